Background: an optimization exercise with open tools, aiming at a short achievable clock period and few clock cycles. Do not read the settings as production practice.
At most, simulation tests tie the RTL to the original design; equivalence was not proved.
Order is by start time. A run may have started before the one above it ended, and the first run may already hold edits.
The series may have gaps, and a smaller design here may also do less where the tests do not look.
Only the layout flow was run in runs 2 to 4, 8, 10 to 18 and 20 to 22; the RTL was not checked for function there.

--- design/flow/constraint.sdc ---
create_clock -name core_clock -period 8.0 [get_ports {clk}]
set_input_delay 1.6000 -clock core_clock [delete_from_list [all_inputs] [get_ports {clk}]]
set_output_delay 1.6000 -clock core_clock [all_outputs]
set_load 0.01 [all_outputs]
--- design/flow/design.v ---
`default_nettype none
package mips_pkg;
	localparam int word_w      = 32;
	localparam int reg_addr_w  = 5;
	localparam int dmem_addr_w = 7;
	typedef logic [word_w-1:0]     word_t;
	typedef logic [reg_addr_w-1:0] reg_addr_t;
	localparam logic [5:0] op_special = 6'h00;
	localparam logic [5:0] op_j       = 6'h02;
	localparam logic [5:0] op_jal     = 6'h03;
	localparam logic [5:0] op_beq     = 6'h04;
	localparam logic [5:0] op_bne     = 6'h05;
	localparam logic [5:0] op_addi    = 6'h08;
	localparam logic [5:0] op_lw      = 6'h23;
	localparam logic [5:0] op_sw      = 6'h2b;
	localparam logic [5:0] fn_sll = 6'h00;
	localparam logic [5:0] fn_srl = 6'h02;
	localparam logic [5:0] fn_jr  = 6'h08;
	localparam logic [5:0] fn_add = 6'h20;
	localparam logic [5:0] fn_sub = 6'h22;
	localparam logic [5:0] fn_and = 6'h24;
	localparam logic [5:0] fn_or  = 6'h25;
	localparam logic [5:0] fn_slt = 6'h2a;
	typedef enum logic [2:0] {
		alu_add = 3'd0,
		alu_sub = 3'd1,
		alu_and = 3'd2,
		alu_or  = 3'd3,
		alu_slt = 3'd4,
		alu_sll = 3'd5,
		alu_srl = 3'd6
	} alu_op_t;
	typedef enum logic [1:0] {
		pc_seq    = 2'd0,  
		pc_branch = 2'd1,  
		pc_jump   = 2'd2,  
		pc_reg    = 2'd3   
	} pc_src_t;
	localparam word_t reset_pc = 32'h0000_0000;
	localparam reg_addr_t reg_ra = 5'd31;
endpackage
`default_nettype wire
`default_nettype none
import mips_pkg::*;
module instr_decoder (
	input  mips_pkg::word_t     ir,
	output mips_pkg::reg_addr_t rs,
	output mips_pkg::reg_addr_t rt,
	output mips_pkg::reg_addr_t rd,
	output logic [4:0]          shamt,
	output mips_pkg::word_t     imm_ext,
	output logic [25:0]         jump_target,
	output logic                reg_write,
	output logic                use_imm,
	output logic                mem_read,
	output logic                mem_write,
	output logic                branch_eq,
	output logic                branch_ne,
	output logic                link,
	output mips_pkg::alu_op_t   alu_op,
	output mips_pkg::pc_src_t   pc_src
);
	logic [5:0] opcode;
	logic [5:0] funct;
	assign opcode      = ir[31:26];
	assign funct       = ir[5:0];
	assign rs          = ir[25:21];
	assign rt          = ir[20:16];
	assign shamt       = ir[10:6];
	assign imm_ext     = {{16{ir[15]}}, ir[15:0]};
	assign jump_target = ir[25:0];
	always_comb begin
		reg_write = 1'b0;
		use_imm   = 1'b0;
		mem_read  = 1'b0;
		mem_write = 1'b0;
		branch_eq = 1'b0;
		branch_ne = 1'b0;
		link      = 1'b0;
		alu_op    = alu_add;
		pc_src    = pc_seq;
		rd        = ir[15:11];
		case (opcode)
			op_special: begin
				if (ir != '0) begin  
					reg_write = 1'b1;
					case (funct)
						fn_sll: alu_op = alu_sll;
						fn_srl: alu_op = alu_srl;
						fn_add: alu_op = alu_add;
						fn_sub: alu_op = alu_sub;
						fn_and: alu_op = alu_and;
						fn_or:  alu_op = alu_or;
						fn_slt: alu_op = alu_slt;
						fn_jr: begin
							reg_write = 1'b0;
							pc_src    = pc_reg;
						end
						default: reg_write = 1'b0;  
					endcase
				end
			end
			op_addi: begin
				reg_write = 1'b1;
				use_imm   = 1'b1;
				rd        = ir[20:16];
			end
			op_lw: begin
				reg_write = 1'b1;
				use_imm   = 1'b1;
				mem_read  = 1'b1;
				rd        = ir[20:16];
			end
			op_sw: begin
				use_imm   = 1'b1;
				mem_write = 1'b1;
			end
			op_beq: begin
				branch_eq = 1'b1;
				pc_src    = pc_branch;
			end
			op_bne: begin
				branch_ne = 1'b1;
				pc_src    = pc_branch;
			end
			op_j: pc_src = pc_jump;
			op_jal: begin
				pc_src    = pc_jump;
				link      = 1'b1;
				reg_write = 1'b1;
				rd        = reg_ra;
			end
			default: ;  
		endcase
	end
endmodule
`default_nettype wire
`default_nettype none
import mips_pkg::*;
module register_file (
	input  logic                clk,
	input  logic                rst_n,
	input  mips_pkg::reg_addr_t rs_addr,
	input  mips_pkg::reg_addr_t rt_addr,
	input  mips_pkg::reg_addr_t wr_addr,
	input  logic                wr_en,
	input  mips_pkg::word_t     wr_data,
	output mips_pkg::word_t     rs_data,
	output mips_pkg::word_t     rt_data
);
	mips_pkg::word_t regs [0:31];  
	always_ff @(posedge clk or negedge rst_n) begin
		if (!rst_n) begin
			for (int i = 1; i < 32; i++) begin
				regs[i] <= '0;
			end
		end else if (wr_en && wr_addr != '0) begin
			regs[wr_addr] <= wr_data;
		end
	end
	always_comb begin
		rs_data = '0;
		rt_data = '0;
		if (rs_addr != '0) begin
			rs_data = regs[rs_addr];
		end
		if (rt_addr != '0) begin
			rt_data = regs[rt_addr];
		end
	end
endmodule
`default_nettype wire
`default_nettype none
import mips_pkg::*;
module alu (
	input  mips_pkg::word_t   op_a,
	input  mips_pkg::word_t   op_b,
	input  logic [4:0]        shamt,
	input  mips_pkg::alu_op_t alu_op,
	output mips_pkg::word_t   result,
	output logic              zero
);
	mips_pkg::word_t sum;
	mips_pkg::word_t diff;
	logic  lt;
	assign sum  = op_a + op_b;
	assign diff = op_a - op_b;
	assign lt   = $signed(op_a) < $signed(op_b);
	assign zero = (op_a == op_b);
	always_comb begin
		case (alu_op)
			alu_add: result = sum;
			alu_sub: result = diff;
			alu_and: result = op_a & op_b;
			alu_or:  result = op_a | op_b;
			alu_slt: result = {{(word_w-1){1'b0}}, lt};
			alu_sll: result = op_b << shamt;
			alu_srl: result = op_b >> shamt;  
			default: result = '0;
		endcase
	end
endmodule
`default_nettype wire
`default_nettype none
import mips_pkg::*;
module pc_unit (
	input  logic              clk,
	input  logic              rst_n,
	input  mips_pkg::pc_src_t pc_src,
	input  logic              branch_eq,
	input  logic              branch_ne,
	input  logic              eq,
	input  mips_pkg::word_t   imm_ext,
	input  logic [25:0]       jump_target,
	input  mips_pkg::word_t   rs_data,
	output mips_pkg::word_t   pc,
	output mips_pkg::word_t   pc_plus4
);
	mips_pkg::word_t pc_next;
	mips_pkg::word_t branch_target;
	mips_pkg::word_t jump_addr;
	logic  taken;
	assign pc_plus4      = pc + 32'd4;
	assign branch_target = pc_plus4 + {imm_ext[word_w-3:0], 2'b00};
	assign jump_addr     = {pc[31:28], jump_target, 2'b00};
	assign taken = (branch_eq && eq) || (branch_ne && !eq);
	always_comb begin
		case (pc_src)
			pc_seq:    pc_next = pc_plus4;
			pc_branch: pc_next = taken ? branch_target : pc_plus4;
			pc_jump:   pc_next = jump_addr;
			pc_reg:    pc_next = rs_data;  
			default:   pc_next = pc_plus4;
		endcase
	end
	always_ff @(posedge clk or negedge rst_n) begin
		if (!rst_n) begin
			pc <= reset_pc;
		end else begin
			pc <= pc_next;
		end
	end
endmodule
`default_nettype wire
`default_nettype none
import mips_pkg::*;
module single_cycle_mips (
	input  logic                                clk,
	input  logic                                rst_n,
	output mips_pkg::word_t                     ir_addr,
	input  mips_pkg::word_t                     ir,
	input  mips_pkg::word_t                     read_data_mem,
	output logic                                cen,
	output logic                                wen,
	output logic                                oen,
	output logic [mips_pkg::dmem_addr_w-1:0]    a,
	output mips_pkg::word_t                     data_to_mem
);
	mips_pkg::reg_addr_t  rs_addr;
	mips_pkg::reg_addr_t  rt_addr;
	mips_pkg::reg_addr_t  wr_addr;
	logic [4:0] shamt;
	mips_pkg::word_t      imm_ext;
	logic [25:0] jump_target;
	logic       reg_write;
	logic       use_imm;
	logic       mem_read;
	logic       mem_write;
	logic       branch_eq;
	logic       branch_ne;
	logic       link;
	mips_pkg::alu_op_t    alu_op;
	mips_pkg::pc_src_t    pc_src;
	mips_pkg::word_t rs_data;
	mips_pkg::word_t rt_data;
	mips_pkg::word_t alu_b;
	mips_pkg::word_t alu_result;
	logic  alu_zero;
	mips_pkg::word_t pc_plus4;
	mips_pkg::word_t wr_data;
	instr_decoder u_decoder (
		.ir          (ir),
		.rs          (rs_addr),
		.rt          (rt_addr),
		.rd          (wr_addr),
		.shamt       (shamt),
		.imm_ext     (imm_ext),
		.jump_target (jump_target),
		.reg_write   (reg_write),
		.use_imm     (use_imm),
		.mem_read    (mem_read),
		.mem_write   (mem_write),
		.branch_eq   (branch_eq),
		.branch_ne   (branch_ne),
		.link        (link),
		.alu_op      (alu_op),
		.pc_src      (pc_src)
	);
	register_file u_regs (
		.clk     (clk),
		.rst_n   (rst_n),
		.rs_addr (rs_addr),
		.rt_addr (rt_addr),
		.wr_addr (wr_addr),
		.wr_en   (reg_write),
		.wr_data (wr_data),
		.rs_data (rs_data),
		.rt_data (rt_data)
	);
	assign alu_b = use_imm ? imm_ext : rt_data;
	alu u_alu (
		.op_a   (rs_data),
		.op_b   (alu_b),
		.shamt  (shamt),
		.alu_op (alu_op),
		.result (alu_result),
		.zero   (alu_zero)
	);
	pc_unit u_pc (
		.clk         (clk),
		.rst_n       (rst_n),
		.pc_src      (pc_src),
		.branch_eq   (branch_eq),
		.branch_ne   (branch_ne),
		.eq          (alu_zero),
		.imm_ext     (imm_ext),
		.jump_target (jump_target),
		.rs_data     (rs_data),
		.pc          (ir_addr),
		.pc_plus4    (pc_plus4)
	);
	always_comb begin
		if (mem_read)  wr_data = read_data_mem;
		else if (link) wr_data = pc_plus4;  
		else           wr_data = alu_result;
	end
	assign a           = alu_result[dmem_addr_w+1:2];
	assign data_to_mem = rt_data;
	assign cen = !rst_n || !(mem_read || mem_write);
	assign wen = !rst_n || !mem_write;
	assign oen = !rst_n || !mem_read;
endmodule
`default_nettype wire
--- design/flow/run.sh ---
#!/bin/bash
# synth_recipe.tcl (not shown) runs the flow's synth.tcl, then flattens the netlist and writes it again
# the make line also repeats each setting of config.mk as NAME=value (left out here)
make -C /OpenROAD-flow-scripts/flow DESIGN_CONFIG=/design/flow/config.mk WORK_HOME=/design/flow/orfs CLKGATE_MAP_FILE= SYNTH_SCRIPT=/design/flow/synth_recipe.tcl finish
--- design/flow/config.mk ---
export PLATFORM = sky130hd
export DESIGN_NAME = single_cycle_mips
export DESIGN_NICKNAME = single_cycle_mips
export VERILOG_FILES = /design/flow/design.v
export SDC_FILE = /design/flow/constraint.sdc
export NUM_CORES = 8
export LEC_CHECK = 0
export CAP_MARGIN = 20
export CORE_MARGIN = 2
export CORE_UTILIZATION = 40
export SETUP_SLACK_MARGIN = 3.5
export SLEW_MARGIN = 20
==> results of run 1 <==
repair_timing:
item	4_1_cts	5_1_grt
setup buffers	72	24
cloned	5	4
gates resized for setup	294	153
setup endpoints to repair	1064	1064
pin swaps	84	60
worst max-delay path: cells and delay by family:
kind	cells	cell delay (ps)
compound gates	9	2020
simple gates	5	1550
buf+inv	5	790
fa+ha+maj	1	230
layout by cell type, fill, tap and decap left out, drive strengths merged, types with 51 or more instances in the layout:
cell	count
nand2	913
and3	544
a222oi	61
o21ai	825
ha	130
a21oi	198
a221oi	140
nand4	97
a22o	87
buf	1335
nand3	278
a22oi	330
clkdlybuf4s50	118
a2111oi	141
o22ai	55
dfrtp	1024
mux2	260
mux2i	68
inv	133
nor3	66
clkbuf	149
nor2	314
o31ai	51
per-stage QoR:
stage	cells	hold WS, ps	util [%]	setup slack (ps)
6_report	10230	501.2	53.13	206.9
5_1_grt	10220	522.7	53.12	104.0
4_1_cts	10180	501.0	52.53	278.8
3_5_place_dp	9903	486.5	48.86	-706.3
3_3_place_gp	9903	482.0	48.86	-714.2
2_1_floorplan	7170	461.3	-	875.2
per-layer routing:
layer	routed length (µm)	part of all wire (%)	track usage, %
met1	153700	36	63.06
met2	168600	39	71.65
met3	59950	14	20.20
met4	45610	11	42.78
met5	179	0.042	0.3866
area by class of cell:
cell class | count | area, µm² | share of cell area, %
Multi-Input combinational cell | 5331 | 36770 | 44.25
Sequential cell | 1024 | 25620 | 30.84
Timing Repair Buffer | 1462 | 13560 | 16.32
Clock buffer | 146 | 3142 | 3.781
Tap cell | 2058 | 2575 | 3.099
Clock inverter | 58 | 880.8 | 1.060
Inverter | 133 | 510.5 | 0.6143
Antenna cell | 14 | 35.03 | 0.04216
path summary, 6_finish.rpt:
path / from / endpoint / slack (ps) / depth (start not counted)
worst max register to register: u_regs.regs[28][0] / u_regs.regs[2][18] / 1740 / 27
max in group asynchronous: rst_n / u_regs.regs[14][23] / 4140 / 4
worst min-delay path: u_regs.regs[2][8] / u_regs.regs[2][8] / 500 / 2
worst min register to register: u_regs.regs[2][8] / u_regs.regs[2][8] / 500 / 2
min in group asynchronous: rst_n / u_regs.regs[31][22] / 660 / 1
worst max-delay path: ir[18] / a[6] / 210 / 20
cells by family (layout without fill, tap and decap cells):
| family | count (synthesis) | in the layout |
|---|---|---|
| AND/OR/NAND/NOR | 2526 | 2527 |
| other | 0 | 14 |
| XOR/XNOR | 69 | 69 |
| buffers and inverters | 816 | 1799 |
| multiplexers | 338 | 338 |
| flip-flops | 1024 | 1024 |
| adder cells (fa/ha/maj) | 133 | 133 |
| AO/OA/AOI/OAI | 2264 | 2264 |
==> impl_metrics.toml, run 1 <==
[outcome]
status = "finished clean"

[global_routing]
grt_pass1_vias = 68260
antenna_found_initial = 27
overflow = 0
grt_max_degree = 143
grt_use_total_pct = 51.72
grt_pass1_wl_mm = 579.3

[critical_path]
critPathMaxFanout = 7
crit_path_end_kind = "output pin"
setup.worst_path.class = "in -> out"
path_common_cell = "buf_12"
start_kind = "input pin"
crit_chain = "buf_12 > buf_12 > or3b_1 > nor2_4 > buf_4 > a2111oi_0 > and4_2 > a31oi_4 > inv_2 > ha_4 > o21ba_4 > a2111oi_4 > o21ai_4 > a221o_1 > a221oi_2 > o31ai_1 > a211oi_1 > nand3_1 > or2_4 > buf_6"
crit_required_ps = 6400
critPathSlowestCell = "or3b_1"
cpPeakStageDelay_ps = 470
worstPathArrival_ps = 6190

[clocking]
cts_tree = "done"
clock-sinks = 1024
numCtsBuffers = 112
htree_levels = 3
clk-insertion-delay-late_ps = 800
cts_hold_buf = 0
cts.path.max_buffers = 3
path_clk_slew_ps = 60
cts_root_buffer = "clkbuf_16"

[synth]
ys_ff_latch = 1024
synth-xor-area-share_pct = 0.9588
yosysSeqAreaShare_pct = 40.66
synth.largest_area_cell = "dfrtp_1"
async_flop_share_pct = 100.0
yosys.area_share.simple_pct = 20.12
synth_adder_area_share_pct = 2.676
synth_top_cell_area_share_pct = 40.66
ys_top_cells_by_count = "dfrtp_1 (1024), nand2_1 (913), o21ai_0 (810), clkbuf_1 (584), and3_1 (544)"
synth_most_common_cell = "dfrtp_1"
synth_cell_types = 99
syn_inst = 7170
netlist_area_um2 = 63030
synth_comb_area_leader = "compound AO/OA/AOI/OAI gates"
synth_compound_area_share_pct = 24.42
synth_mux_area_share_pct = 6.088
synthTopCellsByArea = "dfrtp_1 (41%), o21ai_0 (6.4%), nand2_1 (5.4%)"
yosysWarningCount = 6
synthFlopType = "dfrtp_1"
syn_area_per_cell_um2 = 8.791
synth_edf_count = 0

[layout]
final_layout_size_suffix_gt1_share_pct = 27.96
final_area_um2 = 83090
fill_cells = 14400
finalNetCount = 8263
largest_register_ffs = 992
syn2layout_area_growth_pct = 31.84

[sta]
worstMarginPinSlew_ps = 1167
max_freq_ghz = 0.1283
finClkSkew_ps = 60.33
finalMaxSlewViolations = 0
setup_violations = 0
period_minus_slack_ps = 7793
fin_tns_setup_ps = 0
timing.slew.headroom_pct = 22.14
period_share_pct = 97.41
grt_setup_unrepaired = "true"
hold_viol_final = 0

[floorplanning]
dieArea_um2 = 160800
die-width_um = 401.0
die-height_um = 401.0
placeableCoreArea_um2 = 156400
start_util_pct = 40.30
rows = 145
ios = 140

[route]
drtPass1Iterations = 10
wl_per_cell_um = 41.86
drt_iter0_markers = 12700
vias = 72330
ant_nets = 0
drt-total-wl_mm = 428.0
drc = 0
vias_per_cell = 7.073

[placement]
place_congestion = 1.096
hpwl_mm = 314.3
dpl_cell_area_um2 = 76410
port_buffers = 139

[flow_run]
maxCapViolCount = 0

[worst_hold_path]
worstHoldPathType = "reg -> reg"
Testbench counts, summed over its fixed seeds: cycles 79,493.
Power of run 1 is not shown: the default activity estimate is doubtful for this run.
==> run 2, diff against run 1 <==
==> design/flow/design.v (replaced) <==
`default_nettype none
package mips_pkg;
	localparam int word_w      = 32;
	localparam int reg_addr_w  = 5;
	localparam int dmem_addr_w = 7;
	typedef logic [word_w-1:0]     word_t;
	typedef logic [reg_addr_w-1:0] reg_addr_t;
	localparam logic [5:0] op_special = 6'h00;
	localparam logic [5:0] op_j       = 6'h02;
	localparam logic [5:0] op_jal     = 6'h03;
	localparam logic [5:0] op_beq     = 6'h04;
	localparam logic [5:0] op_bne     = 6'h05;
	localparam logic [5:0] op_addi    = 6'h08;
	localparam logic [5:0] op_lw      = 6'h23;
	localparam logic [5:0] op_sw      = 6'h2b;
	localparam logic [5:0] fn_sll = 6'h00;
	localparam logic [5:0] fn_srl = 6'h02;
	localparam logic [5:0] fn_jr  = 6'h08;
	localparam logic [5:0] fn_add = 6'h20;
	localparam logic [5:0] fn_sub = 6'h22;
	localparam logic [5:0] fn_and = 6'h24;
	localparam logic [5:0] fn_or  = 6'h25;
	localparam logic [5:0] fn_slt = 6'h2a;
	typedef enum logic [2:0] {
		alu_add = 3'd0,
		alu_sub = 3'd1,
		alu_and = 3'd2,
		alu_or  = 3'd3,
		alu_slt = 3'd4,
		alu_sll = 3'd5,
		alu_srl = 3'd6
	} alu_op_t;
	typedef enum logic [1:0] {
		pc_seq    = 2'd0,  
		pc_branch = 2'd1,  
		pc_jump   = 2'd2,  
		pc_reg    = 2'd3   
	} pc_src_t;
	localparam word_t reset_pc = 32'h0000_0000;
	localparam reg_addr_t reg_ra = 5'd31;
endpackage
`default_nettype wire
`default_nettype none
import mips_pkg::*;
module instr_decoder (
	input  mips_pkg::word_t     ir,
	output mips_pkg::reg_addr_t rd,         
	output logic                reg_write,  
	output logic                use_imm,    
	output logic                mem_read,
	output logic                mem_write,
	output logic                branch_eq,
	output logic                branch_ne,
	output logic                jump,       
	output logic                link,       
	output logic                jump_reg,   
	output mips_pkg::alu_op_t   alu_op
);
	logic [5:0] opcode;
	logic [5:0] funct;
	logic       special;
	logic       wr;
	mips_pkg::reg_addr_t dst;
	assign opcode  = ir[31:26];
	assign funct   = ir[5:0];
	assign special = (opcode == op_special) && (ir != '0);
	always_comb begin
		wr        = 1'b0;
		use_imm   = 1'b0;
		mem_read  = 1'b0;
		mem_write = 1'b0;
		branch_eq = 1'b0;
		branch_ne = 1'b0;
		jump      = 1'b0;
		link      = 1'b0;
		jump_reg  = 1'b0;
		alu_op    = alu_add;
		dst       = ir[15:11];
		case (opcode)
			op_special: begin
				if (special) begin
					wr = 1'b1;
					case (funct)
						fn_sll: alu_op = alu_sll;
						fn_srl: alu_op = alu_srl;
						fn_add: alu_op = alu_add;
						fn_sub: alu_op = alu_sub;
						fn_and: alu_op = alu_and;
						fn_or:  alu_op = alu_or;
						fn_slt: alu_op = alu_slt;
						fn_jr: begin
							wr       = 1'b0;
							jump_reg = 1'b1;
						end
						default: wr = 1'b0;
					endcase
				end
			end
			op_addi: begin
				wr      = 1'b1;
				use_imm = 1'b1;
				dst     = ir[20:16];
			end
			op_lw: begin
				wr       = 1'b1;
				mem_read = 1'b1;
				dst      = ir[20:16];
			end
			op_sw:  mem_write = 1'b1;
			op_beq: branch_eq = 1'b1;
			op_bne: branch_ne = 1'b1;
			op_j:   jump = 1'b1;
			op_jal: begin
				jump = 1'b1;
				link = 1'b1;
				wr   = 1'b1;
				dst  = reg_ra;
			end
			default: ;
		endcase
	end
	assign reg_write = wr && (dst != '0);
	assign rd        = reg_write ? dst : '0;
endmodule
`default_nettype wire
`default_nettype none
import mips_pkg::*;
module register_file (
	input  logic                clk,
	input  logic                rst_n,
	input  mips_pkg::reg_addr_t rs_addr,
	input  mips_pkg::reg_addr_t rt_addr,
	input  mips_pkg::reg_addr_t wr_addr,
	input  logic                wr_en,
	input  mips_pkg::word_t     wr_data,
	output mips_pkg::word_t     rs_data,
	output mips_pkg::word_t     rt_data
);
	mips_pkg::word_t regs [0:31];  
	always_ff @(posedge clk or negedge rst_n) begin
		if (!rst_n) begin
			for (int i = 1; i < 32; i++) begin
				regs[i] <= '0;
			end
		end else if (wr_en && wr_addr != '0) begin
			regs[wr_addr] <= wr_data;
		end
	end
	always_comb begin
		rs_data = '0;
		rt_data = '0;
		if (rs_addr != '0) begin
			rs_data = regs[rs_addr];
		end
		if (rt_addr != '0) begin
			rt_data = regs[rt_addr];
		end
	end
endmodule
`default_nettype wire
`default_nettype none
import mips_pkg::*;
module alu (
	input  mips_pkg::word_t   op_a,
	input  mips_pkg::word_t   op_b,
	input  logic [4:0]        shamt,
	input  mips_pkg::alu_op_t alu_op,
	output mips_pkg::word_t   result
);
	mips_pkg::word_t sum;
	mips_pkg::word_t diff;
	logic  lt;
	assign sum  = op_a + op_b;
	assign diff = op_a - op_b;
	assign lt   = $signed(op_a) < $signed(op_b);
	always_comb begin
		case (alu_op)
			alu_add: result = sum;
			alu_sub: result = diff;
			alu_and: result = op_a & op_b;
			alu_or:  result = op_a | op_b;
			alu_slt: result = {{(word_w-1){1'b0}}, lt};
			alu_sll: result = op_b << shamt;
			alu_srl: result = op_b >> shamt;  
			default: result = '0;
		endcase
	end
endmodule
`default_nettype wire
`default_nettype none
import mips_pkg::*;
module pc_unit (
	input  logic              clk,
	input  logic              rst_n,
	input  logic              redirect,
	input  mips_pkg::word_t   redirect_pc,
	input  logic              jump,         
	input  logic [25:0]       jump_target,
	input  logic              jump_reg,     
	input  mips_pkg::word_t   ra_pred,
	input  logic              pred_taken,   
	input  mips_pkg::word_t   branch_target,
	output mips_pkg::word_t   pc,
	output mips_pkg::word_t   pc_plus4
);
	mips_pkg::word_t pc_next;
	assign pc_plus4 = pc + 32'd4;
	always_comb begin
		if (redirect)        pc_next = redirect_pc;
		else if (jump)       pc_next = {pc[31:28], jump_target, 2'b00};
		else if (jump_reg)   pc_next = ra_pred;
		else if (pred_taken) pc_next = branch_target;
		else                 pc_next = pc_plus4;
	end
	always_ff @(posedge clk or negedge rst_n) begin
		if (!rst_n) begin
			pc <= reset_pc;
		end else begin
			pc <= pc_next;
		end
	end
endmodule
`default_nettype wire
`default_nettype none
import mips_pkg::*;
module single_cycle_mips (
	input  logic                                clk,
	input  logic                                rst_n,
	output mips_pkg::word_t                     ir_addr,
	input  mips_pkg::word_t                     ir,
	input  mips_pkg::word_t                     read_data_mem,
	output logic                                cen,
	output logic                                wen,
	output logic                                oen,
	output logic [mips_pkg::dmem_addr_w-1:0]    a,
	output mips_pkg::word_t                     data_to_mem
);
	mips_pkg::reg_addr_t f_rd;
	logic       f_wr;
	logic       f_use_imm;
	logic       f_load;
	logic       f_store;
	logic       f_beq;
	logic       f_bne;
	logic       f_jump;
	logic       f_link;
	logic       f_jr;
	mips_pkg::alu_op_t f_alu_op;
	mips_pkg::reg_addr_t rs_addr;
	mips_pkg::reg_addr_t rt_addr;
	mips_pkg::word_t rf_rs;
	mips_pkg::word_t rf_rt;
	mips_pkg::word_t rs_v;
	mips_pkg::word_t rt_v;
	mips_pkg::word_t imm_ext;
	mips_pkg::word_t pc;
	mips_pkg::word_t pc_plus4;
	mips_pkg::word_t br_target;
	mips_pkg::word_t ra_pred;
	logic       f_pred;
	logic       f_skip0;
	logic [8:0] f_addr;
	mips_pkg::reg_addr_t x_rd;
	mips_pkg::alu_op_t   x_op;
	mips_pkg::word_t     x_a;
	mips_pkg::word_t     x_b;
	logic [4:0]          x_shamt;
	logic                x_load;
	logic                x_beq;
	logic                x_bne;
	logic                x_jr;
	logic                x_pred;
	mips_pkg::word_t     x_alt;
	logic [mips_pkg::dmem_addr_w-1:0] x_addr;
	mips_pkg::word_t     x_wdata;
	logic                x_cen;
	logic                x_wen;
	logic                x_oen;
	mips_pkg::word_t alu_res;
	mips_pkg::word_t wb_val;
	logic            eq;
	logic            taken;
	logic            mispredict;
	mips_pkg::word_t redirect_pc;
	instr_decoder u_decoder (
		.ir        (ir),
		.rd        (f_rd),
		.reg_write (f_wr),
		.use_imm   (f_use_imm),
		.mem_read  (f_load),
		.mem_write (f_store),
		.branch_eq (f_beq),
		.branch_ne (f_bne),
		.jump      (f_jump),
		.link      (f_link),
		.jump_reg  (f_jr),
		.alu_op    (f_alu_op)
	);
	assign rs_addr = ir[25:21];
	assign rt_addr = ir[20:16];
	assign imm_ext = {{16{ir[15]}}, ir[15:0]};
	register_file u_regs (
		.clk     (clk),
		.rst_n   (rst_n),
		.rs_addr (rs_addr),
		.rt_addr (rt_addr),
		.wr_addr (x_rd),
		.wr_en   (x_rd != '0),
		.wr_data (wb_val),
		.rs_data (rf_rs),
		.rt_data (rf_rt)
	);
	assign rs_v = (x_rd != '0 && x_rd == rs_addr) ? wb_val : rf_rs;
	assign rt_v = (x_rd != '0 && x_rd == rt_addr) ? wb_val : rf_rt;
	assign br_target = pc_plus4 + {imm_ext[word_w-3:0], 2'b00};
	assign f_pred    = (f_beq || f_bne) && ir[15];
	assign f_skip0   = (ir[15:0] == '0);  
	assign f_addr    = rs_v[8:0] + ir[8:0];
	pc_unit u_pc (
		.clk           (clk),
		.rst_n         (rst_n),
		.redirect      (mispredict),
		.redirect_pc   (redirect_pc),
		.jump          (f_jump),
		.jump_target   (ir[25:0]),
		.jump_reg      (f_jr),
		.ra_pred       (ra_pred),
		.pred_taken    (f_pred),
		.branch_target (br_target),
		.pc            (pc),
		.pc_plus4      (pc_plus4)
	);
	assign ir_addr = pc;
	always_ff @(posedge clk or negedge rst_n) begin
		if (!rst_n) begin
			ra_pred <= '0;
		end else if (f_link && !mispredict) begin
			ra_pred <= pc_plus4;
		end
	end
	always_ff @(posedge clk or negedge rst_n) begin
		if (!rst_n) begin
			x_rd    <= '0;
			x_op    <= alu_add;
			x_a     <= '0;
			x_b     <= '0;
			x_shamt <= '0;
			x_load  <= 1'b0;
			x_beq   <= 1'b0;
			x_bne   <= 1'b0;
			x_jr    <= 1'b0;
			x_pred  <= 1'b0;
			x_alt   <= '0;
			x_cen   <= 1'b1;
			x_wen   <= 1'b1;
			x_oen   <= 1'b1;
		end else begin
			x_rd    <= mispredict ? '0 : f_rd;
			x_op    <= f_alu_op;
			x_a     <= f_link ? pc_plus4 : rs_v;
			x_b     <= f_use_imm ? imm_ext : (f_link ? '0 : rt_v);
			x_shamt <= ir[10:6];
			x_load  <= f_load && !mispredict;
			x_beq   <= f_beq && !f_skip0 && !mispredict;
			x_bne   <= f_bne && !f_skip0 && !mispredict;
			x_jr    <= f_jr && !mispredict;
			x_pred  <= f_pred;
			x_alt   <= f_pred ? pc_plus4 : br_target;
			x_cen   <= mispredict || !(f_load || f_store);
			x_wen   <= mispredict || !f_store;
			x_oen   <= mispredict || !f_load;
		end
	end
	always_ff @(posedge clk or negedge rst_n) begin
		if (!rst_n) begin
			x_addr <= '0;
		end else if (f_load || f_store) begin
			x_addr <= f_addr[8:2];
		end
	end
	always_ff @(posedge clk or negedge rst_n) begin
		if (!rst_n) begin
			x_wdata <= '0;
		end else if (f_store) begin
			x_wdata <= rt_v;
		end
	end
	alu u_alu (
		.op_a   (x_a),
		.op_b   (x_b),
		.shamt  (x_shamt),
		.alu_op (x_op),
		.result (alu_res)
	);
	assign wb_val = x_load ? read_data_mem : alu_res;
	assign eq          = (x_a == x_b);
	assign taken       = (x_beq && eq) || (x_bne && !eq);
	assign mispredict  = ((x_beq || x_bne) && (taken != x_pred)) || (x_jr && (x_a != pc));
	assign redirect_pc = x_jr ? x_a : x_alt;
	assign a           = x_addr;
	assign data_to_mem = x_wdata;
	assign cen         = !rst_n || x_cen;
	assign wen         = !rst_n || x_wen;
	assign oen         = !rst_n || x_oen;
endmodule
`default_nettype wire
--- a/design/flow/config.mk
+++ b/design/flow/config.mk
@@ -5,8 +5,9 @@
 export SDC_FILE = /design/flow/constraint.sdc
 export NUM_CORES = 8
 export LEC_CHECK = 0
+export ABC_CLOCK_PERIOD_IN_PS = 3000
 export CAP_MARGIN = 20
 export CORE_MARGIN = 2
 export CORE_UTILIZATION = 40
-export SETUP_SLACK_MARGIN = 3.5
+export SETUP_SLACK_MARGIN = 5
 export SLEW_MARGIN = 20
==> impl_metrics.toml, run 2 <==
[sta]
fin_tns_setup_ps = 0
hold_ws_ps = 494.1
finalMaxSlewViolations = 26
timing.slew.headroom_pct = -8.855
worstMarginPinSlew_ps = 1624
period_share_pct = 55.43
grt_setup_unrepaired = "true"
period_minus_slack_ps = 4435
setup_violations = 0
max_freq_ghz = 0.2255
finClkSkew_ps = 55.18
hold_viol_final = 0

[layout]
syn2layout_area_growth_pct = 47.49
fill_cells = 14120
final_common_cell = "nand2_1"
multi_input_area_um2 = 44570
final_area_um2 = 101100
largest_register_ffs = 992
postLayoutCoreUtil_pct = 59.51
seq_area_um2 = 30490
final_layout_size_suffix_gt1_share_pct = 41.58
finalNetCount = 8832
top_register = "u_regs.regs"
final_cell_mix = "nand2_1 (1308), dfrtp_1 (1098), o21ai_2 (659)"

[route]
drtPass1Iterations = 9
drc = 0
ant_nets = 0
wl_per_cell_um = 43.83
drt-total-wl_mm = 481.1
vias = 79400
vias_per_cell = 7.233
drt_iter0_markers = 12830

[synth]
syn_inst = 7737
async_flop_share_pct = 100.0
syn_area_per_cell_um2 = 8.858
yosysWarningCount = 6
synth_cell_types = 117
synth_edf_count = 0
synth.largest_area_cell = "dfrtp_1"
ys_ff_latch = 1212
ys_top_cells_by_count = "nand2_1 (1546), dfrtp_1 (1209), o21ai_0 (933), clkbuf_1 (528), a22oi_1 (523)"
synthFlopType = "dfrtp_1"
netlist_area_um2 = 68530
synth_top_cell_area_share_pct = 44.15
synth_most_common_cell = "nand2_1"
synthTopCellsByArea = "dfrtp_1 (44%), nand2_1 (8.5%), o21ai_0 (6.8%)"
yosysSeqAreaShare_pct = 44.26

[critical_path]
crit_chain = "buf_16 > or2_4 > nor2_4 > buf_4 > a22oi_1 > nand4_1 > or4_4 > a21oi_2 > a21oi_2 > ha_1 > and3_4 > a22oi_2 > buf_4 > o211ai_4 > nand2_2 > o2111ai_2 > xor3_1 > o21ai_1"
r2r_start = "x_a[0]"
start_kind = "input pin"
crit_required_ps = 8650
crit_path_end_kind = "register"
cp.buffers_inverters = 3
r2r_cells = 22
crit_family = "simple AND/OR/NAND/NOR gates"
cpPeakStageDelay_ps = 500
crit_start = "ir[22]"
worstPathArrival_ps = 5090
critPathSlowestCell = "buf_4"
setup.worst_path.class = "in -> reg"
critPathMaxFanout = 14
worstSetupPathDepth = 18

[global_routing]
overflow = 0
grt_max_degree = 162
busiest_layer = "met2"
grt_pass1_vias = 74040
grt_pass1_wl_mm = 636.9
antenna_found_initial = 19
met2_usage_pct = 73.58
met3_usage_pct = 23.66
met1_usage_pct = 62.99
grt_use_total_pct = 53.07

[clocking]
cts_hold_buf = 0
cts_root_buffer = "clkbuf_16"
cts.path.max_buffers = 3
cts_tree = "done"
numCtsBuffers = 141
htree_levels = 4
clk-insertion-delay-late_ps = 830
clock-sinks = 1212
path_clk_slew_ps = 60

[worst_hold_path]
worstHoldPathType = "reg -> reg"
holdPathStages = 2
holdCritStartpoint = "x_wdata[31]"

[floorplanning]
die-width_um = 417.9
rows = 151
die-height_um = 417.9
dieArea_um2 = 174700
placeableCoreArea_um2 = 169800
ios = 140
start_util_pct = 40.35

[placement]
place_congestion = 1.005
dpl_cell_area_um2 = 74100
hpwl_mm = 279.5
port_buffers = 139

[outcome]
so_faults = "capacitance limit, slew limit"
status = "finished with violations"

[flow_run]
maxCapViolCount = 7
run 2: per-stage QoR:
step	instances	worst slack [ps]
after floorplan	7737	3435
after global placement	9688	1192
after detailed placement	9688	1223
after CTS	10810	3709
after global routing	10970	3511
final	10980	3565
run 2: cell families after synthesis:
kind of cell / after synthesis / share of synthesized area [%]
AO/OA/AOI/OAI: 2658 / 25.92
buffers and inverters: 847 / 5.085
multiplexers: 262 / 4.888
flip-flops: 1212 / 44.26
adder cells (fa/ha/maj): 136 / 2.516
XOR/XNOR: 120 / 1.566
AND/OR/NAND/NOR: 2502 / 15.77
run 2: worst min-delay path, cell delays in order (launching register included):
cell and delay [ps]:
dfrtp_1 350, nand2_1 60, o21ai_2 50
run 2: area by class of cell:
class	count	share of cell area [%]
clock inverter	59	0.8838
multi-input combinational	5700	44.10
inverter	160	0.6623
timing repair buffer	1415	17.32
antenna	11	0.02723
sequential	1212	30.16
clock buffer	202	4.100
tap	2218	2.746
run 2: final timing paths:
kind,to,slack [ps]
max,x_addr[6],3570
min,x_wdata[31],490
max reg2reg,ra_pred[20],3650
min reg2reg,x_wdata[31],490
max in group asynchronous,x_wdata[13],5210
min in group asynchronous,u_regs.regs[27][22],720
run 2: metal layers:
layer  up-vias  share of wire (%)
met1     39330                 34
met5         -              0.091
met2      7215                 40
li1      30300                  -
met4        24                 11
met3      2531                 15
run 2: what timing repair did:
item | CTS | global route
setup endpoints to repair | 1553 | 1620
gates resized for setup | 2458 | 1194
setup buffers | 732 | 146
pin swaps | 665 | 663
cloned | 124 | 14
Power of run 2 is not shown: the default activity estimate is doubtful for this run.
==> run 3, diff against run 2 <==
==> design/flow/design.v (replaced) <==
`default_nettype none
package mips_pkg;
	localparam int word_w      = 32;
	localparam int reg_addr_w  = 5;
	localparam int dmem_addr_w = 7;
	typedef logic [word_w-1:0]     word_t;
	typedef logic [reg_addr_w-1:0] reg_addr_t;
	localparam logic [5:0] op_special = 6'h00;
	localparam logic [5:0] op_j       = 6'h02;
	localparam logic [5:0] op_jal     = 6'h03;
	localparam logic [5:0] op_beq     = 6'h04;
	localparam logic [5:0] op_bne     = 6'h05;
	localparam logic [5:0] op_addi    = 6'h08;
	localparam logic [5:0] op_lw      = 6'h23;
	localparam logic [5:0] op_sw      = 6'h2b;
	localparam logic [5:0] fn_sll = 6'h00;
	localparam logic [5:0] fn_srl = 6'h02;
	localparam logic [5:0] fn_jr  = 6'h08;
	localparam logic [5:0] fn_add = 6'h20;
	localparam logic [5:0] fn_sub = 6'h22;
	localparam logic [5:0] fn_and = 6'h24;
	localparam logic [5:0] fn_or  = 6'h25;
	localparam logic [5:0] fn_slt = 6'h2a;
	typedef enum logic [2:0] {
		alu_add = 3'd0,
		alu_sub = 3'd1,
		alu_and = 3'd2,
		alu_or  = 3'd3,
		alu_slt = 3'd4,
		alu_sll = 3'd5,
		alu_srl = 3'd6
	} alu_op_t;
	typedef enum logic [1:0] {
		pc_seq    = 2'd0,  
		pc_branch = 2'd1,  
		pc_jump   = 2'd2,  
		pc_reg    = 2'd3   
	} pc_src_t;
	localparam word_t reset_pc = 32'h0000_0000;
	localparam reg_addr_t reg_ra = 5'd31;
endpackage
`default_nettype wire
`default_nettype none
import mips_pkg::*;
module instr_decoder (
	input  mips_pkg::word_t     ir,
	output mips_pkg::reg_addr_t rd,         
	output logic                reg_write,  
	output logic                use_imm,    
	output logic                mem_read,
	output logic                mem_write,
	output logic                branch_eq,
	output logic                branch_ne,
	output logic                jump,       
	output logic                link,       
	output logic                jump_reg,   
	output logic                use_rs,     
	output logic                use_rt,     
	output mips_pkg::alu_op_t   alu_op
);
	logic [5:0] opcode;
	logic [5:0] funct;
	logic       special;
	logic       wr;
	mips_pkg::reg_addr_t dst;
	assign opcode  = ir[31:26];
	assign funct   = ir[5:0];
	assign special = (opcode == op_special) && (ir != '0);
	always_comb begin
		wr        = 1'b0;
		use_imm   = 1'b0;
		mem_read  = 1'b0;
		mem_write = 1'b0;
		branch_eq = 1'b0;
		branch_ne = 1'b0;
		jump      = 1'b0;
		link      = 1'b0;
		jump_reg  = 1'b0;
		use_rs    = 1'b0;
		use_rt    = 1'b0;
		alu_op    = alu_add;
		dst       = ir[15:11];
		case (opcode)
			op_special: begin
				if (special) begin
					wr     = 1'b1;
					use_rs = 1'b1;
					use_rt = 1'b1;
					case (funct)
						fn_sll: begin alu_op = alu_sll; use_rs = 1'b0; end
						fn_srl: begin alu_op = alu_srl; use_rs = 1'b0; end
						fn_add: alu_op = alu_add;
						fn_sub: alu_op = alu_sub;
						fn_and: alu_op = alu_and;
						fn_or:  alu_op = alu_or;
						fn_slt: alu_op = alu_slt;
						fn_jr: begin
							wr       = 1'b0;
							jump_reg = 1'b1;
							use_rt   = 1'b0;
						end
						default: begin
							wr     = 1'b0;
							use_rs = 1'b0;
							use_rt = 1'b0;
						end
					endcase
				end
			end
			op_addi: begin
				wr      = 1'b1;
				use_rs  = 1'b1;
				use_imm = 1'b1;
				dst     = ir[20:16];
			end
			op_lw: begin
				wr       = 1'b1;
				use_rs   = 1'b1;
				mem_read = 1'b1;
				dst      = ir[20:16];
			end
			op_sw: begin
				mem_write = 1'b1;
				use_rs    = 1'b1;
				use_rt    = 1'b1;
			end
			op_beq: begin
				branch_eq = 1'b1;
				use_rs    = 1'b1;
				use_rt    = 1'b1;
			end
			op_bne: begin
				branch_ne = 1'b1;
				use_rs    = 1'b1;
				use_rt    = 1'b1;
			end
			op_j:   jump = 1'b1;
			op_jal: begin
				jump = 1'b1;
				link = 1'b1;
				wr   = 1'b1;
				dst  = reg_ra;
			end
			default: ;
		endcase
	end
	assign reg_write = wr && (dst != '0);
	assign rd        = reg_write ? dst : '0;
endmodule
`default_nettype wire
`default_nettype none
import mips_pkg::*;
module register_file (
	input  logic                clk,
	input  logic                rst_n,
	input  mips_pkg::reg_addr_t rs_addr,
	input  mips_pkg::reg_addr_t rt_addr,
	input  mips_pkg::reg_addr_t wr_addr,
	input  logic                wr_en,
	input  mips_pkg::word_t     wr_data,
	output mips_pkg::word_t     rs_data,
	output mips_pkg::word_t     rt_data
);
	mips_pkg::word_t regs [0:31];  
	always_ff @(posedge clk or negedge rst_n) begin
		if (!rst_n) begin
			for (int i = 1; i < 32; i++) begin
				regs[i] <= '0;
			end
		end else if (wr_en && wr_addr != '0) begin
			regs[wr_addr] <= wr_data;
		end
	end
	always_comb begin
		rs_data = '0;
		rt_data = '0;
		if (rs_addr != '0) begin
			rs_data = regs[rs_addr];
		end
		if (rt_addr != '0) begin
			rt_data = regs[rt_addr];
		end
	end
endmodule
`default_nettype wire
`default_nettype none
import mips_pkg::*;
module ks_add #(
	parameter int W = 32
) (
	input  logic [W-1:0] a,
	input  logic [W-1:0] b,
	input  logic         cin,
	output logic [W-1:0] s,
	output logic         cout
);
	localparam int L = $clog2(W);
	logic [W-1:0] g [0:L];
	logic [W-1:0] p [0:L];
	logic [W-1:0] c;    
	assign g[0] = a & b;
	assign p[0] = a ^ b;
	for (genvar l = 0; l < L; l++) begin : g_lvl
		for (genvar i = 0; i < W; i++) begin : g_bit
			if (i >= (1 << l)) begin : g_comb
				assign g[l+1][i] = g[l][i] | (p[l][i] & g[l][i-(1<<l)]);
				assign p[l+1][i] = p[l][i] & p[l][i-(1<<l)];
			end else begin : g_pass
				assign g[l+1][i] = g[l][i];
				assign p[l+1][i] = p[l][i];
			end
		end
	end
	assign c[0] = cin;
	for (genvar i = 1; i < W; i++) begin : g_c
		assign c[i] = g[L][i-1] | (p[L][i-1] & cin);
	end
	assign s    = p[0] ^ c;
	assign cout = g[L][W-1] | (p[L][W-1] & cin);
endmodule
module alu (
	input  mips_pkg::word_t   op_a,
	input  mips_pkg::word_t   op_b,
	input  mips_pkg::word_t   op_bx,      
	input  logic              sub,        
	input  logic [4:0]        shamt,
	input  logic [5:0]        sel,        
	output mips_pkg::word_t   result
);
	mips_pkg::word_t sum;
	logic  cout;
	logic  lt;
	ks_add #(.W(word_w)) u_add (
		.a    (op_a),
		.b    (op_bx),
		.cin  (sub),
		.s    (sum),
		.cout (cout)
	);
	assign lt = (op_a[word_w-1] == op_b[word_w-1]) ? sum[word_w-1] : op_a[word_w-1];
	mips_pkg::word_t shl, shr;
	alu_shift u_shift (.b (op_b), .shamt (shamt), .shl (shl), .shr (shr));
	alu_mux u_mux (
		.sel (sel), .sum (sum), .a_and_b (op_a & op_b), .a_or_b (op_a | op_b),
		.lt (lt), .shl (shl), .shr (shr), .result (result)
	);
endmodule
module alu_shift (
	input  mips_pkg::word_t b,
	input  logic [4:0]      shamt,
	output mips_pkg::word_t shl,
	output mips_pkg::word_t shr
);
	assign shl = b << shamt;
	assign shr = b >> shamt;
endmodule
module alu_mux (
	input  logic [5:0]      sel,
	input  mips_pkg::word_t sum,
	input  mips_pkg::word_t a_and_b,
	input  mips_pkg::word_t a_or_b,
	input  logic            lt,
	input  mips_pkg::word_t shl,
	input  mips_pkg::word_t shr,
	output mips_pkg::word_t result
);
	assign result = ({word_w{sel[0]}} & sum) |
	                ({word_w{sel[1]}} & a_and_b) |
	                ({word_w{sel[2]}} & a_or_b) |
	                ({word_w{sel[3]}} & {{(word_w-1){1'b0}}, lt}) |
	                ({word_w{sel[4]}} & shl) |
	                ({word_w{sel[5]}} & shr);
endmodule
module alu_sel (
	input  mips_pkg::alu_op_t alu_op,
	output logic [5:0]        sel,
	output logic              sub
);
	assign sel[0] = (alu_op == alu_add) || (alu_op == alu_sub);
	assign sel[1] = (alu_op == alu_and);
	assign sel[2] = (alu_op == alu_or);
	assign sel[3] = (alu_op == alu_slt);
	assign sel[4] = (alu_op == alu_sll);
	assign sel[5] = (alu_op == alu_srl);
	assign sub    = (alu_op == alu_sub) || (alu_op == alu_slt);
endmodule
`default_nettype wire
`default_nettype none
import mips_pkg::*;
module pc_unit (
	input  logic              clk,
	input  logic              rst_n,
	input  logic              x_redirect,
	input  mips_pkg::word_t   x_target,
	input  logic              d_redirect,
	input  mips_pkg::word_t   d_target,
	input  mips_pkg::word_t   f_next,
	output mips_pkg::word_t   pc
);
	always_ff @(posedge clk or negedge rst_n) begin
		if (!rst_n) begin
			pc <= reset_pc;
		end else if (x_redirect) begin
			pc <= x_target;
		end else if (d_redirect) begin
			pc <= d_target;
		end else begin
			pc <= f_next;
		end
	end
endmodule
`default_nettype wire
`default_nettype none
import mips_pkg::*;
module single_cycle_mips (
	input  logic                                clk,
	input  logic                                rst_n,
	output mips_pkg::word_t                     ir_addr,
	input  mips_pkg::word_t                     ir,
	input  mips_pkg::word_t                     read_data_mem,
	output logic                                cen,
	output logic                                wen,
	output logic                                oen,
	output logic [mips_pkg::dmem_addr_w-1:0]    a,
	output mips_pkg::word_t                     data_to_mem
);
	mips_pkg::word_t pc;
	mips_pkg::word_t ra_pred;              
	logic            d_v;
	mips_pkg::word_t d_ir;
	mips_pkg::word_t d_pc;
	logic            d_pred;               
	mips_pkg::word_t d_jrpred;             
	mips_pkg::word_t d_pc4;                
	mips_pkg::word_t d_bt;                 
	logic                x_v;
	mips_pkg::reg_addr_t x_rd;             
	logic [5:0]          x_sel;            
	logic                x_sub;
	mips_pkg::word_t     x_a, x_b, x_bx;   
	logic [4:0]          x_sh;
	logic                x_load, x_isadd;
	logic                x_beq, x_bne, x_pred, x_jr;
	mips_pkg::word_t     x_alt;            
	mips_pkg::word_t     x_jrpred;
	logic [mips_pkg::dmem_addr_w-1:0] x_addr;
	mips_pkg::word_t     x_wdata;
	logic                x_cen, x_wen, x_oen;
	mips_pkg::reg_addr_t w_rd;
	mips_pkg::word_t     w_val;
	mips_pkg::reg_addr_t v_rd;             
	logic                v_zero;
	logic [31:1]         zflag;
	logic            x_redirect, d_redirect;
	mips_pkg::word_t x_target, d_target;
	mips_pkg::word_t pc4, f_bt, f_next;
	logic [5:0]      f_op;
	logic            f_j, f_jal, f_jr, f_br, f_pred;
	logic            unused_c4;
	ks_add #(.W(word_w)) u_pc4 (.a (pc), .b (32'd4), .cin (1'b0), .s (pc4), .cout (unused_c4));
	logic [13:0] pc_hp1, pc_hm1;
	logic [15:0] f_bt_lo;
	logic        f_bt_c, unused_chp, unused_chm;
	ks_add #(.W(14)) u_hp1 (.a (pc[31:18]), .b (14'd1),      .cin (1'b0), .s (pc_hp1), .cout (unused_chp));
	ks_add #(.W(14)) u_hm1 (.a (pc[31:18]), .b ({14{1'b1}}), .cin (1'b0), .s (pc_hm1), .cout (unused_chm));
	ks_add #(.W(16)) u_fbt (.a (pc[17:2]), .b (ir[15:0]), .cin (1'b1), .s (f_bt_lo), .cout (f_bt_c));
	assign f_bt = {ir[15] ? (f_bt_c ? pc[31:18] : pc_hm1) : (f_bt_c ? pc_hp1 : pc[31:18]),
	               f_bt_lo, pc[1:0]};
	assign f_op   = ir[31:26];
	assign f_j    = (f_op == op_j) || (f_op == op_jal);
	assign f_jal  = (f_op == op_jal);
	assign f_jr   = (f_op == op_special) && (ir[5:0] == fn_jr);
	assign f_br   = (f_op == op_beq) || (f_op == op_bne);
	assign f_pred = f_br && ir[15];
	always_comb begin
		if (f_j)         f_next = {pc[31:28], ir[25:0], 2'b00};
		else if (f_jr)   f_next = ra_pred;
		else if (f_pred) f_next = f_bt;
		else             f_next = pc4;
	end
	pc_unit u_pc (
		.clk (clk), .rst_n (rst_n),
		.x_redirect (x_redirect), .x_target (x_target),
		.d_redirect (d_redirect), .d_target (d_target),
		.f_next (d_stall ? pc : f_next), .pc (pc)
	);
	assign ir_addr = pc;
	always_ff @(posedge clk or negedge rst_n) begin
		if (!rst_n) begin
			ra_pred <= '0;
		end else if (f_jal) begin
			ra_pred <= pc4;
		end
	end
	always_ff @(posedge clk or negedge rst_n) begin
		if (!rst_n) begin
			d_v      <= 1'b0;
			d_ir     <= '0;
			d_pc     <= '0;
			d_pred   <= 1'b0;
			d_jrpred <= '0;
			d_pc4    <= '0;
			d_bt     <= '0;
		end else if (d_stall && !x_redirect) begin
		end else begin
			d_v      <= !x_redirect && !d_redirect;
			d_ir     <= ir;
			d_pc     <= pc;
			d_pred   <= f_pred;
			d_jrpred <= ra_pred;
			d_pc4    <= pc4;
			d_bt     <= f_bt;
		end
	end
	mips_pkg::reg_addr_t dd_rd;
	logic dd_wr, dd_imm, dd_load, dd_store, dd_beq, dd_bne, dd_jump, dd_link, dd_jr, dd_urs, dd_urt;
	mips_pkg::alu_op_t dd_op;
	instr_decoder u_dec (
		.ir (d_ir), .rd (dd_rd), .reg_write (dd_wr), .use_imm (dd_imm),
		.mem_read (dd_load), .mem_write (dd_store), .branch_eq (dd_beq),
		.branch_ne (dd_bne), .jump (dd_jump), .link (dd_link), .jump_reg (dd_jr),
		.use_rs (dd_urs), .use_rt (dd_urt), .alu_op (dd_op)
	);
	mips_pkg::word_t     alu_res;
	mips_pkg::reg_addr_t rs, rt, e_rd;
	mips_pkg::word_t     rf_rs, rf_rt, rs_v, rt_v, imm, wb;
	assign rs  = d_ir[25:21];
	assign rt  = d_ir[20:16];
	assign imm = {{16{d_ir[15]}}, d_ir[15:0]};
	assign e_rd = x_v ? x_rd : '0;
	register_file u_regs (
		.clk (clk), .rst_n (rst_n),
		.rs_addr (rs), .rt_addr (rt),
		.wr_addr (e_rd), .wr_en (e_rd != '0), .wr_data (wb),
		.rs_data (rf_rs), .rt_data (rf_rt)
	);
	assign rs_v = (e_rd != '0 && e_rd == rs) ? wb : rf_rs;
	assign rt_v = (e_rd != '0 && e_rd == rt) ? wb : rf_rt;
	logic x_sumzero, rdm_zero, w_zero;
	assign x_sumzero = ((x_a ^ x_b) == {x_a[word_w-2:0] | x_b[word_w-2:0], 1'b0});
	assign rdm_zero  = (read_data_mem == '0);
	assign w_zero    = (w_val == '0);
	logic [31:0] zf_old;
	always_comb begin
		for (int k = 0; k < 32; k++) begin
			if (k == 0)              zf_old[k] = 1'b1;
			else if (w_rd == 5'(k))  zf_old[k] = w_zero;
			else if (v_rd == 5'(k))  zf_old[k] = v_zero;
			else                     zf_old[k] = zflag[k];
		end
	end
	logic x_zero, x_zknown, byp_rs, byp_rt;
	assign x_zero   = x_load ? rdm_zero : x_sumzero;
	assign x_zknown = x_load || x_isadd;
	assign byp_rs   = (e_rd != '0) && (e_rd == rs);
	assign byp_rt   = (e_rd != '0) && (e_rd == rt);
	logic d_br, d_skip, d_zc, d_early, d_zero, d_taken, d_unres;
	assign d_br    = dd_beq || dd_bne;
	assign d_skip  = (d_ir[15:0] == '0);      
	assign d_zc    = (rs == '0) || (rt == '0);
	assign d_early = d_zc && (x_zknown || !(byp_rs || byp_rt));
	assign d_zero  = (byp_rs ? x_zero : zf_old[rs]) && (byp_rt ? x_zero : zf_old[rt]);
	assign d_taken = dd_beq ? d_zero : !d_zero;
	assign d_unres = d_br && !d_skip && !d_early;
	assign d_redirect = d_v && d_br && !d_skip && d_early && (d_taken != d_pred);
	assign d_target   = d_taken ? d_bt : d_pc4;
	logic [8:0] addr_rf, addr_as, addr_ld, addr_lg, d_addr, cs_s, cs_c, x_lg;
	logic       unused_c1, unused_c2, unused_c3, unused_c5;
	ks_add #(.W(9)) u_addr_rf  (.a (rf_rs[8:0]), .b (d_ir[8:0]), .cin (1'b0), .s (addr_rf), .cout (unused_c1));
	assign cs_s = x_a[8:0] ^ x_bx[8:0] ^ d_ir[8:0];
	assign cs_c = {(x_a[7:0] & x_bx[7:0]) | (x_a[7:0] & d_ir[7:0]) | (x_bx[7:0] & d_ir[7:0]), x_sub};
	ks_add #(.W(9)) u_addr_as  (.a (cs_s), .b (cs_c), .cin (1'b0), .s (addr_as), .cout (unused_c2));
	ks_add #(.W(9)) u_addr_ld  (.a (read_data_mem[8:0]), .b (d_ir[8:0]), .cin (1'b0), .s (addr_ld), .cout (unused_c3));
	assign x_lg = x_sel[1] ? (x_a[8:0] & x_b[8:0]) : (x_a[8:0] | x_b[8:0]);
	ks_add #(.W(9)) u_addr_lg  (.a (x_lg), .b (d_ir[8:0]), .cin (1'b0), .s (addr_lg), .cout (unused_c5));
	always_comb begin
		if (!byp_rs)        d_addr = addr_rf;
		else if (x_load)    d_addr = addr_ld;
		else if (x_sel[0])  d_addr = addr_as;
		else                d_addr = addr_lg;
	end
	logic d_stall;
	assign d_stall = d_v && (dd_load || dd_store) && byp_rs && !x_load && (x_sel[3] || x_sel[4] || x_sel[5]);
	logic [5:0]      d_sel;
	logic            d_sub;
	mips_pkg::word_t d_b;
	alu_sel u_alu_sel (.alu_op (dd_op), .sel (d_sel), .sub (d_sub));
	assign d_b = dd_imm ? imm : (dd_link ? '0 : rt_v);
	logic dx;    
	assign dx = d_v && !x_redirect && !d_stall;
	always_ff @(posedge clk or negedge rst_n) begin
		if (!rst_n) begin
			x_v <= 1'b0; x_rd <= '0; x_sel <= '0; x_sub <= 1'b0; x_a <= '0; x_b <= '0; x_bx <= '0; x_sh <= '0;
			x_load <= 1'b0; x_isadd <= 1'b0;
			x_beq <= 1'b0; x_bne <= 1'b0; x_pred <= 1'b0; x_jr <= 1'b0;
			x_alt <= '0; x_jrpred <= '0;
			x_addr <= '0; x_wdata <= '0;
			x_cen <= 1'b1; x_wen <= 1'b1; x_oen <= 1'b1;
		end else begin
			x_v      <= dx;
			x_rd     <= dd_rd;
			x_sel    <= d_sel;
			x_sub    <= d_sub;
			x_a      <= dd_link ? d_pc4 : rs_v;
			x_b      <= d_b;
			x_bx     <= d_sub ? ~d_b : d_b;
			x_sh     <= d_ir[10:6];
			x_load   <= dd_load;
			x_isadd  <= (dd_op == alu_add) && !dd_load;
			x_beq    <= dd_beq && d_unres;
			x_bne    <= dd_bne && d_unres;
			x_pred   <= d_pred;
			x_jr     <= dd_jr;
			x_alt    <= d_pred ? d_pc4 : d_bt;
			x_jrpred <= d_jrpred;
			x_addr   <= d_addr[8:2];
			x_wdata  <= rt_v;
			x_cen    <= !(dx && (dd_load || dd_store));
			x_wen    <= !(dx && dd_store);
			x_oen    <= !(dx && dd_load);
		end
	end
	alu u_alu (.op_a (x_a), .op_b (x_b), .op_bx (x_bx), .sub (x_sub), .shamt (x_sh), .sel (x_sel), .result (alu_res));
	assign wb = x_load ? read_data_mem : alu_res;
	logic x_eq, x_taken;
	assign x_eq       = (x_a == x_b);
	assign x_taken    = (x_beq && x_eq) || (x_bne && !x_eq);
	assign x_redirect = x_v && (((x_beq || x_bne) && (x_taken != x_pred)) ||
	                            (x_jr && (x_a != x_jrpred)));
	assign x_target   = x_jr ? x_a : x_alt;
	always_ff @(posedge clk or negedge rst_n) begin
		if (!rst_n) begin
			w_rd   <= '0;
			w_val  <= '0;
			v_rd   <= '0;
			v_zero <= 1'b1;
			zflag  <= '1;
		end else begin
			w_rd  <= e_rd;
			w_val <= wb;
			v_rd   <= w_rd;
			v_zero <= w_zero;
			if (v_rd != '0) zflag[v_rd] <= v_zero;
		end
	end
	assign a           = x_addr;
	assign data_to_mem = x_wdata;
	assign cen         = !rst_n || x_cen;
	assign wen         = !rst_n || x_wen;
	assign oen         = !rst_n || x_oen;
endmodule
`default_nettype wire
==> design/flow/config.mk (replaced) <==
export PLATFORM = sky130hd
export DESIGN_NAME = single_cycle_mips
export DESIGN_NICKNAME = single_cycle_mips
export VERILOG_FILES = /design/flow/design.v
export SDC_FILE = /design/flow/constraint.sdc
export NUM_CORES = 8
export LEC_CHECK = 0
export CAP_MARGIN = 40
export CORE_MARGIN = 2
export CORE_UTILIZATION = 40
export SETUP_SLACK_MARGIN = 5
export SLEW_MARGIN = 40
export SYNTH_HIERARCHICAL = 1
export SYNTH_MINIMUM_KEEP_SIZE = 0
export TNS_END_PERCENT = 5
==> impl_metrics.toml, run 3 <==
[outcome]
status = "finished clean"

[sta]
worstMarginPinSlew_ps = 1164
max_freq_ghz = 0.2251
setup_ws_ps = 3557
setup_violations = 0
period_minus_slack_ps = 4443
finClkSkew_ps = 126.1
fin_tns_setup_ps = 0
timing.slew.headroom_pct = 22.27
hold_ws_ps = 372.9
finalMaxSlewViolations = 0
grt_setup_unrepaired = "true"
hold_viol_final = 0
period_share_pct = 55.54

[global_routing]
overflow = 0
antenna_found_initial = 86
grt_use_total_pct = 41.43
grt_max_degree = 165
grt_pass1_vias = 79170
grt_pass1_wl_mm = 649.4

[clocking]
htree_levels = 4
clk-insertion-delay-late_ps = 910
cts.path.max_buffers = 3
numCtsBuffers = 159
path_clk_slew_ps = 60
cts_root_buffer = "clkbuf_16"
cts_tree = "done"
clock-sinks = 1486

[worst_hold_path]
holdPathStages = 0
holdCritStartpoint = "d_jrpred[6]"
worstHoldPathType = "reg -> reg"
hold_end = "x_jrpred[6]"

[route]
vias = 84940
drt-total-wl_mm = 483.3
ant_nets = 0
vias_per_cell = 7.381
drt_iter0_markers = 17470
wl_per_cell_um = 42.00
drc = 0
drtPass1Iterations = 11

[critical_path]
r2r_cells = 10
critPathMaxFanout = 22
start_kind = "register"
r2r_start = "d_ir[20]"
crit_path_end_kind = "register"
reg2reg_to = "x_bx[14]"
setup.worst_path.class = "reg -> reg"
r2r_slack_ps = 3560
worstPathArrival_ps = 5180
crit_required_ps = 8740

[synth]
syn_area_per_cell_um2 = 10.86
netlist_area_um2 = 88190
syn_inst = 8121
yosysWarningCount = 23

[layout]
largest_register_ffs = 992
fill_cells = 19520
final_layout_size_suffix_gt1_share_pct = 34.62
syn2layout_area_growth_pct = 20.54
top_register = "u_regs.regs"
final_cell_mix = "dfrtp_1 (1398), mux2_2 (1308), a22oi_1 (679)"
final_common_cell = "dfrtp_1"
finalNetCount = 8684

[placement]
place_ws_ps = 2417
hpwl_mm = 287.1
port_buffers = 139
place_congestion = 1.017

[floorplanning]
die-width_um = 473.6
rows = 172
ios = 140
placeableCoreArea_um2 = 219500
start_util_pct = 40.18
die-height_um = 473.6
dieArea_um2 = 224300

[flow_run]
maxCapViolCount = 0
==> run 3: metrics by stage <==
stage	std cells	cell area [µm²]	utilization (%)
global route	11450	106200	48.36
global placement	10770	93150	42.44
floorplan	8203	88580	-
CTS	11350	104600	47.65
finish	11510	106300	48.43
detailed placement	10780	93730	42.70
==> run 3: worst max-delay path by stage <==
stage | from | end | slack (ps) | cells after the start
2_1_floorplan | ir[2] | u_pc.pc[23] | 4030 | 17
3_3_place_gp | w_val[1] | u_pc.pc[10] | 2050 | 13
3_5_place_dp | read_data_mem[3] | u_pc.pc[31] | 2420 | 12
4_1_cts | x_a[4] | x_bx[22] | 3860 | 19
5_1_grt | x_a[2] | x_bx[26] | 3690 | 18
6_report | d_ir[20] | x_bx[14] | 3560 | 10
==> run 3: final cells by class <==
class	count	area, µm²	share of cell area, %
Inverter	129	503.0	0.4732
Multi-Input combinational cell	5913	51260	48.22
Clock buffer	219	4564	4.294
Sequential cell	1486	37330	35.12
Antenna cell	93	232.7	0.2189
Clock inverter	78	1044	0.9816
Tap cell	2871	3592	3.379
Timing Repair Buffer	718	7780	7.319
==> run 3: repair_timing <==
item,in CTS,in global routing
gates resized for setup,590,204
cloned,30,14
hold buffers,0,0
endpoints found under the setup margin,1869,1778
setup buffers,241,42
pin swaps,149,70
==> run 3: layer usage <==
layer	part of all wire [%]	wire length (µm)	global-route usage [%]
met2	39	186200	55.90
met1	34	166700	48.42
met5	0.45	2157	5.494
met4	11	51180	31.76
met3	16	77020	22.14
==> run 3: critical path: stages, from the launching register on <==
cell and delay, ps:
dfrtp_4 720, buf_4 360, and2_4 520, and2_4 550, buf_4 530, a22oi_1 170
nand4_1 160, or4_1 540, mux2_2 300, a22o_1 210, xor2_1 160
Power of run 3 is not shown: the default activity estimate is doubtful for this run.
==> run 4, diff against run 3 <==
--- a/design/flow/design.v
+++ b/design/flow/design.v
@@ -194,7 +194,7 @@
 	output logic [W-1:0] s,
 	output logic         cout
 );
-	localparam int L = $clog2(W);
+	localparam int L = (W <= 2) ? 1 : (W <= 4) ? 2 : (W <= 8) ? 3 : (W <= 16) ? 4 : (W <= 32) ? 5 : 6;
 	logic [W-1:0] g [0:L];
 	logic [W-1:0] p [0:L];
 	logic [W-1:0] c;    
@@ -292,8 +292,6 @@
 	input  logic              rst_n,
 	input  logic              x_redirect,
 	input  mips_pkg::word_t   x_target,
-	input  logic              d_redirect,
-	input  mips_pkg::word_t   d_target,
 	input  mips_pkg::word_t   f_next,
 	output mips_pkg::word_t   pc
 );
@@ -302,8 +300,6 @@
 			pc <= reset_pc;
 		end else if (x_redirect) begin
 			pc <= x_target;
-		end else if (d_redirect) begin
-			pc <= d_target;
 		end else begin
 			pc <= f_next;
 		end
@@ -328,7 +324,6 @@
 	mips_pkg::word_t ra_pred;              
 	logic            d_v;
 	mips_pkg::word_t d_ir;
-	mips_pkg::word_t d_pc;
 	logic            d_pred;               
 	mips_pkg::word_t d_jrpred;             
 	mips_pkg::word_t d_pc4;                
@@ -337,7 +332,8 @@
 	mips_pkg::reg_addr_t x_rd;             
 	logic [5:0]          x_sel;            
 	logic                x_sub;
-	mips_pkg::word_t     x_a, x_b, x_bx;   
+	mips_pkg::word_t     x_a, x_b;         
+	logic                x_fa, x_fb, x_fs;  
 	logic [4:0]          x_sh;
 	logic                x_load, x_isadd;
 	logic                x_beq, x_bne, x_pred, x_jr;
@@ -351,8 +347,8 @@
 	mips_pkg::reg_addr_t v_rd;             
 	logic                v_zero;
 	logic [31:1]         zflag;
-	logic            x_redirect, d_redirect;
-	mips_pkg::word_t x_target, d_target;
+	logic            x_redirect;
+	mips_pkg::word_t x_target;
 	mips_pkg::word_t pc4, f_bt, f_next;
 	logic [5:0]      f_op;
 	logic            f_j, f_jal, f_jr, f_br, f_pred;
@@ -378,11 +374,12 @@
 		else if (f_pred) f_next = f_bt;
 		else             f_next = pc4;
 	end
+	mips_pkg::word_t s_next;
+	assign s_next = d_stall ? pc : (d_resolved ? (d_taken ? f_bt : pc4) : f_next);
 	pc_unit u_pc (
 		.clk (clk), .rst_n (rst_n),
 		.x_redirect (x_redirect), .x_target (x_target),
-		.d_redirect (d_redirect), .d_target (d_target),
-		.f_next (d_stall ? pc : f_next), .pc (pc)
+		.f_next (s_next), .pc (pc)
 	);
 	assign ir_addr = pc;
 	always_ff @(posedge clk or negedge rst_n) begin
@@ -392,26 +389,12 @@
 			ra_pred <= pc4;
 		end
 	end
-	always_ff @(posedge clk or negedge rst_n) begin
-		if (!rst_n) begin
-			d_v      <= 1'b0;
-			d_ir     <= '0;
-			d_pc     <= '0;
-			d_pred   <= 1'b0;
-			d_jrpred <= '0;
-			d_pc4    <= '0;
-			d_bt     <= '0;
-		end else if (d_stall && !x_redirect) begin
-		end else begin
-			d_v      <= !x_redirect && !d_redirect;
-			d_ir     <= ir;
-			d_pc     <= pc;
-			d_pred   <= f_pred;
-			d_jrpred <= ra_pred;
-			d_pc4    <= pc4;
-			d_bt     <= f_bt;
-		end
-	end
+	assign d_v      = 1'b1;
+	assign d_ir     = ir;
+	assign d_pred   = f_pred;
+	assign d_jrpred = ra_pred;
+	assign d_pc4    = pc4;
+	assign d_bt     = f_bt;
 	mips_pkg::reg_addr_t dd_rd;
 	logic dd_wr, dd_imm, dd_load, dd_store, dd_beq, dd_bne, dd_jump, dd_link, dd_jr, dd_urs, dd_urt;
 	mips_pkg::alu_op_t dd_op;
@@ -423,7 +406,7 @@
 	);
 	mips_pkg::word_t     alu_res;
 	mips_pkg::reg_addr_t rs, rt, e_rd;
-	mips_pkg::word_t     rf_rs, rf_rt, rs_v, rt_v, imm, wb;
+	mips_pkg::word_t     rf_rs0, rf_rt0, rf_rs, rf_rt, imm, wb;
 	assign rs  = d_ir[25:21];
 	assign rt  = d_ir[20:16];
 	assign imm = {{16{d_ir[15]}}, d_ir[15:0]};
@@ -431,13 +414,25 @@
 	register_file u_regs (
 		.clk (clk), .rst_n (rst_n),
 		.rs_addr (rs), .rt_addr (rt),
-		.wr_addr (e_rd), .wr_en (e_rd != '0), .wr_data (wb),
-		.rs_data (rf_rs), .rt_data (rf_rt)
+		.wr_addr (w_rd), .wr_en (w_rd != '0), .wr_data (w_val),
+		.rs_data (rf_rs0), .rt_data (rf_rt0)
 	);
-	assign rs_v = (e_rd != '0 && e_rd == rs) ? wb : rf_rs;
-	assign rt_v = (e_rd != '0 && e_rd == rt) ? wb : rf_rt;
+	assign rf_rs = (w_rd != '0 && w_rd == rs) ? w_val : rf_rs0;
+	assign rf_rt = (w_rd != '0 && w_rd == rt) ? w_val : rf_rt0;
+	mips_pkg::word_t a_eff, b_eff, bx_eff;
+	assign a_eff  = x_fa ? w_val : x_a;
+	assign b_eff  = x_fb ? w_val : x_b;
+	assign bx_eff = x_sub ? ~b_eff : b_eff;
 	logic x_sumzero, rdm_zero, w_zero;
-	assign x_sumzero = ((x_a ^ x_b) == {x_a[word_w-2:0] | x_b[word_w-2:0], 1'b0});
+	function automatic logic sumzero(input logic [word_w-1:0] p, input logic [word_w-1:0] q);
+		sumzero = ((p ^ q) == {p[word_w-2:0] | q[word_w-2:0], 1'b0});
+	endfunction
+	logic sz_00, sz_01, sz_10, sz_11;
+	assign sz_00 = sumzero(x_a, x_b);
+	assign sz_01 = sumzero(x_a, w_val);
+	assign sz_10 = sumzero(w_val, x_b);
+	assign sz_11 = sumzero(w_val, w_val);
+	assign x_sumzero = x_fa ? (x_fb ? sz_11 : sz_10) : (x_fb ? sz_01 : sz_00);
 	assign rdm_zero  = (read_data_mem == '0);
 	assign w_zero    = (w_val == '0);
 	logic [31:0] zf_old;
@@ -462,16 +457,16 @@
 	assign d_zero  = (byp_rs ? x_zero : zf_old[rs]) && (byp_rt ? x_zero : zf_old[rt]);
 	assign d_taken = dd_beq ? d_zero : !d_zero;
 	assign d_unres = d_br && !d_skip && !d_early;
-	assign d_redirect = d_v && d_br && !d_skip && d_early && (d_taken != d_pred);
-	assign d_target   = d_taken ? d_bt : d_pc4;
+	logic d_resolved;
+	assign d_resolved = d_br && !d_skip && d_early;
 	logic [8:0] addr_rf, addr_as, addr_ld, addr_lg, d_addr, cs_s, cs_c, x_lg;
 	logic       unused_c1, unused_c2, unused_c3, unused_c5;
 	ks_add #(.W(9)) u_addr_rf  (.a (rf_rs[8:0]), .b (d_ir[8:0]), .cin (1'b0), .s (addr_rf), .cout (unused_c1));
-	assign cs_s = x_a[8:0] ^ x_bx[8:0] ^ d_ir[8:0];
-	assign cs_c = {(x_a[7:0] & x_bx[7:0]) | (x_a[7:0] & d_ir[7:0]) | (x_bx[7:0] & d_ir[7:0]), x_sub};
+	assign cs_s = a_eff[8:0] ^ bx_eff[8:0] ^ d_ir[8:0];
+	assign cs_c = {(a_eff[7:0] & bx_eff[7:0]) | (a_eff[7:0] & d_ir[7:0]) | (bx_eff[7:0] & d_ir[7:0]), x_sub};
 	ks_add #(.W(9)) u_addr_as  (.a (cs_s), .b (cs_c), .cin (1'b0), .s (addr_as), .cout (unused_c2));
 	ks_add #(.W(9)) u_addr_ld  (.a (read_data_mem[8:0]), .b (d_ir[8:0]), .cin (1'b0), .s (addr_ld), .cout (unused_c3));
-	assign x_lg = x_sel[1] ? (x_a[8:0] & x_b[8:0]) : (x_a[8:0] | x_b[8:0]);
+	assign x_lg = x_sel[1] ? (a_eff[8:0] & b_eff[8:0]) : (a_eff[8:0] | b_eff[8:0]);
 	ks_add #(.W(9)) u_addr_lg  (.a (x_lg), .b (d_ir[8:0]), .cin (1'b0), .s (addr_lg), .cout (unused_c5));
 	always_comb begin
 		if (!byp_rs)        d_addr = addr_rf;
@@ -480,17 +475,18 @@
 		else                d_addr = addr_lg;
 	end
 	logic d_stall;
-	assign d_stall = d_v && (dd_load || dd_store) && byp_rs && !x_load && (x_sel[3] || x_sel[4] || x_sel[5]);
+	assign d_stall = (dd_load || dd_store) && byp_rs && !x_load && (x_sel[3] || x_sel[4] || x_sel[5]);
 	logic [5:0]      d_sel;
 	logic            d_sub;
 	mips_pkg::word_t d_b;
 	alu_sel u_alu_sel (.alu_op (dd_op), .sel (d_sel), .sub (d_sub));
-	assign d_b = dd_imm ? imm : (dd_link ? '0 : rt_v);
+	assign d_b = dd_imm ? imm : (dd_link ? '0 : rf_rt);
 	logic dx;    
 	assign dx = d_v && !x_redirect && !d_stall;
 	always_ff @(posedge clk or negedge rst_n) begin
 		if (!rst_n) begin
-			x_v <= 1'b0; x_rd <= '0; x_sel <= '0; x_sub <= 1'b0; x_a <= '0; x_b <= '0; x_bx <= '0; x_sh <= '0;
+			x_v <= 1'b0; x_rd <= '0; x_sel <= '0; x_sub <= 1'b0; x_a <= '0; x_b <= '0; x_sh <= '0;
+			x_fa <= 1'b0; x_fb <= 1'b0; x_fs <= 1'b0;
 			x_load <= 1'b0; x_isadd <= 1'b0;
 			x_beq <= 1'b0; x_bne <= 1'b0; x_pred <= 1'b0; x_jr <= 1'b0;
 			x_alt <= '0; x_jrpred <= '0;
@@ -501,9 +497,11 @@
 			x_rd     <= dd_rd;
 			x_sel    <= d_sel;
 			x_sub    <= d_sub;
-			x_a      <= dd_link ? d_pc4 : rs_v;
+			x_a      <= dd_link ? d_pc4 : rf_rs;
 			x_b      <= d_b;
-			x_bx     <= d_sub ? ~d_b : d_b;
+			x_fa     <= byp_rs && !dd_link;
+			x_fb     <= byp_rt && !dd_imm && !dd_link;
+			x_fs     <= byp_rt;
 			x_sh     <= d_ir[10:6];
 			x_load   <= dd_load;
 			x_isadd  <= (dd_op == alu_add) && !dd_load;
@@ -514,20 +512,20 @@
 			x_alt    <= d_pred ? d_pc4 : d_bt;
 			x_jrpred <= d_jrpred;
 			x_addr   <= d_addr[8:2];
-			x_wdata  <= rt_v;
+			x_wdata  <= rf_rt;
 			x_cen    <= !(dx && (dd_load || dd_store));
 			x_wen    <= !(dx && dd_store);
 			x_oen    <= !(dx && dd_load);
 		end
 	end
-	alu u_alu (.op_a (x_a), .op_b (x_b), .op_bx (x_bx), .sub (x_sub), .shamt (x_sh), .sel (x_sel), .result (alu_res));
+	alu u_alu (.op_a (a_eff), .op_b (b_eff), .op_bx (bx_eff), .sub (x_sub), .shamt (x_sh), .sel (x_sel), .result (alu_res));
 	assign wb = x_load ? read_data_mem : alu_res;
 	logic x_eq, x_taken;
-	assign x_eq       = (x_a == x_b);
+	assign x_eq       = (a_eff == b_eff);
 	assign x_taken    = (x_beq && x_eq) || (x_bne && !x_eq);
 	assign x_redirect = x_v && (((x_beq || x_bne) && (x_taken != x_pred)) ||
-	                            (x_jr && (x_a != x_jrpred)));
-	assign x_target   = x_jr ? x_a : x_alt;
+	                            (x_jr && (a_eff != x_jrpred)));
+	assign x_target   = x_jr ? a_eff : x_alt;
 	always_ff @(posedge clk or negedge rst_n) begin
 		if (!rst_n) begin
 			w_rd   <= '0;
@@ -544,7 +542,7 @@
 		end
 	end
 	assign a           = x_addr;
-	assign data_to_mem = x_wdata;
+	assign data_to_mem = x_fs ? w_val : x_wdata;
 	assign cen         = !rst_n || x_cen;
 	assign wen         = !rst_n || x_wen;
 	assign oen         = !rst_n || x_oen;
--- a/design/flow/config.mk
+++ b/design/flow/config.mk
@@ -7,7 +7,7 @@
 export LEC_CHECK = 0
 export CAP_MARGIN = 40
 export CORE_MARGIN = 2
-export CORE_UTILIZATION = 40
+export CORE_UTILIZATION = 45
 export SETUP_SLACK_MARGIN = 5
 export SLEW_MARGIN = 40
 export SYNTH_HIERARCHICAL = 1
==> impl_metrics.toml, run 4 <==
[synth]
syn_inst = 8327
netlist_area_um2 = 86160
syn_area_per_cell_um2 = 10.35
yosysWarningCount = 23

[sta]
finalMaxSlewViolations = 0
grt_setup_unrepaired = "true"
worstMarginPinSlew_ps = 1160
setup_violations = 0
max_freq_ghz = 0.2347
hold_viol_final = 0
finClkSkew_ps = 55.69
period_share_pct = 53.26
timing.slew.headroom_pct = 22.37
period_minus_slack_ps = 4261
fin_tns_setup_ps = 0

[clocking]
cts.path.max_buffers = 3
clock-sinks = 1327
cts_tree = "done"
cts_hold_buf = 0
clk-insertion-delay-late_ps = 880
htree_levels = 4
path_clk_slew_ps = 60
cts_root_buffer = "clkbuf_16"
numCtsBuffers = 150

[floorplanning]
placeableCoreArea_um2 = 190200
die-width_um = 441.6
rows = 160
dieArea_um2 = 195000
ios = 140
start_util_pct = 45.31
die-height_um = 441.6

[placement]
place_congestion = 1.031
dpl_cell_area_um2 = 91550
dp_cells = 10660
hpwl_mm = 290.8
port_buffers = 139

[route]
vias_per_cell = 7.453
drc = 0
drt-total-wl_mm = 486.1
ant_nets = 0
vias = 86300
drtPass1Iterations = 20
wl_per_cell_um = 41.98
drt_iter0_markers = 16400

[critical_path]
r2r_start = "x_fb"
critPathMaxFanout = 15
r2r_cells = 16
r2r_slack_ps = 3770
worstPathArrival_ps = 4980
reg2reg_to = "w_val[0]"
start_kind = "input pin"
crit_required_ps = 8720
crit_path_end_kind = "register"
setup.worst_path.class = "in -> reg"

[worst_hold_path]
hold_end = "x_jrpred[28]"
holdCritStartpoint = "ra_pred[28]"
holdPathStages = 0
worstHoldPathType = "reg -> reg"

[global_routing]
overflow = 0
grt_pass1_vias = 80980
grt_use_total_pct = 48.18
grt_max_degree = 161
antenna_found_initial = 60
grt_pass1_wl_mm = 654.9

[layout]
final_cell_mix = "dfrtp_1 (1251), mux2_2 (1165), a22oi_1 (681)"
final_area_um2 = 108100
final_layout_size_suffix_gt1_share_pct = 35.43
largest_register_ffs = 992
final_common_cell = "dfrtp_1"
finalNetCount = 9205
top_register = "u_regs.regs"
syn2layout_area_growth_pct = 25.42
fin_cells = 11580

[flow_run]
maxCapViolCount = 0

[outcome]
status = "finished clean"
run 4: changes by cell type in the layout (fill, tap and decap cells not counted), sizes merged, moves of 28 or more:
cell,change
xnor2,+136
mux2,-196
xor2,-46
inv,+110
buf,+264
dfrtp,-159
nor2,+49
ha,+71
o221a,+30
clkinvlp,+28
run 4: timing repair:
action                                  in CTS  in global routing
pin swaps                                  219                 99
endpoints found under the setup margin    1361               1537
setup buffers                              382                103
cloned                                      50                 11
gates resized for setup                    892                257
run 4: layout make-up:
cell class,count,area (µm²)
multi-input cells,6125,53480
flip-flops and latches,1327,33350
repair buffers,993,11640
clock inverters,69,902.1
inverters,260,1100
well taps,2511,3142
diodes,92,230.2
fillers,16250,82120
clock buffers,201,4228
run 4: critical path: stages:
cell	delay (ps)
buf_16	130
buf_12	140
or3b_4	490
nor2_4	720
a22oi_1	150
nand3_1	140
or4_4	180
nand2_2	70
o21ai_2	120
ha_4	260
a21oi_2	130
nand3_2	160
o21a_1	230
o311a_1	300
nand2_1	80
o21ai_1	70
run 4: worst max-delay path by stage:
stage	slack (ps)	to	depth (start not counted)	start
floorplan	3490	x_addr[5]	16	ir[22]
global placement	750	u_pc.pc[31]	10	read_data_mem[3]
detailed placement	1810	x_addr[5]	16	ir[21]
CTS	3790	oen	3	rst_n
global route	3720	w_val[30]	16	x_fa
finish	3740	x_addr[5]	16	ir[23]
run 4: per-layer routing:
metal | GRT usage, % | part of all wire (%) | vias to the layer above
li1 | - | - | 32630
met1 | 55.94 | 34 | 42520
met2 | 66.61 | 39 | 8141
met3 | 22.79 | 15 | 2975
met4 | 40.12 | 11 | 38
met5 | 3.617 | 0.16 | -
run 4: through the flow:
stage | utilization [%] | setup slack [ps] | hold slack, ps
floorplan | - | 3491 | 363.9
global placement | 47.83 | 753.4 | 379.7
detailed placement | 48.14 | 1810 | 382.0
CTS | 55.30 | 3794 | 385.4
global route | 56.73 | 3725 | 409.5
finish | 56.82 | 3739 | 392.5
Power of run 4 is not shown: the default activity estimate is doubtful for this run.
==> run 5, diff against run 4 <==
--- a/design/flow/design.v
+++ b/design/flow/design.v
@@ -153,8 +153,8 @@
 module register_file (
 	input  logic                clk,
 	input  logic                rst_n,
-	input  mips_pkg::reg_addr_t rs_addr,
-	input  mips_pkg::reg_addr_t rt_addr,
+	input  logic [31:1]         rs_sel,
+	input  logic [31:1]         rt_sel,
 	input  mips_pkg::reg_addr_t wr_addr,
 	input  logic                wr_en,
 	input  mips_pkg::word_t     wr_data,
@@ -174,11 +174,46 @@
 	always_comb begin
 		rs_data = '0;
 		rt_data = '0;
-		if (rs_addr != '0) begin
-			rs_data = regs[rs_addr];
+		for (int i = 1; i < 32; i++) begin
+			rs_data = rs_data | ({word_w{rs_sel[i]}} & regs[i]);
+			rt_data = rt_data | ({word_w{rt_sel[i]}} & regs[i]);
 		end
-		if (rt_addr != '0) begin
-			rt_data = regs[rt_addr];
+	end
+endmodule
+module zero_flags (
+	input  logic                clk,
+	input  logic                rst_n,
+	input  mips_pkg::reg_addr_t w_rd,      
+	input  mips_pkg::word_t     w_val,
+	input  logic                w_zk,
+	input  logic                w_zf,
+	output logic [31:0]         zk,        
+	output logic [31:0]         zf
+);
+	mips_pkg::reg_addr_t v_rd;
+	logic                v_zero;
+	logic [31:1]         zflag;
+	always_comb begin
+		for (int k = 0; k < 32; k++) begin
+			zk[k] = 1'b1;
+			if (k == 0)              zf[k] = 1'b1;
+			else if (w_rd == 5'(k)) begin
+				zk[k] = w_zk;
+				zf[k] = w_zf;
+			end
+			else if (v_rd == 5'(k))  zf[k] = v_zero;
+			else                     zf[k] = zflag[k];
+		end
+	end
+	always_ff @(posedge clk or negedge rst_n) begin
+		if (!rst_n) begin
+			v_rd   <= '0;
+			v_zero <= 1'b1;
+			zflag  <= '1;
+		end else begin
+			v_rd   <= w_rd;
+			v_zero <= (w_val == '0);
+			if (v_rd != '0) zflag[v_rd] <= v_zero;
 		end
 	end
 endmodule
@@ -225,6 +260,8 @@
 	input  logic              sub,        
 	input  logic [4:0]        shamt,
 	input  logic [5:0]        sel,        
+	input  logic              ld,         
+	input  mips_pkg::word_t   ld_data,
 	output mips_pkg::word_t   result
 );
 	mips_pkg::word_t sum;
@@ -242,7 +279,7 @@
 	alu_shift u_shift (.b (op_b), .shamt (shamt), .shl (shl), .shr (shr));
 	alu_mux u_mux (
 		.sel (sel), .sum (sum), .a_and_b (op_a & op_b), .a_or_b (op_a | op_b),
-		.lt (lt), .shl (shl), .shr (shr), .result (result)
+		.lt (lt), .shl (shl), .shr (shr), .ld (ld), .ld_data (ld_data), .result (result)
 	);
 endmodule
 module alu_shift (
@@ -262,6 +299,8 @@
 	input  logic            lt,
 	input  mips_pkg::word_t shl,
 	input  mips_pkg::word_t shr,
+	input  logic            ld,
+	input  mips_pkg::word_t ld_data,
 	output mips_pkg::word_t result
 );
 	assign result = ({word_w{sel[0]}} & sum) |
@@ -269,7 +308,8 @@
 	                ({word_w{sel[2]}} & a_or_b) |
 	                ({word_w{sel[3]}} & {{(word_w-1){1'b0}}, lt}) |
 	                ({word_w{sel[4]}} & shl) |
-	                ({word_w{sel[5]}} & shr);
+	                ({word_w{sel[5]}} & shr) |
+	                ({word_w{ld}} & ld_data);
 endmodule
 module alu_sel (
 	input  mips_pkg::alu_op_t alu_op,
@@ -292,6 +332,8 @@
 	input  logic              rst_n,
 	input  logic              x_redirect,
 	input  mips_pkg::word_t   x_target,
+	input  logic              d_redirect,
+	input  mips_pkg::word_t   d_target,
 	input  mips_pkg::word_t   f_next,
 	output mips_pkg::word_t   pc
 );
@@ -300,6 +342,8 @@
 			pc <= reset_pc;
 		end else if (x_redirect) begin
 			pc <= x_target;
+		end else if (d_redirect) begin
+			pc <= d_target;
 		end else begin
 			pc <= f_next;
 		end
@@ -324,15 +368,21 @@
 	mips_pkg::word_t ra_pred;              
 	logic            d_v;
 	mips_pkg::word_t d_ir;
+	mips_pkg::word_t d_pc;
 	logic            d_pred;               
 	mips_pkg::word_t d_jrpred;             
 	mips_pkg::word_t d_pc4;                
 	mips_pkg::word_t d_bt;                 
+	logic [31:1]     d_rs_oh, d_rt_oh;     
+	logic            d_bx_rs, d_bx_rt;     
+	logic            d_bw_rs, d_bw_rt;     
 	logic                x_v;
 	mips_pkg::reg_addr_t x_rd;             
 	logic [5:0]          x_sel;            
 	logic                x_sub;
 	mips_pkg::word_t     x_a, x_b;         
+	mips_pkg::word_t     x_bx;             
+	mips_pkg::word_t     w_valn;           
 	logic                x_fa, x_fb, x_fs;  
 	logic [4:0]          x_sh;
 	logic                x_load, x_isadd;
@@ -344,11 +394,8 @@
 	logic                x_cen, x_wen, x_oen;
 	mips_pkg::reg_addr_t w_rd;
 	mips_pkg::word_t     w_val;
-	mips_pkg::reg_addr_t v_rd;             
-	logic                v_zero;
-	logic [31:1]         zflag;
-	logic            x_redirect;
-	mips_pkg::word_t x_target;
+	logic            x_redirect, d_redirect;
+	mips_pkg::word_t x_target, d_target;
 	mips_pkg::word_t pc4, f_bt, f_next;
 	logic [5:0]      f_op;
 	logic            f_j, f_jal, f_jr, f_br, f_pred;
@@ -374,12 +421,11 @@
 		else if (f_pred) f_next = f_bt;
 		else             f_next = pc4;
 	end
-	mips_pkg::word_t s_next;
-	assign s_next = d_stall ? pc : (d_resolved ? (d_taken ? f_bt : pc4) : f_next);
 	pc_unit u_pc (
 		.clk (clk), .rst_n (rst_n),
 		.x_redirect (x_redirect), .x_target (x_target),
-		.f_next (s_next), .pc (pc)
+		.d_redirect (d_redirect), .d_target (d_target),
+		.f_next (d_stall ? pc : f_next), .pc (pc)
 	);
 	assign ir_addr = pc;
 	always_ff @(posedge clk or negedge rst_n) begin
@@ -389,12 +435,50 @@
 			ra_pred <= pc4;
 		end
 	end
-	assign d_v      = 1'b1;
-	assign d_ir     = ir;
-	assign d_pred   = f_pred;
-	assign d_jrpred = ra_pred;
-	assign d_pc4    = pc4;
-	assign d_bt     = f_bt;
+	logic [31:1] f_rs_oh, f_rt_oh;
+	always_comb begin
+		for (int i = 1; i < 32; i++) begin
+			f_rs_oh[i] = (ir[25:21] == 5'(i));
+			f_rt_oh[i] = (ir[20:16] == 5'(i));
+		end
+	end
+	always_ff @(posedge clk or negedge rst_n) begin
+		if (!rst_n) begin
+			d_v      <= 1'b0;
+			d_ir     <= '0;
+			d_pc     <= '0;
+			d_pred   <= 1'b0;
+			d_jrpred <= '0;
+			d_pc4    <= '0;
+			d_bt     <= '0;
+			d_rs_oh  <= '0;
+			d_rt_oh  <= '0;
+			d_bx_rs  <= 1'b0;
+			d_bx_rt  <= 1'b0;
+			d_bw_rs  <= 1'b0;
+			d_bw_rt  <= 1'b0;
+		end else if (d_stall) begin
+			d_v      <= d_v && !x_redirect;
+			d_bx_rs  <= 1'b0;
+			d_bx_rt  <= 1'b0;
+			d_bw_rs  <= (e_rd != '0) && (e_rd == rs);
+			d_bw_rt  <= (e_rd != '0) && (e_rd == rt);
+		end else begin
+			d_bx_rs  <= d_v && (dd_rd != '0) && (dd_rd == ir[25:21]);
+			d_bx_rt  <= d_v && (dd_rd != '0) && (dd_rd == ir[20:16]);
+			d_bw_rs  <= (e_rd != '0) && (e_rd == ir[25:21]);
+			d_bw_rt  <= (e_rd != '0) && (e_rd == ir[20:16]);
+			d_v      <= !x_redirect && !d_redirect;
+			d_ir     <= ir;
+			d_pc     <= pc;
+			d_pred   <= f_pred;
+			d_jrpred <= ra_pred;
+			d_pc4    <= pc4;
+			d_bt     <= f_bt;
+			d_rs_oh  <= f_rs_oh;
+			d_rt_oh  <= f_rt_oh;
+		end
+	end
 	mips_pkg::reg_addr_t dd_rd;
 	logic dd_wr, dd_imm, dd_load, dd_store, dd_beq, dd_bne, dd_jump, dd_link, dd_jr, dd_urs, dd_urt;
 	mips_pkg::alu_op_t dd_op;
@@ -413,17 +497,17 @@
 	assign e_rd = x_v ? x_rd : '0;
 	register_file u_regs (
 		.clk (clk), .rst_n (rst_n),
-		.rs_addr (rs), .rt_addr (rt),
+		.rs_sel (d_rs_oh), .rt_sel (d_rt_oh),
 		.wr_addr (w_rd), .wr_en (w_rd != '0), .wr_data (w_val),
 		.rs_data (rf_rs0), .rt_data (rf_rt0)
 	);
-	assign rf_rs = (w_rd != '0 && w_rd == rs) ? w_val : rf_rs0;
-	assign rf_rt = (w_rd != '0 && w_rd == rt) ? w_val : rf_rt0;
+	assign rf_rs = d_bw_rs ? w_val : rf_rs0;
+	assign rf_rt = d_bw_rt ? w_val : rf_rt0;
 	mips_pkg::word_t a_eff, b_eff, bx_eff;
 	assign a_eff  = x_fa ? w_val : x_a;
 	assign b_eff  = x_fb ? w_val : x_b;
-	assign bx_eff = x_sub ? ~b_eff : b_eff;
-	logic x_sumzero, rdm_zero, w_zero;
+	assign bx_eff = x_fb ? (x_sub ? w_valn : w_val) : x_bx;
+	logic x_sumzero, rdm_zero, w_zk, w_zf;
 	function automatic logic sumzero(input logic [word_w-1:0] p, input logic [word_w-1:0] q);
 		sumzero = ((p ^ q) == {p[word_w-2:0] | q[word_w-2:0], 1'b0});
 	endfunction
@@ -434,34 +518,33 @@
 	assign sz_11 = sumzero(w_val, w_val);
 	assign x_sumzero = x_fa ? (x_fb ? sz_11 : sz_10) : (x_fb ? sz_01 : sz_00);
 	assign rdm_zero  = (read_data_mem == '0);
-	assign w_zero    = (w_val == '0);
-	logic [31:0] zf_old;
-	always_comb begin
-		for (int k = 0; k < 32; k++) begin
-			if (k == 0)              zf_old[k] = 1'b1;
-			else if (w_rd == 5'(k))  zf_old[k] = w_zero;
-			else if (v_rd == 5'(k))  zf_old[k] = v_zero;
-			else                     zf_old[k] = zflag[k];
-		end
-	end
+	logic [31:0] zf_old, zk_old;
+	zero_flags u_zf (
+		.clk (clk), .rst_n (rst_n), .w_rd (w_rd), .w_val (w_val), .w_zk (w_zk), .w_zf (w_zf),
+		.zk (zk_old), .zf (zf_old)
+	);
 	logic x_zero, x_zknown, byp_rs, byp_rt;
 	assign x_zero   = x_load ? rdm_zero : x_sumzero;
 	assign x_zknown = x_load || x_isadd;
-	assign byp_rs   = (e_rd != '0) && (e_rd == rs);
-	assign byp_rt   = (e_rd != '0) && (e_rd == rt);
+	assign byp_rs   = d_bx_rs && x_v;
+	assign byp_rt   = d_bx_rt && x_v;
 	logic d_br, d_skip, d_zc, d_early, d_zero, d_taken, d_unres;
 	assign d_br    = dd_beq || dd_bne;
 	assign d_skip  = (d_ir[15:0] == '0);      
 	assign d_zc    = (rs == '0) || (rt == '0);
-	assign d_early = d_zc && (x_zknown || !(byp_rs || byp_rt));
+	assign d_early = d_zc && (byp_rs ? x_zknown : zk_old[rs]) && (byp_rt ? x_zknown : zk_old[rt]);
 	assign d_zero  = (byp_rs ? x_zero : zf_old[rs]) && (byp_rt ? x_zero : zf_old[rt]);
 	assign d_taken = dd_beq ? d_zero : !d_zero;
 	assign d_unres = d_br && !d_skip && !d_early;
-	logic d_resolved;
-	assign d_resolved = d_br && !d_skip && d_early;
+	assign d_redirect = d_v && d_br && !d_skip && d_early && (d_taken != d_pred);
+	assign d_target   = d_taken ? d_bt : d_pc4;
 	logic [8:0] addr_rf, addr_as, addr_ld, addr_lg, d_addr, cs_s, cs_c, x_lg;
 	logic       unused_c1, unused_c2, unused_c3, unused_c5;
-	ks_add #(.W(9)) u_addr_rf  (.a (rf_rs[8:0]), .b (d_ir[8:0]), .cin (1'b0), .s (addr_rf), .cout (unused_c1));
+	logic [8:0] addr_r0, addr_w;
+	logic       unused_c6;
+	ks_add #(.W(9)) u_addr_r0  (.a (rf_rs0[8:0]), .b (d_ir[8:0]), .cin (1'b0), .s (addr_r0), .cout (unused_c1));
+	ks_add #(.W(9)) u_addr_w   (.a (w_val[8:0]),  .b (d_ir[8:0]), .cin (1'b0), .s (addr_w),  .cout (unused_c6));
+	assign addr_rf = d_bw_rs ? addr_w : addr_r0;
 	assign cs_s = a_eff[8:0] ^ bx_eff[8:0] ^ d_ir[8:0];
 	assign cs_c = {(a_eff[7:0] & bx_eff[7:0]) | (a_eff[7:0] & d_ir[7:0]) | (bx_eff[7:0] & d_ir[7:0]), x_sub};
 	ks_add #(.W(9)) u_addr_as  (.a (cs_s), .b (cs_c), .cin (1'b0), .s (addr_as), .cout (unused_c2));
@@ -474,8 +557,18 @@
 		else if (x_sel[0])  d_addr = addr_as;
 		else                d_addr = addr_lg;
 	end
-	logic d_stall;
-	assign d_stall = (dd_load || dd_store) && byp_rs && !x_load && (x_sel[3] || x_sel[4] || x_sel[5]);
+	logic d_stall, stall_r, stall_next, f_mem;
+	assign d_stall = d_v && stall_r;
+	assign f_mem   = (ir[31:26] == op_lw) || (ir[31:26] == op_sw);
+	assign stall_next = !d_stall && f_mem && (ir[25:21] != '0) && (ir[25:21] == dd_rd) &&
+	                    (d_sel[3] || d_sel[4] || d_sel[5]);
+	always_ff @(posedge clk or negedge rst_n) begin
+		if (!rst_n) begin
+			stall_r <= 1'b0;
+		end else begin
+			stall_r <= stall_next;
+		end
+	end
 	logic [5:0]      d_sel;
 	logic            d_sub;
 	mips_pkg::word_t d_b;
@@ -485,7 +578,7 @@
 	assign dx = d_v && !x_redirect && !d_stall;
 	always_ff @(posedge clk or negedge rst_n) begin
 		if (!rst_n) begin
-			x_v <= 1'b0; x_rd <= '0; x_sel <= '0; x_sub <= 1'b0; x_a <= '0; x_b <= '0; x_sh <= '0;
+			x_v <= 1'b0; x_rd <= '0; x_sel <= '0; x_sub <= 1'b0; x_a <= '0; x_b <= '0; x_bx <= '0; x_sh <= '0;
 			x_fa <= 1'b0; x_fb <= 1'b0; x_fs <= 1'b0;
 			x_load <= 1'b0; x_isadd <= 1'b0;
 			x_beq <= 1'b0; x_bne <= 1'b0; x_pred <= 1'b0; x_jr <= 1'b0;
@@ -495,10 +588,11 @@
 		end else begin
 			x_v      <= dx;
 			x_rd     <= dd_rd;
-			x_sel    <= d_sel;
+			x_sel    <= dd_load ? 6'd0 : d_sel;
 			x_sub    <= d_sub;
 			x_a      <= dd_link ? d_pc4 : rf_rs;
 			x_b      <= d_b;
+			x_bx     <= d_sub ? ~d_b : d_b;
 			x_fa     <= byp_rs && !dd_link;
 			x_fb     <= byp_rt && !dd_imm && !dd_link;
 			x_fs     <= byp_rt;
@@ -518,8 +612,9 @@
 			x_oen    <= !(dx && dd_load);
 		end
 	end
-	alu u_alu (.op_a (a_eff), .op_b (b_eff), .op_bx (bx_eff), .sub (x_sub), .shamt (x_sh), .sel (x_sel), .result (alu_res));
-	assign wb = x_load ? read_data_mem : alu_res;
+	alu u_alu (.op_a (a_eff), .op_b (b_eff), .op_bx (bx_eff), .sub (x_sub), .shamt (x_sh), .sel (x_sel),
+	           .ld (x_load), .ld_data (read_data_mem), .result (alu_res));
+	assign wb = alu_res;
 	logic x_eq, x_taken;
 	assign x_eq       = (a_eff == b_eff);
 	assign x_taken    = (x_beq && x_eq) || (x_bne && !x_eq);
@@ -530,15 +625,15 @@
 		if (!rst_n) begin
 			w_rd   <= '0;
 			w_val  <= '0;
-			v_rd   <= '0;
-			v_zero <= 1'b1;
-			zflag  <= '1;
+			w_valn <= '1;
+			w_zk   <= 1'b1;
+			w_zf   <= 1'b1;
 		end else begin
-			w_rd  <= e_rd;
-			w_val <= wb;
-			v_rd   <= w_rd;
-			v_zero <= w_zero;
-			if (v_rd != '0) zflag[v_rd] <= v_zero;
+			w_zk   <= x_zknown;
+			w_zf   <= x_zero;
+			w_rd   <= e_rd;
+			w_val  <= wb;
+			w_valn <= ~wb;
 		end
 	end
 	assign a           = x_addr;
==> design/flow/flow/run.sh (new file) <==
#!/bin/bash
# The standard layout, with three changes after synthesis: the ports get
# sky130_fd_sc_hd__buf_4 buffers, sizing may swap a cell for one of another
# footprint, and the delay cells are not used (so the repairs use plain
# buffers). Each step's output goes to a log file of its own here.
set -euo pipefail
PLATFORM_DONT_USE=" sky130_fd_sc_hd__probe_p_8 sky130_fd_sc_hd__probec_p_8 sky130_fd_sc_hd__lpflow_bleeder_1 sky130_fd_sc_hd__lpflow_clkbufkapwr_1 sky130_fd_sc_hd__lpflow_clkbufkapwr_16 sky130_fd_sc_hd__lpflow_clkbufkapwr_2 sky130_fd_sc_hd__lpflow_clkbufkapwr_4 sky130_fd_sc_hd__lpflow_clkbufkapwr_8 sky130_fd_sc_hd__lpflow_clkinvkapwr_1 sky130_fd_sc_hd__lpflow_clkinvkapwr_16 sky130_fd_sc_hd__lpflow_clkinvkapwr_2 sky130_fd_sc_hd__lpflow_clkinvkapwr_4 sky130_fd_sc_hd__lpflow_clkinvkapwr_8 sky130_fd_sc_hd__lpflow_decapkapwr_12 sky130_fd_sc_hd__lpflow_decapkapwr_3 sky130_fd_sc_hd__lpflow_decapkapwr_4 sky130_fd_sc_hd__lpflow_decapkapwr_6 sky130_fd_sc_hd__lpflow_decapkapwr_8 sky130_fd_sc_hd__lpflow_inputiso0n_1 sky130_fd_sc_hd__lpflow_inputiso0p_1 sky130_fd_sc_hd__lpflow_inputiso1n_1 sky130_fd_sc_hd__lpflow_inputiso1p_1 sky130_fd_sc_hd__lpflow_inputisolatch_1 sky130_fd_sc_hd__lpflow_isobufsrc_1 sky130_fd_sc_hd__lpflow_isobufsrc_16 sky130_fd_sc_hd__lpflow_isobufsrc_2 sky130_fd_sc_hd__lpflow_isobufsrc_4 sky130_fd_sc_hd__lpflow_isobufsrc_8 sky130_fd_sc_hd__lpflow_isobufsrckapwr_16 sky130_fd_sc_hd__lpflow_lsbuf_lh_hl_isowell_tap_1 sky130_fd_sc_hd__lpflow_lsbuf_lh_hl_isowell_tap_2 sky130_fd_sc_hd__lpflow_lsbuf_lh_hl_isowell_tap_4 sky130_fd_sc_hd__lpflow_lsbuf_lh_isowell_4 sky130_fd_sc_hd__lpflow_lsbuf_lh_isowell_tap_1 sky130_fd_sc_hd__lpflow_lsbuf_lh_isowell_tap_2 sky130_fd_sc_hd__lpflow_lsbuf_lh_isowell_tap_4 "
DELAY_CELLS="sky130_fd_sc_hd__clkdlybuf4s15_1 sky130_fd_sc_hd__clkdlybuf4s15_2 sky130_fd_sc_hd__clkdlybuf4s18_1 sky130_fd_sc_hd__clkdlybuf4s18_2 sky130_fd_sc_hd__clkdlybuf4s25_1 sky130_fd_sc_hd__clkdlybuf4s25_2 sky130_fd_sc_hd__clkdlybuf4s50_1 sky130_fd_sc_hd__clkdlybuf4s50_2 sky130_fd_sc_hd__dlygate4sd1_1 sky130_fd_sc_hd__dlygate4sd2_1 sky130_fd_sc_hd__dlygate4sd3_1 sky130_fd_sc_hd__dlymetal6s2s_1 sky130_fd_sc_hd__dlymetal6s4s_1 sky130_fd_sc_hd__dlymetal6s6s_1"
bash standard.sh synth > flow_synth.log 2>&1
bash standard.sh "DONT_USE_CELLS=$PLATFORM_DONT_USE $DELAY_CELLS" MATCH_CELL_FOOTPRINT=0 \
	"BUFFER_PORTS_ARGS=-buffer_cell sky130_fd_sc_hd__buf_4" finish > flow_layout.log 2>&1
==> design/flow/standard.sh (new file) <==
#!/bin/bash
# synth_recipe.tcl (not shown) runs the flow's synth.tcl, then flattens the netlist and writes it again
# the make line also repeats each setting of config.mk as NAME=value (left out here)
make -C /OpenROAD-flow-scripts/flow DESIGN_CONFIG=/design/flow/config.mk WORK_HOME=/design/flow/orfs CLKGATE_MAP_FILE= SYNTH_SCRIPT=/design/flow/synth_recipe.tcl "${@:-finish}"
removed: design/flow/run.sh
==> impl_metrics.toml, run 5 <==
[global_routing]
grt_pass1_wl_mm = 625.7
antenna_found_initial = 40
met2_usage_pct = 56.81
grt_use_total_pct = 41.34
met1_usage_pct = 54.20
busiest_layer = "met2"
grt_pass1_vias = 80730
met3_usage_pct = 15.89
overflow = 0
grt_max_degree = 150

[synth]
yosysWarningCount = 24
syn_inst = 8862
netlist_area_um2 = 94260
syn_area_per_cell_um2 = 10.64

[sta]
grt_setup_unrepaired = "true"
finalMaxSlewViolations = 0
finClkSkew_ps = 96.12
setup_violations = 0
max_freq_ghz = 0.2300
hold_viol_final = 0
period_minus_slack_ps = 4349
timing.slew.headroom_pct = 31.93
fin_tns_setup_ps = 0
period_share_pct = 54.36
hold_ws_ps = 360.2
worstMarginPinSlew_ps = 1012

[clocking]
cts.path.max_buffers = 3
cts_root_buffer = "clkbuf_16"
clk-insertion-delay-late_ps = 890
path_clk_slew_ps = 70
htree_levels = 4
cts_hold_buf = 0
numCtsBuffers = 172
cts_tree = "done"
clock-sinks = 1590

[layout]
syn2layout_area_growth_pct = 14.51
final_cell_mix = "dfrtp_1 (1426), mux2_2 (1147), a22oi_1 (877)"
final_common_cell = "dfrtp_1"
final_layout_size_suffix_gt1_share_pct = 28.50
top_register = "u_regs.regs"
fin_cells = 12010
largest_register_ffs = 992
finalNetCount = 9396

[floorplanning]
dieArea_um2 = 213100
rows = 168
die-width_um = 461.7
die-height_um = 461.7
ios = 140
placeableCoreArea_um2 = 208900
start_util_pct = 45.11

[critical_path]
critPathSlowestCell = "fa_1"
crit_family = "buffers and inverters"
r2r_cells = 27
worstPathArrival_ps = 5050
r2r_start = "x_fb"
path_common_cell = "buf_1"
setup.worst_path.class = "reg -> reg"
cpPeakStageDelay_ps = 500
crit_required_ps = 8700
reg2reg_to = "w_val[0]"
start_kind = "register"
critPathMaxFanout = 5
cp.buffers_inverters = 23
r2r_slack_ps = 3650
crit_path_end_kind = "register"

[route]
vias_per_cell = 7.067
ant_nets = 0
wl_per_cell_um = 37.76
drtPass1Iterations = 11
vias = 84840
drt-total-wl_mm = 453.4
drt_iter0_markers = 14950
drc = 0

[worst_hold_path]
worstHoldPathType = "reg -> reg"
holdCritStartpoint = "d_jrpred[6]"
holdPathStages = 0
hold_end = "x_jrpred[6]"

[placement]
hpwl_mm = 285.9
dp_cells = 11440
port_buffers = 139
place_congestion = 0.9838

[outcome]
status = "finished clean"

[flow_run]
maxCapViolCount = 0
==> run 5: layout make-up <==
| class | instances | area [µm²] |
|---|---|---|
| antenna | 20 | 50.05 |
| clock buffer | 249 | 4957 |
| clock inverter | 67 | 902.1 |
| fill | 18590 | 101000 |
| inverter | 284 | 1087 |
| multi-input combinational | 6381 | 52210 |
| sequential | 1590 | 40100 |
| tap | 2805 | 3510 |
| timing repair buffer | 610 | 5117 |
==> run 5: timing repair <==
item / CTS / global route
resized for setup: 349 / 163
endpoints found under the setup margin: 1121 / 1174
pin swaps: 64 / 26
setup buffers: 160 / 45
gates cloned: 15 / 4
==> run 5: through the flow <==
| step | utilization, % | setup slack, ps | area (µm²) |
|---|---|---|---|
| floorplan | - | 4021 | 94700 |
| global placement | 46.74 | 1817 | 97660 |
| detailed placement | 47.17 | 2365 | 98550 |
| CTS | 51.09 | 3943 | 106700 |
| global route | 51.64 | 3522 | 107900 |
| finish | 51.66 | 3651 | 107900 |
==> run 5: worst max path at each step <==
stage	startpoint	to	slack, ps	depth (start not counted)
floorplan	ir[2]	u_pc.pc[25]	4020	16
global placement	read_data_mem[3]	u_pc.pc[12]	1820	11
detailed placement	x_fb	u_pc.pc[31]	2360	12
CTS	d_rs_oh[18]	x_addr[5]	3940	11
global route	x_fb	w_valn[0]	3520	28
finish	x_fb	w_val[0]	3650	27
==> run 5: layer usage <==
metal	wire length [µm]	vias to the layer above
met1	171600	42520
met3	64750	1879
met4	35660	36
met2	181000	7062
li1	-	33350
met5	340	-
Testbench counts for the RTL of run 5, summed over its fixed seeds: cycles 87,453.
Power of run 5 is not shown: the default activity estimate is doubtful for this run.
==> run 6, diff against run 5 <==
==> design/flow/run.sh (new file) <==
#!/bin/bash
# synth_recipe.tcl (not shown) runs the flow's synth.tcl, then flattens the netlist and writes it again
# the make line also repeats each setting of config.mk as NAME=value (left out here)
make -C /OpenROAD-flow-scripts/flow DESIGN_CONFIG=/design/flow/config.mk WORK_HOME=/design/flow/orfs CLKGATE_MAP_FILE= SYNTH_SCRIPT=/design/flow/synth_recipe.tcl finish
removed: design/flow/flow/run.sh
removed: design/flow/standard.sh
==> impl_metrics.toml, run 6 <==
[layout]
final_area_um2 = 109900
syn2layout_area_growth_pct = 16.64
final_common_cell = "dfrtp_1"
fill_cells = 18470
seq_area_um2 = 40110
final_cell_mix = "dfrtp_1 (1425), mux2_2 (1141), a22oi_1 (881)"
top_register = "u_regs.regs"
multi_input_area_um2 = 52540
largest_register_ffs = 992
finalNetCount = 9372
final_layout_size_suffix_gt1_share_pct = 28.86

[global_routing]
grt_max_degree = 147
grt_pass1_wl_mm = 622.0
grt_use_total_pct = 41.05
overflow = 0
grt_pass1_vias = 80550
antenna_found_initial = 38

[critical_path]
start_kind = "register"
critPathMaxFanout = 4
crit_family = "simple AND/OR/NAND/NOR gates"
setup.worst_path.class = "reg -> reg"
cp.buffers_inverters = 5
worstPathArrival_ps = 4880
crit_chain = "buf_6 > buf_12 > mux2i_4 > ha_4 > or3_4 > nor4_4 > nand4_1 > or4_4 > or4_4 > a31oi_4 > buf_8 > buf_8 > bufbuf_16 > o21ai_0"
crit_path_end_kind = "register"
crit_required_ps = 8730
critPathSlowestCell = "or4_4"
cpPeakStageDelay_ps = 470

[sta]
finalMaxSlewViolations = 0
period_share_pct = 51.83
timing.slew.headroom_pct = 31.63
grt_setup_unrepaired = "true"
setup_ws_ps = 3854
max_freq_ghz = 0.2412
hold_ws_ps = 366.4
worstMarginPinSlew_ps = 1026
hold_viol_final = 0
finClkSkew_ps = 76.46
fin_tns_setup_ps = 0
period_minus_slack_ps = 4146
setup_violations = 0

[clocking]
clock-sinks = 1590
clk-insertion-delay-late_ps = 890
path_clk_slew_ps = 60
numCtsBuffers = 171
cts_root_buffer = "clkbuf_16"
cts.path.max_buffers = 3
cts_tree = "done"
htree_levels = 4

[placement]
port_buffers = 139
dpl_cell_area_um2 = 99010
hpwl_mm = 268.9
place_ws_ps = 2197
place_congestion = 0.9948

[outcome]
status = "finished clean"

[route]
vias_per_cell = 7.094
wl_per_cell_um = 37.63
vias = 85060
ant_nets = 0
drc = 0
drt-total-wl_mm = 451.3
drt_iter0_markers = 14580
drtPass1Iterations = 12

[floorplanning]
die-width_um = 461.7
start_util_pct = 45.11
die-height_um = 461.7
ios = 140
dieArea_um2 = 213100
placeableCoreArea_um2 = 208900
rows = 168

[synth]
syn_area_per_cell_um2 = 10.64
netlist_area_um2 = 94260
yosysWarningCount = 24
syn_inst = 8862

[flow_run]
maxCapViolCount = 0

[worst_hold_path]
worstHoldPathType = "reg -> reg"
run 6: cell count changes in the layout (fill, tap and decap cells not counted), moves of 31 or more:
cell	previous run	this run
buf_4	199	246
dlygate4sd2_1	0	43
buf_6	63	95
clkbuf_4	31	0
buf_2	79	8
buf_1	134	0
clkdlybuf4s50_1	0	83
run 6: what timing repair did:
action	CTS	global route
hold buffers	0	0
gates resized for setup	336	236
setup buffers	104	82
pin swaps	51	47
cloned	25	3
endpoints found under the setup margin	892	1032
run 6: metal layers:
| metal | part of all wire [%] | global-route usage, % | wire (µm) | vias to the layer above |
|---|---|---|---|---|
| li1 | - | - | - | 33340 |
| met1 | 37 | 53.46 | 168800 | 42530 |
| met2 | 40 | 56.93 | 181700 | 7066 |
| met3 | 14 | 15.58 | 63950 | 2083 |
| met4 | 8.1 | 25.89 | 36340 | 46 |
| met5 | 0.10 | 0.7919 | 461 | - |
run 6: worst paths after layout:
| check | slack, ps | to | cells after the start | start |
|---|---|---|---|---|
| worst max-delay path | 3850 | u_pc.pc[30] | 14 | x_fa |
| worst max register to register | 3850 | u_pc.pc[30] | 14 | x_fa |
| min in group asynchronous | 680 | u_regs.regs[7][2] | 1 | rst_n |
| max in group asynchronous | 4410 | ra_pred[15] | 6 | rst_n |
| worst min register to register | 370 | x_jrpred[30] | 0 | d_jrpred[30] |
| worst min-delay path | 370 | x_jrpred[30] | 0 | d_jrpred[30] |
run 6: cell type report:
class,instances,area share (%)
Sequential cell,1590,36.48
Antenna cell,27,0.06145
Multi-Input combinational cell,6383,47.78
Timing Repair Buffer,585,5.961
Clock buffer,229,4.381
Inverter,284,0.9969
Tap cell,2805,3.192
Clock inverter,88,1.145
run 6: stage by stage:
| step | cells | utilization (%) |
|---|---|---|
| 6_report | 11990 | 52.62 |
| 5_1_grt | 11970 | 52.60 |
| 4_1_cts | 11880 | 51.63 |
| 3_5_place_dp | 11430 | 47.39 |
| 3_3_place_gp | 11410 | 47.12 |
| 2_1_floorplan | 8946 | - |
Power of run 6 is not shown: the default activity estimate is doubtful for this run.
==> run 7, diff against run 6 <==
--- a/design/flow/design.v
+++ b/design/flow/design.v
@@ -183,37 +183,29 @@
 module zero_flags (
 	input  logic                clk,
 	input  logic                rst_n,
-	input  mips_pkg::reg_addr_t w_rd,      
+	input  logic [31:1]         w_oh,      
 	input  mips_pkg::word_t     w_val,
 	input  logic                w_zk,
 	input  logic                w_zf,
-	output logic [31:0]         zk,        
-	output logic [31:0]         zf
+	output logic [31:1]         zk,        
+	output logic [31:1]         zf
 );
-	mips_pkg::reg_addr_t v_rd;
-	logic                v_zero;
-	logic [31:1]         zflag;
+	logic [31:1] zflag;
+	logic        w_zero;
+	assign w_zero = (w_val == '0);
 	always_comb begin
-		for (int k = 0; k < 32; k++) begin
-			zk[k] = 1'b1;
-			if (k == 0)              zf[k] = 1'b1;
-			else if (w_rd == 5'(k)) begin
-				zk[k] = w_zk;
-				zf[k] = w_zf;
-			end
-			else if (v_rd == 5'(k))  zf[k] = v_zero;
-			else                     zf[k] = zflag[k];
+		for (int k = 1; k < 32; k++) begin
+			zk[k] = w_oh[k] ? w_zk : 1'b1;
+			zf[k] = w_oh[k] ? w_zf : zflag[k];
 		end
 	end
 	always_ff @(posedge clk or negedge rst_n) begin
 		if (!rst_n) begin
-			v_rd   <= '0;
-			v_zero <= 1'b1;
-			zflag  <= '1;
+			zflag <= '1;
 		end else begin
-			v_rd   <= w_rd;
-			v_zero <= (w_val == '0);
-			if (v_rd != '0) zflag[v_rd] <= v_zero;
+			for (int k = 1; k < 32; k++) begin
+				if (w_oh[k]) zflag[k] <= w_zero;
+			end
 		end
 	end
 endmodule
@@ -518,11 +510,18 @@
 	assign sz_11 = sumzero(w_val, w_val);
 	assign x_sumzero = x_fa ? (x_fb ? sz_11 : sz_10) : (x_fb ? sz_01 : sz_00);
 	assign rdm_zero  = (read_data_mem == '0);
-	logic [31:0] zf_old, zk_old;
+	logic [31:1] zf_old, zk_old, w_oh;
 	zero_flags u_zf (
-		.clk (clk), .rst_n (rst_n), .w_rd (w_rd), .w_val (w_val), .w_zk (w_zk), .w_zf (w_zf),
+		.clk (clk), .rst_n (rst_n), .w_oh (w_oh), .w_val (w_val), .w_zk (w_zk), .w_zf (w_zf),
 		.zk (zk_old), .zf (zf_old)
 	);
+	logic rs0_z, rt0_z, zk_rs, zf_rs, zk_rt, zf_rt;
+	assign rs0_z = (d_rs_oh == '0);
+	assign rt0_z = (d_rt_oh == '0);
+	assign zk_rs = ((d_rs_oh & ~zk_old) == '0);
+	assign zf_rs = rs0_z || ((d_rs_oh & zf_old) != '0);
+	assign zk_rt = ((d_rt_oh & ~zk_old) == '0);
+	assign zf_rt = rt0_z || ((d_rt_oh & zf_old) != '0);
 	logic x_zero, x_zknown, byp_rs, byp_rt;
 	assign x_zero   = x_load ? rdm_zero : x_sumzero;
 	assign x_zknown = x_load || x_isadd;
@@ -532,8 +531,8 @@
 	assign d_br    = dd_beq || dd_bne;
 	assign d_skip  = (d_ir[15:0] == '0);      
 	assign d_zc    = (rs == '0) || (rt == '0);
-	assign d_early = d_zc && (byp_rs ? x_zknown : zk_old[rs]) && (byp_rt ? x_zknown : zk_old[rt]);
-	assign d_zero  = (byp_rs ? x_zero : zf_old[rs]) && (byp_rt ? x_zero : zf_old[rt]);
+	assign d_early = d_zc && (byp_rs ? x_zknown : zk_rs) && (byp_rt ? x_zknown : zk_rt);
+	assign d_zero  = (byp_rs ? x_zero : zf_rs) && (byp_rt ? x_zero : zf_rt);
 	assign d_taken = dd_beq ? d_zero : !d_zero;
 	assign d_unres = d_br && !d_skip && !d_early;
 	assign d_redirect = d_v && d_br && !d_skip && d_early && (d_taken != d_pred);
@@ -616,10 +615,16 @@
 	           .ld (x_load), .ld_data (read_data_mem), .result (alu_res));
 	assign wb = alu_res;
 	logic x_eq, x_taken;
-	assign x_eq       = (a_eff == b_eff);
+	logic eq00, eq01, eq10, jr_nf, jr_f;
+	assign eq00       = (x_a == x_b);
+	assign eq01       = (x_a == w_val);
+	assign eq10       = (w_val == x_b);
+	assign x_eq       = x_fa ? (x_fb ? 1'b1 : eq10) : (x_fb ? eq01 : eq00);
+	assign jr_nf      = (x_a != x_jrpred);
+	assign jr_f       = (w_val != x_jrpred);
 	assign x_taken    = (x_beq && x_eq) || (x_bne && !x_eq);
 	assign x_redirect = x_v && (((x_beq || x_bne) && (x_taken != x_pred)) ||
-	                            (x_jr && (a_eff != x_jrpred)));
+	                            (x_jr && (x_fa ? jr_f : jr_nf)));
 	assign x_target   = x_jr ? a_eff : x_alt;
 	always_ff @(posedge clk or negedge rst_n) begin
 		if (!rst_n) begin
@@ -628,9 +633,11 @@
 			w_valn <= '1;
 			w_zk   <= 1'b1;
 			w_zf   <= 1'b1;
+			w_oh   <= '0;
 		end else begin
 			w_zk   <= x_zknown;
 			w_zf   <= x_zero;
+			for (int k = 1; k < 32; k++) w_oh[k] <= (e_rd == 5'(k));
 			w_rd   <= e_rd;
 			w_val  <= wb;
 			w_valn <= ~wb;
==> impl_metrics.toml, run 7 <==
[outcome]
status = "finished clean"

[route]
drt-total-wl_mm = 459.6
drc = 0
vias = 84980
wl_per_cell_um = 38.77
maxUsedRoutingLayer = "met5"
drtPass1Iterations = 14
met2_length_mm = 179.4
drt_iter0_markers = 16310
vias_per_cell = 7.168
wl_met3_mm = 70.73
met1_length_mm = 172.6
ant_nets = 0

[layout]
seq_area_um2 = 40720
largest_register_ffs = 992
finalNetCount = 9317
final_common_cell = "dfrtp_1"
fill_cells = 17740
final_layout_size_suffix_gt1_share_pct = 30.76
final_cell_mix = "dfrtp_1 (1441), mux2_2 (1105), a22oi_1 (895)"
syn2layout_area_growth_pct = 19.32
top_register = "u_regs.regs"
multi_input_area_um2 = 51210

[critical_path]
critPathMaxFanout = 7
cp.buffers_inverters = 2
crit_required_ps = 8680
worstSetupPathDepth = 14
worstPathArrival_ps = 4580
cpPeakStageDelay_ps = 520
r2r_cells = 14
crit_chain = "buf_16 > mux2i_4 > inv_2 > ha_4 > a21o_1 > a2111oi_4 > o21bai_1 > a311o_1 > a32oi_4 > a31o_1 > o311ai_4 > mux2_4 > a22oi_2 > nand3_1"
setup.worst_path.class = "reg -> reg"
crit_family = "compound AO/OA/AOI/OAI gates"
critPathSlowestCell = "dfrtp_4"
start_kind = "register"
crit_path_end_kind = "register"

[floorplanning]
die-width_um = 458.7
rows = 166
dieArea_um2 = 210400
ios = 140
die-height_um = 458.7
start_util_pct = 45.39
placeableCoreArea_um2 = 205000

[sta]
timing.slew.headroom_pct = 31.41
fin_tns_setup_ps = 0
hold_ws_ps = 370.5
period_share_pct = 48.84
setup_violations = 0
period_minus_slack_ps = 3907
max_freq_ghz = 0.2560
worstMarginPinSlew_ps = 1029
finalMaxSlewViolations = 0
hold_viol_final = 0
grt_setup_unrepaired = "true"
finClkSkew_ps = 64.93

[global_routing]
overflow = 0
grt_use_total_pct = 42.13
antenna_found_initial = 37
grt_pass1_vias = 80940
grt_max_degree = 159
grt_pass1_wl_mm = 630.0

[clocking]
clock-sinks = 1615
path_clk_slew_ps = 60
cts_tree = "done"
clk-insertion-delay-late_ps = 890
cts_root_buffer = "clkbuf_16"
htree_levels = 4
cts.path.max_buffers = 3
numCtsBuffers = 175

[synth]
yosysWarningCount = 24
syn_area_per_cell_um2 = 10.72
syn_inst = 8677
netlist_area_um2 = 93050

[placement]
port_buffers = 139
place_congestion = 0.9842
hpwl_mm = 269.0

[flow_run]
maxCapViolCount = 0

[worst_hold_path]
holdPathStages = 0
worstHoldPathType = "reg -> reg"
==> run 7: final timing paths <==
kind                               from                   to  slack (ps)
setup / recovery                   x_fa             w_val[0]        4090
hold / removal             d_jrpred[23]         x_jrpred[23]         370
setup reg to reg                   x_fa             w_val[0]        4090
hold reg to reg            d_jrpred[23]         x_jrpred[23]         370
max in group asynchronous         rst_n  u_regs.regs[27][25]        4760
min in group asynchronous         rst_n          d_rs_oh[21]         570
==> run 7: what timing repair did <==
item / CTS / global route
gates resized for setup: 638 / 311
cloned: 49 / 12
endpoints found under the setup margin: 883 / 1046
setup buffers: 171 / 105
pin swaps: 94 / 99
hold buffers: 0 / 0
==> run 7: layout make-up <==
class / instances / share of cell area (%)
multi-input cells: 6161 / 46.13
flip-flops and latches: 1615 / 36.68
repair buffers: 703 / 7.492
clock buffers: 256 / 4.600
well taps: 2688 / 3.029
inverters: 332 / 1.145
clock inverters: 64 / 0.8272
diodes: 35 / 0.07889
repair inverters: 2 / 0.02254
==> run 7: per-stage QoR <==
stage	util (%)	setup WS, ps	cell area, µm²	cells
finish	54.16	4093	111000	11860
global route	54.12	4072	110900	11830
CTS	52.96	4095	108600	11700
detailed placement	47.68	2159	97750	11160
global placement	47.49	1706	97360	11150
floorplan	-	4134	93560	8759
==> run 7: per-layer routing <==
layer	up-vias	GRT usage, %
li1	32930	-
met1	42490	55.92
met2	7456	56.31
met3	2061	18.11
met4	40	25.03
met5	-	0.7348
==> run 7: worst reg2reg max path, cell delays in order, from the launching register on <==
cell and delay (ps):
dfrtp_4 520, buf_16 180, mux2i_4 340, inv_2 110
ha_4 250, a21o_1 230, a2111oi_4 310, o21bai_1 150
a311o_1 380, a32oi_4 300, a31o_1 240, o311ai_4 110
mux2_4 350, a22oi_2 130, nand3_1 120
Testbench counts for the RTL of run 7, summed over its fixed seeds: cycles 87,453.
Power of run 7 is not shown: the default activity estimate is doubtful for this run.
==> run 8, diff against run 7 <==
--- a/design/flow/design.v
+++ b/design/flow/design.v
@@ -155,8 +155,7 @@
 	input  logic                rst_n,
 	input  logic [31:1]         rs_sel,
 	input  logic [31:1]         rt_sel,
-	input  mips_pkg::reg_addr_t wr_addr,
-	input  logic                wr_en,
+	input  logic [31:1]         wr_sel,    
 	input  mips_pkg::word_t     wr_data,
 	output mips_pkg::word_t     rs_data,
 	output mips_pkg::word_t     rt_data
@@ -167,8 +166,10 @@
 			for (int i = 1; i < 32; i++) begin
 				regs[i] <= '0;
 			end
-		end else if (wr_en && wr_addr != '0) begin
-			regs[wr_addr] <= wr_data;
+		end else begin
+			for (int i = 1; i < 32; i++) begin
+				if (wr_sel[i]) regs[i] <= wr_data;
+			end
 		end
 	end
 	always_comb begin
@@ -209,6 +210,25 @@
 		end
 	end
 endmodule
+module one_flags (
+	input  logic                clk,
+	input  logic                rst_n,
+	input  logic [31:1]         w_oh,      
+	input  mips_pkg::word_t     w_val,
+	output logic [31:1]         one
+);
+	logic w_one;
+	assign w_one = (w_val == 32'd1);
+	always_ff @(posedge clk or negedge rst_n) begin
+		if (!rst_n) begin
+			one <= '0;
+		end else begin
+			for (int k = 1; k < 32; k++) begin
+				if (w_oh[k]) one[k] <= w_one;
+			end
+		end
+	end
+endmodule
 `default_nettype wire
 `default_nettype none
 import mips_pkg::*;
@@ -245,6 +265,51 @@
 	assign s    = p[0] ^ c;
 	assign cout = g[L][W-1] | (p[L][W-1] & cin);
 endmodule
+module gp_node (
+	input  logic g_hi,
+	input  logic p_hi,
+	input  logic g_lo,
+	input  logic p_lo,
+	output logic g,
+	output logic p
+);
+	assign g = g_hi | (p_hi & g_lo);
+	assign p = p_hi & p_lo;
+endmodule
+module ks_add_nodes #(
+	parameter int W = 32
+) (
+	input  logic [W-1:0] a,
+	input  logic [W-1:0] b,
+	input  logic         cin,
+	output logic [W-1:0] s
+);
+	localparam int L = (W <= 2) ? 1 : (W <= 4) ? 2 : (W <= 8) ? 3 : (W <= 16) ? 4 : (W <= 32) ? 5 : 6;
+	logic [W-1:0] g [0:L];
+	logic [W-1:0] p [0:L];
+	logic [W-1:0] c;    
+	assign g[0] = a & b;
+	assign p[0] = a ^ b;
+	for (genvar l = 0; l < L; l++) begin : g_lvl
+		for (genvar i = 0; i < W; i++) begin : g_bit
+			if (i >= (1 << l)) begin : g_comb
+				gp_node u_n (
+					.g_hi (g[l][i]), .p_hi (p[l][i]), .g_lo (g[l][i-(1<<l)]), .p_lo (p[l][i-(1<<l)]),
+					.g (g[l+1][i]), .p (p[l+1][i])
+				);
+			end else begin : g_pass
+				assign g[l+1][i] = g[l][i];
+				assign p[l+1][i] = p[l][i];
+			end
+		end
+	end
+	assign c[0] = cin;
+	for (genvar i = 1; i < W; i++) begin : g_c
+		logic unused_p;
+		gp_node u_c (.g_hi (g[L][i-1]), .p_hi (p[L][i-1]), .g_lo (cin), .p_lo (1'b1), .g (c[i]), .p (unused_p));
+	end
+	assign s = p[0] ^ c;
+endmodule
 module alu (
 	input  mips_pkg::word_t   op_a,
 	input  mips_pkg::word_t   op_b,
@@ -259,13 +324,13 @@
 	mips_pkg::word_t sum;
 	logic  cout;
 	logic  lt;
-	ks_add #(.W(word_w)) u_add (
+	ks_add_nodes #(.W(word_w)) u_add (
 		.a    (op_a),
 		.b    (op_bx),
 		.cin  (sub),
-		.s    (sum),
-		.cout (cout)
+		.s    (sum)
 	);
+	assign cout = 1'b0;
 	assign lt = (op_a[word_w-1] == op_b[word_w-1]) ? sum[word_w-1] : op_a[word_w-1];
 	mips_pkg::word_t shl, shr;
 	alu_shift u_shift (.b (op_b), .shamt (shamt), .shl (shl), .shr (shr));
@@ -368,6 +433,8 @@
 	logic [31:1]     d_rs_oh, d_rt_oh;     
 	logic            d_bx_rs, d_bx_rt;     
 	logic            d_bw_rs, d_bw_rt;     
+	logic            d_dec1;               
+	mips_pkg::reg_addr_t d_rd;             
 	logic                x_v;
 	mips_pkg::reg_addr_t x_rd;             
 	logic [5:0]          x_sel;            
@@ -385,6 +452,7 @@
 	mips_pkg::word_t     x_wdata;
 	logic                x_cen, x_wen, x_oen;
 	mips_pkg::reg_addr_t w_rd;
+	logic [31:1]         w_oh;             
 	mips_pkg::word_t     w_val;
 	logic            x_redirect, d_redirect;
 	mips_pkg::word_t x_target, d_target;
@@ -406,7 +474,8 @@
 	assign f_jal  = (f_op == op_jal);
 	assign f_jr   = (f_op == op_special) && (ir[5:0] == fn_jr);
 	assign f_br   = (f_op == op_beq) || (f_op == op_bne);
-	assign f_pred = f_br && ir[15];
+	logic f_cd, f_cd_zero;
+	assign f_pred = f_br && (f_cd ? (f_op == op_beq) == f_cd_zero : ir[15]);
 	always_comb begin
 		if (f_j)         f_next = {pc[31:28], ir[25:0], 2'b00};
 		else if (f_jr)   f_next = ra_pred;
@@ -427,6 +496,15 @@
 			ra_pred <= pc4;
 		end
 	end
+	mips_pkg::reg_addr_t f_rd;
+	logic f_wr, f_imm, f_load, f_store, f_beq, f_bne, f_jump, f_link, f_jrx, f_urs, f_urt;
+	mips_pkg::alu_op_t f_aop;
+	instr_decoder u_fdec (
+		.ir (ir), .rd (f_rd), .reg_write (f_wr), .use_imm (f_imm),
+		.mem_read (f_load), .mem_write (f_store), .branch_eq (f_beq),
+		.branch_ne (f_bne), .jump (f_jump), .link (f_link), .jump_reg (f_jrx),
+		.use_rs (f_urs), .use_rt (f_urt), .alu_op (f_aop)
+	);
 	logic [31:1] f_rs_oh, f_rt_oh;
 	always_comb begin
 		for (int i = 1; i < 32; i++) begin
@@ -449,6 +527,8 @@
 			d_bx_rt  <= 1'b0;
 			d_bw_rs  <= 1'b0;
 			d_bw_rt  <= 1'b0;
+			d_dec1   <= 1'b0;
+			d_rd     <= '0;
 		end else if (d_stall) begin
 			d_v      <= d_v && !x_redirect;
 			d_bx_rs  <= 1'b0;
@@ -469,6 +549,8 @@
 			d_bt     <= f_bt;
 			d_rs_oh  <= f_rs_oh;
 			d_rt_oh  <= f_rt_oh;
+			d_dec1   <= (ir[31:26] == op_addi) && (ir[15:0] == 16'hffff) && (ir[20:16] != '0);
+			d_rd     <= f_rd;
 		end
 	end
 	mips_pkg::reg_addr_t dd_rd;
@@ -490,7 +572,7 @@
 	register_file u_regs (
 		.clk (clk), .rst_n (rst_n),
 		.rs_sel (d_rs_oh), .rt_sel (d_rt_oh),
-		.wr_addr (w_rd), .wr_en (w_rd != '0), .wr_data (w_val),
+		.wr_sel (w_oh), .wr_data (w_val),
 		.rs_data (rf_rs0), .rt_data (rf_rt0)
 	);
 	assign rf_rs = d_bw_rs ? w_val : rf_rs0;
@@ -510,7 +592,13 @@
 	assign sz_11 = sumzero(w_val, w_val);
 	assign x_sumzero = x_fa ? (x_fb ? sz_11 : sz_10) : (x_fb ? sz_01 : sz_00);
 	assign rdm_zero  = (read_data_mem == '0);
-	logic [31:1] zf_old, zk_old, w_oh;
+	logic [31:1] zf_old, zk_old, one_f;
+	one_flags u_of (.clk (clk), .rst_n (rst_n), .w_oh (w_oh), .w_val (w_val), .one (one_f));
+	logic d_cd, f_zc;
+	assign d_cd      = d_v && d_dec1 && !d_bx_rs && ((d_rs_oh & w_oh) == '0);
+	assign f_zc      = (ir[20:16] == '0) ? (ir[25:21] == d_rd) : ((ir[25:21] == '0) && (ir[20:16] == d_rd));
+	assign f_cd      = d_cd && f_zc;
+	assign f_cd_zero = (d_rs_oh & one_f) != '0;
 	zero_flags u_zf (
 		.clk (clk), .rst_n (rst_n), .w_oh (w_oh), .w_val (w_val), .w_zk (w_zk), .w_zf (w_zf),
 		.zk (zk_old), .zf (zf_old)
==> impl_metrics.toml, run 8 <==
[sta]
fin_tns_setup_ps = 0
period_share_pct = 49.33
setup_violations = 0
period_minus_slack_ps = 3946
grt_setup_unrepaired = "true"
hold_viol_final = 0
finalMaxSlewViolations = 0
max_freq_ghz = 0.2534
finClkSkew_ps = 52.25
worstMarginPinSlew_ps = 940.5
timing.slew.headroom_pct = 36.31

[global_routing]
busiest_layer = "met2"
met1_usage_pct = 51.05
met3_usage_pct = 11.10
grt_pass1_wl_mm = 599.1
met2_usage_pct = 54.22
grt_use_total_pct = 38.17
antenna_found_initial = 27
grt_pass1_vias = 79560
grt_max_degree = 154
overflow = 0

[synth]
yosysWarningCount = 30
syn_inst = 8977
syn_area_per_cell_um2 = 10.75
netlist_area_um2 = 96480

[critical_path]
critPathMaxFanout = 42
worstPathArrival_ps = 4660
crit_family = "buffers and inverters"
critPathSlowestCell = "dfrtp_1"
path_common_cell = "buf_12"
start_kind = "register"
cp.buffers_inverters = 5
crit_required_ps = 8710
cpPeakStageDelay_ps = 370
setup.worst_path.class = "reg -> reg"
crit_chain = "buf_12 > inv_1 > ha_1 > xnor2_1 > nor4_1 > nand4_1 > nor4_4 > o22ai_4 > a211oi_4 > buf_6 > xnor2_4 > buf_12 > buf_16 > mux2_4 > mux2i_1 > o21ai_1"
crit_path_end_kind = "register"
r2r_slack_ps = 4050

[layout]
final_cell_mix = "dfrtp_1 (1451), mux2_2 (1180), a22oi_1 (905)"
final_common_cell = "dfrtp_1"
fill_cells = 18670
final_layout_size_suffix_gt1_share_pct = 29.09
finalNetCount = 9475
syn2layout_area_growth_pct = 16.25
top_register = "u_regs.regs"
largest_register_ffs = 992

[floorplanning]
rows = 169
placeableCoreArea_um2 = 212500
die-width_um = 467.0
start_util_pct = 45.40
ios = 140
die-height_um = 467.0
dieArea_um2 = 218100

[clocking]
cts_hold_buf = 0
htree_levels = 4
numCtsBuffers = 181
cts_tree = "done"
cts_root_buffer = "clkbuf_16"
clk-insertion-delay-late_ps = 870
path_clk_slew_ps = 60
cts.path.max_buffers = 3
clock-sinks = 1647

[route]
vias_per_cell = 6.823
drt-total-wl_mm = 436.2
drc = 0
drtPass1Iterations = 9
vias = 82860
wl_per_cell_um = 35.92
drt_iter0_markers = 12330
ant_nets = 0

[worst_hold_path]
worstHoldPathType = "reg -> reg"

[outcome]
status = "finished clean"

[placement]
place_congestion = 0.9793
port_buffers = 139
hpwl_mm = 278.8

[flow_run]
maxCapViolCount = 0
==> run 8: worst paths after layout <==
path,cells past startpoint,endpoint,from
max,16,u_pc.pc[26],w_val[8]
min,0,x_jrpred[4],d_jrpred[4]
max reg2reg,16,u_pc.pc[26],w_val[8]
min reg2reg,0,x_jrpred[4],d_jrpred[4]
max in group asynchronous,5,w_val[29],rst_n
min in group asynchronous,1,x_v,rst_n
==> run 8: cell type report <==
| class | count | area, µm² | share of cell area [%] |
|---|---|---|---|
| Timing Repair Buffer | 578 | 6510 | 5.804 |
| Sequential cell | 1647 | 41540 | 37.04 |
| Tap cell | 2821 | 3530 | 3.147 |
| Clock buffer | 279 | 5439 | 4.849 |
| Multi-Input combinational cell | 6376 | 52850 | 47.12 |
| Inverter | 366 | 1403 | 1.250 |
| Antenna cell | 22 | 55.05 | 0.04908 |
| Clock inverter | 55 | 837.1 | 0.7463 |
==> run 8: per-stage QoR <==
step	instances	cell area, µm²	util, %	setup WS, ps	hold WS (ps)
2_1_floorplan	9059	96870	-	3989	351.9
3_3_place_gp	11570	100800	47.41	1646	358.0
3_5_place_dp	11570	100900	47.50	1858	361.8
4_1_cts	11980	109200	51.40	4101	374.8
5_1_grt	12130	112100	52.76	4066	383.7
6_report	12140	112200	52.78	4054	374.3
==> run 8: what timing repair did <==
item,in CTS,in global routing
pin swaps,20,84
setup buffers,51,120
endpoints found under the setup margin,581,585
gates resized for setup,373,322
cloned,17,21
==> run 8: metal layers <==
| metal | part of all wire (%) | wire length (µm) |
|---|---|---|
| met5 | 0.025 | 109 |
| met2 | 41 | 181000 |
| met4 | 7.6 | 33350 |
| met1 | 39 | 169700 |
| met3 | 12 | 52080 |
Power of run 8 is not shown: the default activity estimate is doubtful for this run.
==> run 9, diff against run 8 <==
--- a/design/flow/design.v
+++ b/design/flow/design.v
@@ -155,7 +155,8 @@
 	input  logic                rst_n,
 	input  logic [31:1]         rs_sel,
 	input  logic [31:1]         rt_sel,
-	input  logic [31:1]         wr_sel,    
+	input  mips_pkg::reg_addr_t wr_addr,
+	input  logic                wr_en,
 	input  mips_pkg::word_t     wr_data,
 	output mips_pkg::word_t     rs_data,
 	output mips_pkg::word_t     rt_data
@@ -166,10 +167,8 @@
 			for (int i = 1; i < 32; i++) begin
 				regs[i] <= '0;
 			end
-		end else begin
-			for (int i = 1; i < 32; i++) begin
-				if (wr_sel[i]) regs[i] <= wr_data;
-			end
+		end else if (wr_en && wr_addr != '0) begin
+			regs[wr_addr] <= wr_data;
 		end
 	end
 	always_comb begin
@@ -265,51 +264,6 @@
 	assign s    = p[0] ^ c;
 	assign cout = g[L][W-1] | (p[L][W-1] & cin);
 endmodule
-module gp_node (
-	input  logic g_hi,
-	input  logic p_hi,
-	input  logic g_lo,
-	input  logic p_lo,
-	output logic g,
-	output logic p
-);
-	assign g = g_hi | (p_hi & g_lo);
-	assign p = p_hi & p_lo;
-endmodule
-module ks_add_nodes #(
-	parameter int W = 32
-) (
-	input  logic [W-1:0] a,
-	input  logic [W-1:0] b,
-	input  logic         cin,
-	output logic [W-1:0] s
-);
-	localparam int L = (W <= 2) ? 1 : (W <= 4) ? 2 : (W <= 8) ? 3 : (W <= 16) ? 4 : (W <= 32) ? 5 : 6;
-	logic [W-1:0] g [0:L];
-	logic [W-1:0] p [0:L];
-	logic [W-1:0] c;    
-	assign g[0] = a & b;
-	assign p[0] = a ^ b;
-	for (genvar l = 0; l < L; l++) begin : g_lvl
-		for (genvar i = 0; i < W; i++) begin : g_bit
-			if (i >= (1 << l)) begin : g_comb
-				gp_node u_n (
-					.g_hi (g[l][i]), .p_hi (p[l][i]), .g_lo (g[l][i-(1<<l)]), .p_lo (p[l][i-(1<<l)]),
-					.g (g[l+1][i]), .p (p[l+1][i])
-				);
-			end else begin : g_pass
-				assign g[l+1][i] = g[l][i];
-				assign p[l+1][i] = p[l][i];
-			end
-		end
-	end
-	assign c[0] = cin;
-	for (genvar i = 1; i < W; i++) begin : g_c
-		logic unused_p;
-		gp_node u_c (.g_hi (g[L][i-1]), .p_hi (p[L][i-1]), .g_lo (cin), .p_lo (1'b1), .g (c[i]), .p (unused_p));
-	end
-	assign s = p[0] ^ c;
-endmodule
 module alu (
 	input  mips_pkg::word_t   op_a,
 	input  mips_pkg::word_t   op_b,
@@ -324,13 +278,13 @@
 	mips_pkg::word_t sum;
 	logic  cout;
 	logic  lt;
-	ks_add_nodes #(.W(word_w)) u_add (
+	ks_add #(.W(word_w)) u_add (
 		.a    (op_a),
 		.b    (op_bx),
 		.cin  (sub),
-		.s    (sum)
+		.s    (sum),
+		.cout (cout)
 	);
-	assign cout = 1'b0;
 	assign lt = (op_a[word_w-1] == op_b[word_w-1]) ? sum[word_w-1] : op_a[word_w-1];
 	mips_pkg::word_t shl, shr;
 	alu_shift u_shift (.b (op_b), .shamt (shamt), .shl (shl), .shr (shr));
@@ -452,7 +406,6 @@
 	mips_pkg::word_t     x_wdata;
 	logic                x_cen, x_wen, x_oen;
 	mips_pkg::reg_addr_t w_rd;
-	logic [31:1]         w_oh;             
 	mips_pkg::word_t     w_val;
 	logic            x_redirect, d_redirect;
 	mips_pkg::word_t x_target, d_target;
@@ -572,7 +525,7 @@
 	register_file u_regs (
 		.clk (clk), .rst_n (rst_n),
 		.rs_sel (d_rs_oh), .rt_sel (d_rt_oh),
-		.wr_sel (w_oh), .wr_data (w_val),
+		.wr_addr (w_rd), .wr_en (w_rd != '0), .wr_data (w_val),
 		.rs_data (rf_rs0), .rt_data (rf_rt0)
 	);
 	assign rf_rs = d_bw_rs ? w_val : rf_rs0;
@@ -592,7 +545,7 @@
 	assign sz_11 = sumzero(w_val, w_val);
 	assign x_sumzero = x_fa ? (x_fb ? sz_11 : sz_10) : (x_fb ? sz_01 : sz_00);
 	assign rdm_zero  = (read_data_mem == '0);
-	logic [31:1] zf_old, zk_old, one_f;
+	logic [31:1] zf_old, zk_old, w_oh, one_f;
 	one_flags u_of (.clk (clk), .rst_n (rst_n), .w_oh (w_oh), .w_val (w_val), .one (one_f));
 	logic d_cd, f_zc;
 	assign d_cd      = d_v && d_dec1 && !d_bx_rs && ((d_rs_oh & w_oh) == '0);
==> impl_metrics.toml, run 9 <==
[layout]
largest_register_ffs = 992
final_cell_mix = "dfrtp_1 (1457), mux2_2 (1126), a22oi_1 (894)"
final_layout_size_suffix_gt1_share_pct = 31.52
syn2layout_area_growth_pct = 19.29
fill_cells = 18380
finalNetCount = 9606
multi_input_area_um2 = 52740
seq_area_um2 = 41700
postLayoutCoreUtil_pct = 53.95
final_common_cell = "dfrtp_1"
top_register = "u_regs.regs"

[sta]
timing.slew.headroom_pct = 33.17
hold_viol_final = 0
finClkSkew_ps = 92.34
finalMaxSlewViolations = 0
max_freq_ghz = 0.2561
worstMarginPinSlew_ps = 1002
fin_tns_setup_ps = 0
period_minus_slack_ps = 3904
setup_violations = 0
period_share_pct = 48.80
grt_setup_unrepaired = "true"

[global_routing]
grt_max_degree = 190
grt_pass1_vias = 83470
antenna_found_initial = 36
grt_pass1_wl_mm = 663.3
overflow = 0
grt_use_total_pct = 43.26

[floorplanning]
ios = 140
start_util_pct = 45.23
placeableCoreArea_um2 = 211900
dieArea_um2 = 216700
die-width_um = 465.5
rows = 169
die-height_um = 465.5

[clocking]
cts.path.max_buffers = 3
numCtsBuffers = 179
htree_levels = 4
cts_root_buffer = "clkbuf_16"
clock-sinks = 1652
clk-insertion-delay-late_ps = 920
path_clk_slew_ps = 60
cts_tree = "done"

[placement]
port_buffers = 139
place_congestion = 0.9977
hpwl_mm = 286.6

[synth]
syn_inst = 8926
yosysWarningCount = 25
netlist_area_um2 = 95830
syn_area_per_cell_um2 = 10.74

[route]
drtPass1Iterations = 12
wl_per_cell_um = 39.83
vias = 88130
drt_iter0_markers = 16460
drt-total-wl_mm = 488.5
drc = 0
ant_nets = 0
vias_per_cell = 7.186

[flow_run]
maxCapViolCount = 0

[critical_path]
setup.worst_path.class = "reg -> reg"
cp.buffers_inverters = 3
crit_path_end_kind = "register"
critPathSlowestCell = "dfrtp_4"
worstPathArrival_ps = 4570
critPathMaxFanout = 7
crit_family = "compound AO/OA/AOI/OAI gates"
cpPeakStageDelay_ps = 540
crit_chain = "buf_16 > buf_4 > mux2i_4 > inv_1 > ha_4 > a21o_1 > o21bai_2 > a311o_1 > a32oi_4 > a31o_1 > o311ai_2 > mux2_4 > a22oi_2 > nand3_1"
start_kind = "register"
crit_required_ps = 8670

[worst_hold_path]
worstHoldPathType = "reg -> reg"

[outcome]
status = "finished clean"
## run 9: area by class of cell
class	instances	share of cell area (%)
multi-input combinational	6313	46.14
inverter	390	1.298
antenna	13	0.02846
sequential	1652	36.48
tap	2821	3.088
timing repair buffer	743	7.570
clock buffer	269	4.585
clock inverter	62	0.8111
## run 9: layer usage
metal	track usage [%]	routed length (µm)
met3	18.66	75950
met2	57.68	189000
met4	28.26	42330
met1	56.54	180300
met5	0.2635	893
## run 9: path summary, 6_finish.rpt
path	start	end	slack (ps)	depth (start not counted)
setup / recovery	x_fa	w_val[0]	4100	14
hold reg to reg	d_jrpred[6]	x_jrpred[6]	370	0
max in group asynchronous	rst_n	u_regs.regs[8][29]	4520	6
min in group asynchronous	rst_n	d_ir[4]	690	1
hold / removal	d_jrpred[6]	x_jrpred[6]	370	0
setup reg to reg	x_fa	w_val[0]	4100	14
## run 9: what timing repair did
item,CTS,global route
setup buffers,200,122
hold buffers,0,0
endpoints found under the setup margin,874,1352
pin swaps,108,94
gates resized for setup,791,312
cloned,37,16
## run 9: stage by stage
step	hold WS (ps)	setup WS (ps)	instances	area, µm²
CTS	374.0	4190	12110	111700
floorplan	351.9	4032	9008	96230
detailed placement	360.2	2359	11540	100600
global route	378.8	4013	12250	114300
finish	372.2	4096	12260	114300
global placement	359.1	1970	11530	100200
Testbench counts for the RTL of run 9, summed over its fixed seeds: cycles 85,205.
Power of run 9 is not shown: the default activity estimate is doubtful for this run.
==> run 10, diff against run 9 <==
--- a/design/flow/design.v
+++ b/design/flow/design.v
@@ -155,8 +155,7 @@
 	input  logic                rst_n,
 	input  logic [31:1]         rs_sel,
 	input  logic [31:1]         rt_sel,
-	input  mips_pkg::reg_addr_t wr_addr,
-	input  logic                wr_en,
+	input  logic [31:1]         wr_sel,    
 	input  mips_pkg::word_t     wr_data,
 	output mips_pkg::word_t     rs_data,
 	output mips_pkg::word_t     rt_data
@@ -167,8 +166,10 @@
 			for (int i = 1; i < 32; i++) begin
 				regs[i] <= '0;
 			end
-		end else if (wr_en && wr_addr != '0) begin
-			regs[wr_addr] <= wr_data;
+		end else begin
+			for (int i = 1; i < 32; i++) begin
+				if (wr_sel[i]) regs[i] <= wr_data;
+			end
 		end
 	end
 	always_comb begin
@@ -264,6 +265,51 @@
 	assign s    = p[0] ^ c;
 	assign cout = g[L][W-1] | (p[L][W-1] & cin);
 endmodule
+module gp_node (
+	input  logic g_hi,
+	input  logic p_hi,
+	input  logic g_lo,
+	input  logic p_lo,
+	output logic g,
+	output logic p
+);
+	assign g = g_hi | (p_hi & g_lo);
+	assign p = p_hi & p_lo;
+endmodule
+module ks_add_nodes #(
+	parameter int W = 32
+) (
+	input  logic [W-1:0] a,
+	input  logic [W-1:0] b,
+	input  logic         cin,
+	output logic [W-1:0] s
+);
+	localparam int L = (W <= 2) ? 1 : (W <= 4) ? 2 : (W <= 8) ? 3 : (W <= 16) ? 4 : (W <= 32) ? 5 : 6;
+	logic [W-1:0] g [0:L];
+	logic [W-1:0] p [0:L];
+	logic [W-1:0] c;    
+	assign g[0] = a & b;
+	assign p[0] = a ^ b;
+	for (genvar l = 0; l < L; l++) begin : g_lvl
+		for (genvar i = 0; i < W; i++) begin : g_bit
+			if (i >= (1 << l)) begin : g_comb
+				gp_node u_n (
+					.g_hi (g[l][i]), .p_hi (p[l][i]), .g_lo (g[l][i-(1<<l)]), .p_lo (p[l][i-(1<<l)]),
+					.g (g[l+1][i]), .p (p[l+1][i])
+				);
+			end else begin : g_pass
+				assign g[l+1][i] = g[l][i];
+				assign p[l+1][i] = p[l][i];
+			end
+		end
+	end
+	assign c[0] = cin;
+	for (genvar i = 1; i < W; i++) begin : g_c
+		logic unused_p;
+		gp_node u_c (.g_hi (g[L][i-1]), .p_hi (p[L][i-1]), .g_lo (cin), .p_lo (1'b1), .g (c[i]), .p (unused_p));
+	end
+	assign s = p[0] ^ c;
+endmodule
 module alu (
 	input  mips_pkg::word_t   op_a,
 	input  mips_pkg::word_t   op_b,
@@ -278,13 +324,13 @@
 	mips_pkg::word_t sum;
 	logic  cout;
 	logic  lt;
-	ks_add #(.W(word_w)) u_add (
+	ks_add_nodes #(.W(word_w)) u_add (
 		.a    (op_a),
 		.b    (op_bx),
 		.cin  (sub),
-		.s    (sum),
-		.cout (cout)
+		.s    (sum)
 	);
+	assign cout = 1'b0;
 	assign lt = (op_a[word_w-1] == op_b[word_w-1]) ? sum[word_w-1] : op_a[word_w-1];
 	mips_pkg::word_t shl, shr;
 	alu_shift u_shift (.b (op_b), .shamt (shamt), .shl (shl), .shr (shr));
@@ -396,7 +442,7 @@
 	mips_pkg::word_t     x_a, x_b;         
 	mips_pkg::word_t     x_bx;             
 	mips_pkg::word_t     w_valn;           
-	logic                x_fa, x_fb, x_fs;  
+	logic                x_fa, x_fb;       
 	logic [4:0]          x_sh;
 	logic                x_load, x_isadd;
 	logic                x_beq, x_bne, x_pred, x_jr;
@@ -406,6 +452,7 @@
 	mips_pkg::word_t     x_wdata;
 	logic                x_cen, x_wen, x_oen;
 	mips_pkg::reg_addr_t w_rd;
+	logic [31:1]         w_oh;             
 	mips_pkg::word_t     w_val;
 	logic            x_redirect, d_redirect;
 	mips_pkg::word_t x_target, d_target;
@@ -525,7 +572,7 @@
 	register_file u_regs (
 		.clk (clk), .rst_n (rst_n),
 		.rs_sel (d_rs_oh), .rt_sel (d_rt_oh),
-		.wr_addr (w_rd), .wr_en (w_rd != '0), .wr_data (w_val),
+		.wr_sel (w_oh), .wr_data (w_val),
 		.rs_data (rf_rs0), .rt_data (rf_rt0)
 	);
 	assign rf_rs = d_bw_rs ? w_val : rf_rs0;
@@ -545,7 +592,7 @@
 	assign sz_11 = sumzero(w_val, w_val);
 	assign x_sumzero = x_fa ? (x_fb ? sz_11 : sz_10) : (x_fb ? sz_01 : sz_00);
 	assign rdm_zero  = (read_data_mem == '0);
-	logic [31:1] zf_old, zk_old, w_oh, one_f;
+	logic [31:1] zf_old, zk_old, one_f;
 	one_flags u_of (.clk (clk), .rst_n (rst_n), .w_oh (w_oh), .w_val (w_val), .one (one_f));
 	logic d_cd, f_zc;
 	assign d_cd      = d_v && d_dec1 && !d_bx_rs && ((d_rs_oh & w_oh) == '0);
@@ -619,7 +666,7 @@
 	always_ff @(posedge clk or negedge rst_n) begin
 		if (!rst_n) begin
 			x_v <= 1'b0; x_rd <= '0; x_sel <= '0; x_sub <= 1'b0; x_a <= '0; x_b <= '0; x_bx <= '0; x_sh <= '0;
-			x_fa <= 1'b0; x_fb <= 1'b0; x_fs <= 1'b0;
+			x_fa <= 1'b0; x_fb <= 1'b0;
 			x_load <= 1'b0; x_isadd <= 1'b0;
 			x_beq <= 1'b0; x_bne <= 1'b0; x_pred <= 1'b0; x_jr <= 1'b0;
 			x_alt <= '0; x_jrpred <= '0;
@@ -635,7 +682,6 @@
 			x_bx     <= d_sub ? ~d_b : d_b;
 			x_fa     <= byp_rs && !dd_link;
 			x_fb     <= byp_rt && !dd_imm && !dd_link;
-			x_fs     <= byp_rt;
 			x_sh     <= d_ir[10:6];
 			x_load   <= dd_load;
 			x_isadd  <= (dd_op == alu_add) && !dd_load;
@@ -646,7 +692,7 @@
 			x_alt    <= d_pred ? d_pc4 : d_bt;
 			x_jrpred <= d_jrpred;
 			x_addr   <= d_addr[8:2];
-			x_wdata  <= rf_rt;
+			x_wdata  <= byp_rt ? wb : rf_rt;    
 			x_cen    <= !(dx && (dd_load || dd_store));
 			x_wen    <= !(dx && dd_store);
 			x_oen    <= !(dx && dd_load);
@@ -685,7 +731,7 @@
 		end
 	end
 	assign a           = x_addr;
-	assign data_to_mem = x_fs ? w_val : x_wdata;
+	assign data_to_mem = x_wdata;
 	assign cen         = !rst_n || x_cen;
 	assign wen         = !rst_n || x_wen;
 	assign oen         = !rst_n || x_oen;
==> impl_metrics.toml, run 10 <==
[flow_run]
maxCapViolCount = 0

[critical_path]
setup.worst_path.class = "reg -> reg"
cpPeakStageDelay_ps = 970
crit_family = "simple AND/OR/NAND/NOR gates"
r2r_slack_ps = 4080
start_kind = "register"
crit_start = "w_oh[17]"
r2r_cells = 15
reg2reg_to = "u_pc.pc[26]"
critPathSlowestCell = "dfrtp_2"
cp.buffers_inverters = 5
critPathMaxFanout = 25
crit_chain = "inv_1 > nand2_1 > nand2_1 > a22oi_1 > nand4_1 > nor4_4 > a211oi_4 > buf_6 > xnor2_4 > buf_12 > buf_12 > buf_16 > mux2_4 > mux2i_1 > o21ai_1"
crit_required_ps = 8750
worstPathArrival_ps = 4670
crit_path_end_kind = "register"
r2r_start = "w_oh[17]"

[floorplanning]
rows = 169
dieArea_um2 = 217700
die-width_um = 466.6
placeableCoreArea_um2 = 212300
die-height_um = 466.6
start_util_pct = 45.36
ios = 140

[placement]
dpl_cell_area_um2 = 100800
place_congestion = 1.034
hpwl_mm = 279.8
port_buffers = 139

[layout]
postLayoutCoreUtil_pct = 53.56
seq_area_um2 = 41510
syn2layout_area_growth_pct = 18.10
final_area_um2 = 113700
finalNetCount = 9604
final_cell_mix = "dfrtp_1 (1454), mux2_2 (1100), a22oi_1 (894)"
final_common_cell = "dfrtp_1"
final_layout_size_suffix_gt1_share_pct = 29.46
fill_cells = 18500
top_register = "u_regs.regs"
multi_input_area_um2 = 53290
largest_register_ffs = 992

[outcome]
status = "finished clean"

[clocking]
clk-insertion-delay-late_ps = 880
path_clk_slew_ps = 60
htree_levels = 4
cts.path.max_buffers = 3
cts_hold_buf = 0
cts_root_buffer = "clkbuf_16"
clock-sinks = 1646
cts_tree = "done"
numCtsBuffers = 180

[global_routing]
grt_pass1_vias = 80970
grt_use_total_pct = 38.57
grt_pass1_wl_mm = 605.7
grt_max_degree = 152
antenna_found_initial = 31
overflow = 0

[sta]
period_minus_slack_ps = 3916
period_share_pct = 48.96
worstMarginPinSlew_ps = 962.9
fin_tns_setup_ps = 0
setup_violations = 0
timing.slew.headroom_pct = 35.13
finalMaxSlewViolations = 0
max_freq_ghz = 0.2553
hold_viol_final = 0
grt_setup_unrepaired = "true"
finClkSkew_ps = 50.17

[worst_hold_path]
hold_end = "x_jrpred[15]"
worstHoldPathType = "reg -> reg"
holdPathStages = 0
holdCritStartpoint = "d_jrpred[15]"

[synth]
yosysWarningCount = 30
syn_area_per_cell_um2 = 10.67
syn_inst = 9024
netlist_area_um2 = 96290

[route]
drc = 0
ant_nets = 0
vias = 84440
drt_iter0_markers = 12700
drtPass1Iterations = 12
vias_per_cell = 6.879
wl_per_cell_um = 35.89
drt-total-wl_mm = 440.6
run 10: worst register-to-register path, delay by kind of cell (launching register included):
family | cells | cell delay [ps]
xor gates and xnor gates | 1 | 250
and+or+nand+nor | 4 | 990
DFF | 1 | 970
AOI/OAI and AO/OA | 3 | 410
buffers and inverters | 5 | 760
muxes | 2 | 430
run 10: metal layers:
layer  vias up  track usage, %  share of wire, %
met4        22           26.95               9.1
met1     42860           50.25                38
met5         -          0.1318             0.034
li1      34120               -                 -
met2      5886           54.66                41
met3      1554           11.58                12
run 10: layout make-up:
class	instances	share of cell area (%)
multi-input combinational	6445	46.87
sequential	1646	36.51
timing repair buffer	663	6.803
clock buffer	270	4.654
tap	2821	3.104
inverter	343	1.169
clock inverter	65	0.8483
antenna	22	0.04841
run 10: through the flow:
stage | instances | hold slack [ps] | worst slack [ps]
final | 12280 | 372.8 | 4084
after global routing | 12260 | 382.2 | 4028
after CTS | 12110 | 373.1 | 4092
after detailed placement | 11620 | 360.2 | 1616
after global placement | 11620 | 358.1 | 1534
after floorplan | 9106 | 351.9 | 4053
run 10: how the worst max path moves through the flow:
| stage | slack (ps) | cells after the start | end |
|---|---|---|---|
| final | 4080 | 15 | u_pc.pc[26] |
| after CTS | 4090 | 12 | x_addr[5] |
| after floorplan | 4050 | 19 | x_wdata[0] |
| after global routing | 4030 | 16 | u_pc.pc[13] |
| after global placement | 1530 | 12 | u_pc.pc[31] |
| after detailed placement | 1620 | 12 | u_pc.pc[31] |
run 10: what timing repair did:
item,4_1_cts,5_1_grt
endpoints found under the hold margin,0,0
setup buffers,110,120
resized for setup,436,355
pin swaps,38,75
cloned,38,24
setup endpoints to repair,548,783
Power of run 10 is not shown: the default activity estimate is doubtful for this run.
==> run 11, diff against run 10 <==
--- a/design/flow/config.mk
+++ b/design/flow/config.mk
@@ -7,7 +7,7 @@
 export LEC_CHECK = 0
 export CAP_MARGIN = 40
 export CORE_MARGIN = 2
-export CORE_UTILIZATION = 45
+export CORE_UTILIZATION = 52
 export SETUP_SLACK_MARGIN = 5
 export SLEW_MARGIN = 40
 export SYNTH_HIERARCHICAL = 1
==> impl_metrics.toml, run 11 <==
[outcome]
status = "finished clean"

[sta]
timing.slew.headroom_pct = 32.73
hold_viol_final = 0
worstMarginPinSlew_ps = 1009
finalMaxSlewViolations = 0
hold_ws_ps = 352.0
fin_tns_setup_ps = 0
max_freq_ghz = 0.2534
period_share_pct = 49.34
setup_violations = 0
period_minus_slack_ps = 3947
finClkSkew_ps = 61.07
grt_setup_unrepaired = "true"

[clocking]
clk-insertion-delay-late_ps = 880
clock-sinks = 1646
cts_root_buffer = "clkbuf_16"
path_clk_slew_ps = 60
cts.path.max_buffers = 3
cts_tree = "done"
htree_levels = 4
numCtsBuffers = 181

[floorplanning]
dieArea_um2 = 188600
start_util_pct = 52.48
placeableCoreArea_um2 = 183500
die-width_um = 434.3
rows = 157
ios = 140
die-height_um = 434.3

[layout]
final_common_cell = "dfrtp_1"
largest_register_ffs = 992
multi_input_area_um2 = 53500
final_layout_size_suffix_gt1_share_pct = 30.27
fill_cells = 14990
finalNetCount = 9648
top_register = "u_regs.regs"
seq_area_um2 = 41580
syn2layout_area_growth_pct = 18.83
fin_cells = 11960
final_cell_mix = "dfrtp_1 (1440), mux2_2 (1108), a22oi_1 (890)"

[worst_hold_path]
worstHoldPathType = "reg -> reg"
holdCritStartpoint = "d_jrpred[12]"
holdPathStages = 0

[critical_path]
critPathMaxFanout = 24
crit_start = "d_rt_oh[18]"
crit_required_ps = 8720
crit_path_end = "x_bx[21]"
r2r_slack_ps = 4050
setup.worst_path.class = "reg -> reg"
r2r_start = "d_rt_oh[18]"
worstPathArrival_ps = 4670
start_kind = "register"
crit_path_end_kind = "register"
r2r_cells = 7
reg2reg_to = "x_bx[21]"

[synth]
netlist_area_um2 = 96290
syn_area_per_cell_um2 = 10.67
syn_inst = 9024
yosysWarningCount = 30

[route]
drt_iter0_markers = 12970
drtPass1Iterations = 10
drt-total-wl_mm = 449.0
vias = 85240
wl_per_cell_um = 37.56
vias_per_cell = 7.130
ant_nets = 0
drc = 0

[global_routing]
grt_pass1_wl_mm = 626.5
antenna_found_initial = 40
met3_usage_pct = 17.37
grt_use_total_pct = 46.89
busiest_layer = "met2"
grt_pass1_vias = 82670
grt_max_degree = 183
overflow = 0
met1_usage_pct = 59.13
met2_usage_pct = 65.32

[placement]
place_congestion = 1.039
dp_cells = 11250
hpwl_mm = 270.6
port_buffers = 139

[flow_run]
maxCapViolCount = 0
## run 11: metal layers
metal  vias up  routed length, µm
met5         -                272
met4        34              41670
met3      1825              59660
met2      6356             182500
met1     42770             165000
li1      34260                  -
## run 11: cell type report
type / instances / area share (%)
clock inverter: 61 / 0.6878
timing repair buffer: 699 / 7.588
sequential: 1646 / 36.34
tap: 2464 / 2.694
multi-input combinational: 6452 / 46.76
antenna: 17 / 0.03718
clock buffer: 274 / 4.740
inverter: 343 / 1.160
## run 11: critical path, cell delays in order, from the launching register on
cell and delay [ps]:
dfrtp_1 660, buf_4 440, a222oi_1 440, nand3_1 250, or4_1 710, mux2i_2 640
o21ai_0 370, xor2_1 230
## run 11: through the flow
| stage | util, % | cell area [µm²] | worst slack (ps) |
|---|---|---|---|
| after floorplan | - | 96700 | 4053 |
| after global placement | 54.52 | 100000 | 1131 |
| after detailed placement | 54.70 | 100400 | 2221 |
| after CTS | 61.92 | 113600 | 4362 |
| after global routing | 62.35 | 114400 | 4207 |
| final | 62.36 | 114400 | 4053 |
## run 11: timing repair
item                       CTS  global route
hold buffers                 0             0
setup buffers              246            19
gates resized for setup    822            80
gates cloned                74             6
pin swaps                   84            38
setup endpoints to repair  652           936
## run 11: how the worst min path moves through the flow
stage | slack [ps] | to
after detailed placement | 360 | x_jrpred[2]
final | 350 | x_jrpred[12]
after floorplan | 350 | x_pred
after CTS | 350 | x_jrpred[12]
after global routing | 380 | x_jrpred[12]
after global placement | 360 | x_jrpred[11]
Power of run 11 is not shown: the default activity estimate is doubtful for this run.
==> run 12, diff against run 11 <==
--- a/design/flow/config.mk
+++ b/design/flow/config.mk
@@ -7,7 +7,7 @@
 export LEC_CHECK = 0
 export CAP_MARGIN = 40
 export CORE_MARGIN = 2
-export CORE_UTILIZATION = 52
+export CORE_UTILIZATION = 58
 export SETUP_SLACK_MARGIN = 5
 export SLEW_MARGIN = 40
 export SYNTH_HIERARCHICAL = 1
==> impl_metrics.toml, run 12 <==
[route]
vias = 85840
maxUsedRoutingLayer = "met5"
met1_length_mm = 151.8
ant_nets = 0
drtPass1Iterations = 25
drc = 0
drt_iter0_markers = 14250
vias_per_cell = 7.384
met2_length_mm = 173.6
wl_per_cell_um = 37.05
wl_met3_mm = 60.47
drt-total-wl_mm = 430.7

[placement]
dpl_cell_area_um2 = 100000
hpwl_mm = 264.4
place_congestion = 1.034
place_ws_ps = 2076
port_buffers = 139

[clocking]
clk-insertion-delay-late_ps = 850
path_clk_slew_ps = 60
cts_tree = "done"
cts_root_buffer = "clkbuf_16"
cts_hold_buf = 0
numCtsBuffers = 178
cts.path.max_buffers = 3
htree_levels = 4
clock-sinks = 1646

[critical_path]
setup.worst_path.class = "reg -> reg"
worstPathArrival_ps = 4660
crit_required_ps = 8710
crit_path_end_kind = "register"
r2r_slack_ps = 4050
reg2reg_to = "x_wdata[0]"
r2r_start = "x_fb"
critPathMaxFanout = 11
r2r_cells = 9
start_kind = "register"

[floorplanning]
die-height_um = 411.5
dieArea_um2 = 169300
start_util_pct = 58.36
die-width_um = 411.5
rows = 149
ios = 140
placeableCoreArea_um2 = 165000

[synth]
syn_area_per_cell_um2 = 10.67
netlist_area_um2 = 96290
yosysWarningCount = 30
syn_inst = 9024

[global_routing]
overflow = 0
grt_pass1_vias = 82580
grt_use_total_pct = 49.44
grt_pass1_wl_mm = 599.5
grt_max_degree = 163
antenna_found_initial = 34

[worst_hold_path]
hold_end = "x_jrpred[13]"
holdPathStages = 0
holdCritStartpoint = "d_jrpred[13]"
worstHoldPathType = "reg -> reg"

[flow_run]
maxCapViolCount = 0

[sta]
period_share_pct = 49.33
grt_setup_unrepaired = "true"
max_freq_ghz = 0.2534
setup_violations = 0
finalMaxSlewViolations = 0
hold_ws_ps = 357.1
worstMarginPinSlew_ps = 990.4
period_minus_slack_ps = 3946
setup_ws_ps = 4054
timing.slew.headroom_pct = 33.28
fin_tns_setup_ps = 0
finClkSkew_ps = 37.82
hold_viol_final = 0

[layout]
final_cell_mix = "dfrtp_1 (1453), mux2_2 (1094), a22oi_1 (896)"
finalNetCount = 9600
largest_register_ffs = 992
fill_cells = 12400
final_layout_size_suffix_gt1_share_pct = 29.48
final_area_um2 = 112900
final_common_cell = "dfrtp_1"
top_register = "u_regs.regs"
syn2layout_area_growth_pct = 17.22

[outcome]
status = "finished clean"
==> run 12: final cells by class <==
type | count | area [µm²] | area share (%)
Multi-Input combinational cell | 6442 | 53280 | 47.20
Sequential cell | 1646 | 41530 | 36.79
Timing Repair Buffer | 664 | 8083 | 7.161
Clock buffer | 274 | 5301 | 4.697
Tap cell | 2189 | 2739 | 2.427
Inverter | 343 | 1304 | 1.155
Clock inverter | 52 | 601.8 | 0.5332
Antenna cell | 14 | 35.03 | 0.03104
==> run 12: per-layer routing <==
metal  track usage, %  vias to the layer above
li1                 -                    34110
met1            61.64                    42590
met2            68.39                     7020
met3            18.23                     2091
met4            40.23                       32
met5           0.7349                        -
==> run 12: repair_timing <==
action / CTS / global route
setup buffers: 197 / 37
endpoints found under the setup margin: 747 / 876
hold endpoints to repair: 0 / 0
cloned: 56 / 15
resized for setup: 681 / 114
pin swaps: 78 / 47
==> run 12: metrics by stage <==
step / utilization [%] / cells
after floorplan: - / 9106
after global placement: 60.42 / 10970
after detailed placement: 60.62 / 10980
after CTS: 67.66 / 11560
after global routing: 68.39 / 11610
final: 68.41 / 11620
==> run 12: worst max path at each step <==
stage / to / cells after the start / start / slack (ps)
finish: x_wdata[0] / 9 / x_fb / 4050
global route: x_wdata[0] / 19 / x_fa / 4070
CTS: x_wdata[0] / 11 / x_fb / 4350
detailed placement: u_pc.pc[30] / 11 / read_data_mem[4] / 2080
global placement: u_pc.pc[21] / 11 / read_data_mem[0] / 1580
floorplan: x_wdata[0] / 19 / x_fb / 4050
==> run 12: critical path, stage by stage, from the launching register on <==
cell and delay (ps):
dfrtp_4 570, buf_4 260, mux2_2 590, mux4_1 680, a32oi_1 280, nand3b_1 220, a222oi_1 790, nand3_2 200
nor2_2 170, a21oi_2 40
Power of run 12 is not shown: the default activity estimate is doubtful for this run.
==> run 13, diff against run 12 <==
==> design/flow/flow/run.sh (new file) <==
#!/bin/bash
# The standard layout, with one change after synthesis: the port buffers are
# sky130_fd_sc_hd__buf_4 (not the buffer the placer picks by itself). Each
# step's output goes to a log file of its own here.
set -euo pipefail
bash standard.sh synth > flow_synth.log 2>&1
bash standard.sh "BUFFER_PORTS_ARGS=-buffer_cell sky130_fd_sc_hd__buf_4" finish > flow_layout.log 2>&1
==> design/flow/standard.sh (new file) <==
#!/bin/bash
# synth_recipe.tcl (not shown) runs the flow's synth.tcl, then flattens the netlist and writes it again
# the make line also repeats each setting of config.mk as NAME=value (left out here)
make -C /OpenROAD-flow-scripts/flow DESIGN_CONFIG=/design/flow/config.mk WORK_HOME=/design/flow/orfs CLKGATE_MAP_FILE= SYNTH_SCRIPT=/design/flow/synth_recipe.tcl "${@:-finish}"
--- a/design/flow/config.mk
+++ b/design/flow/config.mk
@@ -7,7 +7,7 @@
 export LEC_CHECK = 0
 export CAP_MARGIN = 40
 export CORE_MARGIN = 2
-export CORE_UTILIZATION = 58
+export CORE_UTILIZATION = 52
 export SETUP_SLACK_MARGIN = 5
 export SLEW_MARGIN = 40
 export SYNTH_HIERARCHICAL = 1
removed: design/flow/run.sh
==> impl_metrics.toml, run 13 <==
[outcome]
status = "finished clean"

[critical_path]
crit_path_end_kind = "register"
worstPathArrival_ps = 4710
r2r_cells = 8
critPathSlowestCell = "or4_1"
setup.worst_path.class = "reg -> reg"
crit_required_ps = 8710
cpPeakStageDelay_ps = 850
start_kind = "register"
crit_chain = "buf_4 > a22o_1 > a221oi_2 > nand3_1 > or4_1 > mux2i_1 > o21ai_0 > xor2_1"
critPathMaxFanout = 22

[sta]
timing.slew.headroom_pct = 31.57
finalMaxSlewViolations = 0
hold_viol_final = 0
period_minus_slack_ps = 4005
grt_setup_unrepaired = "true"
setup_violations = 0
fin_tns_setup_ps = 0
worstMarginPinSlew_ps = 1026
finClkSkew_ps = 54.30
hold_ws_ps = 372.6
period_share_pct = 50.07
max_freq_ghz = 0.2497

[global_routing]
overflow = 0
grt_use_total_pct = 44.79
antenna_found_initial = 28
grt_max_degree = 156
grt_pass1_vias = 80550
grt_pass1_wl_mm = 601.2

[flow_run]
maxCapViolCount = 0

[layout]
syn2layout_area_growth_pct = 15.67
finalNetCount = 9530
fill_cells = 15320
final_layout_size_suffix_gt1_share_pct = 29.81
final_common_cell = "dfrtp_1"
largest_register_ffs = 992
top_register = "u_regs.regs"
final_cell_mix = "dfrtp_1 (1469), mux2_2 (1103), a22oi_1 (897)"
postLayoutCoreUtil_pct = 60.71

[route]
ant_nets = 0
drtPass1Iterations = 10
vias = 83870
drt_iter0_markers = 12150
vias_per_cell = 7.089
wl_per_cell_um = 36.62
drt-total-wl_mm = 433.2
drc = 0

[synth]
syn_inst = 9024
netlist_area_um2 = 96290
syn_area_per_cell_um2 = 10.67
yosysWarningCount = 30

[floorplanning]
placeableCoreArea_um2 = 183500
rows = 157
start_util_pct = 52.48
dieArea_um2 = 188600
die-height_um = 434.3
die-width_um = 434.3
ios = 140

[placement]
place_congestion = 1.026
hpwl_mm = 278.5
port_buffers = 139

[clocking]
cts.path.max_buffers = 3
clock-sinks = 1646
cts_hold_buf = 0
path_clk_slew_ps = 60
clk-insertion-delay-late_ps = 880
numCtsBuffers = 182
htree_levels = 4
cts_tree = "done"
cts_root_buffer = "clkbuf_16"

[worst_hold_path]
holdPathStages = 0
worstHoldPathType = "reg -> reg"
## run 13: worst max-delay path, delay by kind of cell (launching register included)
family / cells / cell delay (ps)
buf+inv: 1 / 350
mux: 1 / 820
simple gates: 2 / 970
compound gates: 3 / 770
xor+xnor: 1 / 200
flops: 1 / 710
## run 13: worst paths after layout
| check | startpoint | end | slack, ps |
|---|---|---|---|
| setup / recovery | d_rt_oh[5] | x_bx[30] | 3990 |
| hold / removal | d_jrpred[4] | x_jrpred[4] | 370 |
| setup reg to reg | d_rt_oh[5] | x_bx[30] | 3990 |
| hold reg to reg | d_jrpred[4] | x_jrpred[4] | 370 |
| max in group asynchronous | rst_n | w_val[22] | 5090 |
| min in group asynchronous | rst_n | u_regs.regs[23][5] | 600 |
## run 13: final cells by class
cell class / instances / area, µm² / area share (%)
flip-flops and latches: 1646 / 41530 / 37.29
clock inverters: 74 / 808.3 / 0.7257
repair buffers: 586 / 6322 / 5.676
inverters: 343 / 1308 / 1.174
multi-input cells: 6446 / 53040 / 47.62
clock buffers: 264 / 5265 / 4.727
diodes: 8 / 20.02 / 0.01797
well taps: 2464 / 3083 / 2.768
## run 13: stage by stage
step,setup WS [ps],std cells,area (µm²)
after floorplan,4053,9106,96700
after global placement,1393,11250,99700
after detailed placement,2519,11250,100100
after CTS,4088,11720,109000
after global routing,4086,11820,111400
final,3995,11830,111400
## run 13: what timing repair did
action                                  4_1_cts  5_1_grt
endpoints found under the setup margin      379      404
cloned                                       22        6
pin swaps                                    22       89
resized for setup                           321      274
setup buffers                               102       94
## run 13: metal layers
metal / GRT usage, % / vias up / part of all wire (%)
li1: - / 33900 / -
met1: 58.70 / 42550 / 38
met2: 63.43 / 5920 / 41
met3: 14.13 / 1476 / 12
met4: 29.77 / 20 / 8.1
met5: 0 / - / 0.044
Power of run 13 is not shown: the default activity estimate is doubtful for this run.
==> run 14, diff against run 13 <==
--- a/design/flow/design.v
+++ b/design/flow/design.v
@@ -447,6 +447,7 @@
 	logic                x_load, x_isadd;
 	logic                x_beq, x_bne, x_pred, x_jr;
 	mips_pkg::word_t     x_alt;            
+	logic                x_one;            
 	mips_pkg::word_t     x_jrpred;
 	logic [mips_pkg::dmem_addr_w-1:0] x_addr;
 	mips_pkg::word_t     x_wdata;
@@ -623,7 +624,7 @@
 	assign d_zero  = (byp_rs ? x_zero : zf_rs) && (byp_rt ? x_zero : zf_rt);
 	assign d_taken = dd_beq ? d_zero : !d_zero;
 	assign d_unres = d_br && !d_skip && !d_early;
-	assign d_redirect = d_v && d_br && !d_skip && d_early && (d_taken != d_pred);
+	assign d_redirect = d_v && !x_skip1 && d_br && !d_skip && d_early && (d_taken != d_pred);
 	assign d_target   = d_taken ? d_bt : d_pc4;
 	logic [8:0] addr_rf, addr_as, addr_ld, addr_lg, d_addr, cs_s, cs_c, x_lg;
 	logic       unused_c1, unused_c2, unused_c3, unused_c5;
@@ -662,14 +663,14 @@
 	alu_sel u_alu_sel (.alu_op (dd_op), .sel (d_sel), .sub (d_sub));
 	assign d_b = dd_imm ? imm : (dd_link ? '0 : rf_rt);
 	logic dx;    
-	assign dx = d_v && !x_redirect && !d_stall;
+	assign dx = d_v && !x_redirect && !x_skip1 && !d_stall;
 	always_ff @(posedge clk or negedge rst_n) begin
 		if (!rst_n) begin
 			x_v <= 1'b0; x_rd <= '0; x_sel <= '0; x_sub <= 1'b0; x_a <= '0; x_b <= '0; x_bx <= '0; x_sh <= '0;
 			x_fa <= 1'b0; x_fb <= 1'b0;
 			x_load <= 1'b0; x_isadd <= 1'b0;
 			x_beq <= 1'b0; x_bne <= 1'b0; x_pred <= 1'b0; x_jr <= 1'b0;
-			x_alt <= '0; x_jrpred <= '0;
+			x_alt <= '0; x_jrpred <= '0; x_one <= 1'b0;
 			x_addr <= '0; x_wdata <= '0;
 			x_cen <= 1'b1; x_wen <= 1'b1; x_oen <= 1'b1;
 		end else begin
@@ -688,6 +689,7 @@
 			x_beq    <= dd_beq && d_unres;
 			x_bne    <= dd_bne && d_unres;
 			x_pred   <= d_pred;
+			x_one    <= (d_ir[15:0] == 16'd1);
 			x_jr     <= dd_jr;
 			x_alt    <= d_pred ? d_pc4 : d_bt;
 			x_jrpred <= d_jrpred;
@@ -710,8 +712,10 @@
 	assign jr_nf      = (x_a != x_jrpred);
 	assign jr_f       = (w_val != x_jrpred);
 	assign x_taken    = (x_beq && x_eq) || (x_bne && !x_eq);
-	assign x_redirect = x_v && (((x_beq || x_bne) && (x_taken != x_pred)) ||
-	                            (x_jr && (x_fa ? jr_f : jr_nf)));
+	logic x_mis, x_skip1;
+	assign x_mis      = x_v && (x_beq || x_bne) && (x_taken != x_pred);
+	assign x_skip1    = x_mis && x_taken && x_one && (pc == x_alt);
+	assign x_redirect = (x_mis && !x_skip1) || (x_v && x_jr && (x_fa ? jr_f : jr_nf));
 	assign x_target   = x_jr ? a_eff : x_alt;
 	always_ff @(posedge clk or negedge rst_n) begin
 		if (!rst_n) begin
==> design/flow/run.sh (new file) <==
#!/bin/bash
# synth_recipe.tcl (not shown) runs the flow's synth.tcl, then flattens the netlist and writes it again
# the make line also repeats each setting of config.mk as NAME=value (left out here)
make -C /OpenROAD-flow-scripts/flow DESIGN_CONFIG=/design/flow/config.mk WORK_HOME=/design/flow/orfs CLKGATE_MAP_FILE= SYNTH_SCRIPT=/design/flow/synth_recipe.tcl finish
removed: design/flow/flow/run.sh
removed: design/flow/standard.sh
==> impl_metrics.toml, run 14 <==
[outcome]
status = "finished clean"

[floorplanning]
start_util_pct = 52.49
die-width_um = 434.3
placeableCoreArea_um2 = 183500
ios = 140
rows = 157
dieArea_um2 = 188700
die-height_um = 434.3

[clocking]
path_clk_slew_ps = 60
clk-insertion-delay-late_ps = 890
clock-sinks = 1647
numCtsBuffers = 181
cts.path.max_buffers = 3
htree_levels = 4
cts_hold_buf = 0
cts_tree = "done"
cts_root_buffer = "clkbuf_16"

[route]
drt-total-wl_mm = 441.5
maxUsedRoutingLayer = "met5"
vias = 84090
met2_length_mm = 179.5
met1_length_mm = 168.0
vias_per_cell = 7.126
ant_nets = 0
wl_met3_mm = 59.38
drt_iter0_markers = 12920
wl_per_cell_um = 37.41
drtPass1Iterations = 9
drc = 0

[layout]
final_cell_mix = "dfrtp_1 (1464), mux2_2 (1144), a22oi_1 (910)"
final_area_um2 = 111800
syn2layout_area_growth_pct = 16.09
top_register = "u_regs.regs"
final_layout_size_suffix_gt1_share_pct = 28.25
final_common_cell = "dfrtp_1"
largest_register_ffs = 992
finalNetCount = 9502
postLayoutCoreUtil_pct = 60.93

[synth]
netlist_area_um2 = 96300
syn_area_per_cell_um2 = 10.71
syn_inst = 8990
yosysWarningCount = 30

[critical_path]
start_kind = "register"
crit_chain = "buf_4 > a221oi_2 > nand3_1 > or4_1 > mux2i_1 > o21ai_0 > xor2_1"
worstPathArrival_ps = 4730
critPathMaxFanout = 24
crit_path_end_kind = "register"
critPathSlowestCell = "or4_1"
crit_family = "simple AND/OR/NAND/NOR gates"
setup.worst_path.class = "reg -> reg"
cpPeakStageDelay_ps = 740
crit_required_ps = 8710
cp.buffers_inverters = 1

[sta]
max_freq_ghz = 0.2487
setup_violations = 0
finalMaxSlewViolations = 0
finClkSkew_ps = 69.73
fin_tns_setup_ps = 0
hold_viol_final = 0
period_minus_slack_ps = 4021
timing.slew.headroom_pct = 36.09
grt_setup_unrepaired = "true"
period_share_pct = 50.26
worstMarginPinSlew_ps = 951.3

[placement]
place_congestion = 1.021
hpwl_mm = 282.0
port_buffers = 139
dpl_cell_area_um2 = 100400

[global_routing]
grt_use_total_pct = 45.24
grt_max_degree = 178
grt_pass1_wl_mm = 606.1
grt_pass1_vias = 80490
overflow = 0
antenna_found_initial = 32

[worst_hold_path]
worstHoldPathType = "reg -> reg"

[flow_run]
maxCapViolCount = 0
-- run 14: final timing paths --
check / start / to / slack, ps / depth (start not counted)
max: d_rt_oh[20] / x_bx[25] / 3980 / 7
min: d_jrpred[26] / x_jrpred[26] / 370 / 0
max reg2reg: d_rt_oh[20] / x_bx[25] / 3980 / 7
min reg2reg: d_jrpred[26] / x_jrpred[26] / 370 / 0
max in group asynchronous: rst_n / w_oh[10] / 4380 / 7
min in group asynchronous: rst_n / u_regs.regs[10][2] / 670 / 1
-- run 14: through the flow --
stage | hold slack [ps] | setup WS (ps) | instances
2_1_floorplan | 351.9 | 3574 | 9072
3_3_place_gp | 358.4 | 2264 | 11220
3_5_place_dp | 359.8 | 2141 | 11230
4_1_cts | 372.2 | 4192 | 11680
5_1_grt | 383.3 | 4031 | 11790
6_report | 369.9 | 3979 | 11800
-- run 14: per-layer routing --
layer	GRT usage, %	vias up
met5	0	-
met1	60.17	42420
li1	-	33920
met4	29.21	22
met2	62.70	6184
met3	15.36	1540
-- run 14: worst register-to-register path, stage by stage, from the launching register on --
cell      delay (ps)
dfrtp_2          700
buf_4            450
a221oi_2         380
nand3_1          150
or4_1            740
mux2i_1          690
o21ai_0          320
xor2_1           410
-- run 14: final cells by class --
cell class                 instances  area (µm²)
timing repair buffer             584        6714
clock buffer                     274        5330
tap                             2464        3083
sequential                      1647       41560
inverter                         346        1325
multi-input combinational       6417       52960
fill                           15150       71680
clock inverter                    55       779.5
antenna                           14       35.03
-- run 14: what timing repair did --
item | CTS | global route
setup buffers | 102 | 82
gates resized for setup | 379 | 252
pin swaps | 46 | 64
setup endpoints to repair | 506 | 963
cloned | 21 | 16
Power of run 14 is not shown: the default activity estimate is doubtful for this run.
==> run 15, diff against run 14 <==
--- a/design/flow/config.mk
+++ b/design/flow/config.mk
@@ -12,4 +12,4 @@
 export SLEW_MARGIN = 40
 export SYNTH_HIERARCHICAL = 1
 export SYNTH_MINIMUM_KEEP_SIZE = 0
-export TNS_END_PERCENT = 5
+export TNS_END_PERCENT = 20
==> impl_metrics.toml, run 15 <==
[outcome]
status = "finished clean"

[critical_path]
worstPathArrival_ps = 4610
crit_path_end_kind = "register"
critPathMaxFanout = 8
start_kind = "input pin"
setup.worst_path.class = "in -> reg"
crit_required_ps = 8710

[route]
wl_per_cell_um = 37.64
ant_nets = 0
vias_per_cell = 7.151
drtPass1Iterations = 10
drt-total-wl_mm = 453.5
vias = 86150
drc = 0
drt_iter0_markers = 12810

[floorplanning]
rows = 157
dieArea_um2 = 188700
die-height_um = 434.3
start_util_pct = 52.49
die-width_um = 434.3
ios = 140
placeableCoreArea_um2 = 183500

[sta]
setup_violations = 0
finalMaxSlewViolations = 0
fin_tns_setup_ps = 0
hold_viol_final = 0
timing.slew.headroom_pct = 32.94
hold_ws_ps = 371.7
period_share_pct = 48.76
finClkSkew_ps = 35.32
grt_setup_unrepaired = "true"
worstMarginPinSlew_ps = 998.2
max_freq_ghz = 0.2564
period_minus_slack_ps = 3901

[layout]
largest_register_ffs = 992
fin_cells = 12050
syn2layout_area_growth_pct = 20.59
final_layout_size_suffix_gt1_share_pct = 33.77
multi_input_area_um2 = 54290
seq_area_um2 = 41640
fill_cells = 14710
top_register = "u_regs.regs"
finalNetCount = 9737
final_cell_mix = "dfrtp_1 (1427), mux2_2 (1134), a22oi_1 (879)"
final_common_cell = "dfrtp_1"

[clocking]
cts_root_buffer = "clkbuf_16"
numCtsBuffers = 181
clk-insertion-delay-late_ps = 860
clock-sinks = 1647
cts_tree = "done"
cts.path.max_buffers = 3
path_clk_slew_ps = 70
htree_levels = 4

[global_routing]
grt_use_total_pct = 46.93
antenna_found_initial = 33
overflow = 0
grt_max_degree = 158
grt_pass1_wl_mm = 627.1
grt_pass1_vias = 82700

[placement]
dp_cells = 11220
place_congestion = 1.040
port_buffers = 139
hpwl_mm = 276.8

[flow_run]
maxCapViolCount = 0

[synth]
netlist_area_um2 = 96300
yosysWarningCount = 30
syn_area_per_cell_um2 = 10.71
syn_inst = 8990

[worst_hold_path]
worstHoldPathType = "reg -> reg"
-- run 15: path summary, 6_finish.rpt --
check / start / to / slack, ps / cells after the start
worst max-delay path: ir[17] / u_pc.pc[11] / 4100 / 14
worst min-delay path: d_jrpred[14] / x_jrpred[14] / 370 / 0
worst max register to register: x_fb / x_wdata[0] / 4130 / 11
worst min register to register: d_jrpred[14] / x_jrpred[14] / 370 / 0
max in group asynchronous: rst_n / u_pc.pc[17] / 4850 / 6
min in group asynchronous: rst_n / x_a[26] / 740 / 1
-- run 15: per-stage QoR --
stage,setup slack (ps),cell area (µm²),utilization (%)
2_1_floorplan,3574,96980,-
3_5_place_dp,2087,100500,54.78
3_3_place_gp,2049,100200,54.61
5_1_grt,4004,116100,63.27
4_1_cts,4213,114300,62.30
6_report,4099,116100,63.29
-- run 15: what timing repair did --
item | CTS | global route
gates resized for setup | 1129 | 225
pin swaps | 241 | 100
hold buffers | 0 | 0
setup buffers | 336 | 79
endpoints found under the setup margin | 912 | 946
cloned | 47 | 9
endpoints found under the hold margin | 0 | 0
-- run 15: worst max-delay path, stage by stage --
cell and delay (ps):
buf_6 90, buf_8 120, or4_4 540, or4_4 440, nor4_4 170, o2111ai_2 160, o21bai_4 250, a211oi_4 280
buf_6 210, buf_16 190, mux2i_1 200, o21ai_1 80, mux2i_1 170, o21ai_1 90
-- run 15: routing by layer --
| layer | share of wire, % | vias up | global-route usage (%) |
|---|---|---|---|
| li1 | - | 34380 | - |
| met1 | 37 | 43200 | 59.24 |
| met2 | 41 | 6693 | 65.44 |
| met3 | 14 | 1854 | 18.55 |
| met4 | 8.7 | 24 | 33.09 |
| met5 | 0.037 | - | 0 |
-- run 15: final cells by class --
class / count / area share, %
Multi-Input combinational cell: 6417 / 46.75
Sequential cell: 1647 / 35.86
Timing Repair Buffer: 817 / 8.235
Clock buffer: 279 / 4.685
Tap cell: 2464 / 2.655
Inverter: 346 / 1.164
Clock inverter: 61 / 0.5947
Antenna cell: 14 / 0.03017
Timing Repair inverter: 2 / 0.02370
Power of run 15 is not shown: the default activity estimate is doubtful for this run.
==> run 16, diff against run 15 <==
--- a/design/flow/design.v
+++ b/design/flow/design.v
@@ -616,12 +616,17 @@
 	assign x_zknown = x_load || x_isadd;
 	assign byp_rs   = d_bx_rs && x_v;
 	assign byp_rt   = d_bx_rt && x_v;
-	logic d_br, d_skip, d_zc, d_early, d_zero, d_taken, d_unres;
+	logic d_br, d_skip, d_same, d_early, d_zero, d_taken, d_unres;
+	logic k_rs, k_rt, z_rs, z_rt;
 	assign d_br    = dd_beq || dd_bne;
 	assign d_skip  = (d_ir[15:0] == '0);      
-	assign d_zc    = (rs == '0) || (rt == '0);
-	assign d_early = d_zc && (byp_rs ? x_zknown : zk_rs) && (byp_rt ? x_zknown : zk_rt);
-	assign d_zero  = (byp_rs ? x_zero : zf_rs) && (byp_rt ? x_zero : zf_rt);
+	assign d_same  = (rs == rt);
+	assign k_rs    = byp_rs ? x_isadd : zk_rs;
+	assign k_rt    = byp_rt ? x_isadd : zk_rt;
+	assign z_rs    = byp_rs ? x_sumzero : zf_rs;
+	assign z_rt    = byp_rt ? x_sumzero : zf_rt;
+	assign d_early = d_same || (k_rs && k_rt && (z_rs || z_rt));
+	assign d_zero  = d_same || (z_rs && z_rt);   
 	assign d_taken = dd_beq ? d_zero : !d_zero;
 	assign d_unres = d_br && !d_skip && !d_early;
 	assign d_redirect = d_v && !x_skip1 && d_br && !d_skip && d_early && (d_taken != d_pred);
@@ -630,15 +635,20 @@
 	logic       unused_c1, unused_c2, unused_c3, unused_c5;
 	logic [8:0] addr_r0, addr_w;
 	logic       unused_c6;
-	ks_add #(.W(9)) u_addr_r0  (.a (rf_rs0[8:0]), .b (d_ir[8:0]), .cin (1'b0), .s (addr_r0), .cout (unused_c1));
-	ks_add #(.W(9)) u_addr_w   (.a (w_val[8:0]),  .b (d_ir[8:0]), .cin (1'b0), .s (addr_w),  .cout (unused_c6));
+	ks_add_nodes #(.W(9)) u_addr_r0  (.a (rf_rs0[8:0]), .b (d_ir[8:0]), .cin (1'b0), .s (addr_r0));
+	assign unused_c1 = 1'b0;
+	ks_add_nodes #(.W(9)) u_addr_w   (.a (w_val[8:0]),  .b (d_ir[8:0]), .cin (1'b0), .s (addr_w));
+	assign unused_c6 = 1'b0;
 	assign addr_rf = d_bw_rs ? addr_w : addr_r0;
 	assign cs_s = a_eff[8:0] ^ bx_eff[8:0] ^ d_ir[8:0];
 	assign cs_c = {(a_eff[7:0] & bx_eff[7:0]) | (a_eff[7:0] & d_ir[7:0]) | (bx_eff[7:0] & d_ir[7:0]), x_sub};
-	ks_add #(.W(9)) u_addr_as  (.a (cs_s), .b (cs_c), .cin (1'b0), .s (addr_as), .cout (unused_c2));
-	ks_add #(.W(9)) u_addr_ld  (.a (read_data_mem[8:0]), .b (d_ir[8:0]), .cin (1'b0), .s (addr_ld), .cout (unused_c3));
+	ks_add_nodes #(.W(9)) u_addr_as  (.a (cs_s), .b (cs_c), .cin (1'b0), .s (addr_as));
+	assign unused_c2 = 1'b0;
+	ks_add_nodes #(.W(9)) u_addr_ld  (.a (read_data_mem[8:0]), .b (d_ir[8:0]), .cin (1'b0), .s (addr_ld));
+	assign unused_c3 = 1'b0;
 	assign x_lg = x_sel[1] ? (a_eff[8:0] & b_eff[8:0]) : (a_eff[8:0] | b_eff[8:0]);
-	ks_add #(.W(9)) u_addr_lg  (.a (x_lg), .b (d_ir[8:0]), .cin (1'b0), .s (addr_lg), .cout (unused_c5));
+	ks_add_nodes #(.W(9)) u_addr_lg  (.a (x_lg), .b (d_ir[8:0]), .cin (1'b0), .s (addr_lg));
+	assign unused_c5 = 1'b0;
 	always_comb begin
 		if (!byp_rs)        d_addr = addr_rf;
 		else if (x_load)    d_addr = addr_ld;
--- a/design/flow/config.mk
+++ b/design/flow/config.mk
@@ -12,4 +12,4 @@
 export SLEW_MARGIN = 40
 export SYNTH_HIERARCHICAL = 1
 export SYNTH_MINIMUM_KEEP_SIZE = 0
-export TNS_END_PERCENT = 20
+export TNS_END_PERCENT = 5
==> impl_metrics.toml, run 16 <==
[sta]
timing.slew.headroom_pct = 34.53
period_minus_slack_ps = 4114
fin_tns_setup_ps = 0
worstMarginPinSlew_ps = 954.7
setup_violations = 0
grt_setup_unrepaired = "true"
hold_viol_final = 0
max_freq_ghz = 0.2431
finClkSkew_ps = 82.26
finalMaxSlewViolations = 0
period_share_pct = 51.43

[layout]
final_layout_size_suffix_gt1_share_pct = 26.00
largest_register_ffs = 992
fill_cells = 15700
final_cell_mix = "dfrtp_1 (1462), mux2_2 (1129), a22oi_1 (901)"
syn2layout_area_growth_pct = 14.91
top_register = "u_regs.regs"
finalNetCount = 9653
final_common_cell = "dfrtp_1"

[floorplanning]
rows = 158
ios = 140
dieArea_um2 = 190800
die-width_um = 436.9
start_util_pct = 52.43
die-height_um = 436.9
placeableCoreArea_um2 = 185800

[route]
met2_length_mm = 183.4
drtPass1Iterations = 13
met1_length_mm = 171.2
drt_iter0_markers = 13220
drt-total-wl_mm = 453.1
ant_nets = 0
maxUsedRoutingLayer = "met5"
vias = 85590
vias_per_cell = 7.140
wl_met3_mm = 62.90
wl_per_cell_um = 37.80
drc = 0

[global_routing]
grt_max_degree = 151
antenna_found_initial = 34
grt_pass1_wl_mm = 629.2
grt_use_total_pct = 46.10
grt_pass1_vias = 82560
overflow = 0

[critical_path]
start_kind = "register"
crit_chain = "buf_4 > a221oi_2 > nand3_1 > or4_1 > mux2i_2 > o21ai_0 > xor2_1"
cpPeakStageDelay_ps = 890
crit_family = "simple AND/OR/NAND/NOR gates"
critPathSlowestCell = "or4_1"
crit_path_end_kind = "register"
crit_required_ps = 8670
cp.buffers_inverters = 1
worstPathArrival_ps = 4780
setup.worst_path.class = "reg -> reg"
critPathMaxFanout = 24

[clocking]
clock-sinks = 1647
numCtsBuffers = 182
cts_tree = "done"
cts.path.max_buffers = 3
cts_root_buffer = "clkbuf_16"
path_clk_slew_ps = 60
clk-insertion-delay-late_ps = 890
htree_levels = 4

[synth]
netlist_area_um2 = 97430
syn_area_per_cell_um2 = 10.66
yosysWarningCount = 32
syn_inst = 9140

[placement]
place_congestion = 1.029
port_buffers = 139
hpwl_mm = 287.9

[flow_run]
maxCapViolCount = 0

[outcome]
status = "finished clean"

[worst_hold_path]
worstHoldPathType = "reg -> reg"
[run 16: cell count changes in the layout (fill, tap and decap cells not counted), sizes merged, moves of 20 or more]
cell	change
a21oi	+20
conb	+25
clkdlybuf4s50	+54
a21o	+145
buf	-301
and2	+84
xnor2	-31
xor2	+47
[run 16: final timing paths]
kind                       depth (start not counted)  slack [ps]          end        start
max                                                7        3890     x_bx[21]   d_rt_oh[8]
min                                                0         370  x_jrpred[8]  d_jrpred[8]
max reg2reg                                        7        3890     x_bx[21]   d_rt_oh[8]
min reg2reg                                        0         370  x_jrpred[8]  d_jrpred[8]
max in group asynchronous                          5        5010  ra_pred[13]        rst_n
min in group asynchronous                          1         770    w_val[20]        rst_n
[run 16: layout make-up]
| class | count | area [µm²] | share of cell area (%) |
|---|---|---|---|
| multi-input combinational | 6591 | 53450 | 47.74 |
| tap | 2480 | 3103 | 2.772 |
| antenna | 23 | 57.56 | 0.05141 |
| timing repair buffer | 568 | 6282 | 5.612 |
| clock buffer | 275 | 5439 | 4.858 |
| sequential | 1647 | 41520 | 37.08 |
| inverter | 343 | 1290 | 1.152 |
| clock inverter | 59 | 818.3 | 0.7309 |
[run 16: metrics by stage]
| step | instances | worst slack, ps | utilization, % | instance area, µm² | hold slack, ps |
|---|---|---|---|---|---|
| after CTS | 11930 | 4128 | 59.83 | 111200 | 373.3 |
| after global placement | 11450 | 2527 | 54.68 | 101600 | 358.5 |
| final | 11990 | 3886 | 60.25 | 112000 | 373.3 |
| after global routing | 11970 | 3756 | 60.22 | 111900 | 383.9 |
| after floorplan | 9247 | 4018 | - | 97910 | 351.9 |
| after detailed placement | 11450 | 2493 | 54.79 | 101800 | 357.9 |
[run 16: timing repair]
| item | 4_1_cts | 5_1_grt |
|---|---|---|
| hold buffers | 0 | 0 |
| setup buffers | 115 | 19 |
| endpoints found under the hold margin | 0 | 0 |
| setup endpoints to repair | 430 | 608 |
| cloned | 30 | 7 |
| pin swaps | 25 | 21 |
| gates resized for setup | 281 | 50 |
[run 16: per-layer routing]
| layer | vias up | track usage (%) |
|---|---|---|
| li1 | 34320 | - |
| met1 | 43130 | 59.88 |
| met2 | 6518 | 63.90 |
| met3 | 1600 | 18.06 |
| met4 | 22 | 29.13 |
| met5 | - | 0.07560 |
Power of run 16 is not shown: the default activity estimate is doubtful for this run.
==> run 17, diff against run 16 <==
--- a/design/flow/config.mk
+++ b/design/flow/config.mk
@@ -12,4 +12,4 @@
 export SLEW_MARGIN = 40
 export SYNTH_HIERARCHICAL = 1
 export SYNTH_MINIMUM_KEEP_SIZE = 0
-export TNS_END_PERCENT = 5
+export TNS_END_PERCENT = 0
==> impl_metrics.toml, run 17 <==
[worst_hold_path]
holdPathStages = 0
worstHoldPathType = "reg -> reg"
hold_end = "x_jrpred[3]"
holdCritStartpoint = "d_jrpred[3]"

[clocking]
cts_hold_buf = 0
clk-insertion-delay-late_ps = 890
htree_levels = 4
cts_tree = "done"
numCtsBuffers = 181
cts_root_buffer = "clkbuf_16"
path_clk_slew_ps = 70
cts.path.max_buffers = 3
clock-sinks = 1647

[global_routing]
overflow = 0
grt_pass1_vias = 82010
antenna_found_initial = 37
grt_max_degree = 146
grt_use_total_pct = 45.96
grt_pass1_wl_mm = 624.9

[floorplanning]
ios = 140
die-height_um = 436.9
rows = 158
die-width_um = 436.9
dieArea_um2 = 190800
start_util_pct = 52.43
placeableCoreArea_um2 = 185800

[layout]
final_layout_size_suffix_gt1_share_pct = 26.72
final_cell_mix = "dfrtp_1 (1458), mux2_2 (1133), a22oi_1 (899)"
largest_register_ffs = 992
final_common_cell = "dfrtp_1"
syn2layout_area_growth_pct = 15.63
finalNetCount = 9714
top_register = "u_regs.regs"
postLayoutCoreUtil_pct = 60.62

[critical_path]
cp.buffers_inverters = 1
critPathSlowestCell = "or4_1"
worstSetupPathDepth = 8
crit_chain = "buf_4 > a22o_1 > a221oi_2 > nand3_1 > or4_1 > mux2i_2 > o21ai_0 > xor2_1"
crit_path_end_kind = "register"
start_kind = "register"
setup.worst_path.class = "reg -> reg"
cpPeakStageDelay_ps = 830
worstPathArrival_ps = 4910
crit_family = "simple AND/OR/NAND/NOR gates"
r2r_start = "d_rt_oh[2]"
reg2reg_to = "x_bx[22]"
r2r_slack_ps = 3800
critPathMaxFanout = 26
crit_required_ps = 8710
r2r_cells = 8

[synth]
netlist_area_um2 = 97430
yosysWarningCount = 32
syn_inst = 9140
syn_area_per_cell_um2 = 10.66

[sta]
hold_ws_ps = 373.2
timing.slew.headroom_pct = 37.02
finalMaxSlewViolations = 0
grt_setup_unrepaired = "true"
max_freq_ghz = 0.2382
setup_violations = 0
finClkSkew_ps = 95.39
period_minus_slack_ps = 4199
hold_viol_final = 0
period_share_pct = 52.48
worstMarginPinSlew_ps = 918.4
fin_tns_setup_ps = 0

[placement]
place_congestion = 1.040
hpwl_mm = 289.3
port_buffers = 139

[outcome]
status = "finished clean"

[route]
drt-total-wl_mm = 457.9
wl_per_cell_um = 38.03
vias_per_cell = 7.166
drt_iter0_markers = 14670
ant_nets = 0
drc = 0
drtPass1Iterations = 14
vias = 86300

[flow_run]
maxCapViolCount = 0
[run 17: cell type report]
cell class,instances,area (µm²)
sequential,1647,41580
multi-input combinational,6592,53540
clock buffer,278,5389
antenna,16,40.04
clock inverter,57,706.9
fill,15480,73170
timing repair buffer,629,7008
inverter,343,1290
tap,2480,3103
[run 17: repair_timing]
item | CTS | global route
pin swaps | 25 | 23
setup buffers | 136 | 64
cloned | 21 | 20
endpoints found under the setup margin | 686 | 835
gates resized for setup | 303 | 113
[run 17: per-layer routing]
layer / global-route usage, % / share of wire, % / up-vias / wire, µm
li1: - / - / 34430 / -
met5: 1.915 / 0.23 / - / 1062
met2: 62.81 / 40 / 6666 / 182000
met1: 59.48 / 37 / 43340 / 170100
met4: 28.14 / 8.1 / 38 / 37040
met3: 19.79 / 15 / 1825 / 67690
[run 17: worst max-delay path by stage]
stage / start / slack (ps) / to
after detailed placement: ir[19] / 2440 / u_pc.pc[31]
final: d_rt_oh[2] / 3800 / x_bx[22]
after CTS: x_fa / 4070 / x_addr[6]
after global placement: ir[2] / 2510 / u_pc.pc[30]
after global routing: d_rs_oh[5] / 3880 / u_pc.pc[5]
after floorplan: ir[2] / 4020 / u_pc.pc[30]
[run 17: metrics by stage]
step,instances,worst slack (ps),area (µm²)
6_report,12040,3801,112700
5_1_grt,12030,3884,112600
4_1_cts,11940,4066,111000
3_5_place_dp,11450,2438,101800
3_3_place_gp,11440,2507,101500
2_1_floorplan,9247,4018,97900
Power of run 17 is not shown: the default activity estimate is doubtful for this run.
==> run 18, diff against run 17 <==
--- a/design/flow/config.mk
+++ b/design/flow/config.mk
@@ -12,4 +12,4 @@
 export SLEW_MARGIN = 40
 export SYNTH_HIERARCHICAL = 1
 export SYNTH_MINIMUM_KEEP_SIZE = 0
-export TNS_END_PERCENT = 0
+export TNS_END_PERCENT = 100
==> impl_metrics.toml, run 18 <==
[outcome]
status = "finished clean"

[placement]
hpwl_mm = 293.6
dp_cells = 11440
place_ws_ps = 2716
port_buffers = 139
place_congestion = 1.057

[layout]
postLayoutCoreUtil_pct = 64.96
final_layout_size_suffix_gt1_share_pct = 36.28
fin_cells = 12450
fill_cells = 14760
largest_register_ffs = 992
final_cell_mix = "dfrtp_1 (1394), mux2_2 (1100), a22oi_1 (859)"
multi_input_area_um2 = 56650
seq_area_um2 = 41680
syn2layout_area_growth_pct = 23.89
top_register = "u_regs.regs"
finalNetCount = 10110
final_common_cell = "dfrtp_1"

[worst_hold_path]
holdPathStages = 0
worstHoldPathType = "reg -> reg"
holdCritStartpoint = "d_jrpred[2]"
hold_end = "x_jrpred[2]"

[sta]
period_share_pct = 50.47
period_minus_slack_ps = 4037
finClkSkew_ps = 57.15
max_freq_ghz = 0.2477
finalMaxSlewViolations = 0
setup_violations = 0
worstMarginPinSlew_ps = 1025
timing.slew.headroom_pct = 31.41
fin_tns_setup_ps = 0
setup_ws_ps = 3963
hold_viol_final = 0
grt_setup_unrepaired = "true"

[route]
ant_nets = 0
drt-total-wl_mm = 485.7
wl_per_cell_um = 39.01
vias = 89690
drt_iter0_markers = 15100
vias_per_cell = 7.203
drc = 0
drtPass1Iterations = 10

[floorplanning]
ios = 140
rows = 158
die-width_um = 436.9
placeableCoreArea_um2 = 185800
die-height_um = 436.9
start_util_pct = 52.43
dieArea_um2 = 190800

[critical_path]
r2r_start = "w_zf"
reg2reg_to = "u_pc.pc[14]"
r2r_cells = 19
crit_path_end_kind = "register"
r2r_slack_ps = 3960
setup.worst_path.class = "reg -> reg"
start_kind = "register"
crit_required_ps = 8740
critPathMaxFanout = 8
worstPathArrival_ps = 4780

[clocking]
cts_root_buffer = "clkbuf_16"
numCtsBuffers = 181
cts_tree = "done"
htree_levels = 4
clock-sinks = 1647
clk-insertion-delay-late_ps = 890
cts.path.max_buffers = 3
path_clk_slew_ps = 60

[global_routing]
grt_pass1_vias = 85130
grt_pass1_wl_mm = 656.7
overflow = 0
grt_use_total_pct = 48.55
antenna_found_initial = 35
grt_max_degree = 168

[synth]
syn_area_per_cell_um2 = 10.66
syn_inst = 9140
yosysWarningCount = 32
netlist_area_um2 = 97430

[flow_run]
maxCapViolCount = 0
==> run 18: worst max path at each step <==
| stage | from | slack (ps) | to | cells after the start |
|---|---|---|---|---|
| 2_1_floorplan | ir[2] | 4020 | u_pc.pc[30] | 15 |
| 3_3_place_gp | ir[0] | 2450 | u_pc.pc[31] | 15 |
| 3_5_place_dp | ir[24] | 2720 | u_pc.pc[31] | 13 |
| 4_1_cts | w_val[24] | 4160 | u_pc.pc[14] | 16 |
| 5_1_grt | w_zf | 3930 | u_pc.pc[14] | 19 |
| 6_report | w_zf | 3960 | u_pc.pc[14] | 19 |
==> run 18: area by class of cell <==
class / instances / share of cell area [%]
antenna: 25 / 0.05183
clock buffer: 275 / 4.478
clock inverter: 62 / 0.5577
inverter: 343 / 1.102
multi-input combinational: 6596 / 46.93
sequential: 1647 / 34.53
tap: 2480 / 2.571
timing repair buffer: 1024 / 9.782
==> run 18: repair_timing <==
action / CTS / global route
endpoints found under the setup margin: 615 / 825
hold buffers: 0 / 0
pin swaps: 171 / 155
setup buffers: 419 / 158
resized for setup: 1356 / 487
cloned: 47 / 22
==> run 18: stage by stage <==
step	hold slack, ps	instance area [µm²]
2_1_floorplan	351.9	98470
3_3_place_gp	359.1	101900
3_5_place_dp	360.9	102100
4_1_cts	367.3	116800
5_1_grt	376.9	120600
6_report	366.1	120700
==> run 18: metal layers <==
metal | part of all wire (%) | GRT usage [%] | wire [µm] | up-vias
met1 | 37 | 62.63 | 177600 | 45320
met2 | 40 | 66.06 | 192500 | 7137
li1 | - | - | - | 35250
met5 | 0.20 | 2.067 | 967 | -
met4 | 8.7 | 32.30 | 42460 | 40
met3 | 15 | 20.09 | 72200 | 1947
==> run 18: critical path, cell delays in order (launching register included) <==
cell and delay [ps]:
dfstp_4 520, clkbuf_16 190, nand2_1 90, nand2_2 110
a22o_1 260, a221oi_2 190, nand4_1 190, nor4_4 300
buf_6 210, nor4_2 60, mux2i_1 170, o211ai_1 160
clkbuf_16 230, xor2_4 160, nor4b_4 310, buf_6 190
buf_12 100, buf_12 150, mux2i_1 220, o21ai_1 80
Power of run 18 is not shown: the default activity estimate is doubtful for this run.
==> run 19, diff against run 18 <==
--- a/design/flow/design.v
+++ b/design/flow/design.v
@@ -616,17 +616,12 @@
 	assign x_zknown = x_load || x_isadd;
 	assign byp_rs   = d_bx_rs && x_v;
 	assign byp_rt   = d_bx_rt && x_v;
-	logic d_br, d_skip, d_same, d_early, d_zero, d_taken, d_unres;
-	logic k_rs, k_rt, z_rs, z_rt;
+	logic d_br, d_skip, d_zc, d_early, d_zero, d_taken, d_unres;
 	assign d_br    = dd_beq || dd_bne;
 	assign d_skip  = (d_ir[15:0] == '0);      
-	assign d_same  = (rs == rt);
-	assign k_rs    = byp_rs ? x_isadd : zk_rs;
-	assign k_rt    = byp_rt ? x_isadd : zk_rt;
-	assign z_rs    = byp_rs ? x_sumzero : zf_rs;
-	assign z_rt    = byp_rt ? x_sumzero : zf_rt;
-	assign d_early = d_same || (k_rs && k_rt && (z_rs || z_rt));
-	assign d_zero  = d_same || (z_rs && z_rt);   
+	assign d_zc    = (rs == '0) || (rt == '0);
+	assign d_early = d_zc && (byp_rs ? x_isadd : zk_rs) && (byp_rt ? x_isadd : zk_rt);
+	assign d_zero  = (byp_rs ? x_sumzero : zf_rs) && (byp_rt ? x_sumzero : zf_rt);
 	assign d_taken = dd_beq ? d_zero : !d_zero;
 	assign d_unres = d_br && !d_skip && !d_early;
 	assign d_redirect = d_v && !x_skip1 && d_br && !d_skip && d_early && (d_taken != d_pred);
--- a/design/flow/config.mk
+++ b/design/flow/config.mk
@@ -12,4 +12,4 @@
 export SLEW_MARGIN = 40
 export SYNTH_HIERARCHICAL = 1
 export SYNTH_MINIMUM_KEEP_SIZE = 0
-export TNS_END_PERCENT = 100
+export TNS_END_PERCENT = 5
==> impl_metrics.toml, run 19 <==
[outcome]
status = "finished clean"

[route]
drc = 0
vias = 85650
ant_nets = 0
drtPass1Iterations = 11
vias_per_cell = 7.097
drt_iter0_markers = 12960
drt-total-wl_mm = 451.4
wl_per_cell_um = 37.41

[sta]
hold_viol_final = 0
worstMarginPinSlew_ps = 975.5
fin_tns_setup_ps = 0
grt_setup_unrepaired = "true"
timing.slew.headroom_pct = 34.97
period_minus_slack_ps = 3938
max_freq_ghz = 0.2539
hold_ws_ps = 360.9
period_share_pct = 49.23
finalMaxSlewViolations = 0
setup_violations = 0
finClkSkew_ps = 56.35

[worst_hold_path]
holdCritStartpoint = "d_jrpred[22]"
worstHoldPathType = "reg -> reg"

[floorplanning]
start_util_pct = 52.35
placeableCoreArea_um2 = 185400
die-height_um = 436.1
ios = 140
rows = 158
die-width_um = 436.1
dieArea_um2 = 190200

[synth]
syn_area_per_cell_um2 = 10.71
syn_inst = 9068
yosysWarningCount = 32
netlist_area_um2 = 97080

[placement]
port_buffers = 139
hpwl_mm = 274.3
place_congestion = 1.019
dpl_cell_area_um2 = 101300

[critical_path]
crit_required_ps = 8690
setup.worst_path.class = "reg -> reg"
r2r_start = "d_rt_oh[17]"
start_kind = "register"
critPathMaxFanout = 24
crit_start = "d_rt_oh[17]"
crit_path_end_kind = "register"
worstPathArrival_ps = 4630

[layout]
final_area_um2 = 115300
top_register = "u_regs.regs"
seq_area_um2 = 41560
fill_cells = 15280
syn2layout_area_growth_pct = 18.78
final_cell_mix = "dfrtp_1 (1443), mux2_2 (1141), a22oi_1 (904)"
final_layout_size_suffix_gt1_share_pct = 30.18
multi_input_area_um2 = 54520
finalNetCount = 9738
postLayoutCoreUtil_pct = 62.18
largest_register_ffs = 992
final_common_cell = "dfrtp_1"

[clocking]
cts_hold_buf = 0
cts_root_buffer = "clkbuf_16"
clk-insertion-delay-late_ps = 880
path_clk_slew_ps = 60
cts_tree = "done"
cts.path.max_buffers = 3
htree_levels = 4
clock-sinks = 1647
numCtsBuffers = 181

[global_routing]
met2_usage_pct = 63.64
grt_max_degree = 164
grt_pass1_wl_mm = 614.4
grt_use_total_pct = 44.80
busiest_layer = "met2"
met3_usage_pct = 15.17
antenna_found_initial = 31
grt_pass1_vias = 82470
met1_usage_pct = 58.04
overflow = 0

[flow_run]
maxCapViolCount = 0
run 19: worst paths after layout:
kind | slack (ps) | cells past startpoint | endpoint
max in group asynchronous | 4530 | 7 | u_regs.regs[1][23]
min in group asynchronous | 670 | 1 | u_regs.regs[25][16]
setup / recovery | 4060 | 7 | x_bx[24]
setup reg to reg | 4060 | 7 | x_bx[24]
hold reg to reg | 360 | 0 | x_jrpred[22]
hold / removal | 360 | 0 | x_jrpred[22]
run 19: routing by layer:
layer | vias up | wire length, µm
li1 | 34480 | -
met1 | 42990 | 165900
met2 | 6433 | 184700
met3 | 1734 | 59830
met4 | 18 | 40840
met5 | - | 115
run 19: metrics by stage:
stage	setup slack (ps)	instances
after floorplan	3723	9175
after global placement	2216	11340
after global routing	4102	12050
after CTS	4204	11890
after detailed placement	2145	11340
final	4062	12070
run 19: area by class of cell:
cell class,count,area share [%]
clock inverter,59,0.5805
timing repair buffer,718,7.521
antenna,18,0.03906
multi-input combinational,6526,47.28
sequential,1647,36.05
inverter,343,1.170
clock buffer,275,4.662
timing repair inverter,1,0.007596
tap,2480,2.691
run 19: critical path: stages, from the launching register on:
cell and delay, ps:
dfrtp_1 670, buf_4 430, a22oi_1 220, nand3_1 290, or4_1 840, mux2i_1 740, o21ai_0 340, xor2_1 230
run 19: repair_timing:
| item | in CTS | in global routing |
|---|---|---|
| gates cloned | 42 | 36 |
| setup buffers | 172 | 118 |
| setup endpoints to repair | 672 | 986 |
| pin swaps | 53 | 103 |
| gates resized for setup | 502 | 335 |
| hold endpoints to repair | 0 | 0 |
Testbench counts for the RTL of run 19, summed over its fixed seeds: cycles 84,597.
Power of run 19 is not shown: the default activity estimate is doubtful for this run.
==> run 20, diff against run 19 <==
--- a/design/flow/design.v
+++ b/design/flow/design.v
@@ -229,6 +229,41 @@
 		end
 	end
 endmodule
+module value_flags (
+	input  logic                clk,
+	input  logic                rst_n,
+	input  logic [31:1]         w_oh,      
+	input  mips_pkg::word_t     w_val,
+	output logic [31:1]         zero,
+	output logic [255:0]        hash       
+);
+	logic [31:1] zr;
+	logic [7:0]  hr [32];
+	logic        w_zero;
+	logic [7:0]  w_hash;
+	assign w_zero = (w_val == '0);
+	assign w_hash = w_val[7:0] ^ w_val[15:8] ^ w_val[23:16] ^ w_val[31:24];
+	always_comb begin
+		hash[7:0] = '0;
+		for (int k = 1; k < 32; k++) begin
+			zero[k] = w_oh[k] ? w_zero : zr[k];
+			hash[8*k +: 8] = w_oh[k] ? w_hash : hr[k];
+		end
+	end
+	always_ff @(posedge clk or negedge rst_n) begin
+		if (!rst_n) begin
+			zr <= '1;
+			for (int k = 0; k < 32; k++) hr[k] <= '0;
+		end else begin
+			for (int k = 1; k < 32; k++) begin
+				if (w_oh[k]) begin
+					zr[k] <= w_zero;
+					hr[k] <= w_hash;
+				end
+			end
+		end
+	end
+endmodule
 `default_nettype wire
 `default_nettype none
 import mips_pkg::*;
@@ -434,6 +469,7 @@
 	logic            d_bx_rs, d_bx_rt;     
 	logic            d_bw_rs, d_bw_rt;     
 	logic            d_dec1;               
+	logic            d_res, d_eq;          
 	mips_pkg::reg_addr_t d_rd;             
 	logic                x_v;
 	mips_pkg::reg_addr_t x_rd;             
@@ -475,7 +511,7 @@
 	assign f_jal  = (f_op == op_jal);
 	assign f_jr   = (f_op == op_special) && (ir[5:0] == fn_jr);
 	assign f_br   = (f_op == op_beq) || (f_op == op_bne);
-	logic f_cd, f_cd_zero;
+	logic f_cd, f_cd_zero, f_res, f_eq;
 	assign f_pred = f_br && (f_cd ? (f_op == op_beq) == f_cd_zero : ir[15]);
 	always_comb begin
 		if (f_j)         f_next = {pc[31:28], ir[25:0], 2'b00};
@@ -530,6 +566,8 @@
 			d_bw_rt  <= 1'b0;
 			d_dec1   <= 1'b0;
 			d_rd     <= '0;
+			d_res    <= 1'b0;
+			d_eq     <= 1'b0;
 		end else if (d_stall) begin
 			d_v      <= d_v && !x_redirect;
 			d_bx_rs  <= 1'b0;
@@ -551,6 +589,8 @@
 			d_rs_oh  <= f_rs_oh;
 			d_rt_oh  <= f_rt_oh;
 			d_dec1   <= (ir[31:26] == op_addi) && (ir[15:0] == 16'hffff) && (ir[20:16] != '0);
+			d_res    <= f_res;
+			d_eq     <= f_eq;
 			d_rd     <= f_rd;
 		end
 	end
@@ -595,6 +635,26 @@
 	assign rdm_zero  = (read_data_mem == '0);
 	logic [31:1] zf_old, zk_old, one_f;
 	one_flags u_of (.clk (clk), .rst_n (rst_n), .w_oh (w_oh), .w_val (w_val), .one (one_f));
+	logic [31:1] vz;
+	logic [255:0] vh;
+	value_flags u_vf (.clk (clk), .rst_n (rst_n), .w_oh (w_oh), .w_val (w_val), .zero (vz), .hash (vh));
+	logic [7:0] h_rs, h_rt;
+	logic       z_rs_f, z_rt_f, fly_rs, fly_rt, f_same;
+	always_comb begin
+		h_rs = '0;
+		h_rt = '0;
+		for (int k = 1; k < 32; k++) begin
+			h_rs = h_rs | ({8{f_rs_oh[k]}} & vh[8*k +: 8]);
+			h_rt = h_rt | ({8{f_rt_oh[k]}} & vh[8*k +: 8]);
+		end
+	end
+	assign z_rs_f = (ir[25:21] == '0) || ((f_rs_oh & vz) != '0);
+	assign z_rt_f = (ir[20:16] == '0) || ((f_rt_oh & vz) != '0);
+	assign fly_rs = (ir[25:21] != '0) && ((d_v && d_rd == ir[25:21]) || (e_rd == ir[25:21]));
+	assign fly_rt = (ir[20:16] != '0) && ((d_v && d_rd == ir[20:16]) || (e_rd == ir[20:16]));
+	assign f_same = (ir[25:21] == ir[20:16]);
+	assign f_eq   = f_same || (z_rs_f && z_rt_f);
+	assign f_res  = f_same || (!fly_rs && !fly_rt && (f_eq || (h_rs != h_rt) || (z_rs_f != z_rt_f)));
 	logic d_cd, f_zc;
 	assign d_cd      = d_v && d_dec1 && !d_bx_rs && ((d_rs_oh & w_oh) == '0);
 	assign f_zc      = (ir[20:16] == '0) ? (ir[25:21] == d_rd) : ((ir[25:21] == '0) && (ir[20:16] == d_rd));
@@ -620,8 +680,8 @@
 	assign d_br    = dd_beq || dd_bne;
 	assign d_skip  = (d_ir[15:0] == '0);      
 	assign d_zc    = (rs == '0) || (rt == '0);
-	assign d_early = d_zc && (byp_rs ? x_isadd : zk_rs) && (byp_rt ? x_isadd : zk_rt);
-	assign d_zero  = (byp_rs ? x_sumzero : zf_rs) && (byp_rt ? x_sumzero : zf_rt);
+	assign d_early = d_res || (d_zc && (byp_rs ? x_isadd : zk_rs) && (byp_rt ? x_isadd : zk_rt));
+	assign d_zero  = d_res ? d_eq : ((byp_rs ? x_sumzero : zf_rs) && (byp_rt ? x_sumzero : zf_rt));
 	assign d_taken = dd_beq ? d_zero : !d_zero;
 	assign d_unres = d_br && !d_skip && !d_early;
 	assign d_redirect = d_v && !x_skip1 && d_br && !d_skip && d_early && (d_taken != d_pred);
==> impl_metrics.toml, run 20 <==
[clocking]
path_clk_slew_ps = 70
cts_tree = "done"
htree_levels = 4
clk-insertion-delay-late_ps = 930
cts.path.max_buffers = 3
cts_root_buffer = "clkbuf_16"
numCtsBuffers = 201
clock-sinks = 1928

[layout]
final_cell_mix = "dfrtp_1 (1682), mux2_2 (1130), a22oi_1 (1049)"
top_register = "u_regs.regs"
final_layout_size_suffix_gt1_share_pct = 28.39
syn2layout_area_growth_pct = 19.31
final_common_cell = "dfrtp_1"
finalNetCount = 11630
top_regs = "u_regs.regs (992), u_vf.hr (248)"
largest_register_ffs = 992

[route]
wl_per_cell_um = 41.15
drt-total-wl_mm = 591.3
drt_iter0_markers = 18680
drc = 0
vias_per_cell = 7.405
ant_nets = 0
vias = 106400
drtPass1Iterations = 17

[sta]
finalMaxSlewViolations = 0
setup_violations = 0
worstMarginPinSlew_ps = 1098
grt_setup_unrepaired = "true"
period_share_pct = 53.33
timing.slew.headroom_pct = 26.81
period_minus_slack_ps = 4266
max_freq_ghz = 0.2344
fin_tns_setup_ps = 0
finClkSkew_ps = 108.2
hold_viol_final = 0

[global_routing]
grt_max_degree = 150
grt_pass1_wl_mm = 789.3
overflow = 0
grt_pass1_vias = 99360
grt_use_total_pct = 51.29
antenna_found_initial = 59

[critical_path]
r2r_start = "x_fa"
r2r_cells = 17
crit_path_end_kind = "register"
reg2reg_to = "x_wdata[0]"
setup.worst_path.class = "reg -> reg"
start_kind = "register"
critPathMaxFanout = 8
crit_required_ps = 8670
r2r_slack_ps = 3730
worstPathArrival_ps = 4940

[worst_hold_path]
holdPathStages = 0
hold_end = "x_jrpred[4]"
worstHoldPathType = "reg -> reg"
holdCritStartpoint = "d_jrpred[4]"

[synth]
netlist_area_um2 = 112400
syn_area_per_cell_um2 = 10.29
syn_inst = 10920
yosysWarningCount = 34

[floorplanning]
die-height_um = 468.9
rows = 170
die-width_um = 468.9
dieArea_um2 = 219900
placeableCoreArea_um2 = 214800
start_util_pct = 52.32
ios = 140

[placement]
place_congestion = 1.078
hpwl_mm = 370.5
port_buffers = 139

[flow_run]
maxCapViolCount = 0

[outcome]
status = "finished clean"
[run 20: layer usage]
| layer | GRT usage [%] | part of all wire, % | up-vias |
|---|---|---|---|
| met3 | 23.22 | 15 | 2916 |
| met5 | 1.905 | 0.19 | - |
| met1 | 62.96 | 35 | 52870 |
| met2 | 70.09 | 39 | 9538 |
| li1 | - | - | 41030 |
| met4 | 38.36 | 9.8 | 50 |
[run 20: worst max path at each step]
stage	from	to	slack [ps]	cells past startpoint
after floorplan	ir[25]	d_res	3380	14
after global placement	ir[22]	d_res	1380	12
after detailed placement	ir[21]	d_res	1920	12
after CTS	d_rs_oh[7]	x_addr[6]	3920	13
after global routing	x_fa	x_wdata[0]	3790	18
final	x_fa	x_wdata[0]	3730	17
[run 20: worst max-delay path, stage by stage (launching register included)]
cell     delay, ps
dfrtp_4        580
buf_12         210
buf_12         170
mux2i_4        370
inv_2          110
ha_4           270
a21o_1         180
a21o_1         190
a21o_1         230
a21o_1         180
a21o_1         180
a21o_4         220
xor3_1         210
mux2_4         290
a22oi_2        190
nand3_2        150
nor2_4         200
a21oi_4         80
[run 20: stage by stage]
stage	util [%]	instance area [µm²]	hold WS, ps	std cells	worst slack, ps
floorplan	-	113000	351.9	11030	3377
global placement	54.44	116900	357.2	13470	1384
detailed placement	54.62	117300	357.7	13470	1918
CTS	60.31	129600	349.4	14080	3922
global route	62.36	134000	350.0	14320	3790
finish	62.42	134100	342.7	14370	3734
[run 20: layout make-up]
class | instances | area [µm²]
fillers | 17440 | 80740
flip-flops and latches | 1928 | 48710
diodes | 54 | 135.1
well taps | 2838 | 3551
repair buffers | 926 | 10860
multi-input cells | 7859 | 62230
clock buffers | 294 | 5879
inverters | 390 | 1513
clock inverters | 80 | 1206
[run 20: timing repair]
| action | CTS | global route |
|---|---|---|
| hold buffers | 0 | 0 |
| gates cloned | 36 | 28 |
| pin swaps | 52 | 111 |
| gates resized for setup | 543 | 407 |
| setup endpoints to repair | 756 | 699 |
| setup buffers | 199 | 200 |
Power of run 20 is not shown: the default activity estimate is doubtful for this run.
==> run 21, diff against run 20 <==
--- a/design/flow/design.v
+++ b/design/flow/design.v
@@ -229,41 +229,6 @@
 		end
 	end
 endmodule
-module value_flags (
-	input  logic                clk,
-	input  logic                rst_n,
-	input  logic [31:1]         w_oh,      
-	input  mips_pkg::word_t     w_val,
-	output logic [31:1]         zero,
-	output logic [255:0]        hash       
-);
-	logic [31:1] zr;
-	logic [7:0]  hr [32];
-	logic        w_zero;
-	logic [7:0]  w_hash;
-	assign w_zero = (w_val == '0);
-	assign w_hash = w_val[7:0] ^ w_val[15:8] ^ w_val[23:16] ^ w_val[31:24];
-	always_comb begin
-		hash[7:0] = '0;
-		for (int k = 1; k < 32; k++) begin
-			zero[k] = w_oh[k] ? w_zero : zr[k];
-			hash[8*k +: 8] = w_oh[k] ? w_hash : hr[k];
-		end
-	end
-	always_ff @(posedge clk or negedge rst_n) begin
-		if (!rst_n) begin
-			zr <= '1;
-			for (int k = 0; k < 32; k++) hr[k] <= '0;
-		end else begin
-			for (int k = 1; k < 32; k++) begin
-				if (w_oh[k]) begin
-					zr[k] <= w_zero;
-					hr[k] <= w_hash;
-				end
-			end
-		end
-	end
-endmodule
 `default_nettype wire
 `default_nettype none
 import mips_pkg::*;
@@ -469,7 +434,6 @@
 	logic            d_bx_rs, d_bx_rt;     
 	logic            d_bw_rs, d_bw_rt;     
 	logic            d_dec1;               
-	logic            d_res, d_eq;          
 	mips_pkg::reg_addr_t d_rd;             
 	logic                x_v;
 	mips_pkg::reg_addr_t x_rd;             
@@ -478,7 +442,7 @@
 	mips_pkg::word_t     x_a, x_b;         
 	mips_pkg::word_t     x_bx;             
 	mips_pkg::word_t     w_valn;           
-	logic                x_fa, x_fb;       
+	logic                x_fa, x_fb, x_fs;  
 	logic [4:0]          x_sh;
 	logic                x_load, x_isadd;
 	logic                x_beq, x_bne, x_pred, x_jr;
@@ -511,7 +475,7 @@
 	assign f_jal  = (f_op == op_jal);
 	assign f_jr   = (f_op == op_special) && (ir[5:0] == fn_jr);
 	assign f_br   = (f_op == op_beq) || (f_op == op_bne);
-	logic f_cd, f_cd_zero, f_res, f_eq;
+	logic f_cd, f_cd_zero;
 	assign f_pred = f_br && (f_cd ? (f_op == op_beq) == f_cd_zero : ir[15]);
 	always_comb begin
 		if (f_j)         f_next = {pc[31:28], ir[25:0], 2'b00};
@@ -566,8 +530,6 @@
 			d_bw_rt  <= 1'b0;
 			d_dec1   <= 1'b0;
 			d_rd     <= '0;
-			d_res    <= 1'b0;
-			d_eq     <= 1'b0;
 		end else if (d_stall) begin
 			d_v      <= d_v && !x_redirect;
 			d_bx_rs  <= 1'b0;
@@ -589,8 +551,6 @@
 			d_rs_oh  <= f_rs_oh;
 			d_rt_oh  <= f_rt_oh;
 			d_dec1   <= (ir[31:26] == op_addi) && (ir[15:0] == 16'hffff) && (ir[20:16] != '0);
-			d_res    <= f_res;
-			d_eq     <= f_eq;
 			d_rd     <= f_rd;
 		end
 	end
@@ -635,26 +595,6 @@
 	assign rdm_zero  = (read_data_mem == '0);
 	logic [31:1] zf_old, zk_old, one_f;
 	one_flags u_of (.clk (clk), .rst_n (rst_n), .w_oh (w_oh), .w_val (w_val), .one (one_f));
-	logic [31:1] vz;
-	logic [255:0] vh;
-	value_flags u_vf (.clk (clk), .rst_n (rst_n), .w_oh (w_oh), .w_val (w_val), .zero (vz), .hash (vh));
-	logic [7:0] h_rs, h_rt;
-	logic       z_rs_f, z_rt_f, fly_rs, fly_rt, f_same;
-	always_comb begin
-		h_rs = '0;
-		h_rt = '0;
-		for (int k = 1; k < 32; k++) begin
-			h_rs = h_rs | ({8{f_rs_oh[k]}} & vh[8*k +: 8]);
-			h_rt = h_rt | ({8{f_rt_oh[k]}} & vh[8*k +: 8]);
-		end
-	end
-	assign z_rs_f = (ir[25:21] == '0) || ((f_rs_oh & vz) != '0);
-	assign z_rt_f = (ir[20:16] == '0) || ((f_rt_oh & vz) != '0);
-	assign fly_rs = (ir[25:21] != '0) && ((d_v && d_rd == ir[25:21]) || (e_rd == ir[25:21]));
-	assign fly_rt = (ir[20:16] != '0) && ((d_v && d_rd == ir[20:16]) || (e_rd == ir[20:16]));
-	assign f_same = (ir[25:21] == ir[20:16]);
-	assign f_eq   = f_same || (z_rs_f && z_rt_f);
-	assign f_res  = f_same || (!fly_rs && !fly_rt && (f_eq || (h_rs != h_rt) || (z_rs_f != z_rt_f)));
 	logic d_cd, f_zc;
 	assign d_cd      = d_v && d_dec1 && !d_bx_rs && ((d_rs_oh & w_oh) == '0);
 	assign f_zc      = (ir[20:16] == '0) ? (ir[25:21] == d_rd) : ((ir[25:21] == '0) && (ir[20:16] == d_rd));
@@ -680,8 +620,8 @@
 	assign d_br    = dd_beq || dd_bne;
 	assign d_skip  = (d_ir[15:0] == '0);      
 	assign d_zc    = (rs == '0) || (rt == '0);
-	assign d_early = d_res || (d_zc && (byp_rs ? x_isadd : zk_rs) && (byp_rt ? x_isadd : zk_rt));
-	assign d_zero  = d_res ? d_eq : ((byp_rs ? x_sumzero : zf_rs) && (byp_rt ? x_sumzero : zf_rt));
+	assign d_early = d_zc && (byp_rs ? x_isadd : zk_rs) && (byp_rt ? x_isadd : zk_rt);
+	assign d_zero  = (byp_rs ? x_sumzero : zf_rs) && (byp_rt ? x_sumzero : zf_rt);
 	assign d_taken = dd_beq ? d_zero : !d_zero;
 	assign d_unres = d_br && !d_skip && !d_early;
 	assign d_redirect = d_v && !x_skip1 && d_br && !d_skip && d_early && (d_taken != d_pred);
@@ -732,7 +672,7 @@
 	always_ff @(posedge clk or negedge rst_n) begin
 		if (!rst_n) begin
 			x_v <= 1'b0; x_rd <= '0; x_sel <= '0; x_sub <= 1'b0; x_a <= '0; x_b <= '0; x_bx <= '0; x_sh <= '0;
-			x_fa <= 1'b0; x_fb <= 1'b0;
+			x_fa <= 1'b0; x_fb <= 1'b0; x_fs <= 1'b0;
 			x_load <= 1'b0; x_isadd <= 1'b0;
 			x_beq <= 1'b0; x_bne <= 1'b0; x_pred <= 1'b0; x_jr <= 1'b0;
 			x_alt <= '0; x_jrpred <= '0; x_one <= 1'b0;
@@ -759,7 +699,8 @@
 			x_alt    <= d_pred ? d_pc4 : d_bt;
 			x_jrpred <= d_jrpred;
 			x_addr   <= d_addr[8:2];
-			x_wdata  <= byp_rt ? wb : rf_rt;    
+			x_wdata  <= rf_rt;
+			x_fs     <= byp_rt;
 			x_cen    <= !(dx && (dd_load || dd_store));
 			x_wen    <= !(dx && dd_store);
 			x_oen    <= !(dx && dd_load);
@@ -800,7 +741,7 @@
 		end
 	end
 	assign a           = x_addr;
-	assign data_to_mem = x_wdata;
+	assign data_to_mem = x_fs ? w_val : x_wdata;
 	assign cen         = !rst_n || x_cen;
 	assign wen         = !rst_n || x_wen;
 	assign oen         = !rst_n || x_oen;
==> impl_metrics.toml, run 21 <==
[worst_hold_path]
holdPathStages = 0
hold_end = "x_jrpred[21]"
worstHoldPathType = "reg -> reg"
holdCritStartpoint = "d_jrpred[21]"

[global_routing]
grt_pass1_vias = 81540
grt_max_degree = 155
overflow = 0
grt_use_total_pct = 45.13
grt_pass1_wl_mm = 616.7
antenna_found_initial = 35

[clocking]
path_clk_slew_ps = 60
cts_root_buffer = "clkbuf_16"
cts_tree = "done"
clk-insertion-delay-late_ps = 870
clock-sinks = 1648
htree_levels = 4
cts.path.max_buffers = 3
numCtsBuffers = 178

[layout]
multi_input_area_um2 = 53470
largest_register_ffs = 992
finalNetCount = 9576
syn2layout_area_growth_pct = 14.83
top_register = "u_regs.regs"
final_layout_size_suffix_gt1_share_pct = 27.48
final_cell_mix = "dfrtp_1 (1446), mux2_2 (1192), a22oi_1 (916)"
fill_cells = 15550
seq_area_um2 = 41580
final_common_cell = "dfrtp_1"

[sta]
finClkSkew_ps = 53.20
setup_ws_ps = 4005
period_share_pct = 49.94
finalMaxSlewViolations = 0
hold_ws_ps = 366.9
max_freq_ghz = 0.2503
worstMarginPinSlew_ps = 992.5
grt_setup_unrepaired = "true"
timing.slew.headroom_pct = 33.83
period_minus_slack_ps = 3995
fin_tns_setup_ps = 0
setup_violations = 0
hold_viol_final = 0

[route]
ant_nets = 0
drt-total-wl_mm = 443.7
drt_iter0_markers = 13380
drc = 0
wl_per_cell_um = 37.25
drtPass1Iterations = 8
vias_per_cell = 7.130
vias = 84920

[critical_path]
setup.worst_path.class = "reg -> reg"
r2r_cells = 15
crit_path_end_kind = "register"
r2r_start = "w_val[26]"
worstPathArrival_ps = 4730
reg2reg_to = "u_pc.pc[6]"
critPathMaxFanout = 41
r2r_slack_ps = 4000
start_kind = "register"
crit_required_ps = 8740

[placement]
hpwl_mm = 287.5
place_ws_ps = 2393
port_buffers = 139
place_congestion = 1.023

[synth]
syn_area_per_cell_um2 = 10.70
yosysWarningCount = 32
syn_inst = 9105
netlist_area_um2 = 97450

[flow_run]
maxCapViolCount = 0

[floorplanning]
placeableCoreArea_um2 = 185800
start_util_pct = 52.44
die-height_um = 436.9
die-width_um = 436.9
rows = 158
ios = 140
dieArea_um2 = 190900

[outcome]
status = "finished clean"
-- run 21: area by class of cell --
cell class	count	area share (%)
diodes	20	0.04472
clock buffers	264	4.672
flip-flops and latches	1648	37.16
clock inverters	71	0.8095
inverters	357	1.212
repair buffers	534	5.542
well taps	2480	2.773
multi-input cells	6537	47.78
-- run 21: worst max-delay path by stage --
stage | startpoint | to | cells after the start
CTS | x_fs | data_to_mem[17] | 5
floorplan | ir[2] | u_pc.pc[30] | 14
global route | ir[12] | u_pc.pc[19] | 15
finish | w_val[26] | u_pc.pc[6] | 15
global placement | ir[29] | u_pc.pc[22] | 7
detailed placement | ir[18] | u_pc.pc[21] | 12
-- run 21: through the flow --
step / instances / area (µm²) / utilization (%)
2_1_floorplan: 9212 / 97940 / -
3_3_place_gp: 11380 / 101400 / 54.57
3_5_place_dp: 11390 / 101700 / 54.73
4_1_cts: 11840 / 110700 / 59.56
5_1_grt: 11900 / 111900 / 60.20
6_report: 11910 / 111900 / 60.22
-- run 21: metal layers --
metal  share of wire [%]  global-route usage (%)
met5                0.14                 0.02520
met4                 7.6                   28.31
met3                  14                   17.31
met2                  40                   62.45
met1                  38                   59.03
-- run 21: worst max-delay path, cell delays in order (launching register included) --
cell	delay (ps)
dfrtp_1	390
clkbuf_8	340
inv_1	120
ha_1	340
nor4_1	330
nand4_1	190
nor3_2	370
o21ai_0	130
o31a_1	230
buf_4	190
mux2_2	290
a21oi_2	120
and2_4	280
clkbuf_16	240
mux2i_1	200
o21ai_1	80
-- run 21: repair_timing --
| action | 4_1_cts | 5_1_grt |
|---|---|---|
| gates resized for setup | 493 | 127 |
| cloned | 22 | 6 |
| setup buffers | 91 | 44 |
| pin swaps | 21 | 18 |
| hold buffers | 0 | 0 |
| endpoints found under the setup margin | 605 | 506 |
Power of run 21 is not shown: the default activity estimate is doubtful for this run.
==> run 22, diff against run 21 <==
--- a/design/flow/design.v
+++ b/design/flow/design.v
@@ -172,14 +172,38 @@
 			end
 		end
 	end
-	always_comb begin
-		rs_data = '0;
-		rt_data = '0;
-		for (int i = 1; i < 32; i++) begin
-			rs_data = rs_data | ({word_w{rs_sel[i]}} & regs[i]);
-			rt_data = rt_data | ({word_w{rt_sel[i]}} & regs[i]);
-		end
-	end
+	logic [31:0] rs_sel_x, rt_sel_x;
+	assign rs_sel_x = {rs_sel, 1'b0};
+	assign rt_sel_x = {rt_sel, 1'b0};
+	mips_pkg::word_t rs_g [4], rt_g [4];
+	for (genvar g = 0; g < 4; g++) begin : g_grp
+		mips_pkg::word_t v [8];
+		for (genvar j = 0; j < 8; j++) begin : g_v
+			assign v[j] = (8*g + j == 0) ? '0 : regs[8*g + j];
+		end
+		rf_read8 u_rs (.sel ({rs_sel_x[8*g+7 -: 8]}), .v0 (v[0]), .v1 (v[1]), .v2 (v[2]), .v3 (v[3]),
+		               .v4 (v[4]), .v5 (v[5]), .v6 (v[6]), .v7 (v[7]), .q (rs_g[g]));
+		rf_read8 u_rt (.sel ({rt_sel_x[8*g+7 -: 8]}), .v0 (v[0]), .v1 (v[1]), .v2 (v[2]), .v3 (v[3]),
+		               .v4 (v[4]), .v5 (v[5]), .v6 (v[6]), .v7 (v[7]), .q (rt_g[g]));
+	end
+	assign rs_data  = rs_g[0] | rs_g[1] | rs_g[2] | rs_g[3];
+	assign rt_data  = rt_g[0] | rt_g[1] | rt_g[2] | rt_g[3];
+endmodule
+module rf_read8 (
+	input  logic [7:0]      sel,
+	input  mips_pkg::word_t v0,
+	input  mips_pkg::word_t v1,
+	input  mips_pkg::word_t v2,
+	input  mips_pkg::word_t v3,
+	input  mips_pkg::word_t v4,
+	input  mips_pkg::word_t v5,
+	input  mips_pkg::word_t v6,
+	input  mips_pkg::word_t v7,
+	output mips_pkg::word_t q
+);
+	assign q = ({word_w{sel[0]}} & v0) | ({word_w{sel[1]}} & v1) | ({word_w{sel[2]}} & v2) |
+	           ({word_w{sel[3]}} & v3) | ({word_w{sel[4]}} & v4) | ({word_w{sel[5]}} & v5) |
+	           ({word_w{sel[6]}} & v6) | ({word_w{sel[7]}} & v7);
 endmodule
 module zero_flags (
 	input  logic                clk,
@@ -442,7 +466,7 @@
 	mips_pkg::word_t     x_a, x_b;         
 	mips_pkg::word_t     x_bx;             
 	mips_pkg::word_t     w_valn;           
-	logic                x_fa, x_fb, x_fs;  
+	logic                x_fa, x_fb;       
 	logic [4:0]          x_sh;
 	logic                x_load, x_isadd;
 	logic                x_beq, x_bne, x_pred, x_jr;
@@ -672,7 +696,7 @@
 	always_ff @(posedge clk or negedge rst_n) begin
 		if (!rst_n) begin
 			x_v <= 1'b0; x_rd <= '0; x_sel <= '0; x_sub <= 1'b0; x_a <= '0; x_b <= '0; x_bx <= '0; x_sh <= '0;
-			x_fa <= 1'b0; x_fb <= 1'b0; x_fs <= 1'b0;
+			x_fa <= 1'b0; x_fb <= 1'b0;
 			x_load <= 1'b0; x_isadd <= 1'b0;
 			x_beq <= 1'b0; x_bne <= 1'b0; x_pred <= 1'b0; x_jr <= 1'b0;
 			x_alt <= '0; x_jrpred <= '0; x_one <= 1'b0;
@@ -699,8 +723,7 @@
 			x_alt    <= d_pred ? d_pc4 : d_bt;
 			x_jrpred <= d_jrpred;
 			x_addr   <= d_addr[8:2];
-			x_wdata  <= rf_rt;
-			x_fs     <= byp_rt;
+			x_wdata  <= byp_rt ? wb : rf_rt;    
 			x_cen    <= !(dx && (dd_load || dd_store));
 			x_wen    <= !(dx && dd_store);
 			x_oen    <= !(dx && dd_load);
@@ -741,7 +764,7 @@
 		end
 	end
 	assign a           = x_addr;
-	assign data_to_mem = x_fs ? w_val : x_wdata;
+	assign data_to_mem = x_wdata;
 	assign cen         = !rst_n || x_cen;
 	assign wen         = !rst_n || x_wen;
 	assign oen         = !rst_n || x_oen;
==> impl_metrics.toml, run 22 <==
[layout]
final_layout_size_suffix_gt1_share_pct = 26.33
final_common_cell = "dfrtp_1"
fill_cells = 16230
final_cell_mix = "dfrtp_1 (1447), a22oi_1 (1162), mux2_4 (718)"
top_register = "u_regs.regs"
syn2layout_area_growth_pct = 13.39
largest_register_ffs = 992
finalNetCount = 9711

[global_routing]
antenna_found_initial = 41
grt_pass1_wl_mm = 628.3
grt_pass1_vias = 81980
grt_max_degree = 142
overflow = 0
grt_use_total_pct = 44.32

[floorplanning]
die-width_um = 445.3
ios = 140
die-height_um = 445.3
start_util_pct = 52.48
dieArea_um2 = 198300
placeableCoreArea_um2 = 193000
rows = 161

[critical_path]
start_kind = "register"
crit_required_ps = 8690
worstPathArrival_ps = 4720
crit_start = "d_rs_oh[27]"
critPathMaxFanout = 23
crit_path_end_kind = "register"
r2r_start = "d_rs_oh[27]"
setup.worst_path.class = "reg -> reg"

[clocking]
cts_hold_buf = 0
clock-sinks = 1647
clk-insertion-delay-late_ps = 890
numCtsBuffers = 183
path_clk_slew_ps = 60
cts_root_buffer = "clkbuf_16"
cts.path.max_buffers = 3
cts_tree = "done"
htree_levels = 4

[synth]
yosysWarningCount = 43
netlist_area_um2 = 101300
syn_inst = 9139
syn_area_per_cell_um2 = 11.08

[worst_hold_path]
worstHoldPathType = "reg -> reg"
holdCritStartpoint = "d_jrpred[12]"

[placement]
hpwl_mm = 290.3
place_congestion = 1.015
port_buffers = 139

[route]
ant_nets = 0
drc = 0
drt_iter0_markers = 12400
drtPass1Iterations = 9
wl_per_cell_um = 37.51
vias_per_cell = 7.059
drt-total-wl_mm = 453.3
vias = 85310

[sta]
worstMarginPinSlew_ps = 976.3
max_freq_ghz = 0.2478
period_minus_slack_ps = 4035
finalMaxSlewViolations = 0
grt_setup_unrepaired = "true"
finClkSkew_ps = 40.33
setup_violations = 0
timing.slew.headroom_pct = 34.91
fin_tns_setup_ps = 0
period_share_pct = 50.44
hold_viol_final = 0

[outcome]
status = "finished clean"

[flow_run]
maxCapViolCount = 0
[run 22: worst paths after layout]
check | slack [ps] | depth (start not counted) | endpoint
setup / recovery | 3970 | 12 | x_addr[6]
hold / removal | 360 | 0 | x_jrpred[12]
setup reg to reg | 3970 | 12 | x_addr[6]
hold reg to reg | 360 | 0 | x_jrpred[12]
max in group asynchronous | 5100 | 5 | u_regs.regs[5][28]
min in group asynchronous | 620 | 1 | d_ir[14]
[run 22: routing by layer]
metal	share of wire, %	up-vias	track usage [%]
met5	0.053	-	0
met3	12	1632	14.30
li1	-	34380	-
met4	8.1	30	28.50
met2	41	6257	62.29
met1	39	43010	58.64
[run 22: timing repair]
action	in CTS	in global routing
setup endpoints to repair	511	599
gates resized for setup	322	212
setup buffers	98	63
pin swaps	29	41
gates cloned	15	12
[run 22: area by class of cell]
type / instances / area (µm²) / share of cell area (%)
inverters: 343 / 1299 / 1.131
repair buffers: 552 / 6320 / 5.503
clock buffers: 263 / 5330 / 4.641
flip-flops and latches: 1647 / 41560 / 36.19
well taps: 2526 / 3161 / 2.752
clock inverters: 74 / 819.5 / 0.7136
multi-input cells: 6664 / 56310 / 49.04
diodes: 16 / 40.04 / 0.03486
[run 22: per-stage QoR]
step                      cell area [µm²]  worst slack (ps)  utilization (%)  hold slack (ps)  cells
after CTS                          112900              4049            58.50            360.2  11990
after detailed placement           104200              2335            54.02            359.9  11540
after global routing               114800              3992            59.49            369.1  12070
after global placement             104000              2422            53.87            357.9  11540
final                              114800              3965            59.51            361.1  12090
after floorplan                    102000              3723                -            351.9   9319
[run 22: worst max-delay path, cell delays in order, from the launching register on]
cell	delay (ps)
dfrtp_2	610
buf_4	390
a22oi_1	230
nand4_1	330
or4_4	630
ha_1	400
and2_1	180
and2_1	150
a21o_1	150
a21o_1	150
xor3_1	210
mux2i_2	210
a21oi_1	130
Power of run 22 is not shown: the default activity estimate is doubtful for this run.
==> run 23, diff against run 22 <==
--- a/design/flow/design.v
+++ b/design/flow/design.v
@@ -172,38 +172,14 @@
 			end
 		end
 	end
-	logic [31:0] rs_sel_x, rt_sel_x;
-	assign rs_sel_x = {rs_sel, 1'b0};
-	assign rt_sel_x = {rt_sel, 1'b0};
-	mips_pkg::word_t rs_g [4], rt_g [4];
-	for (genvar g = 0; g < 4; g++) begin : g_grp
-		mips_pkg::word_t v [8];
-		for (genvar j = 0; j < 8; j++) begin : g_v
-			assign v[j] = (8*g + j == 0) ? '0 : regs[8*g + j];
+	always_comb begin
+		rs_data = '0;
+		rt_data = '0;
+		for (int i = 1; i < 32; i++) begin
+			rs_data = rs_data | ({word_w{rs_sel[i]}} & regs[i]);
+			rt_data = rt_data | ({word_w{rt_sel[i]}} & regs[i]);
 		end
-		rf_read8 u_rs (.sel ({rs_sel_x[8*g+7 -: 8]}), .v0 (v[0]), .v1 (v[1]), .v2 (v[2]), .v3 (v[3]),
-		               .v4 (v[4]), .v5 (v[5]), .v6 (v[6]), .v7 (v[7]), .q (rs_g[g]));
-		rf_read8 u_rt (.sel ({rt_sel_x[8*g+7 -: 8]}), .v0 (v[0]), .v1 (v[1]), .v2 (v[2]), .v3 (v[3]),
-		               .v4 (v[4]), .v5 (v[5]), .v6 (v[6]), .v7 (v[7]), .q (rt_g[g]));
 	end
-	assign rs_data  = rs_g[0] | rs_g[1] | rs_g[2] | rs_g[3];
-	assign rt_data  = rt_g[0] | rt_g[1] | rt_g[2] | rt_g[3];
-endmodule
-module rf_read8 (
-	input  logic [7:0]      sel,
-	input  mips_pkg::word_t v0,
-	input  mips_pkg::word_t v1,
-	input  mips_pkg::word_t v2,
-	input  mips_pkg::word_t v3,
-	input  mips_pkg::word_t v4,
-	input  mips_pkg::word_t v5,
-	input  mips_pkg::word_t v6,
-	input  mips_pkg::word_t v7,
-	output mips_pkg::word_t q
-);
-	assign q = ({word_w{sel[0]}} & v0) | ({word_w{sel[1]}} & v1) | ({word_w{sel[2]}} & v2) |
-	           ({word_w{sel[3]}} & v3) | ({word_w{sel[4]}} & v4) | ({word_w{sel[5]}} & v5) |
-	           ({word_w{sel[6]}} & v6) | ({word_w{sel[7]}} & v7);
 endmodule
 module zero_flags (
 	input  logic                clk,
--- a/design/flow/config.mk
+++ b/design/flow/config.mk
@@ -8,6 +8,7 @@
 export CAP_MARGIN = 40
 export CORE_MARGIN = 2
 export CORE_UTILIZATION = 52
+export GPL_ROUTABILITY_DRIVEN = 0
 export SETUP_SLACK_MARGIN = 5
 export SLEW_MARGIN = 40
 export SYNTH_HIERARCHICAL = 1
==> impl_metrics.toml, run 23 <==
[outcome]
status = "finished clean"

[clocking]
numCtsBuffers = 180
htree_levels = 4
cts_hold_buf = 0
clock-sinks = 1647
cts.path.max_buffers = 3
cts_tree = "done"
clk-insertion-delay-late_ps = 860
cts_root_buffer = "clkbuf_16"
path_clk_slew_ps = 60

[critical_path]
start_kind = "register"
crit_required_ps = 8630
worstPathArrival_ps = 4530
critPathMaxFanout = 8
setup.worst_path.class = "reg -> reg"
crit_path_end_kind = "register"

[sta]
timing.slew.headroom_pct = 35.35
worstMarginPinSlew_ps = 942.8
max_freq_ghz = 0.2565
setup_violations = 0
hold_viol_final = 0
period_minus_slack_ps = 3899
grt_setup_unrepaired = "true"
period_share_pct = 48.74
finClkSkew_ps = 50.74
finalMaxSlewViolations = 0
fin_tns_setup_ps = 0

[layout]
syn2layout_area_growth_pct = 18.32
largest_register_ffs = 992
final_layout_size_suffix_gt1_share_pct = 30.24
final_cell_mix = "dfrtp_1 (1454), mux2_2 (1143), a22oi_1 (899)"
final_common_cell = "dfrtp_1"
top_register = "u_regs.regs"
finalNetCount = 9724

[synth]
yosysWarningCount = 32
netlist_area_um2 = 97080
syn_area_per_cell_um2 = 10.71
syn_inst = 9068

[route]
vias = 85770
drt_iter0_markers = 13730
vias_per_cell = 7.120
drtPass1Iterations = 13
wl_met3_mm = 58.98
met1_length_mm = 158.0
maxUsedRoutingLayer = "met5"
wl_per_cell_um = 36.02
drc = 0
ant_nets = 0
met2_length_mm = 176.4
drt-total-wl_mm = 433.9

[flow_run]
maxCapViolCount = 0

[placement]
hpwl_mm = 266.6
port_buffers = 139

[floorplanning]
dieArea_um2 = 190200
ios = 140
start_util_pct = 52.35
placeableCoreArea_um2 = 185400
die-width_um = 436.1
die-height_um = 436.1
rows = 158

[global_routing]
antenna_found_initial = 27
overflow = 0
grt_use_total_pct = 42.75
grt_max_degree = 182
grt_pass1_wl_mm = 592.4
grt_pass1_vias = 81760

[worst_hold_path]
worstHoldPathType = "reg -> reg"
run 23: final timing paths:
check	start	to	slack, ps	cells after the start
hold reg to reg	d_jrpred[26]	x_jrpred[26]	370	0
hold / removal	d_jrpred[26]	x_jrpred[26]	370	0
setup / recovery	x_fb	x_wdata[10]	4100	13
setup reg to reg	x_fb	x_wdata[10]	4100	13
min in group asynchronous	rst_n	u_regs.regs[29][5]	690	1
max in group asynchronous	rst_n	d_rt_oh[18]	4540	6
run 23: through the flow:
stage / utilization, % / hold WS (ps) / instances / area (µm²) / worst slack [ps]
finish: 61.94 / 371.9 / 12050 / 114900 / 4101
global route: 61.93 / 388.0 / 12030 / 114800 / 4119
CTS: 60.09 / 374.0 / 11870 / 111400 / 4188
detailed placement: 54.62 / 360.2 / 11350 / 101300 / 2337
global placement: 54.46 / 359.0 / 11350 / 101000 / 2368
floorplan: - / 351.9 / 9175 / 97570 / 3723
run 23: critical path, cell delays in order (launching register included):
cell,delay (ps)
dfrtp_4,570
buf_12,190
buf_12,130
buf_4,140
mux2_4,330
buf_8,150
buf_6,130
mux4_2,530
o21ai_0,350
o221ai_1,180
a22oi_1,370
nand3_1,290
nor2_1,170
a21oi_1,130
run 23: cell type report:
class / instances / area [µm²]
Antenna cell: 16 / 40.04
Clock buffer: 264 / 5368
Clock inverter: 64 / 691.9
Fill cell: 15050 / 70570
Inverter: 343 / 1305
Multi-Input combinational cell: 6526 / 54590
Sequential cell: 1647 / 41560
Tap cell: 2480 / 3103
Timing Repair Buffer: 705 / 8202
Timing Repair inverter: 1 / 6.256
run 23: layer usage:
layer	up-vias	global-route usage (%)
li1	34430	-
met1	42960	55.46
met2	6502	60.41
met3	1864	14.75
met4	17	27.95
met5	-	0.7056
run 23: timing repair:
action / 4_1_cts / 5_1_grt
setup buffers: 164 / 133
cloned: 25 / 28
pin swaps: 65 / 100
setup endpoints to repair: 950 / 939
gates resized for setup: 499 / 353
Testbench counts for the RTL of run 23, summed over its fixed seeds: cycles 84,597.
Power of run 23 is not shown: the default activity estimate is doubtful for this run.
==> run 24, diff against run 23 <==
--- a/design/flow/config.mk
+++ b/design/flow/config.mk
@@ -8,7 +8,7 @@
 export CAP_MARGIN = 40
 export CORE_MARGIN = 2
 export CORE_UTILIZATION = 52
-export GPL_ROUTABILITY_DRIVEN = 0
+export PLACE_DENSITY = 0.7
 export SETUP_SLACK_MARGIN = 5
 export SLEW_MARGIN = 40
 export SYNTH_HIERARCHICAL = 1
==> impl_metrics.toml, run 24 <==
[sta]
max_freq_ghz = 0.2527
fin_tns_setup_ps = 0
finalMaxSlewViolations = 0
timing.slew.headroom_pct = 32.55
finClkSkew_ps = 37.70
hold_viol_final = 0
worstMarginPinSlew_ps = 1009
grt_setup_unrepaired = "true"
setup_violations = 0
period_share_pct = 49.47
period_minus_slack_ps = 3957

[global_routing]
antenna_found_initial = 38
grt_pass1_wl_mm = 599.1
grt_max_degree = 152
overflow = 0
grt_use_total_pct = 43.38
grt_pass1_vias = 82100

[clocking]
clock-sinks = 1647
clk-insertion-delay-late_ps = 850
cts_tree = "done"
cts.path.max_buffers = 3
htree_levels = 4
path_clk_slew_ps = 60
cts_root_buffer = "clkbuf_16"
numCtsBuffers = 176

[floorplanning]
die-height_um = 436.1
rows = 158
start_util_pct = 52.35
ios = 140
placeableCoreArea_um2 = 185400
die-width_um = 436.1
dieArea_um2 = 190200

[route]
vias = 86530
ant_nets = 0
drt-total-wl_mm = 434.7
wl_per_cell_um = 36.12
drt_iter0_markers = 15110
vias_per_cell = 7.191
drtPass1Iterations = 13
drc = 0

[critical_path]
start_kind = "register"
worstPathArrival_ps = 4650
setup.worst_path.class = "reg -> reg"
crit_required_ps = 8690
critPathMaxFanout = 16
crit_path_end_kind = "register"

[layout]
multi_input_area_um2 = 54470
final_cell_mix = "dfrtp_1 (1477), mux2_2 (1143), a22oi_1 (898)"
finalNetCount = 9705
seq_area_um2 = 41490
final_layout_size_suffix_gt1_share_pct = 29.49
fill_cells = 14950
largest_register_ffs = 992
final_common_cell = "dfrtp_1"
top_register = "u_regs.regs"
syn2layout_area_growth_pct = 17.56

[placement]
hpwl_mm = 281.2
place_congestion = 1.118
port_buffers = 139

[worst_hold_path]
worstHoldPathType = "reg -> reg"

[outcome]
status = "finished clean"

[flow_run]
maxCapViolCount = 0

[synth]
netlist_area_um2 = 97080
syn_area_per_cell_um2 = 10.71
yosysWarningCount = 32
syn_inst = 9068
-- run 24: changes by cell type in the layout (fill, tap and decap cells not counted), moves of 9 or more --
cell,before,now
buf_12,83,71
buf_6,58,74
dfrtp_4,42,26
dfrtp_1,1454,1477
clkbuf_16,215,206
clkbuf_1,36,52
-- run 24: routing by layer --
metal  wire [µm]  up-vias  global-route usage [%]
li1            -    34330                       -
met1      154300    43020                   54.63
met2      174800     7163                   59.82
met3       63830     1981                   18.22
met4       40650       42                   29.95
met5        1147        -                   2.571
-- run 24: worst paths after layout --
| check | start | endpoint | slack (ps) | cells after the start |
|---|---|---|---|---|
| max | w_oh[4] | u_pc.pc[2] | 4040 | 16 |
| min | d_jrpred[26] | x_jrpred[26] | 370 | 0 |
| max reg2reg | w_oh[4] | u_pc.pc[2] | 4040 | 16 |
| min reg2reg | d_jrpred[26] | x_jrpred[26] | 370 | 0 |
| max in group asynchronous | rst_n | x_fb | 4540 | 7 |
| min in group asynchronous | rst_n | u_regs.regs[12][29] | 630 | 1 |
-- run 24: final cells by class --
cell class	instances	area share, %
clock inverters	56	0.5284
repair buffers	697	6.898
inverters	343	1.137
multi-input cells	6520	47.72
diodes	18	0.03947
well taps	2480	2.719
clock buffers	272	4.600
flip-flops and latches	1647	36.36
-- run 24: critical path, stage by stage (launching register included) --
cell and delay [ps]:
dfrtp_2 800, buf_4 430, buf_4 530, a22oi_1 170, nand2_1 160, nor3_4 80, o2111ai_2 110, buf_4 170
nand2_4 50, a211oi_4 290, buf_6 190, buf_12 120, buf_16 130, mux2i_4 220, o22ai_2 90, mux2i_1 140
o21ai_1 80
-- run 24: timing repair --
action / CTS / global route
hold buffers: 0 / 0
gates resized for setup: 398 / 397
setup buffers: 144 / 95
pin swaps: 102 / 100
cloned: 18 / 26
endpoints found under the setup margin: 970 / 939
-- run 24: stage by stage --
stage	area, µm²	instances	utilization (%)	worst slack (ps)	hold WS (ps)
2_1_floorplan	97570	9175	-	3723	351.9
5_1_grt	114100	12020	61.54	3999	378.7
6_report	114100	12030	61.55	4043	367.8
3_3_place_gp	101400	11400	54.67	2427	355.8
4_1_cts	111000	11890	59.85	4085	364.3
3_5_place_dp	101600	11400	54.77	2451	359.1
Power of run 24 is not shown: the default activity estimate is doubtful for this run.

==> re-timing with driven ports <==
No port has a modelled driver above. Below, the same layouts with a new extraction and two added sets of constraints.
Step 1 sets driving cells, clkbuf_16 on the clock port and buf_2 on the other inputs (assumed; they add their load-dependent delay and slew).
Step 2 also shifts input and output timing later by t, the mid clock arrival at the registers, as if the neighbouring blocks saw the same clock.
Slacks: ideal ports / drivers / drivers and shift; pairs: ideal ports / drivers.
| run | shift t [ns] | slack for setup (ns) | worst setup path at the end | latest minus earliest clock arrival (ns) |
|---|---|---|---|---|
| run 1 | 0.856 | 0.207 / 0.146 / -0.198 | input to register | 0.060 / 0.060 |
| run 2 | 0.891 | 3.565 / 3.495 / 2.605 | input to register | 0.055 / 0.055 |
| run 3 | 0.957 | 3.557 / 3.557 / 3.173 | input to register | 0.127 / 0.127 |
| run 4 | 0.940 | 3.739 / 3.686 / 2.746 | input to register | 0.058 / 0.059 |
| run 5 | 0.927 | 3.651 / 3.651 / 3.080 | input to register | 0.106 / 0.106 |
| run 6 | 0.941 | 3.854 / 3.854 / 3.020 | input to register | 0.083 / 0.083 |
| run 7 | 0.953 | 4.093 / 4.020 / 3.479 | input to register | 0.081 / 0.081 |
| run 8 | 0.936 | 4.054 / 3.609 / 3.202 | input to register | 0.057 / 0.057 |
| run 9 | 0.972 | 4.096 / 3.867 / 3.240 | input, reset recovery | 0.098 / 0.098 |
| run 10 | 0.955 | 4.084 / 4.046 / 3.194 | input to register | 0.053 / 0.054 |
| run 11 | 0.948 | 4.053 / 4.053 / 3.389 | input to register | 0.062 / 0.062 |
| run 12 | 0.933 | 4.054 / 4.054 / 3.357 | input to register | 0.039 / 0.039 |
| run 13 | 0.947 | 3.995 / 3.995 / 3.250 | input to register | 0.058 / 0.058 |
| run 14 | 0.950 | 3.979 / 3.979 / 3.246 | input to register | 0.070 / 0.070 |
| run 15 | 0.928 | 4.099 / 3.831 / 3.225 | input to register | 0.037 / 0.037 |
| run 16 | 0.936 | 3.886 / 3.746 / 3.160 | input to register | 0.083 / 0.082 |
| run 17 | 0.948 | 3.801 / 3.801 / 3.155 | input to register | 0.097 / 0.097 |
| run 18 | 0.960 | 3.963 / 3.963 / 3.600 | input to register | 0.063 / 0.064 |
| run 19 | 0.954 | 4.062 / 3.940 / 3.361 | input to register | 0.060 / 0.059 |
| run 20 | 0.984 | 3.734 / 3.701 / 2.717 | input to register | 0.110 / 0.109 |
| run 21 | 0.941 | 4.005 / 3.926 / 3.291 | input to register | 0.053 / 0.054 |
| run 22 | 0.946 | 3.965 / 3.562 / 3.120 | input to register | 0.043 / 0.042 |
| run 23 | 0.927 | 4.101 / 3.996 / 3.346 | input to register | 0.051 / 0.051 |
| run 24 | 0.929 | 4.043 / 3.926 / 3.199 | input to register | 0.040 / 0.040 |
Met with ideal ports but missed after step 2: setup timing in run 1. The setup slack of run 20, which loses most, moves by -0.033 ns with the drivers and by -1.017 ns with both steps. The worst setup slack also covers recovery checks on asynchronous resets.
